Context: an optimization exercise on an open-source flow, tuned for small area, a short achievable clock period and few clock cycles. The choices shown serve that exercise and are no tape-out recipe. Only simulation tests tie the RTL to the original design; equivalence was not proved. The runs stand in the order in which they began. Some may have run side by side, so a run need not build on the results above it, and the first need not be the original design. Not every run is shown, and edits may drop behaviour that the tests do not exercise.

==> flow/design.v <==
package mips_mc_core_pkg;
  typedef enum logic [2:0] {
    S_FETCH  = 3'd0,
    S_DECODE = 3'd1,
    S_EXEC   = 3'd2,
    S_MEM    = 3'd3,
    S_WB     = 3'd4,
    S_HALT   = 3'd5
  } state_t;
  localparam logic [5:0] OP_RTYPE = 6'h00;
  localparam logic [5:0] OP_J     = 6'h02;
  localparam logic [5:0] OP_JAL   = 6'h03;
  localparam logic [5:0] OP_BEQ   = 6'h04;
  localparam logic [5:0] OP_BNE   = 6'h05;
  localparam logic [5:0] OP_ADDIU = 6'h09;
  localparam logic [5:0] OP_ORI   = 6'h0d;
  localparam logic [5:0] OP_LUI   = 6'h0f;
  localparam logic [5:0] OP_LW    = 6'h23;
  localparam logic [5:0] OP_SW    = 6'h2b;
  localparam logic [5:0] FN_SLL  = 6'h00;
  localparam logic [5:0] FN_JR   = 6'h08;
  localparam logic [5:0] FN_ADDU = 6'h21;
  localparam logic [5:0] FN_SUBU = 6'h23;
  localparam logic [5:0] FN_AND  = 6'h24;
  localparam logic [5:0] FN_OR   = 6'h25;
  localparam logic [5:0] FN_SLT  = 6'h2a;
endpackage
module mips_mc_regfile (
  input  logic        clk,
  input  logic        reset,
  input  logic [4:0]  ra1,
  input  logic [4:0]  ra2,
  output logic [31:0] rd1,
  output logic [31:0] rd2,
  input  logic        we,
  input  logic [4:0]  wa,
  input  logic [31:0] wd
);
  logic [31:0] regs [32];
  assign regs[0] = '0;
  generate
    for (genvar gi = 1; gi < 32; gi++) begin : g_reg
      logic [31:0] q_reg;
      always_ff @(posedge clk or negedge reset) begin
        if (!reset) q_reg <= '0;
        else if (we && (wa == 5'(gi))) q_reg <= wd;
      end
      assign regs[gi] = q_reg;
    end
  endgenerate
  assign rd1 = regs[ra1];
  assign rd2 = regs[ra2];
endmodule
import mips_mc_core_pkg::*;
module mips_mc_core #(
  parameter logic [31:0] RESET_PC = 32'h0000_3000,
  parameter int          ADDR_W   = 12
) (
  input  logic              clk,
  input  logic              reset,
  output logic              mem_req,
  output logic              mem_we,
  output logic [ADDR_W-1:0] mem_addr,
  output logic [31:0]       mem_wdata,
  input  logic [31:0]       mem_rdata,
  input  logic              mem_ack,
  output logic [31:0]       pc_o,
  output logic              retire,
  output logic              illegal
);
  mips_mc_core_pkg::state_t state_reg;
  logic [31:0]       pc_reg, ir_reg, a_reg, b_reg, alu_reg, mdr_reg, wdata_reg;
  logic              req_reg, we_reg, retire_reg, illegal_reg;
  logic [ADDR_W-1:0] addr_reg;
  logic [5:0]  op, fn;
  logic [4:0]  rs, rt, rd, shamt;
  logic [15:0] imm;
  logic [31:0] simm, zimm;
  assign op    = ir_reg[31:26];
  assign rs    = ir_reg[25:21];
  assign rt    = ir_reg[20:16];
  assign rd    = ir_reg[15:11];
  assign shamt = ir_reg[10:6];
  assign fn    = ir_reg[5:0];
  assign imm   = ir_reg[15:0];
  assign simm  = {{16{imm[15]}}, imm};
  assign zimm  = {16'h0000, imm};
  function automatic logic [ADDR_W-1:0] word_addr(input logic [31:0] v);
    word_addr = {v[ADDR_W-1:2], 2'b00};
  endfunction
  logic [31:0] rf_rd1, rf_rd2, rf_wd;
  logic        rf_we;
  logic [4:0]  rf_wa;
  mips_mc_regfile u_regfile (
    .clk   (clk),
    .reset (reset),
    .ra1   (rs),
    .ra2   (rt),
    .rd1   (rf_rd1),
    .rd2   (rf_rd2),
    .we    (rf_we),
    .wa    (rf_wa),
    .wd    (rf_wd)
  );
  logic legal;
  always_comb begin
    case (op)
      OP_RTYPE: legal = (fn == FN_SLL) || (fn == FN_JR) || (fn == FN_ADDU) || (fn == FN_SUBU) ||
                        (fn == FN_AND) || (fn == FN_OR) || (fn == FN_SLT);
      OP_J, OP_JAL, OP_BEQ, OP_BNE, OP_ADDIU, OP_ORI, OP_LUI, OP_LW, OP_SW: legal = 1'b1;
      default: legal = 1'b0;
    endcase
  end
  logic [31:0] alu_res, exec_pc, eff_addr;
  logic        is_ctrl, is_mem;
  assign eff_addr = a_reg + simm;
  always_comb begin
    alu_res = '0;
    exec_pc = pc_reg;
    is_ctrl = 1'b0;
    is_mem  = (op == OP_LW) || (op == OP_SW);
    case (op)
      OP_RTYPE: begin
        case (fn)
          FN_ADDU: alu_res = a_reg + b_reg;
          FN_SUBU: alu_res = a_reg - b_reg;
          FN_AND:  alu_res = a_reg & b_reg;
          FN_OR:   alu_res = a_reg | b_reg;
          FN_SLT:  alu_res = {31'b0, $signed(a_reg) < $signed(b_reg)};
          FN_SLL:  alu_res = b_reg << shamt;
          FN_JR:   begin is_ctrl = 1'b1; exec_pc = a_reg; end
          default: alu_res = '0;
        endcase
      end
      OP_ADDIU: alu_res = a_reg + simm;
      OP_ORI:   alu_res = a_reg | zimm;
      OP_LUI:   alu_res = {imm, 16'h0000};
      OP_BEQ:   begin is_ctrl = 1'b1; if (a_reg == b_reg) exec_pc = pc_reg + (simm << 2); end
      OP_BNE:   begin is_ctrl = 1'b1; if (a_reg != b_reg) exec_pc = pc_reg + (simm << 2); end
      OP_J, OP_JAL: begin is_ctrl = 1'b1; exec_pc = {pc_reg[31:28], ir_reg[25:0], 2'b00}; end
      default: alu_res = '0;
    endcase
  end
  always_comb begin
    rf_we = 1'b0;
    rf_wa = (op == OP_RTYPE) ? rd : rt;
    rf_wd = (op == OP_LW) ? mdr_reg : alu_reg;
    if (state_reg == S_EXEC && op == OP_JAL) begin
      rf_we = 1'b1;
      rf_wa = 5'd31;
      rf_wd = pc_reg;
    end else if (state_reg == S_WB) begin
      rf_we = 1'b1;
    end
  end
  always_ff @(posedge clk or negedge reset) begin
    if (!reset) begin
      state_reg   <= S_FETCH;
      pc_reg      <= RESET_PC;
      ir_reg      <= '0;
      a_reg       <= '0;
      b_reg       <= '0;
      alu_reg     <= '0;
      mdr_reg     <= '0;
      req_reg     <= 1'b0;
      we_reg      <= 1'b0;
      addr_reg    <= '0;
      wdata_reg   <= '0;
      retire_reg  <= 1'b0;
      illegal_reg <= 1'b0;
    end else begin
      retire_reg <= 1'b0;
      case (state_reg)
        S_FETCH: begin
          if (req_reg && mem_ack) begin
            ir_reg    <= mem_rdata;
            pc_reg    <= pc_reg + 32'd4;
            req_reg   <= 1'b0;
            state_reg <= S_DECODE;
          end else if (!req_reg) begin
            req_reg  <= 1'b1;
            we_reg   <= 1'b0;
            addr_reg <= word_addr(pc_reg);
          end
        end
        S_DECODE: begin
          a_reg <= rf_rd1;
          b_reg <= rf_rd2;
          if (!legal) begin
            illegal_reg <= 1'b1;
            state_reg   <= S_HALT;
          end else begin
            state_reg <= S_EXEC;
          end
        end
        S_EXEC: begin
          if (is_ctrl) begin
            pc_reg     <= exec_pc;
            retire_reg <= 1'b1;
            req_reg    <= 1'b1;
            we_reg     <= 1'b0;
            addr_reg   <= word_addr(exec_pc);
            state_reg  <= S_FETCH;
          end else if (is_mem) begin
            alu_reg   <= eff_addr;
            req_reg   <= 1'b1;
            we_reg    <= (op == OP_SW);
            addr_reg  <= word_addr(eff_addr);
            wdata_reg <= b_reg;
            state_reg <= S_MEM;
          end else begin
            alu_reg   <= alu_res;
            state_reg <= S_WB;
          end
        end
        S_MEM: begin
          if (req_reg && mem_ack) begin
            we_reg <= 1'b0;
            if (op == OP_SW) begin
              retire_reg <= 1'b1;
              addr_reg   <= word_addr(pc_reg);
              state_reg  <= S_FETCH;
            end else begin
              mdr_reg   <= mem_rdata;
              req_reg   <= 1'b0;
              state_reg <= S_WB;
            end
          end
        end
        S_WB: begin
          retire_reg <= 1'b1;
          req_reg    <= 1'b1;
          we_reg     <= 1'b0;
          addr_reg   <= word_addr(pc_reg);
          state_reg  <= S_FETCH;
        end
        S_HALT:  req_reg <= 1'b0;
        default: state_reg <= S_FETCH;
      endcase
    end
  end
  assign mem_req   = req_reg;
  assign mem_we    = we_reg;
  assign mem_addr  = addr_reg;
  assign mem_wdata = wdata_reg;
  assign pc_o      = pc_reg;
  assign retire    = retire_reg;
  assign illegal   = illegal_reg;
endmodule
==> flow/run.sh <==
#!/bin/bash
# synth_recipe.tcl (not shown) runs the flow's synth.tcl, then flattens the netlist and writes it again
# the make line also repeats each setting of config.mk as NAME=value (left out here)
make -C /OpenROAD-flow-scripts/flow DESIGN_CONFIG=/design/flow/config.mk WORK_HOME=/design/flow/orfs CLKGATE_MAP_FILE= SYNTH_SCRIPT=/design/flow/synth_recipe.tcl finish
==> flow/config.mk <==
export PLATFORM = sky130hd
export DESIGN_NAME = mips_mc_core
export DESIGN_NICKNAME = mips_mc_core
export VERILOG_FILES = /design/flow/design.v
export SDC_FILE = /design/flow/constraint.sdc
export NUM_CORES = 4
export LEC_CHECK = 0
export CAP_MARGIN = 20
export CELL_PAD_IN_SITES_DETAIL_PLACEMENT = 1
export CELL_PAD_IN_SITES_GLOBAL_PLACEMENT = 2
export CORE_MARGIN = 2
export CORE_UTILIZATION = 40
export GPL_ROUTABILITY_DRIVEN = 1
export SLEW_MARGIN = 20
==> flow/constraint.sdc <==
create_clock -name core_clock -period 8.0 [get_ports {clk}]
set_input_delay 1.6000 -clock core_clock [delete_from_list [all_inputs] [get_ports {clk}]]
set_output_delay 1.6000 -clock core_clock [all_outputs]
set_load 0.01 [all_outputs]
==> flow_summary.toml, run 1 <==
[logic_synthesis]
yosysSeqAreaShare = 0.4587
synth-compound-area-share = 0.2802
async_flop_share = 1.000
netlist_instances = 7554
syn_area_mm2 = 0.06727
synth_mux_area_frac = 0.02985
synthXorXnorAreaFrac = 0.009895
synth_comb_area_leader = "compound AO/OA/AOI/OAI gates"
synth_warnings = 3
yosys.area_share.simple = 0.1412
yosys.cell_types.count = 94
synth-edff-count = 0
synth_fa_ha_area_frac = 0.03467
yosys_most_used_dff = "dfrtp_1"
ys_ff_latch = 1233
post_synth.cell_area_avg_um2 = 8.905

[worst_setup_path]
slowest_stage = "nor3_1"
crit_fanout = 18
path_cells = "inv_1 > ha_1 > nor3_1 > nand4_1 > or4_4 > a21oi_2 > nand2_2 > a2111oi_0 > a31oi_1 > a31oi_1"
worstSetupPathType = "flop to flop"
critPathLaunchType = "flop"
worst_setup_path_end_kind = "flop"
path_common_cell = "a31oi_1"
slowest_delay_ns = 0.84
critPathBufInv = 1
path_delay_family = "simple AND/OR/NAND/NOR gates"
critPathArrivalTime_ns = 6.08
crit_required_ns = 8.78
rrSetupSlack_ns = 2.70

[cts]
cts_tree = "built"
clkLatencyLatePin_ns = 0.88
clock_sinks = 1233
ctsHoldBuffers = 0
cts_resized = 0
cts_max_path_buffers = 3
htree_num_levels = 4
cts-root-buf = "clkbuf_16"
path_clk_slew_ns = 0.07
cts_setup_buffers = 0
cts_made_buffers = 147

[sta]
period_share = 0.6620
finClkSkew_ns = 0.08380
hold_viol_final = 0
rsz0062_at_grt = "no"
tns_ns = 0
tightest_slew_ns = 1.275
period_needed_ns = 5.296
slew_headroom = 0.1427
max_freq_ghz = 0.1888
final-setup-viol-count = 0
slew_viol_final = 0

[placement]
io_buffers = 112
dp_hpwl_um = 248100
place_congestion = 0.9958
postPlaceCellArea_mm2 = 0.07158

[global_route]
grt_max_degree = 126
grt_usage = 0.4530
overflow = 0
use_met2 = 0.6601
grt_pass1_wl_um = 547500
busiest_layer = "met2"
antenna_found_initial = 24
use_met1 = 0.5693
grtUsageMet3 = 0.1463
grt_pass1_vias = 67180

[floorplanning]
ios = 115
die_w_um = 414.1
rows = 150
start_util = 0.4027
die_y_um = 414.1
fp.coreArea_mm2 = 0.1670
dieArea_mm2 = 0.1715

[detailed_routing]
first_pass_iters = 8
drt-initial-drc-count = 10350
ant_nets = 0
post_drt_via_cell_ratio = 7.077
wl_per_cell_um = 40.93
drc = 0
vias = 68830
routed_wl_um = 398000

[layout]
stdcell_area_mm2 = 0.07678
areaGrowthSynthToFinish_pct = 14.15
final_nets = 7609
largest_reg_flops = 992
layout-drive-gt1-share = 0.1009

[outcome]
outcome = "complete, no violations"

[job]
maxCapViolations = 0

[hold_path]
hold_class = "flop to flop"
through the flow:
stage          hold slack, ns  worst slack [ns]  std cells    util
2_1_floorplan          0.4492             4.066       7555       -
3_3_place_gp           0.4629             2.831       9443  0.4283
3_5_place_dp           0.4698             2.772       9444  0.4285
4_1_cts                0.4804             2.800       9709  0.4591
5_1_grt                0.5000             2.620       9710  0.4595
6_report               0.4758             2.704       9725  0.4597
path summary, 6_finish.rpt:
path,cells past startpoint,to,startpoint
max in group asynchronous,3,u_regfile.g_reg[19].q_reg[11]$_DFFE_PN0P_,reset
min,2,wdata_reg[13]$_DFFE_PN0P_,wdata_reg[13]$_DFFE_PN0P_
min reg2reg,2,wdata_reg[13]$_DFFE_PN0P_,wdata_reg[13]$_DFFE_PN0P_
min in group asynchronous,1,addr_reg[5]$_DFFE_PN0P_,reset
max,10,pc_reg[30]$_DFFE_PN0P_,a_reg[23]$_DFFE_PN0N_
max reg2reg,10,pc_reg[30]$_DFFE_PN0P_,a_reg[23]$_DFFE_PN0N_
Yosys cell counts (10+ instances only):
library cell	instances	area [um^2]
mux4_2	25	563.0
or2_2	18	112.6
inv_1	134	503.0
a21oi_1	229	1146
mux2_2	51	574.3
mux2i_1	87	870.8
dfrtp_1	1231	30800
clkbuf_1	587	2203
nand3_1	180	900.9
a2111oi_0	10	87.58
buf_2	19	95.09
o31ai_1	23	172.7
nand2_1	1338	5022
buf_1	53	198.9
a221oi_1	249	2181
a211o_1	11	96.34
o21ai_0	1270	6356
a222oi_1	83	830.8
a211oi_1	34	255.2
a31oi_1	33	206.5
a22o_1	238	2085
xor2_1	27	236.5
or3_1	19	118.9
a21o_1	38	285.3
o21bai_1	18	135.1
o221ai_1	21	183.9
nand3b_1	10	75.07
nor3b_1	10	75.07
nor4_1	37	231.5
o22ai_1	29	181.4
nor2b_1	15	93.84
o211ai_1	19	142.6
ha_1	180	2252
nor2_1	288	1081
nor3_1	98	490.5
a22oi_1	476	3573
xnor2_1	49	429.2
nand2b_1	24	150.1
and3_1	25	156.4
and2_1	11	68.82
o21a_1	19	142.6
nand4_1	117	732.0
worst reg2reg max path, cell delays in order, from the launching register on:
cell       delay [ns]
dfrtp_1          0.54
inv_1            0.11
ha_1             0.52
nor3_1           0.84
nand4_1          0.62
or4_4            0.68
a21oi_2          0.70
nand2_2          0.46
a2111oi_0        0.51
a31oi_1          0.09
a31oi_1          0.20
layout by cell type, fill, tap and decap left out, types with 25 or more instances in the layout:
cell             synthesis  final
clkbuf_8                 0     35
a21oi_1                229    195
a222oi_1                83     83
a211oi_1                34     34
dfrtp_1               1231   1228
mux4_2                  25     25
nor2_4                   0     65
mux2_2                  51     51
inv_1                  134    134
nand3_1                180    180
a21o_1                  38     38
a221oi_1               249    249
xnor2_1                 49     49
xor2_1                  27     27
clkdlybuf4s50_1          0    111
o22ai_1                 29     29
o21ai_0               1270   1269
nor4_1                  37     30
nor3_1                  98     77
ha_1                   180    180
clkbuf_16                0    149
a31oi_1                 33     33
a22oi_1                476    476
buf_4                    2    227
mux2i_1                 87     87
nand4_1                117    117
nor2_1                 288    220
a22o_1                 238    238
nand2_1               1338   1318
clkbuf_1               587     25
final cells by class:
type	count	area [um^2]
fillers	19040	90250
multi-input cells	5522	34450
flip-flops and latches	1233	30860
clock buffers	209	4304
repair buffers	350	3063
well taps	2204	2758
clock inverters	56	800.8
inverters	136	510.5
diodes	15	37.54
per-layer routing:
metal / routed length [um] / up-vias
met1: 150400 / 34980
met2: 167500 / 4765
met3: 46680 / 1510
li1: - / 27550
met5: 163 / -
met4: 33280 / 24
cells by family (layout without fill, tap and decap cells):
logic type	Yosys count	count (layout)
muxes	163	163
xor gates and xnor gates	76	76
adders and majority gates	184	184
buffers and inverters	800	751
and+or+nand+nor	2211	2211
AOI/OAI and AO/OA	2886	2886
DFF	1233	1233
other	1	17
Testbench counts, summed over its fixed seeds: cycles 27,731.
Power of run 1 is not shown: the default activity estimate is doubtful for this run.
==> run 2, diff against run 1 <==
==> flow/design.v (replaced) <==
package mips_mc_core_pkg;
  localparam logic [5:0] OP_RTYPE = 6'h00;
  localparam logic [5:0] OP_J     = 6'h02;
  localparam logic [5:0] OP_JAL   = 6'h03;
  localparam logic [5:0] OP_BEQ   = 6'h04;
  localparam logic [5:0] OP_BNE   = 6'h05;
  localparam logic [5:0] OP_ADDIU = 6'h09;
  localparam logic [5:0] OP_ORI   = 6'h0d;
  localparam logic [5:0] OP_LUI   = 6'h0f;
  localparam logic [5:0] OP_LW    = 6'h23;
  localparam logic [5:0] OP_SW    = 6'h2b;
  localparam logic [5:0] FN_SLL  = 6'h00;
  localparam logic [5:0] FN_JR   = 6'h08;
  localparam logic [5:0] FN_ADDU = 6'h21;
  localparam logic [5:0] FN_SUBU = 6'h23;
  localparam logic [5:0] FN_AND  = 6'h24;
  localparam logic [5:0] FN_OR   = 6'h25;
  localparam logic [5:0] FN_SLT  = 6'h2a;
endpackage
module mips_mc_regfile (
  input  logic        clk,
  input  logic        reset,
  input  logic [4:0]  ra1,
  input  logic [4:0]  ra2,
  output logic [31:0] rd1,
  output logic [31:0] rd2,
  input  logic        we,
  input  logic [4:0]  wa,
  input  logic [31:0] wd
);
  logic [31:0] regs [32];
  logic [31:0] vld;
  assign regs[0] = '0;
  assign vld[0]  = 1'b0;
  generate
    for (genvar gi = 1; gi < 32; gi++) begin : g_reg
      logic [31:0] q_reg;
      logic        v_reg;
      always_ff @(posedge clk) begin
        if (we && (wa == 5'(gi))) q_reg <= wd;
      end
      always_ff @(posedge clk or negedge reset) begin
        if (!reset) v_reg <= 1'b0;
        else if (we && (wa == 5'(gi))) v_reg <= 1'b1;
      end
      assign regs[gi] = q_reg;
      assign vld[gi]  = v_reg;
    end
  endgenerate
  always_comb begin
    rd1 = '0;
    rd2 = '0;
    for (int i = 1; i < 32; i++) begin
      rd1 = rd1 | ({32{(ra1 == 5'(i)) && vld[i]}} & regs[i]);
      rd2 = rd2 | ({32{(ra2 == 5'(i)) && vld[i]}} & regs[i]);
    end
  end
endmodule
import mips_mc_core_pkg::*;
module mips_mc_core #(
  parameter logic [31:0] RESET_PC = 32'h0000_3000,
  parameter int          ADDR_W   = 12
) (
  input  logic              clk,
  input  logic              reset,
  output logic              mem_req,
  output logic              mem_we,
  output logic [ADDR_W-1:0] mem_addr,
  output logic [31:0]       mem_wdata,
  input  logic [31:0]       mem_rdata,
  input  logic              mem_ack,
  output logic [31:0]       pc_o,
  output logic              retire,
  output logic              illegal
);
  logic [31:0] pc_reg, ir_reg, a_reg, b_reg;
  logic        xv_reg, retire_reg, illegal_reg;
  logic [5:0]  op, fn;
  logic [4:0]  rs, rt, rd, shamt;
  logic [15:0] imm;
  assign op    = ir_reg[31:26];
  assign rs    = ir_reg[25:21];
  assign rt    = ir_reg[20:16];
  assign rd    = ir_reg[15:11];
  assign shamt = ir_reg[10:6];
  assign fn    = ir_reg[5:0];
  assign imm   = ir_reg[15:0];
  logic x_rtype, x_sll, x_jr, x_addu, x_subu, x_and, x_or, x_slt;
  logic x_j, x_jal, x_beq, x_bne, x_addiu, x_ori, x_lui, x_lw, x_sw;
  assign x_rtype = (op == OP_RTYPE);
  assign x_sll   = x_rtype && (fn == FN_SLL);
  assign x_jr    = x_rtype && (fn == FN_JR);
  assign x_addu  = x_rtype && (fn == FN_ADDU);
  assign x_subu  = x_rtype && (fn == FN_SUBU);
  assign x_and   = x_rtype && (fn == FN_AND);
  assign x_or    = x_rtype && (fn == FN_OR);
  assign x_slt   = x_rtype && (fn == FN_SLT);
  assign x_j     = (op == OP_J);
  assign x_jal   = (op == OP_JAL);
  assign x_beq   = (op == OP_BEQ);
  assign x_bne   = (op == OP_BNE);
  assign x_addiu = (op == OP_ADDIU);
  assign x_ori   = (op == OP_ORI);
  assign x_lui   = (op == OP_LUI);
  assign x_lw    = (op == OP_LW);
  assign x_sw    = (op == OP_SW);
  logic x_legal, x_ldst;
  assign x_legal = x_sll | x_jr | x_addu | x_subu | x_and | x_or | x_slt |
                   x_j | x_jal | x_beq | x_bne | x_addiu | x_ori | x_lui | x_lw | x_sw;
  assign x_ldst  = x_lw | x_sw;
  logic        x_sub;
  logic [31:0] sum, alu_res, pc_plus4;
  logic        lt;
  assign x_sub = x_subu | x_slt;
  assign sum   = a_reg + (x_sub ? ~b_reg : b_reg) + {31'b0, x_sub};
  assign lt    = (a_reg[31] ^ b_reg[31]) ? a_reg[31] : sum[31];
  assign pc_plus4 = pc_reg + 32'd4;
  always_comb begin
    alu_res = '0;
    if (x_addu | x_subu | x_addiu) alu_res = alu_res | sum;
    if (x_and)                     alu_res = alu_res | (a_reg & b_reg);
    if (x_or | x_ori | x_lui)      alu_res = alu_res | (a_reg | b_reg);
    if (x_slt)                     alu_res = alu_res | {31'b0, lt};
    if (x_sll)                     alu_res = alu_res | (b_reg << shamt);
    if (x_jal)                     alu_res = alu_res | pc_plus4;
  end
  logic [4:0] x_wa;
  logic       x_we;
  assign x_wa = x_rtype ? rd : (x_jal ? 5'd31 : rt);
  assign x_we = xv_reg && (x_wa != 5'd0) &&
                (x_addu | x_subu | x_and | x_or | x_slt | x_sll |
                 x_addiu | x_ori | x_lui | x_jal);
  logic        eq, taken;
  logic [31:0] br_target, target, npc;
  assign eq        = (a_reg == b_reg);
  assign taken     = x_j | x_jal | x_jr | (x_beq & eq) | (x_bne & ~eq);
  assign br_target = pc_plus4 + {{14{imm[15]}}, imm, 2'b00};
  always_comb begin
    if (x_jr)             target = a_reg;
    else if (x_j | x_jal) target = {pc_plus4[31:28], ir_reg[25:0], 2'b00};
    else                  target = br_target;
  end
  assign npc = taken ? target : pc_plus4;
  logic [ADDR_W-1:0] ea;
  assign ea = a_reg[ADDR_W-1:0] + imm[ADDR_W-1:0];
  logic x_mem, fetching, fetch_done, x_done;
  assign x_mem      = xv_reg & x_ldst;
  assign mem_req    = reset & ~illegal_reg & ~(xv_reg & ~x_legal);
  assign mem_we     = xv_reg & x_sw;
  assign mem_wdata  = b_reg;
  always_comb begin
    if (x_mem)       mem_addr = {ea[ADDR_W-1:2], 2'b00};
    else if (xv_reg) mem_addr = {npc[ADDR_W-1:2], 2'b00};
    else             mem_addr = {pc_reg[ADDR_W-1:2], 2'b00};
  end
  assign fetching   = ~x_mem;
  assign fetch_done = mem_req & mem_ack & fetching;
  assign x_done     = xv_reg & (~x_ldst | mem_ack);
  logic [31:0] rf_rd1, rf_rd2, rf_wd;
  logic        rf_we;
  logic [4:0]  rf_wa;
  assign rf_we = x_we | (xv_reg & x_lw & mem_ack & (rt != 5'd0));
  assign rf_wa = x_wa;
  assign rf_wd = x_lw ? mem_rdata : alu_res;
  logic [4:0] f_rs, f_rt;
  assign f_rs = mem_rdata[25:21];
  assign f_rt = mem_rdata[20:16];
  mips_mc_regfile u_regfile (
    .clk   (clk),
    .reset (reset),
    .ra1   (f_rs),
    .ra2   (f_rt),
    .rd1   (rf_rd1),
    .rd2   (rf_rd2),
    .we    (rf_we),
    .wa    (rf_wa),
    .wd    (rf_wd)
  );
  logic [5:0]  f_op;
  logic [15:0] f_imm;
  logic        f_lui, f_imm_op, byp_a, byp_b;
  logic [31:0] f_ext, a_next, b_next;
  assign f_op     = mem_rdata[31:26];
  assign f_imm    = mem_rdata[15:0];
  assign f_lui    = (f_op == OP_LUI);
  assign f_imm_op = (f_op == OP_ADDIU) | (f_op == OP_ORI) | f_lui;
  always_comb begin
    if (f_lui)                 f_ext = {f_imm, 16'h0000};
    else if (f_op == OP_ORI)   f_ext = {16'h0000, f_imm};
    else                       f_ext = {{16{f_imm[15]}}, f_imm};
  end
  assign byp_a  = x_we && (x_wa == f_rs);
  assign byp_b  = x_we && (x_wa == f_rt);
  assign a_next = f_lui ? 32'h0 : (byp_a ? alu_res : rf_rd1);
  assign b_next = f_imm_op ? f_ext : (byp_b ? alu_res : rf_rd2);
  always_ff @(posedge clk) begin
    if (fetch_done) begin
      ir_reg <= mem_rdata;
      a_reg  <= a_next;
      b_reg  <= b_next;
    end
  end
  always_ff @(posedge clk or negedge reset) begin
    if (!reset) begin
      pc_reg      <= RESET_PC;
      xv_reg      <= 1'b0;
      retire_reg  <= 1'b0;
      illegal_reg <= 1'b0;
    end else begin
      retire_reg <= x_done & x_legal;
      if (x_done) begin
        pc_reg <= npc;
        if (!x_legal) illegal_reg <= 1'b1;
      end
      if (fetch_done)  xv_reg <= 1'b1;
      else if (x_done) xv_reg <= 1'b0;
    end
  end
  assign pc_o    = pc_reg;
  assign retire  = retire_reg;
  assign illegal = illegal_reg;
endmodule
==> flow_summary.toml, run 2 <==
[layout]
largest_reg_flops = 992
layout.cells.most_common = "edfxtp_1"
final_cell_mix = "edfxtp_1 (1088), a221oi_1 (367), a22o_1 (360)"
final_nets = 4770
areaGrowthSynthToFinish_pct = 15.92
layout-drive-gt1-share = 0.1518

[logic_synthesis]
synth-edff-count = 1088
async_flop_share = 0.05719
yosys-top-cells-count = "edfxtp_1 (1088), a221oi_1 (368), a22o_1 (360), clkbuf_1 (315), a22oi_1 (214)"
yosys_most_used_dff = "edfxtp_1"
ys_ff_latch = 1154
yosysSeqAreaShare = 0.5988
yosys.cell_types.count = 89
netlist_instances = 4449
post_synth.cell_area_avg_um2 = 12.88
syn_area_mm2 = 0.05732
synth_warnings = 3
synth_top_area_frac = 0.5700
synth_area_leaders = "edfxtp_1 (57%), a221oi_1 (5.6%), a22o_1 (5.5%)"
synth.largest_area_cell = "edfxtp_1"
synth.most_common_cell = "edfxtp_1"

[worst_setup_path]
path_cells = "inv_1 > ha_1 > nor4_1 > nand4_1 > or3_1 > a21oi_1 > buf_4 > nand2b_1 > mux2i_1 > nor2_1 > a21oi_1 > a21oi_1 > clkdlybuf4s50_1"
path_common_cell = "a21oi_1"
crit_required_ns = 6.40
path_delay_family = "simple AND/OR/NAND/NOR gates"
slowest_stage = "edfxtp_1"
critPathArrivalTime_ns = 5.74
critPathBufInv = 3
slowest_delay_ns = 0.64
worst_setup_path_end_kind = "output port"
crit_fanout = 9
critPathLaunchType = "flop"
worstSetupPathType = "flop to output port"

[sta]
slew_viol_final = 0
layout_setup_ws_ns = 0.6628
max_freq_ghz = 0.1363
tightest_slew_ns = 1.300
finClkSkew_ns = 0.04193
final-setup-viol-count = 0
period_needed_ns = 7.337
tns_ns = 0
rsz0062_at_grt = "no"
hold_viol_final = 0
slew_headroom = 0.1266
period_share = 0.9172

[cts]
clkLatencyLatePin_ns = 0.81
htree_num_levels = 4
clock_sinks = 1154
cts_tree = "built"
path_clk_slew_ns = 0.06
cts_made_buffers = 132
cts_max_path_buffers = 3
cts_resized = 0
cts-root-buf = "clkbuf_16"
cts_setup_buffers = 0
ctsHoldBuffers = 0

[floorplanning]
rows = 138
fp.coreArea_mm2 = 0.1419
dieArea_mm2 = 0.1464
die_y_um = 382.6
start_util = 0.4039
ios = 115
die_w_um = 382.6

[global_route]
use_met1 = 0.5360
grt_usage = 0.4438
overflow = 0
grt_pass1_vias = 48750
grt_pass1_wl_um = 440400
grt_max_degree = 71
use_met2 = 0.6714
grtUsageMet3 = 0.1528
antenna_found_initial = 18
busiest_layer = "met2"

[placement]
place_congestion = 0.9694
pre_cts_ws_ns = 1.573
dp_hpwl_um = 217000
io_buffers = 112

[detailed_routing]
wl_per_cell_um = 50.27
routed_wl_um = 332200
ant_nets = 0
drc = 0
drt-initial-drc-count = 9394
vias = 50970
post_drt_via_cell_ratio = 7.714
first_pass_iters = 7

[job]
maxCapViolations = 0

[outcome]
outcome = "complete, no violations"

[hold_path]
hold_class = "flop to flop"
run 2: cell types whose count changed after synthesis, sizes merged, moves of 122 or more:
cell,delta
dfrtp,-1167
a22oi,-262
a22o,+122
nand2,-1202
edfxtp,+1088
o21ai,-1177
clkbuf,-273
run 2: cells by family after synthesis:
family                   synth area share
AO/OA/AOI/OAI                      0.2129
flip-flops                         0.5988
AND/OR/NAND/NOR                   0.08711
buffers and inverters             0.03200
adder cells (fa/ha/maj)           0.02995
XOR/XNOR                          0.01727
multiplexers                      0.02185
other                          0.00006542
run 2: layout make-up:
class / instances / area, um^2
fillers: 14290 / 75480
clock inverters: 77 / 767.0
diodes: 15 / 37.54
well taps: 1890 / 2365
repair buffers: 384 / 3398
flip-flops and latches: 1154 / 34330
multi-input cells: 2822 / 21730
inverters: 105 / 394.1
clock buffers: 161 / 3433
run 2: per-stage QoR:
step	instances	hold slack (ns)	utilization	area, um^2
finish	6608	0.4769	0.4682	66450
global route	6594	0.5002	0.4679	66410
CTS	6589	0.4806	0.4671	66290
detailed placement	6351	0.4700	0.4375	62090
global placement	6345	0.4621	0.4367	61980
floorplan	4450	0.4455	-	57330
run 2: layer usage:
metal | vias up | routed length (um)
met5 | - | 264
met4 | 16 | 27040
met3 | 1401 | 44210
met2 | 4764 | 144700
met1 | 25960 | 116000
li1 | 18840 | -
run 2: path summary, 6_finish.rpt:
path	start	endpoint	slack [ns]	depth (start not counted)
setup / recovery	b_reg[0]$_DFFE_PP_	mem_addr[3]	0.66	13
hold / removal	illegal_reg$_DFFE_PN0P_	illegal_reg$_DFFE_PN0P_	0.48	1
setup reg to reg	ir_reg[27]$_DFFE_PP_	u_regfile.g_reg[27].q_reg[17]$_DFFE_PP_	1.42	15
hold reg to reg	illegal_reg$_DFFE_PN0P_	illegal_reg$_DFFE_PN0P_	0.48	1
max in group asynchronous	reset	u_regfile.g_reg[1].v_reg$_DFFE_PN0P_	6.28	2
min in group asynchronous	reset	pc_reg[30]$_DFFE_PN0P_	0.78	1
Testbench counts for the RTL of run 2, summed over its fixed seeds: cycles 9,790.
Power of run 2 is not shown: the default activity estimate is doubtful for this run.
==> run 3, diff against run 2 <==
==> flow/design.v (replaced) <==
package mips_mc_core_pkg;
  localparam logic [5:0] OP_RTYPE = 6'h00;
  localparam logic [5:0] OP_J     = 6'h02;
  localparam logic [5:0] OP_JAL   = 6'h03;
  localparam logic [5:0] OP_BEQ   = 6'h04;
  localparam logic [5:0] OP_BNE   = 6'h05;
  localparam logic [5:0] OP_ADDIU = 6'h09;
  localparam logic [5:0] OP_ORI   = 6'h0d;
  localparam logic [5:0] OP_LUI   = 6'h0f;
  localparam logic [5:0] OP_LW    = 6'h23;
  localparam logic [5:0] OP_SW    = 6'h2b;
  localparam logic [5:0] FN_SLL  = 6'h00;
  localparam logic [5:0] FN_JR   = 6'h08;
  localparam logic [5:0] FN_ADDU = 6'h21;
  localparam logic [5:0] FN_SUBU = 6'h23;
  localparam logic [5:0] FN_AND  = 6'h24;
  localparam logic [5:0] FN_OR   = 6'h25;
  localparam logic [5:0] FN_SLT  = 6'h2a;
endpackage
module mips_mc_regfile (
  input  logic        clk,
  input  logic        reset,
  input  logic [4:0]  ra1,
  input  logic [4:0]  ra2,
  output logic [31:0] rd1,
  output logic [31:0] rd2,
  input  logic        we,
  input  logic [4:0]  wa,
  input  logic [31:0] wd
);
  logic [31:0] regs [32];
  logic [31:0] vld;
  assign regs[0] = '0;
  assign vld[0]  = 1'b0;
  generate
    for (genvar gi = 1; gi < 32; gi++) begin : g_reg
      logic [31:0] q_reg;
      logic        v_reg;
      always_ff @(posedge clk) begin
        if (we && (wa == 5'(gi))) q_reg <= wd;
      end
      always_ff @(posedge clk or negedge reset) begin
        if (!reset) v_reg <= 1'b0;
        else if (we && (wa == 5'(gi))) v_reg <= 1'b1;
      end
      assign regs[gi] = q_reg;
      assign vld[gi]  = v_reg;
    end
  endgenerate
  always_comb begin
    rd1 = '0;
    rd2 = '0;
    for (int i = 1; i < 32; i++) begin
      rd1 = rd1 | ({32{(ra1 == 5'(i)) && vld[i]}} & regs[i]);
      rd2 = rd2 | ({32{(ra2 == 5'(i)) && vld[i]}} & regs[i]);
    end
  end
endmodule
import mips_mc_core_pkg::*;
module mips_mc_core #(
  parameter logic [31:0] RESET_PC = 32'h0000_3000,
  parameter int          ADDR_W   = 12
) (
  input  logic              clk,
  input  logic              reset,
  output logic              mem_req,
  output logic              mem_we,
  output logic [ADDR_W-1:0] mem_addr,
  output logic [31:0]       mem_wdata,
  input  logic [31:0]       mem_rdata,
  input  logic              mem_ack,
  output logic [31:0]       pc_o,
  output logic              retire,
  output logic              illegal
);
  localparam int AW = ADDR_W - 2;   
  logic [31:0]   pc_reg, ir_reg, a_reg, b_reg;
  logic          xv_reg, retire_reg, illegal_reg;
  logic [AW-1:0] addr_reg;
  logic          req_reg, we_reg;
  logic       c_sub, c_sum, c_and, c_or, c_slt, c_sll, c_link;
  logic       c_we, c_lwe, c_lw, c_sw, c_br, c_bne, c_jr, c_jmp, c_legal;
  logic [4:0] c_wa;
  logic [4:0]  shamt;
  logic [15:0] imm;
  assign shamt = ir_reg[10:6];
  assign imm   = ir_reg[15:0];
  logic [31:0] sum, alu_res, pc_plus4;
  logic        lt;
  assign sum      = a_reg + (b_reg ^ {32{c_sub}}) + {31'b0, c_sub};
  assign lt       = (a_reg[31] ^ b_reg[31]) ? a_reg[31] : sum[31];
  assign pc_plus4 = pc_reg + 32'd4;
  always_comb begin
    alu_res = '0;
    if (c_sum)  alu_res = alu_res | sum;
    if (c_and)  alu_res = alu_res | (a_reg & b_reg);
    if (c_or)   alu_res = alu_res | (a_reg | b_reg);
    if (c_slt)  alu_res = alu_res | {31'b0, lt};
    if (c_sll)  alu_res = alu_res | (b_reg << shamt);
    if (c_link) alu_res = alu_res | pc_plus4;
  end
  logic        x_we;
  assign x_we = xv_reg & c_we;
  logic        eq, taken;
  logic [31:0] br_target, target, npc;
  assign eq        = (a_reg == b_reg);
  assign taken     = c_jmp | c_jr | (c_br & (eq ^ c_bne));
  assign br_target = pc_plus4 + {{14{imm[15]}}, imm, 2'b00};
  always_comb begin
    if (c_jr)       target = a_reg;
    else if (c_jmp) target = {pc_plus4[31:28], ir_reg[25:0], 2'b00};
    else            target = br_target;
  end
  assign npc = taken ? target : pc_plus4;
  logic [ADDR_W-1:0] x_ea;
  assign x_ea = a_reg[ADDR_W-1:0] + imm[ADDR_W-1:0];
  logic x_ldst, xfer_done, fetch_done, x_done;
  assign x_ldst     = c_lw | c_sw;
  assign xfer_done  = req_reg & mem_ack;
  assign fetch_done = xfer_done & ~(xv_reg & x_ldst);
  assign x_done     = xv_reg & (~x_ldst | xfer_done);
  logic [31:0] rf_rd1, rf_rd2, rf_wd;
  logic        rf_we;
  assign rf_we = x_we | (xv_reg & c_lwe & xfer_done);
  assign rf_wd = c_lw ? mem_rdata : alu_res;
  logic [5:0]  f_op, f_fn;
  logic [4:0]  f_rs, f_rt, f_rd;
  logic [15:0] f_imm;
  assign f_op  = mem_rdata[31:26];
  assign f_rs  = mem_rdata[25:21];
  assign f_rt  = mem_rdata[20:16];
  assign f_rd  = mem_rdata[15:11];
  assign f_fn  = mem_rdata[5:0];
  assign f_imm = mem_rdata[15:0];
  mips_mc_regfile u_regfile (
    .clk   (clk),
    .reset (reset),
    .ra1   (f_rs),
    .ra2   (f_rt),
    .rd1   (rf_rd1),
    .rd2   (rf_rd2),
    .we    (rf_we),
    .wa    (c_wa),
    .wd    (rf_wd)
  );
  logic f_rtype, f_sll, f_jr, f_addu, f_subu, f_and, f_or, f_slt;
  logic f_j, f_jal, f_beq, f_bne, f_addiu, f_ori, f_lui, f_lw, f_sw;
  assign f_rtype = (f_op == OP_RTYPE);
  assign f_sll   = f_rtype && (f_fn == FN_SLL);
  assign f_jr    = f_rtype && (f_fn == FN_JR);
  assign f_addu  = f_rtype && (f_fn == FN_ADDU);
  assign f_subu  = f_rtype && (f_fn == FN_SUBU);
  assign f_and   = f_rtype && (f_fn == FN_AND);
  assign f_or    = f_rtype && (f_fn == FN_OR);
  assign f_slt   = f_rtype && (f_fn == FN_SLT);
  assign f_j     = (f_op == OP_J);
  assign f_jal   = (f_op == OP_JAL);
  assign f_beq   = (f_op == OP_BEQ);
  assign f_bne   = (f_op == OP_BNE);
  assign f_addiu = (f_op == OP_ADDIU);
  assign f_ori   = (f_op == OP_ORI);
  assign f_lui   = (f_op == OP_LUI);
  assign f_lw    = (f_op == OP_LW);
  assign f_sw    = (f_op == OP_SW);
  logic       f_legal, f_alu, f_imm_op;
  logic [4:0] f_wa;
  assign f_legal  = f_sll | f_jr | f_addu | f_subu | f_and | f_or | f_slt |
                    f_j | f_jal | f_beq | f_bne | f_addiu | f_ori | f_lui | f_lw | f_sw;
  assign f_alu    = f_sll | f_addu | f_subu | f_and | f_or | f_slt | f_addiu | f_ori | f_lui;
  assign f_imm_op = f_addiu | f_ori | f_lui;
  assign f_wa     = f_rtype ? f_rd : (f_jal ? 5'd31 : f_rt);
  logic        byp_a, byp_b;
  logic [31:0] f_ext, a_next, b_next;
  always_comb begin
    if (f_lui)      f_ext = {f_imm, 16'h0000};
    else if (f_ori) f_ext = {16'h0000, f_imm};
    else            f_ext = {{16{f_imm[15]}}, f_imm};
  end
  assign byp_a  = x_we && (c_wa == f_rs);
  assign byp_b  = x_we && (c_wa == f_rt);
  assign a_next = f_lui ? 32'h0 : (byp_a ? alu_res : rf_rd1);
  assign b_next = f_imm_op ? f_ext : (byp_b ? alu_res : rf_rd2);
  logic              f_eq, f_stale, f_redirect;
  logic [ADDR_W-1:0] f_ea;
  logic [AW-1:0]     f_seq, f_br, f_next;
  assign f_eq    = (rf_rd1 == rf_rd2);
  assign f_ea    = rf_rd1[ADDR_W-1:0] + f_imm[ADDR_W-1:0];
  assign f_seq   = addr_reg + AW'(1);
  assign f_br    = f_seq + f_imm[AW-1:0];
  assign f_stale = ((f_lw | f_sw | f_jr | f_beq | f_bne) & byp_a) | ((f_beq | f_bne) & byp_b);
  always_comb begin
    if (f_lw | f_sw)                                  f_next = f_ea[ADDR_W-1:2];
    else if (f_j | f_jal)                             f_next = mem_rdata[AW-1:0];
    else if (f_jr)                                    f_next = rf_rd1[ADDR_W-1:2];
    else if ((f_beq & f_eq) | (f_bne & ~f_eq))        f_next = f_br;
    else                                              f_next = f_seq;
  end
  always_ff @(posedge clk) begin
    if (fetch_done) begin
      ir_reg  <= mem_rdata;
      a_reg   <= a_next;
      b_reg   <= b_next;
      c_sub   <= f_subu | f_slt;
      c_sum   <= f_addu | f_subu | f_addiu;
      c_and   <= f_and;
      c_or    <= f_or | f_ori | f_lui;
      c_slt   <= f_slt;
      c_sll   <= f_sll;
      c_link  <= f_jal;
      c_we    <= (f_alu | f_jal) && (f_wa != 5'd0);
      c_lwe   <= f_lw && (f_rt != 5'd0);
      c_wa    <= f_wa;
      c_lw    <= f_lw;
      c_sw    <= f_sw;
      c_br    <= f_beq | f_bne;
      c_bne   <= f_bne;
      c_jr    <= f_jr;
      c_jmp   <= f_j | f_jal;
      c_legal <= f_legal;
    end
  end
  always_ff @(posedge clk or negedge reset) begin
    if (!reset) begin
      pc_reg      <= RESET_PC;
      xv_reg      <= 1'b0;
      retire_reg  <= 1'b0;
      illegal_reg <= 1'b0;
      addr_reg    <= RESET_PC[ADDR_W-1:2];
      req_reg     <= 1'b0;
      we_reg      <= 1'b0;
    end else begin
      retire_reg <= x_done & c_legal;
      if (x_done) begin
        pc_reg <= npc;
        if (!c_legal) illegal_reg <= 1'b1;
      end
      if (fetch_done)  xv_reg <= 1'b1;
      else if (x_done) xv_reg <= 1'b0;
      if (fetch_done) begin
        addr_reg <= f_next;
        we_reg   <= f_sw;
        req_reg  <= f_legal & ~f_stale;
      end else if (xv_reg && !req_reg && c_legal && x_ldst) begin
        addr_reg <= x_ea[ADDR_W-1:2];
        we_reg   <= c_sw;
        req_reg  <= 1'b1;
      end else if (x_done && c_legal && (x_ldst || !req_reg)) begin
        addr_reg <= npc[ADDR_W-1:2];
        we_reg   <= 1'b0;
        req_reg  <= 1'b1;
      end else if (!xv_reg && !req_reg && !illegal_reg) begin
        req_reg <= 1'b1;
      end
    end
  end
  assign mem_req   = req_reg;
  assign mem_we    = we_reg;
  assign mem_addr  = {addr_reg, 2'b00};
  assign mem_wdata = b_reg;
  assign pc_o      = pc_reg;
  assign retire    = retire_reg;
  assign illegal   = illegal_reg;
endmodule
==> flow_summary.toml, run 3 <==
[layout]
final_nets = 6623
stdcell_area_mm2 = 0.07545
layout.cells.most_common = "nand2_1"
layout-drive-gt1-share = 0.1405
final_cell_mix = "nand2_1 (1182), edfxtp_1 (1103), o22ai_1 (645)"
fin_cells = 8681
areaGrowthSynthToFinish_pct = 17.38
largest_reg_flops = 992
fin_util = 0.4715

[detailed_routing]
post_drt_via_cell_ratio = 7.803
drt-initial-drc-count = 12850
drc = 0
first_pass_iters = 8
ant_nets = 0
vias = 67730
routed_wl_um = 453700
wl_per_cell_um = 52.26

[outcome]
outcome = "finished with violations"
failed_checks = "setup timing"

[sta]
tightest_slew_ns = 1.365
slew_viol_final = 0
slew_headroom = 0.08753
period_share = 1.018
layout_setup_ws_ns = -0.1426
max_freq_ghz = 0.1228
period_needed_ns = 8.143
hold_viol_final = 0
finClkSkew_ns = 0.04614
rsz0062_at_grt = "no"
final-setup-viol-count = 7

[placement]
place_congestion = 1.084
pre_cts_ws_ns = -0.4027
io_buffers = 112
dp_hpwl_um = 301100
dp_cells = 8372
postPlaceCellArea_mm2 = 0.07067

[logic_synthesis]
synth_top_area_frac = 0.5153
synth_warnings = 3
post_synth.cell_area_avg_um2 = 10.37
yosys_most_used_dff = "edfxtp_1"
synth-edff-count = 1103
yosysSeqAreaShare = 0.5457
syn_area_mm2 = 0.06428
yosys-top-cells-count = "nand2_1 (1206), edfxtp_1 (1103), o22ai_1 (645), clkbuf_1 (329), or3_1 (233)"
netlist_instances = 6199
ys_ff_latch = 1181
synth_area_leaders = "edfxtp_1 (52%), nand2_1 (7.0%), o22ai_1 (6.3%)"
yosys.cell_types.count = 94
synth.largest_area_cell = "edfxtp_1"
async_flop_share = 0.06605
synth.most_common_cell = "nand2_1"

[floorplanning]
dieArea_mm2 = 0.1639
die_w_um = 404.9
die_y_um = 404.9
fp.coreArea_mm2 = 0.1600
ios = 115
start_util = 0.4017
rows = 147

[cts]
cts_made_buffers = 142
cts_setup_buffers = 0
clkLatencyLatePin_ns = 0.86
clock_sinks = 1181
htree_num_levels = 4
cts_resized = 0
cts_max_path_buffers = 3
path_clk_slew_ns = 0.06
ctsHoldBuffers = 0
cts_tree = "built"
cts-root-buf = "clkbuf_16"

[worst_setup_path]
critPathLaunchType = "primary input"
critPathArrivalTime_ns = 8.81
crit_fanout = 10
worst_setup_path_end_kind = "flop"
crit_required_ns = 8.67
worstSetupPathType = "primary input to flop"
rrSetupSlack_ns = 1.30

[global_route]
antenna_found_initial = 47
grt_pass1_wl_um = 589000
grt_max_degree = 81
grt_pass1_vias = 63190
grt_usage = 0.5399
overflow = 0

[hold_path]
hold_class = "flop to flop"

[job]
maxCapViolations = 0
## run 3: changes by cell type after synthesis, sizes merged, moves of 74 or more
cell     change
nand2     +1079
o22ai      +630
a22o       -352
a221oi     -338
or3        +211
a22oi      -207
nor3       +142
o2111ai    +113
buf        +100
nand4       +83
nor4        +74
## run 3: cell families after synthesis
family,share of synthesized area
other cells,0.00005834
flops,0.5457
xor+xnor,0.02562
fa+ha+maj,0.03091
compound gates,0.1436
simple gates,0.1943
buf+inv,0.03996
mux,0.01987
## run 3: per-layer routing
metal / track usage / up-vias / part of all wire
li1: - / 24260 / -
met1: 0.6287 / 33480 / 0.34
met2: 0.7472 / 7446 / 0.40
met3: 0.2571 / 2519 / 0.16
met4: 0.4461 / 32 / 0.10
met5: 0.01398 / - / 0.0011
## run 3: worst paths after layout
path | from | to | depth (start not counted)
setup / recovery | mem_rdata[20] | addr_reg[3]$_DFFE_PN0P_ | 21
hold reg to reg | u_regfile.g_reg[23].v_reg$_DFFE_PN0P_ | u_regfile.g_reg[23].v_reg$_DFFE_PN0P_ | 1
hold / removal | u_regfile.g_reg[23].v_reg$_DFFE_PN0P_ | u_regfile.g_reg[23].v_reg$_DFFE_PN0P_ | 1
max in group asynchronous | reset | u_regfile.g_reg[7].v_reg$_DFFE_PN0P_ | 2
min in group asynchronous | reset | pc_reg[18]$_DFFE_PN0P_ | 1
setup reg to reg | pc_reg[2]$_DFFE_PN0P_ | pc_reg[30]$_DFFE_PN0P_ | 16
## run 3: final cells by class
cell class	count	area, um^2
inverter	139	526.8
clock inverter	77	823.3
timing repair buffer	570	5330
multi-input combinational	4397	27100
tap	2086	2610
sequential	1181	35120
antenna	47	117.6
clock buffer	184	3825
fill	17120	84560
## run 3: stage by stage
step,hold WS (ns),TNS [ns]
after floorplan,0.4987,0
after global placement,0.4832,-2.593
after detailed placement,0.5034,-2.922
after CTS,0.5170,0
after global routing,0.5380,0
final,0.5118,-0.6534
## run 3: worst max-delay path, cell delays in order
cell	delay [ns]
clkdlybuf4s50_1	0.82
buf_4	0.40
nor3_4	0.92
nand2_2	0.51
buf_4	0.39
o22ai_1	0.17
nor4_1	0.09
and4_1	0.22
xnor2_1	0.89
buf_4	0.26
nand4_1	0.11
buf_4	0.19
nor4_2	0.72
buf_4	0.30
a21oi_1	0.13
or2_4	0.33
buf_4	0.17
buf_4	0.13
mux2i_1	0.12
a21oi_1	0.18
o22ai_1	0.09
Testbench counts for the RTL of run 3, summed over its fixed seeds: cycles 9,981.
Power of run 3 is not shown: the default activity estimate is doubtful for this run.
==> run 4, diff against run 3 <==
--- a/flow/design.v
+++ b/flow/design.v
@@ -79,3 +79,3 @@
   logic [AW-1:0] addr_reg;
-  logic          req_reg, we_reg;
+  logic          req_reg, we_reg, kill_reg;
   logic       c_sub, c_sum, c_and, c_or, c_slt, c_sll, c_link;
@@ -116,6 +116,8 @@
   assign x_ea = a_reg[ADDR_W-1:0] + imm[ADDR_W-1:0];
-  logic x_ldst, xfer_done, fetch_done, x_done;
+  logic x_ldst, xfer_done, fetch_xfer, fetch_done, x_done, mispredict;
   assign x_ldst     = c_lw | c_sw;
   assign xfer_done  = req_reg & mem_ack;
-  assign fetch_done = xfer_done & ~(xv_reg & x_ldst);
+  assign fetch_xfer = xfer_done & ~(xv_reg & x_ldst);
+  assign mispredict = xv_reg & c_br & ~taken & (imm != 16'h0);
+  assign fetch_done = fetch_xfer & ~kill_reg & ~mispredict;
   assign x_done     = xv_reg & (~x_ldst | xfer_done);
@@ -182,6 +184,5 @@
   assign b_next = f_imm_op ? f_ext : (byp_b ? alu_res : rf_rd2);
-  logic              f_eq, f_stale, f_redirect;
+  logic              f_stale;
   logic [ADDR_W-1:0] f_ea;
   logic [AW-1:0]     f_seq, f_br, f_next;
-  assign f_eq    = (rf_rd1 == rf_rd2);
   assign f_ea    = rf_rd1[ADDR_W-1:0] + f_imm[ADDR_W-1:0];
@@ -189,3 +190,3 @@
   assign f_br    = f_seq + f_imm[AW-1:0];
-  assign f_stale = ((f_lw | f_sw | f_jr | f_beq | f_bne) & byp_a) | ((f_beq | f_bne) & byp_b);
+  assign f_stale = (f_lw | f_sw | f_jr) & byp_a;
   always_comb begin
@@ -194,3 +195,3 @@
     else if (f_jr)                                    f_next = rf_rd1[ADDR_W-1:2];
-    else if ((f_beq & f_eq) | (f_bne & ~f_eq))        f_next = f_br;
+    else if (f_beq | f_bne)                           f_next = f_br;
     else                                              f_next = f_seq;
@@ -198,3 +199,3 @@
   always_ff @(posedge clk) begin
-    if (fetch_done) begin
+    if (fetch_xfer) begin
       ir_reg  <= mem_rdata;
@@ -230,2 +231,3 @@
       we_reg      <= 1'b0;
+      kill_reg    <= 1'b0;
     end else begin
@@ -238,3 +240,13 @@
       else if (x_done) xv_reg <= 1'b0;
-      if (fetch_done) begin
+      if (mispredict) begin
+        if (xfer_done) begin
+          addr_reg <= npc[ADDR_W-1:2];
+          we_reg   <= 1'b0;
+        end else begin
+          kill_reg <= 1'b1;
+        end
+      end else if (fetch_xfer && kill_reg) begin
+        addr_reg <= pc_reg[ADDR_W-1:2];
+        kill_reg <= 1'b0;
+      end else if (fetch_done) begin
         addr_reg <= f_next;
@@ -250,3 +262,3 @@
         req_reg  <= 1'b1;
-      end else if (!xv_reg && !req_reg && !illegal_reg) begin
+      end else if (!xv_reg && !req_reg && !illegal_reg && !kill_reg) begin
         req_reg <= 1'b1;
==> flow_summary.toml, run 4 <==
[worst_setup_path]
path_cells = "clkdlybuf4s50_1 > nor3b_1 > and3_2 > buf_4 > a22oi_1 > nand4_1 > or4_1 > ha_1 > nor2b_1 > o21ai_0 > a21oi_1 > o211ai_1 > a21oi_1 > o31a_1 > o31ai_1"
critPathArrivalTime_ns = 7.06
worstRegToRegCells = 16
cp.depth = 15
slowest_delay_ns = 1.09
path_delay_family = "simple AND/OR/NAND/NOR gates"
slowest_stage = "clkdlybuf4s50_1"
worstSetupPathType = "primary input to flop"
cp-endpoint = "addr_reg[9]$_DFFE_PN0P_"
path_common_cell = "a21oi_1"
worst_setup_path_end_kind = "flop"
critPathLaunchType = "primary input"
crit_required_ns = 8.72
crit_fanout = 25
r2r-end = "pc_reg[30]$_DFFE_PN0P_"
rrSetupSlack_ns = 2.14
startpoint = "mem_rdata[25]"
r2r_start = "pc_reg[2]$_DFFE_PN0P_"
critPathBufInv = 2

[detailed_routing]
drt-initial-drc-count = 9988
vias = 52720
drc = 0
ant_nets = 0
post_drt_via_cell_ratio = 7.550
routed_wl_um = 341700
wl_per_cell_um = 48.94
first_pass_iters = 10

[layout]
largest_reg_flops = 992
final_nets = 5127
final_cell_mix = "edfxtp_1 (1103), a22oi_1 (469), nand2_1 (284)"
layout.cells.most_common = "edfxtp_1"
layout-drive-gt1-share = 0.1340
areaGrowthSynthToFinish_pct = 16.10

[placement]
dp_hpwl_um = 221600
place_congestion = 1.012
io_buffers = 112

[logic_synthesis]
synth.most_common_cell = "edfxtp_1"
syn_area_mm2 = 0.05924
post_synth.cell_area_avg_um2 = 12.36
yosys-top-cells-count = "edfxtp_1 (1103), a22oi_1 (469), clkbuf_1 (303), nand2_1 (284), a221oi_1 (246)"
netlist_instances = 4795
ys_ff_latch = 1182
synth_top_area_frac = 0.5591
yosys_most_used_dff = "edfxtp_1"
synth-edff-count = 1103
synth_warnings = 3
async_flop_share = 0.06684
yosys.cell_types.count = 86
synth.largest_area_cell = "edfxtp_1"
yosysSeqAreaShare = 0.5925
synth_area_leaders = "edfxtp_1 (56%), a22oi_1 (5.9%), a221oi_1 (3.6%)"

[global_route]
grt_pass1_wl_um = 453700
grt_pass1_vias = 50600
antenna_found_initial = 18
grt_max_degree = 72
overflow = 0
grt_usage = 0.4418

[cts]
cts_setup_buffers = 0
cts_tree = "built"
clkLatencyLatePin_ns = 0.82
path_clk_slew_ns = 0.06
cts_resized = 0
cts_made_buffers = 135
ctsHoldBuffers = 0
clock_sinks = 1182
cts_max_path_buffers = 3
htree_num_levels = 4
cts-root-buf = "clkbuf_16"

[sta]
max_freq_ghz = 0.1576
hold_viol_final = 0
slew_headroom = 0.1509
tns_ns = 0
period_share = 0.7929
tightest_slew_ns = 1.274
rsz0062_at_grt = "no"
finClkSkew_ns = 0.03871
period_needed_ns = 6.343
slew_viol_final = 0
final-setup-viol-count = 0

[floorplanning]
fp.coreArea_mm2 = 0.1473
ios = 115
rows = 141
start_util = 0.4022
dieArea_mm2 = 0.1512
die_w_um = 388.9
die_y_um = 388.9

[hold_path]
whs_path_depth = 1
hold_class = "flop to flop"

[outcome]
outcome = "complete, no violations"

[job]
maxCapViolations = 0
## run 4: worst min path at each step
stage	start	endpoint
final	u_regfile.g_reg[17].v_reg$_DFFE_PN0P_	u_regfile.g_reg[17].v_reg$_DFFE_PN0P_
after global routing	u_regfile.g_reg[1].v_reg$_DFFE_PN0P_	u_regfile.g_reg[1].v_reg$_DFFE_PN0P_
after CTS	u_regfile.g_reg[17].v_reg$_DFFE_PN0P_	u_regfile.g_reg[17].v_reg$_DFFE_PN0P_
after detailed placement	u_regfile.g_reg[3].v_reg$_DFFE_PN0P_	u_regfile.g_reg[3].v_reg$_DFFE_PN0P_
after global placement	u_regfile.g_reg[3].v_reg$_DFFE_PN0P_	u_regfile.g_reg[3].v_reg$_DFFE_PN0P_
after floorplan	u_regfile.g_reg[10].v_reg$_DFFE_PN0P_	u_regfile.g_reg[10].v_reg$_DFFE_PN0P_
## run 4: metal layers
metal	up-vias	routed length (um)	track usage
li1	19780	-	-
met1	26690	124400	0.5589
met2	4885	145500	0.6559
met3	1351	45960	0.1514
met4	20	25500	0.2607
met5	-	285	0
## run 4: final cells by class
type	count	area, um^2
fill	14880	78530
sequential	1182	35100
multi-input combinational	3108	22750
clock buffer	166	3568
timing repair buffer	376	3337
tap	1930	2415
clock inverter	81	1102
inverter	131	491.7
antenna	8	20.02
## run 4: cells by family (layout without fill, tap and decap cells)
group                      Yosys count  in the layout  share of synthesized area
adders and majority gates          158            158                    0.03375
and+or+nand+nor                   1102           1102                    0.09390
DFF                               1182           1182                     0.5925
muxes                              100            100                    0.02167
AOI/OAI and AO/OA                 1606           1606                     0.2050
buffers and inverters              506            754                    0.03246
other                                1             10                 0.00006330
xor gates and xnor gates           140            140                    0.02070
## run 4: metrics by stage
step / cells / hold WS (ns) / area, um^2 / utilization / setup slack [ns]
CTS: 6971 / 0.5177 / 68710 / 0.4664 / 1.828
finish: 6982 / 0.5180 / 68780 / 0.4669 / 1.657
floorplan: 4796 / 0.4455 / 59250 / - / 0.09051
global route: 6976 / 0.5371 / 68770 / 0.4668 / 1.474
global placement: 6719 / 0.4984 / 63940 / 0.4341 / 1.076
detailed placement: 6724 / 0.4925 / 64040 / 0.4347 / 0.9934
Testbench counts for the RTL of run 4, summed over its fixed seeds: cycles 10,013.
Power of run 4 is not shown: the default activity estimate is doubtful for this run.
==> run 5, diff against run 4 <==
--- a/flow/config.mk
+++ b/flow/config.mk
@@ -13,2 +13,3 @@
 export GPL_ROUTABILITY_DRIVEN = 1
+export SETUP_SLACK_MARGIN = 3.0
 export SLEW_MARGIN = 20
==> flow_summary.toml, run 5 <==
[outcome]
outcome = "complete, no violations"

[worst_setup_path]
critPathLaunchType = "primary input"
slowest_delay_ns = 1.04
worstRegToRegCells = 14
crit_fanout = 17
path_delay_family = "simple AND/OR/NAND/NOR gates"
slowest_stage = "and3_2"
crit_required_ns = 8.66
worst_setup_path_end_kind = "flop"
cp.depth = 11
path_cells = "clkdlybuf4s50_1 > nand2_1 > nor2_1 > and3_2 > buf_4 > a22o_1 > a221oi_1 > nand4_1 > nor3_1 > a31oi_1 > a221o_1"
critPathBufInv = 2
critPathArrivalTime_ns = 5.72
worstSetupPathType = "primary input to flop"

[sta]
period_needed_ns = 5.063
slew_headroom = 0.1408
finClkSkew_ns = 0.04466
hold_viol_final = 0
rsz0062_at_grt = "yes"
final-setup-viol-count = 0
slew_viol_final = 0
tightest_slew_ns = 1.289
period_share = 0.6329
tns_ns = 0
max_freq_ghz = 0.1975

[logic_synthesis]
post_synth.cell_area_avg_um2 = 12.36
synth.most_common_cell = "edfxtp_1"
yosys_most_used_dff = "edfxtp_1"
synth.largest_area_cell = "edfxtp_1"
yosys-top-cells-count = "edfxtp_1 (1103), a22oi_1 (469), clkbuf_1 (303), nand2_1 (284), a221oi_1 (246)"
netlist_instances = 4795
async_flop_share = 0.06684
synth_warnings = 3
yosys.cell_types.count = 86
synth_top_area_frac = 0.5591
ys_ff_latch = 1182
yosysSeqAreaShare = 0.5925
synth_area_leaders = "edfxtp_1 (56%), a22oi_1 (5.9%), a221oi_1 (3.6%)"
syn_area_mm2 = 0.05924
synth-edff-count = 1103

[floorplanning]
rows = 141
die_w_um = 388.9
fp.coreArea_mm2 = 0.1473
dieArea_mm2 = 0.1512
ios = 115
die_y_um = 388.9
start_util = 0.4022

[detailed_routing]
routed_wl_um = 337900
drc = 0
wl_per_cell_um = 48.36
vias = 52680
drt-initial-drc-count = 9868
first_pass_iters = 12
ant_nets = 0
post_drt_via_cell_ratio = 7.539

[placement]
dp_hpwl_um = 220100
io_buffers = 112
place_congestion = 0.9652

[hold_path]
hold_class = "flop to flop"
whs_path_depth = 1

[layout]
final_nets = 5130
largest_reg_flops = 992
final_cell_mix = "edfxtp_1 (1103), a22oi_1 (469), nand2_1 (282)"
layout-drive-gt1-share = 0.1453
areaGrowthSynthToFinish_pct = 16.47
layout.cells.most_common = "edfxtp_1"

[global_route]
grt_usage = 0.4358
grt_pass1_wl_um = 448800
grt_pass1_vias = 50600
antenna_found_initial = 19
overflow = 0
grt_max_degree = 69

[cts]
clock_sinks = 1182
cts_made_buffers = 134
path_clk_slew_ns = 0.06
cts_max_path_buffers = 3
cts_tree = "built"
cts-root-buf = "clkbuf_16"
htree_num_levels = 4
ctsHoldBuffers = 0
clkLatencyLatePin_ns = 0.82

[job]
maxCapViolations = 0
run 5: final timing paths:
| check | start | endpoint | slack, ns |
|---|---|---|---|
| hold / removal | u_regfile.g_reg[17].v_reg$_DFFE_PN0P_ | u_regfile.g_reg[17].v_reg$_DFFE_PN0P_ | 0.50 |
| setup reg to reg | b_reg[26]$_DFFE_PP_ | addr_reg[8]$_DFFE_PN0P_ | 3.17 |
| setup / recovery | mem_rdata[17] | b_reg[19]$_DFFE_PP_ | 2.94 |
| hold reg to reg | u_regfile.g_reg[17].v_reg$_DFFE_PN0P_ | u_regfile.g_reg[17].v_reg$_DFFE_PN0P_ | 0.50 |
| max in group asynchronous | reset | u_regfile.g_reg[14].v_reg$_DFFE_PN0P_ | 6.04 |
| min in group asynchronous | reset | pc_reg[23]$_DFFE_PN0P_ | 0.85 |
run 5: per-stage QoR:
stage	hold slack [ns]	instance area, um^2	std cells	utilization	setup WS, ns
after floorplan	0.4455	59440	4796	-	2.860
after global placement	0.4905	63680	6689	0.4323	1.234
after detailed placement	0.4814	63760	6696	0.4328	1.198
after CTS	0.4951	68580	6953	0.4656	2.836
after global routing	0.5237	68970	6976	0.4682	2.883
final	0.5015	69000	6988	0.4684	2.937
run 5: routing by layer:
layer | track usage | part of all wire
met5 | 0 | 0.0010
met4 | 0.2656 | 0.077
met3 | 0.1399 | 0.13
met2 | 0.6495 | 0.43
met1 | 0.5520 | 0.36
run 5: worst register-to-register path, stage by stage (launching register included):
cell and delay, ns:
edfxtp_1 0.73, inv_1 0.11, ha_1 0.31, nor4_1 0.43, and4_1 0.48, a21oi_1 0.16
o21ai_2 0.46, buf_4 0.33, and2_2 0.35, a21oi_1 0.08, a22oi_1 0.47, nor2_1 0.10
nor3_1 0.31, a31oi_1 0.07, a221o_1 0.32
run 5: cell families (layout without fill, tap and decap cells):
group | count (synthesis) | after routing | synth area share
flops | 1182 | 1182 | 0.5925
other cells | 1 | 14 | 0.00006330
fa+ha+maj | 158 | 158 | 0.03375
simple gates | 1102 | 1102 | 0.09390
xor+xnor | 140 | 140 | 0.02070
buf+inv | 506 | 755 | 0.03246
mux | 100 | 101 | 0.02167
compound gates | 1606 | 1606 | 0.2050
run 5: final cells by class:
| cell class | count | area [um^2] |
|---|---|---|
| diodes | 12 | 30.03 |
| clock buffers | 165 | 3511 |
| clock inverters | 80 | 1012 |
| fillers | 14900 | 78310 |
| inverters | 131 | 495.5 |
| multi-input cells | 3109 | 23160 |
| flip-flops and latches | 1182 | 35100 |
| well taps | 1930 | 2415 |
| repair buffers | 379 | 3281 |
run 5: repair_timing:
item,CTS,global route
endpoints found under the hold margin,0,0
setup endpoints to repair,291,274
setup buffers,11,21
resized for setup,77,39
cloned,1,0
pin swaps,3,8
Power of run 5 is not shown: the default activity estimate is doubtful for this run.
==> run 6, diff against run 5 <==
--- a/flow/design.v
+++ b/flow/design.v
@@ -89,4 +89,4 @@
   logic        lt;
-  assign sum      = a_reg + (b_reg ^ {32{c_sub}}) + {31'b0, c_sub};
-  assign lt       = (a_reg[31] ^ b_reg[31]) ? a_reg[31] : sum[31];
+  assign sum      = a_reg + b_reg + {31'b0, c_sub};
+  assign lt       = (a_reg[31] == b_reg[31]) ? a_reg[31] : sum[31];
   assign pc_plus4 = pc_reg + 32'd4;
@@ -100,2 +100,3 @@
     if (c_link) alu_res = alu_res | pc_plus4;
+    if (c_lw)   alu_res = alu_res | mem_rdata;
   end
@@ -107,3 +108,5 @@
   assign taken     = c_jmp | c_jr | (c_br & (eq ^ c_bne));
-  assign br_target = pc_plus4 + {{14{imm[15]}}, imm, 2'b00};
+  logic [29:0] boff;
+  assign boff      = {{14{imm[15]}}, imm} + 30'd1;
+  assign br_target = pc_reg + {boff, 2'b00};
   always_comb begin
@@ -126,3 +129,3 @@
   assign rf_we = x_we | (xv_reg & c_lwe & xfer_done);
-  assign rf_wd = c_lw ? mem_rdata : alu_res;
+  assign rf_wd = alu_res;
   logic [5:0]  f_op, f_fn;
@@ -183,3 +186,3 @@
   assign a_next = f_lui ? 32'h0 : (byp_a ? alu_res : rf_rd1);
-  assign b_next = f_imm_op ? f_ext : (byp_b ? alu_res : rf_rd2);
+  assign b_next = (f_imm_op ? f_ext : (byp_b ? alu_res : rf_rd2)) ^ {32{f_subu | f_slt}};
   logic              f_stale;
--- a/flow/config.mk
+++ b/flow/config.mk
@@ -13,3 +13,3 @@
 export GPL_ROUTABILITY_DRIVEN = 1
-export SETUP_SLACK_MARGIN = 3.0
+export SETUP_SLACK_MARGIN = 4.0
 export SLEW_MARGIN = 20
==> flow_summary.toml, run 6 <==
[logic_synthesis]
synth-edff-count = 1103
synth_warnings = 3
post_synth.cell_area_avg_um2 = 12.18
yosys.cell_types.count = 83
syn_area_mm2 = 0.05955
synth_top_area_frac = 0.5562
yosys-top-cells-count = "edfxtp_1 (1103), a22oi_1 (546), clkbuf_1 (302), nand2_1 (269), a221oi_1 (218)"
yosysSeqAreaShare = 0.5894
async_flop_share = 0.06684
netlist_instances = 4889
yosys_most_used_dff = "edfxtp_1"
synth_area_leaders = "edfxtp_1 (56%), a22oi_1 (6.9%), dfrtp_1 (3.2%)"
ys_ff_latch = 1182
synth.largest_area_cell = "edfxtp_1"
synth.most_common_cell = "edfxtp_1"

[layout]
multiInputGateArea_mm2 = 0.02486
layout.cells.most_common = "edfxtp_1"
areaGrowthSynthToFinish_pct = 25.17
layout-drive-gt1-share = 0.2375
final_nets = 5553
final_cell_mix = "edfxtp_1 (1103), a22oi_1 (540), buf_4 (506)"
largest_reg_flops = 992
n_fill_cell = 14920
seqCellArea_mm2 = 0.03510
fin_cells = 7439

[floorplanning]
rows = 141
start_util = 0.4028
fp.coreArea_mm2 = 0.1478
dieArea_mm2 = 0.1520
die_w_um = 389.8
die_y_um = 389.8
ios = 115

[cts]
cts_tree = "built"
path_clk_slew_ns = 0.06
cts_made_buffers = 135
cts-root-buf = "clkbuf_16"
clock_sinks = 1182
clkLatencyLatePin_ns = 0.80
ctsHoldBuffers = 0
cts_max_path_buffers = 3
htree_num_levels = 4

[hold_path]
hold_class = "flop to flop"

[global_route]
overflow = 0
grt_usage = 0.4639
grt_pass1_vias = 53090
grt_max_degree = 69
antenna_found_initial = 28
grt_pass1_wl_um = 477400

[detailed_routing]
top_layer = "met5"
post_drt_via_cell_ratio = 7.573
drt-initial-drc-count = 10110
vias = 56340
drc = 0
ant_nets = 0
routed-wl-met3_um = 50830
wl_per_cell_um = 48.75
first_pass_iters = 10
wl_met1_um = 127400
wl_met2_um = 152300
routed_wl_um = 362600

[worst_setup_path]
rrSetupSlack_ns = 3.56
critPathArrivalTime_ns = 5.20
path_cells = "buf_16 > buf_4 > nor3b_2 > and3_4 > a22oi_1 > nand3_1 > or4_4 > ha_4 > and4_4 > a211o_1 > a21oi_2 > xnor2_2 > o311a_1 > a221o_1"
worstSetupPathType = "primary input to flop"
crit_fanout = 21
slowest_delay_ns = 0.68
crit_required_ns = 8.65
slowest_stage = "and3_4"
path_delay_family = "simple AND/OR/NAND/NOR gates"
worst_setup_path_end_kind = "flop"
critPathBufInv = 2
critPathLaunchType = "primary input"

[sta]
slew_viol_final = 0
final-setup-viol-count = 0
max_freq_ghz = 0.2198
rsz0062_at_grt = "yes"
slew_headroom = 0.2704
tightest_slew_ns = 1.093
period_share = 0.5687
period_needed_ns = 4.550
hold_viol_final = 0
timing.hold.ws_ns = 0.4995
finClkSkew_ns = 0.05291
tns_ns = 0

[placement]
dp_cells = 6818
place_congestion = 0.9986
io_buffers = 112
dp_hpwl_um = 224700

[outcome]
outcome = "complete, no violations"

[job]
maxCapViolations = 0
run 6: cell types whose count changed in the layout (fill, tap and decap cells not counted), moves of 26 or more:
cell,delta
nor3_1,-29
buf_4,+254
nand2_1,-26
ha_1,-45
a22o_1,-39
a221oi_1,-49
nand4_1,-26
nand3_1,+52
a22oi_1,+71
xor2_1,-29
buf_12,+50
run 6: cell families (layout without fill, tap and decap cells):
| kind of cell | after synthesis | after routing | synth area share |
|---|---|---|---|
| AO/OA/AOI/OAI | 1665 | 1665 | 0.2082 |
| XOR/XNOR | 144 | 144 | 0.02118 |
| adder cells (fa/ha/maj) | 131 | 131 | 0.02803 |
| buffers and inverters | 506 | 1104 | 0.03225 |
| flip-flops | 1182 | 1182 | 0.5894 |
| multiplexers | 72 | 72 | 0.01849 |
| other | 1 | 17 | 0.00006297 |
| AND/OR/NAND/NOR | 1188 | 1194 | 0.1024 |
run 6: what timing repair did:
action / CTS / global route
setup buffers: 279 / 66
pin swaps: 165 / 70
cloned: 14 / 3
resized for setup: 464 / 110
endpoints found under the setup margin: 1604 / 467
run 6: path summary, 6_finish.rpt:
kind | from | end | cells past startpoint
min in group asynchronous | reset | pc_reg[22]$_DFFE_PN0P_ | 1
hold / removal | illegal_reg$_DFFE_PN0P_ | illegal_reg$_DFFE_PN0P_ | 1
setup reg to reg | ir_reg[0]$_DFFE_PP_ | pc_reg[28]$_DFFE_PN0P_ | 20
setup / recovery | mem_rdata[24] | addr_reg[3]$_DFFE_PN0P_ | 14
hold reg to reg | illegal_reg$_DFFE_PN0P_ | illegal_reg$_DFFE_PN0P_ | 1
max in group asynchronous | reset | pc_reg[3]$_DFFE_PN0P_ | 2
run 6: area by class of cell:
type	count	area share
antenna	15	0.0005036
inverter	129	0.007117
clock inverter	92	0.01544
clock buffer	152	0.04675
tap	1930	0.03240
sequential	1182	0.4709
multi-input combinational	3208	0.3335
timing repair buffer	727	0.09299
timing repair inverter	4	0.0004028
run 6: through the flow:
step | utilization | cell area [um^2] | setup WS [ns]
CTS | 0.4968 | 73440 | 3.560
floorplan | - | 59990 | 3.019
detailed placement | 0.4356 | 64400 | 1.157
global route | 0.5040 | 74510 | 3.385
global placement | 0.4351 | 64330 | 1.036
finish | 0.5042 | 74540 | 3.450
run 6: routing by layer:
layer / global-route usage / vias up
met1: 0.5705 / 28430
met4: 0.3205 / 26
met3: 0.1680 / 1558
li1: - / 20920
met2: 0.6791 / 5406
met5: 0 / -
Testbench counts for the RTL of run 6, summed over its fixed seeds: cycles 10,013.
Power of run 6 is not shown: the default activity estimate is doubtful for this run.
==> run 7, diff against run 6 <==
--- a/flow/config.mk
+++ b/flow/config.mk
@@ -11,3 +11,3 @@
 export CORE_MARGIN = 2
-export CORE_UTILIZATION = 40
+export CORE_UTILIZATION = 55
 export GPL_ROUTABILITY_DRIVEN = 1
==> flow_summary.toml, run 7 <==
[logic_synthesis]
synth_mux_area_frac = 0.01849
yosys-top-cells-count = "edfxtp_1 (1103), a22oi_1 (546), clkbuf_1 (302), nand2_1 (269), a221oi_1 (218)"
synth_comb_area_leader = "compound AO/OA/AOI/OAI gates"
synth-compound-area-share = 0.2082
synth.most_common_cell = "edfxtp_1"
netlist_instances = 4889
yosys.cell_types.count = 83
synth_area_leaders = "edfxtp_1 (56%), a22oi_1 (6.9%), dfrtp_1 (3.2%)"
synth-edff-count = 1103
synthXorXnorAreaFrac = 0.02118
synth.largest_area_cell = "edfxtp_1"
yosys.area_share.simple = 0.1024
synth_warnings = 3
yosys_most_used_dff = "edfxtp_1"
synth_fa_ha_area_frac = 0.02803
post_synth.cell_area_avg_um2 = 12.18
ys_ff_latch = 1182
syn_area_mm2 = 0.05955
async_flop_share = 0.06684
synth_top_area_frac = 0.5562
yosysSeqAreaShare = 0.5894

[placement]
io_buffers = 112
place_congestion = 1.034
dp_hpwl_um = 199100
dp_cells = 6238

[outcome]
error = "[ERROR DPL-0033] detailed placement checks failed during check placement."
outcome = "stopped before the end"
stop_stage = "global routing"

[cts]
cts-root-buf = "clkbuf_16"
cts_max_path_buffers = 3
htree_num_levels = 3
clock_sinks = 1182
ctsHoldBuffers = 0
cts_made_buffers = 119

[global_route]
antenna_found_initial = 65
grt_max_degree = 65

[floorplanning]
die_y_um = 333.1
rows = 120
ios = 115
die_w_um = 333.1
start_util = 0.5555

[sta]
worst-ep-kind = "register data pin"
postGrtWorstEndpoint = "addr_reg[6]$_DFFE_PN0P_/D"
==> run 7: cell counts after synthesis <==
No cell type changed its count.
==> run 7: what timing repair did <==
| item | CTS |
|---|---|
| setup buffers | 339 |
| cloned | 12 |
| setup endpoints to repair | 1483 |
| gates resized for setup | 462 |
| pin swaps | 160 |
==> run 7: metrics by stage <==
stage	hold WS, ns	setup slack (ns)	util	instance area (um^2)
after floorplan	0.4455	3.019	-	59990
after CTS	0.4968	3.622	0.6730	72140
after detailed placement	0.4780	1.330	0.5902	63270
after global placement	0.4737	1.415	0.5894	63190
==> run 7: kinds of logic after synthesis <==
group | count (synthesis)
fa+ha+maj | 131
mux | 72
buf+inv | 506
xor+xnor | 144
compound gates | 1665
flops | 1182
simple gates | 1188
other cells | 1
==> run 7: how the worst min path moves through the flow <==
| stage | from | endpoint | slack, ns | cells after the start |
|---|---|---|---|---|
| after floorplan | u_regfile.g_reg[11].v_reg$_DFFE_PN0P_ | u_regfile.g_reg[11].v_reg$_DFFE_PN0P_ | 0.45 | 1 |
| after global placement | u_regfile.g_reg[25].v_reg$_DFFE_PN0P_ | u_regfile.g_reg[25].v_reg$_DFFE_PN0P_ | 0.47 | 1 |
| after detailed placement | u_regfile.g_reg[25].v_reg$_DFFE_PN0P_ | u_regfile.g_reg[25].v_reg$_DFFE_PN0P_ | 0.48 | 1 |
| after CTS | u_regfile.g_reg[25].v_reg$_DFFE_PN0P_ | u_regfile.g_reg[25].v_reg$_DFFE_PN0P_ | 0.50 | 1 |
==> run 8, diff against run 7 <==
--- a/flow/design.v
+++ b/flow/design.v
@@ -76,11 +76,15 @@
   localparam int AW = ADDR_W - 2;   
-  logic [31:0]   pc_reg, ir_reg, a_reg, b_reg;
+  logic [31:0]   pc_reg, ir_reg, a_reg, b_reg, wdata_reg;
   logic          xv_reg, retire_reg, illegal_reg;
-  logic [AW-1:0] addr_reg;
-  logic          req_reg, we_reg, kill_reg;
-  logic       c_sub, c_sum, c_and, c_or, c_slt, c_sll, c_link;
-  logic       c_we, c_lwe, c_lw, c_sw, c_br, c_bne, c_jr, c_jmp, c_legal;
+  logic [AW-1:0] addr_reg, fa_reg;
+  logic          req_reg, we_reg, kill_reg, fa_req;
+  logic          m_valid, m_lw;
+  logic [4:0]    m_wa;
+  logic       c_sub, c_sum, c_and, c_or, c_slt, c_sll, c_link, c_ars, c_brt;
+  logic       c_we, c_lw, c_sw, c_br, c_bne, c_jr, c_jmp, c_legal;
   logic [4:0] c_wa;
-  logic [4:0]  shamt;
+  logic [4:0]  x_rs, x_rt, shamt;
   logic [15:0] imm;
+  assign x_rs  = ir_reg[25:21];
+  assign x_rt  = ir_reg[20:16];
   assign shamt = ir_reg[10:6];
@@ -91,3 +95,3 @@
   assign lt       = (a_reg[31] == b_reg[31]) ? a_reg[31] : sum[31];
-  assign pc_plus4 = pc_reg + 32'd4;
+  assign pc_plus4 = {pc_reg[31:2] + 30'd1, pc_reg[1:0]};
   always_comb begin
@@ -100,7 +104,5 @@
     if (c_link) alu_res = alu_res | pc_plus4;
-    if (c_lw)   alu_res = alu_res | mem_rdata;
-  end
-  logic        x_we;
-  assign x_we = xv_reg & c_we;
+  end
   logic        eq, taken;
+  logic [30:0] br_sum;
   logic [31:0] br_target, target, npc;
@@ -108,5 +110,4 @@
   assign taken     = c_jmp | c_jr | (c_br & (eq ^ c_bne));
-  logic [29:0] boff;
-  assign boff      = {{14{imm[15]}}, imm} + 30'd1;
-  assign br_target = pc_reg + {boff, 2'b00};
+  assign br_sum    = {pc_reg[31:2], 1'b1} + {{14{imm[15]}}, imm, 1'b1};
+  assign br_target = {br_sum[30:1], pc_reg[1:0]};
   always_comb begin
@@ -119,13 +120,18 @@
   assign x_ea = a_reg[ADDR_W-1:0] + imm[ADDR_W-1:0];
-  logic x_ldst, xfer_done, fetch_xfer, fetch_done, x_done, mispredict;
+  logic x_act, x_ldst, xfer_done, fetch_xfer, fetch_done, x_done, m_done, mispredict, x_we;
+  assign x_act      = xv_reg & ~m_valid;
   assign x_ldst     = c_lw | c_sw;
   assign xfer_done  = req_reg & mem_ack;
-  assign fetch_xfer = xfer_done & ~(xv_reg & x_ldst);
-  assign mispredict = xv_reg & c_br & ~taken & (imm != 16'h0);
+  assign m_done     = m_valid & xfer_done;
+  assign fetch_xfer = xfer_done & ~m_valid;
+  assign mispredict = x_act & c_br & ~taken & (imm != 16'h0);
   assign fetch_done = fetch_xfer & ~kill_reg & ~mispredict;
-  assign x_done     = xv_reg & (~x_ldst | xfer_done);
+  assign x_done     = x_act & (~x_ldst | fetch_xfer);
+  assign x_we       = x_act & c_we;
   logic [31:0] rf_rd1, rf_rd2, rf_wd;
   logic        rf_we;
-  assign rf_we = x_we | (xv_reg & c_lwe & xfer_done);
-  assign rf_wd = alu_res;
+  logic [4:0]  rf_wa;
+  assign rf_we = x_we | (m_done & m_lw);
+  assign rf_wa = m_valid ? m_wa : c_wa;
+  assign rf_wd = m_valid ? mem_rdata : alu_res;
   logic [5:0]  f_op, f_fn;
@@ -147,3 +153,3 @@
     .we    (rf_we),
-    .wa    (c_wa),
+    .wa    (rf_wa),
     .wd    (rf_wd)
@@ -169,3 +175,3 @@
   assign f_sw    = (f_op == OP_SW);
-  logic       f_legal, f_alu, f_imm_op;
+  logic       f_legal, f_alu, f_imm_op, f_sub;
   logic [4:0] f_wa;
@@ -175,2 +181,3 @@
   assign f_imm_op = f_addiu | f_ori | f_lui;
+  assign f_sub    = f_subu | f_slt;
   assign f_wa     = f_rtype ? f_rd : (f_jal ? 5'd31 : f_rt);
@@ -186,17 +193,19 @@
   assign a_next = f_lui ? 32'h0 : (byp_a ? alu_res : rf_rd1);
-  assign b_next = (f_imm_op ? f_ext : (byp_b ? alu_res : rf_rd2)) ^ {32{f_subu | f_slt}};
-  logic              f_stale;
-  logic [ADDR_W-1:0] f_ea;
-  logic [AW-1:0]     f_seq, f_br, f_next;
-  assign f_ea    = rf_rd1[ADDR_W-1:0] + f_imm[ADDR_W-1:0];
-  assign f_seq   = addr_reg + AW'(1);
-  assign f_br    = f_seq + f_imm[AW-1:0];
-  assign f_stale = (f_lw | f_sw | f_jr) & byp_a;
-  always_comb begin
-    if (f_lw | f_sw)                                  f_next = f_ea[ADDR_W-1:2];
-    else if (f_j | f_jal)                             f_next = mem_rdata[AW-1:0];
-    else if (f_jr)                                    f_next = rf_rd1[ADDR_W-1:2];
-    else if (f_beq | f_bne)                           f_next = f_br;
-    else                                              f_next = f_seq;
-  end
+  assign b_next = (f_imm_op ? f_ext : (byp_b ? alu_res : rf_rd2)) ^ {32{f_sub}};
+  logic          f_stale;
+  logic [AW-1:0] f_seq, f_next;
+  logic [AW:0]   f_br_sum;
+  assign f_seq    = addr_reg + AW'(1);
+  assign f_br_sum = {addr_reg, 1'b1} + {f_imm[AW-1:0], 1'b1};
+  assign f_stale  = f_jr & (byp_a | (xv_reg & c_lw & (c_wa == f_rs)));
+  always_comb begin
+    if (f_j | f_jal)       f_next = mem_rdata[AW-1:0];
+    else if (f_jr)         f_next = rf_rd1[ADDR_W-1:2];
+    else if (f_beq | f_bne) f_next = f_br_sum[AW:1];
+    else                   f_next = f_seq;
+  end
+  logic snoop, snoop_a, snoop_b;
+  assign snoop   = m_done & m_lw;
+  assign snoop_a = snoop & c_ars & (x_rs == m_wa);
+  assign snoop_b = snoop & c_brt & (x_rt == m_wa);
   always_ff @(posedge clk) begin
@@ -206,3 +215,3 @@
       b_reg   <= b_next;
-      c_sub   <= f_subu | f_slt;
+      c_sub   <= f_sub;
       c_sum   <= f_addu | f_subu | f_addiu;
@@ -213,4 +222,5 @@
       c_link  <= f_jal;
+      c_ars   <= ~f_lui;
+      c_brt   <= ~f_imm_op;
       c_we    <= (f_alu | f_jal) && (f_wa != 5'd0);
-      c_lwe   <= f_lw && (f_rt != 5'd0);
       c_wa    <= f_wa;
@@ -223,2 +233,10 @@
       c_legal <= f_legal;
+    end else begin
+      if (snoop_a) a_reg <= mem_rdata;
+      if (snoop_b) b_reg <= mem_rdata ^ {32{c_sub}};
+    end
+    if (x_act && x_ldst && fetch_xfer) begin
+      wdata_reg <= b_reg;
+      m_lw      <= c_lw && (x_rt != 5'd0);
+      m_wa      <= x_rt;
     end
@@ -235,4 +253,7 @@
       kill_reg    <= 1'b0;
+      fa_reg      <= '0;
+      fa_req      <= 1'b0;
+      m_valid     <= 1'b0;
     end else begin
-      retire_reg <= x_done & c_legal;
+      retire_reg <= (x_done & c_legal & ~x_ldst) | m_done;
       if (x_done) begin
@@ -244,8 +265,4 @@
       if (mispredict) begin
-        if (xfer_done) begin
-          addr_reg <= npc[ADDR_W-1:2];
-          we_reg   <= 1'b0;
-        end else begin
-          kill_reg <= 1'b1;
-        end
+        if (xfer_done) addr_reg <= npc[ADDR_W-1:2];
+        else           kill_reg <= 1'b1;
       end else if (fetch_xfer && kill_reg) begin
@@ -253,15 +270,20 @@
         kill_reg <= 1'b0;
+      end else if (x_act && x_ldst && fetch_xfer) begin
+        addr_reg <= x_ea[ADDR_W-1:2];
+        we_reg   <= c_sw;
+        m_valid  <= 1'b1;
+        fa_reg   <= f_next;
+        fa_req   <= f_legal & ~f_stale;
+      end else if (m_done) begin
+        addr_reg <= fa_reg;
+        we_reg   <= 1'b0;
+        req_reg  <= fa_req;
+        m_valid  <= 1'b0;
       end else if (fetch_done) begin
         addr_reg <= f_next;
-        we_reg   <= f_sw;
         req_reg  <= f_legal & ~f_stale;
-      end else if (xv_reg && !req_reg && c_legal && x_ldst) begin
-        addr_reg <= x_ea[ADDR_W-1:2];
-        we_reg   <= c_sw;
+      end else if (x_done && c_legal && !req_reg) begin
+        addr_reg <= npc[ADDR_W-1:2];
         req_reg  <= 1'b1;
-      end else if (x_done && c_legal && (x_ldst || !req_reg)) begin
-        addr_reg <= npc[ADDR_W-1:2];
-        we_reg   <= 1'b0;
-        req_reg  <= 1'b1;
-      end else if (!xv_reg && !req_reg && !illegal_reg && !kill_reg) begin
+      end else if (!xv_reg && !req_reg && !illegal_reg && !kill_reg && !m_valid) begin
         req_reg <= 1'b1;
@@ -273,3 +295,3 @@
   assign mem_addr  = {addr_reg, 2'b00};
-  assign mem_wdata = b_reg;
+  assign mem_wdata = wdata_reg;
   assign pc_o      = pc_reg;
--- a/flow/config.mk
+++ b/flow/config.mk
@@ -11,3 +11,3 @@
 export CORE_MARGIN = 2
-export CORE_UTILIZATION = 55
+export CORE_UTILIZATION = 40
 export GPL_ROUTABILITY_DRIVEN = 1
==> flow_summary.toml, run 8 <==
[detailed_routing]
routed_wl_um = 367400
ant_nets = 0
first_pass_iters = 8
vias = 55560
wl_per_cell_um = 49.48
drt-initial-drc-count = 10270
post_drt_via_cell_ratio = 7.482
drc = 0

[sta]
rsz0062_at_grt = "yes"
period_needed_ns = 4.075
tightest_slew_ns = 1.260
hold_viol_final = 0
period_share = 0.5094
finClkSkew_ns = 0.05478
timing.hold.ws_ns = 0.4669
final-setup-viol-count = 0
tns_ns = 0
slew_headroom = 0.1598
max_freq_ghz = 0.2454
slew_viol_final = 0
layout_setup_ws_ns = 3.925

[worst_setup_path]
slowest_stage = "clkdlybuf4s50_1"
critPathLaunchType = "primary input"
critPathArrivalTime_ns = 4.59
crit_fanout = 9
crit_required_ns = 8.52
worst_setup_path_end_kind = "flop"
worstSetupPathType = "primary input to flop"
slowest_delay_ns = 0.49
critPathBufInv = 4
path_delay_family = "buffers and inverters"
path_cells = "clkdlybuf4s50_1 > buf_4 > inv_1 > nand2_1 > and2_2 > clkinvlp_4 > o31a_1 > a221o_1 > a21oi_1 > xor2_1 > o21ai_2"

[cts]
path_clk_slew_ns = 0.07
clkLatencyLatePin_ns = 0.81
htree_num_levels = 4
ctsHoldBuffers = 0
clock_sinks = 1233
cts_max_path_buffers = 3
cts_made_buffers = 139
cts-root-buf = "clkbuf_16"
cts_tree = "built"

[logic_synthesis]
post_synth.cell_area_avg_um2 = 12.31
netlist_instances = 5005
syn_area_mm2 = 0.06159
synth.most_common_cell = "edfxtp_1"
ys_ff_latch = 1233
synth_top_area_frac = 0.5568
yosys.cell_types.count = 93
yosys_most_used_dff = "edfxtp_1"
async_flop_share = 0.07380
synth_warnings = 3
synth_area_leaders = "edfxtp_1 (56%), a22oi_1 (5.9%), dfrtp_1 (3.6%)"
yosysSeqAreaShare = 0.5938
synth.largest_area_cell = "edfxtp_1"
synth-edff-count = 1142
yosys-top-cells-count = "edfxtp_1 (1142), a22oi_1 (481), nand2_1 (270), clkbuf_1 (245), a221oi_1 (231)"

[global_route]
grt_max_degree = 58
antenna_found_initial = 34
overflow = 0
use_met2 = 0.6891
grt_pass1_wl_um = 482400
grt_usage = 0.4533
use_met1 = 0.5294
grtUsageMet3 = 0.1404
grt_pass1_vias = 53410
busiest_layer = "met2"

[floorplanning]
die_w_um = 396.4
die_y_um = 396.4
start_util = 0.4040
dieArea_mm2 = 0.1571
rows = 143
ios = 115
fp.coreArea_mm2 = 0.1524

[layout]
multiInputGateArea_mm2 = 0.02479
final_nets = 5420
n_fill_cell = 15420
layout.cells.most_common = "edfxtp_1"
layout-drive-gt1-share = 0.1880
areaGrowthSynthToFinish_pct = 19.80
seqCellArea_mm2 = 0.03658
largest_reg_flops = 992
fin_cells = 7426
final_cell_mix = "edfxtp_1 (1142), a22oi_1 (479), buf_4 (296)"

[job]
maxCapViolations = 0

[placement]
pre_cts_ws_ns = 1.667
dp_cells = 6940
io_buffers = 112
dp_hpwl_um = 222200
place_congestion = 0.9416

[outcome]
outcome = "complete, no violations"

[hold_path]
hold_class = "flop to flop"
[run 8: cell count changes after synthesis, sizes merged, moves of 23 or more]
cell    delta
buf       +72
a22oi     -65
clkbuf    -57
mux2i     +46
nand3     -40
o21ai     +40
edfxtp    +39
xnor2     -30
a22o      +29
nand4     +27
mux2      +23
[run 8: final timing paths]
kind,slack [ns],depth (start not counted),end,startpoint
setup / recovery,3.92,11,b_reg[19]$_DFFE_PP_,mem_rdata[28]
hold / removal,0.47,1,illegal_reg$_DFFE_PN0P_,c_legal$_DFFE_PP_
setup reg to reg,3.98,14,addr_reg[9]$_DFFE_PN0P_,b_reg[9]$_DFFE_PP_
hold reg to reg,0.47,1,illegal_reg$_DFFE_PN0P_,c_legal$_DFFE_PP_
max in group asynchronous,5.88,2,m_valid$_DFFE_PN0P_,reset
min in group asynchronous,0.83,1,addr_reg[1]$_DFFE_PN0P_,reset
[run 8: metal layers]
layer  share of wire  vias up
met2            0.43     4892
met1            0.34    28100
met4            0.10       30
met3            0.12     1610
li1                -    20930
met5         0.00059        -
[run 8: final cells by class]
class	instances	share of cell area
diodes	17	0.0005766
repair buffers	496	0.06363
inverters	125	0.006851
clock buffers	173	0.05042
multi-input cells	3272	0.3360
clock inverters	80	0.01231
flip-flops and latches	1233	0.4958
well taps	2030	0.03443
[run 8: cells by family after synthesis]
| family | count (synthesis) | share of synthesized area |
|---|---|---|
| AOI/OAI and AO/OA | 1713 | 0.2064 |
| xor gates and xnor gates | 133 | 0.01891 |
| adders and majority gates | 118 | 0.02446 |
| buffers and inverters | 517 | 0.03409 |
| DFF | 1233 | 0.5938 |
| muxes | 128 | 0.02481 |
| other | 1 | 0.00006089 |
| and+or+nand+nor | 1162 | 0.09747 |
[run 8: what timing repair did]
action | 4_1_cts | 5_1_grt
endpoints found under the setup margin | 1731 | 1042
setup buffers | 135 | 65
pin swaps | 55 | 36
gates resized for setup | 315 | 145
gates cloned | 13 | 3
[run 8: metrics by stage]
step / utilization / cell area [um^2]
after floorplan: - / 61600
after global placement: 0.4294 / 65460
after detailed placement: 0.4302 / 65580
after CTS: 0.4758 / 72530
after global routing: 0.4838 / 73750
final: 0.4840 / 73780
Testbench counts for the RTL of run 8, summed over its fixed seeds: cycles 10,011.
Power of run 8 is not shown: the default activity estimate is doubtful for this run.
==> run 9, diff against run 8 <==
--- a/flow/design.v
+++ b/flow/design.v
@@ -243,2 +243,77 @@
   end
+  logic          h_xv, k_xv, h_retire, k_retire, h_illegal, k_illegal;
+  logic [31:0]   h_pc, k_pc;
+  logic [AW-1:0] h_addr, k_addr, k_fa;
+  logic          h_req, k_req, h_we, k_we, h_kill, k_kill, h_m, k_m, k_fa_req;
+  always_comb begin
+    h_xv      = xv_reg;
+    h_retire  = 1'b0;
+    h_illegal = illegal_reg;
+    h_pc      = pc_reg;
+    h_addr    = addr_reg;
+    h_req     = req_reg;
+    h_we      = we_reg;
+    h_kill    = kill_reg;
+    h_m       = m_valid;
+    if (x_act && !x_ldst) begin
+      h_xv     = 1'b0;
+      h_retire = c_legal;
+      h_pc     = npc;
+      if (!c_legal) h_illegal = 1'b1;
+    end
+    if (mispredict) begin
+      h_kill = 1'b1;
+    end else if (x_act && !x_ldst && c_legal && !req_reg) begin
+      h_addr = npc[ADDR_W-1:2];
+      h_req  = 1'b1;
+    end else if (!xv_reg && !req_reg && !illegal_reg && !kill_reg && !m_valid) begin
+      h_req = 1'b1;
+    end
+  end
+  always_comb begin
+    k_xv      = xv_reg;
+    k_retire  = 1'b0;
+    k_illegal = illegal_reg;
+    k_pc      = pc_reg;
+    k_addr    = addr_reg;
+    k_req     = req_reg;
+    k_we      = we_reg;
+    k_kill    = kill_reg;
+    k_m       = m_valid;
+    k_fa      = fa_reg;
+    k_fa_req  = fa_req;
+    if (m_valid) begin
+      k_retire = 1'b1;
+      k_addr   = fa_reg;
+      k_we     = 1'b0;
+      k_req    = fa_req;
+      k_m      = 1'b0;
+    end else begin
+      if (xv_reg) begin
+        k_pc     = npc;
+        k_retire = c_legal & ~x_ldst;
+        if (!c_legal) k_illegal = 1'b1;
+      end
+      if (mispredict) begin
+        k_xv   = 1'b0;
+        k_addr = npc[ADDR_W-1:2];
+      end else if (kill_reg) begin
+        k_xv   = 1'b0;
+        k_addr = pc_reg[ADDR_W-1:2];
+        k_kill = 1'b0;
+      end else begin
+        k_xv = 1'b1;
+        if (xv_reg && x_ldst) begin
+          k_addr   = x_ea[ADDR_W-1:2];
+          k_we     = c_sw;
+          k_m      = 1'b1;
+          k_fa     = f_next;
+          k_fa_req = f_legal & ~f_stale;
+        end else begin
+          k_addr = f_next;
+          k_req  = f_legal & ~f_stale;
+        end
+      end
+    end
+  end
   always_ff @(posedge clk or negedge reset) begin
@@ -256,36 +331,24 @@
       m_valid     <= 1'b0;
+    end else if (xfer_done) begin
+      pc_reg      <= k_pc;
+      xv_reg      <= k_xv;
+      retire_reg  <= k_retire;
+      illegal_reg <= k_illegal;
+      addr_reg    <= k_addr;
+      req_reg     <= k_req;
+      we_reg      <= k_we;
+      kill_reg    <= k_kill;
+      fa_reg      <= k_fa;
+      fa_req      <= k_fa_req;
+      m_valid     <= k_m;
     end else begin
-      retire_reg <= (x_done & c_legal & ~x_ldst) | m_done;
-      if (x_done) begin
-        pc_reg <= npc;
-        if (!c_legal) illegal_reg <= 1'b1;
-      end
-      if (fetch_done)  xv_reg <= 1'b1;
-      else if (x_done) xv_reg <= 1'b0;
-      if (mispredict) begin
-        if (xfer_done) addr_reg <= npc[ADDR_W-1:2];
-        else           kill_reg <= 1'b1;
-      end else if (fetch_xfer && kill_reg) begin
-        addr_reg <= pc_reg[ADDR_W-1:2];
-        kill_reg <= 1'b0;
-      end else if (x_act && x_ldst && fetch_xfer) begin
-        addr_reg <= x_ea[ADDR_W-1:2];
-        we_reg   <= c_sw;
-        m_valid  <= 1'b1;
-        fa_reg   <= f_next;
-        fa_req   <= f_legal & ~f_stale;
-      end else if (m_done) begin
-        addr_reg <= fa_reg;
-        we_reg   <= 1'b0;
-        req_reg  <= fa_req;
-        m_valid  <= 1'b0;
-      end else if (fetch_done) begin
-        addr_reg <= f_next;
-        req_reg  <= f_legal & ~f_stale;
-      end else if (x_done && c_legal && !req_reg) begin
-        addr_reg <= npc[ADDR_W-1:2];
-        req_reg  <= 1'b1;
-      end else if (!xv_reg && !req_reg && !illegal_reg && !kill_reg && !m_valid) begin
-        req_reg <= 1'b1;
-      end
+      pc_reg      <= h_pc;
+      xv_reg      <= h_xv;
+      retire_reg  <= h_retire;
+      illegal_reg <= h_illegal;
+      addr_reg    <= h_addr;
+      req_reg     <= h_req;
+      we_reg      <= h_we;
+      kill_reg    <= h_kill;
+      m_valid     <= h_m;
     end
==> flow/flow/run.sh (new file) <==
#!/bin/bash
# Own layout flow: the standard ORFS flow (standard.sh, unchanged
# synthesis, floorplan, power grid and taps), with two make settings:
#  - the port buffers are buf_4 cells rather than the flow's default pick;
#  - timing repair may resize a cell to one of another footprint.
set -euo pipefail
here=$(pwd)
bash "$here/standard.sh" \
  "BUFFER_PORTS_ARGS=-buffer_cell sky130_fd_sc_hd__buf_4" \
  MATCH_CELL_FOOTPRINT=0 \
  finish > "$here/standard.log" 2>&1
==> flow/standard.sh (new file) <==
#!/bin/bash
# synth_recipe.tcl (not shown) runs the flow's synth.tcl, then flattens the netlist and writes it again
# the make line also repeats each setting of config.mk as NAME=value (left out here)
make -C /OpenROAD-flow-scripts/flow DESIGN_CONFIG=/design/flow/config.mk WORK_HOME=/design/flow/orfs CLKGATE_MAP_FILE= SYNTH_SCRIPT=/design/flow/synth_recipe.tcl "${@:-finish}"
removed: flow/run.sh
==> flow_summary.toml, run 9 <==
[hold_path]
hold_class = "flop to flop"

[detailed_routing]
routed_wl_um = 349900
post_drt_via_cell_ratio = 7.420
first_pass_iters = 7
drt-initial-drc-count = 10350
wl_per_cell_um = 47.75
ant_nets = 0
drc = 0
vias = 54370

[logic_synthesis]
synth.most_common_cell = "edfxtp_1"
async_flop_share = 0.07380
yosys-top-cells-count = "edfxtp_1 (1142), a22oi_1 (457), clkbuf_1 (283), nand2_1 (252), a221oi_1 (247)"
yosys_most_used_dff = "edfxtp_1"
post_synth.cell_area_avg_um2 = 12.31
synth-edff-count = 1142
netlist_instances = 4994
yosysSeqAreaShare = 0.5948
syn_area_mm2 = 0.06149
synth_area_leaders = "edfxtp_1 (56%), a22oi_1 (5.6%), dfrtp_1 (3.6%)"
synth.largest_area_cell = "edfxtp_1"
synth_top_area_frac = 0.5577
synth_warnings = 3
yosys.cell_types.count = 90
ys_ff_latch = 1233

[layout]
seqCellArea_mm2 = 0.03658
areaGrowthSynthToFinish_pct = 18.30
final_nets = 5332
multiInputGateArea_mm2 = 0.02454
largest_reg_flops = 992
layout.cells.most_common = "edfxtp_1"
fin_util = 0.4777
stdcell_area_mm2 = 0.07274
final_cell_mix = "edfxtp_1 (1142), a22oi_1 (457), buf_4 (373)"
layout-drive-gt1-share = 0.2012
n_fill_cell = 15310

[placement]
postPlaceCellArea_mm2 = 0.06534
io_buffers = 112
place_congestion = 0.9536
dp_hpwl_um = 220900
pre_cts_ws_ns = 2.375

[cts]
cts_tree = "built"
clock_sinks = 1233
clkLatencyLatePin_ns = 0.83
path_clk_slew_ns = 0.05
cts-root-buf = "clkbuf_16"
cts_made_buffers = 142
htree_num_levels = 4
cts_max_path_buffers = 3

[sta]
slew_viol_final = 0
max_freq_ghz = 0.2388
tns_ns = 0
period_needed_ns = 4.188
rsz0062_at_grt = "yes"
period_share = 0.5235
hold_viol_final = 0
tightest_slew_ns = 1.213
finClkSkew_ns = 0.06020
slew_headroom = 0.1911
layout_setup_ws_ns = 3.812
final-setup-viol-count = 0

[job]
maxCapViolations = 0

[global_route]
grt_usage = 0.4344
antenna_found_initial = 13
grt_pass1_wl_um = 465100
grt_pass1_vias = 52070
grt_max_degree = 61
overflow = 0

[floorplanning]
ios = 115
rows = 143
start_util = 0.4038
die_y_um = 396.1
dieArea_mm2 = 0.1569
fp.coreArea_mm2 = 0.1523
die_w_um = 396.1

[outcome]
outcome = "complete, no violations"

[worst_setup_path]
worstSetupPathType = "primary input to flop"
critPathArrivalTime_ns = 4.91
critPathLaunchType = "primary input"
worst_setup_path_end_kind = "flop"
crit_required_ns = 8.72
crit_fanout = 15
-- run 9: kinds of logic (layout without fill, tap and decap cells) --
kind of cell	count (synthesis)	in the layout	share of synthesized area
other	1	5	0.00006099
flip-flops	1233	1233	0.5948
AO/OA/AOI/OAI	1723	1723	0.2081
adder cells (fa/ha/maj)	119	119	0.02470
multiplexers	139	144	0.02814
XOR/XNOR	120	120	0.01709
buffers and inverters	531	824	0.03406
AND/OR/NAND/NOR	1128	1129	0.09309
-- run 9: per-layer routing --
| layer | track usage | up-vias | part of all wire |
|---|---|---|---|
| met5 | 0 | - | 0.00035 |
| met4 | 0.2724 | 18 | 0.079 |
| met3 | 0.1441 | 1330 | 0.13 |
| met2 | 0.6546 | 4881 | 0.43 |
| met1 | 0.5370 | 27450 | 0.36 |
| li1 | - | 20690 | - |
-- run 9: path summary, 6_finish.rpt --
kind                                  startpoint                                 endpoint  slack (ns)  depth (start not counted)
min in group asynchronous                  reset    u_regfile.g_reg[18].v_reg$_DFFE_PN0P_        0.77                          1
max in group asynchronous                  reset                    pc_reg[2]$_DFFE_PN0P_        5.87                          2
max reg2reg                   b_reg[9]$_DFFE_PP_  u_regfile.g_reg[20].q_reg[15]$_DFFE_PP_        4.02                         10
min                        fa_reg[2]$_DFFE_PN0P_                    fa_reg[2]$_DFFE_PN0P_        0.48                          2
max                                mem_rdata[24]                  addr_reg[8]$_DFFE_PN0P_        3.81                         11
min reg2reg                fa_reg[2]$_DFFE_PN0P_                    fa_reg[2]$_DFFE_PN0P_        0.48                          2
-- run 9: cell type report --
class,count,share of cell area
sequential,1233,0.5029
multi-input combinational,3237,0.3374
timing repair buffer,447,0.05379
clock buffer,175,0.05186
tap,2030,0.03492
clock inverter,85,0.01283
inverter,117,0.006210
antenna,3,0.0001032
-- run 9: critical path: stages --
cell     delay [ns]
buf_4          0.19
nor3b_1        0.55
and3_4         0.52
buf_4          0.44
a22oi_1        0.12
nand4_1        0.16
or4_1          0.36
o21a_1         0.18
mux2i_1        0.10
or4b_1         0.48
a31oi_1        0.16
-- run 9: metrics by stage --
step,hold slack (ns),std cells
after global placement,0.4662,6913
final,0.4849,7327
after global routing,0.5208,7325
after floorplan,0.4336,4995
after detailed placement,0.4730,6919
after CTS,0.4864,7271
-- run 9: timing repair --
item	CTS	global route
hold buffers	0	0
pin swaps	40	40
setup buffers	89	48
endpoints found under the hold margin	0	0
endpoints found under the setup margin	1130	764
gates resized for setup	223	147
cloned	3	3
Testbench counts for the RTL of run 9, summed over its fixed seeds: cycles 10,011.
Power of run 9 is not shown: the default activity estimate is doubtful for this run.
==> run 10, diff against run 9 <==
==> flow/run.sh (new file) <==
#!/bin/bash
# synth_recipe.tcl (not shown) runs the flow's synth.tcl, then flattens the netlist and writes it again
# the make line also repeats each setting of config.mk as NAME=value (left out here)
make -C /OpenROAD-flow-scripts/flow DESIGN_CONFIG=/design/flow/config.mk WORK_HOME=/design/flow/orfs CLKGATE_MAP_FILE= SYNTH_SCRIPT=/design/flow/synth_recipe.tcl finish
--- a/flow/config.mk
+++ b/flow/config.mk
@@ -12,2 +12,4 @@
 export CORE_UTILIZATION = 40
+export CTS_CLUSTER_DIAMETER = 60
+export CTS_CLUSTER_SIZE = 22
 export GPL_ROUTABILITY_DRIVEN = 1
removed: flow/flow/run.sh
removed: flow/standard.sh
==> flow_summary.toml, run 10 <==
[outcome]
outcome = "complete, no violations"

[floorplanning]
dieArea_mm2 = 0.1569
rows = 143
fp.coreArea_mm2 = 0.1523
ios = 115
start_util = 0.4038
die_w_um = 396.1
die_y_um = 396.1

[layout]
stdcell_area_mm2 = 0.07465
final_nets = 5491
multiInputGateArea_mm2 = 0.02488
final_cell_mix = "edfxtp_1 (1142), a22oi_1 (457), buf_4 (415)"
areaGrowthSynthToFinish_pct = 21.40
seqCellArea_mm2 = 0.03658
layout.cells.most_common = "edfxtp_1"
layout-drive-gt1-share = 0.2224
n_fill_cell = 15320
largest_reg_flops = 992

[sta]
rsz0062_at_grt = "yes"
final-setup-viol-count = 0
finClkSkew_ns = 0.07227
slew_headroom = 0.1904
tns_ns = 0
tightest_slew_ns = 1.214
period_share = 0.5146
hold_viol_final = 0
period_needed_ns = 4.117
slew_viol_final = 0
max_freq_ghz = 0.2429

[global_route]
grt_usage = 0.4335
antenna_found_initial = 23
overflow = 0
grt_pass1_wl_um = 466000
grt_max_degree = 60
grt_pass1_vias = 52850

[detailed_routing]
drt-initial-drc-count = 10900
wl_per_cell_um = 47.14
routed_wl_um = 352700
post_drt_via_cell_ratio = 7.465
vias = 55850
drc = 0
ant_nets = 0
first_pass_iters = 9

[logic_synthesis]
yosysSeqAreaShare = 0.5948
yosys-top-cells-count = "edfxtp_1 (1142), a22oi_1 (457), clkbuf_1 (283), nand2_1 (252), a221oi_1 (247)"
synth_area_leaders = "edfxtp_1 (56%), a22oi_1 (5.6%), dfrtp_1 (3.6%)"
syn_area_mm2 = 0.06149
synth_top_area_frac = 0.5577
netlist_instances = 4994
synth.largest_area_cell = "edfxtp_1"
yosys.cell_types.count = 90
synth-edff-count = 1142
yosys_most_used_dff = "edfxtp_1"
ys_ff_latch = 1233
post_synth.cell_area_avg_um2 = 12.31
synth_warnings = 3
async_flop_share = 0.07380
synth.most_common_cell = "edfxtp_1"

[cts]
clkLatencyLatePin_ns = 0.80
cts-root-buf = "clkbuf_16"
cts_tree = "built"
htree_num_levels = 3
cts_made_buffers = 115
cts_max_path_buffers = 3
clock_sinks = 1233
path_clk_slew_ns = 0.07
ctsHoldBuffers = 0

[hold_path]
whs_path_depth = 1
hold_class = "flop to flop"

[worst_setup_path]
critPathLaunchType = "primary input"
worstSetupPathType = "primary input to flop"
crit_fanout = 15
critPathArrivalTime_ns = 4.80
worstRegToRegCells = 9
crit_required_ns = 8.68
worst_setup_path_end_kind = "flop"

[placement]
dp_hpwl_um = 218700
postPlaceCellArea_mm2 = 0.06605
place_congestion = 0.9448
io_buffers = 112

[job]
maxCapViolations = 0
run 10: cell types whose count changed in the layout (fill, tap and decap cells not counted), moves of 22 or more:
cell / previous run / this run
clkdlybuf4s50_1: 0 / 94
buf_4: 373 / 415
buf_12: 24 / 46
clkbuf_1: 28 / 3
clkinv_1: 32 / 2
clkbuf_16: 146 / 119
run 10: cell families (layout without fill, tap and decap cells):
family                     Yosys count  in the layout  share of synthesized area
muxes                              139            144                    0.02814
and+or+nand+nor                   1128           1132                    0.09309
other                                1             19                 0.00006099
xor gates and xnor gates           120            120                    0.01709
adders and majority gates          119            119                    0.02470
buffers and inverters              531            962                    0.03406
DFF                               1233           1233                     0.5948
AOI/OAI and AO/OA                 1723           1723                     0.2081
run 10: final cells by class:
class                           instances  area share
Timing Repair Buffer                  630     0.07913
Sequential cell                      1233      0.4900
Inverter                              117    0.006302
Antenna cell                           17   0.0005699
Tap cell                             2030     0.03403
Clock inverter                         94     0.01715
Clock buffer                          121     0.03956
Multi-Input combinational cell       3240      0.3332
run 10: final timing paths:
path | from | to | slack, ns
max | mem_rdata[23] | addr_reg[7]$_DFFE_PN0P_ | 3.88
min | c_legal$_DFFE_PP_ | illegal_reg$_DFFE_PN0P_ | 0.47
max reg2reg | ir_reg[6]$_DFFE_PP_ | b_reg[7]$_DFFE_PP_ | 3.96
min reg2reg | c_legal$_DFFE_PP_ | illegal_reg$_DFFE_PN0P_ | 0.47
max in group asynchronous | reset | m_valid$_DFFE_PN0P_ | 5.77
min in group asynchronous | reset | u_regfile.g_reg[7].v_reg$_DFFE_PN0P_ | 0.79
run 10: critical path, stage by stage:
cell	delay, ns
buf_4	0.18
buf_6	0.18
nor3b_2	0.45
and3_4	0.53
buf_6	0.37
a222oi_1	0.17
nand3_1	0.14
or4_4	0.18
a21oi_1	0.08
a22oi_1	0.44
a211o_1	0.20
nand3_1	0.07
a21oi_1	0.17
run 10: metal layers:
layer | up-vias | track usage | wire length (um)
li1 | 21030 | - | -
met1 | 28210 | 0.5423 | 126400
met2 | 5068 | 0.6502 | 150200
met3 | 1531 | 0.1417 | 47380
met4 | 16 | 0.2661 | 28550
met5 | - | 0.0009236 | 136
run 10: metrics by stage:
step	hold slack (ns)	utilization	worst slack, ns	std cells
2_1_floorplan	0.4336	-	3.799	4995
3_3_place_gp	0.4606	0.4332	1.881	6962
3_5_place_dp	0.4691	0.4338	1.756	6966
4_1_cts	0.4748	0.4815	3.802	7379
5_1_grt	0.4842	0.4900	3.893	7467
6_report	0.4652	0.4902	3.883	7482
run 10: timing repair:
| action | in CTS | in global routing |
|---|---|---|
| gates resized for setup | 375 | 137 |
| pin swaps | 119 | 69 |
| setup endpoints to repair | 1055 | 871 |
| setup buffers | 192 | 79 |
| gates cloned | 6 | 7 |
Power of run 10 is not shown: the default activity estimate is doubtful for this run.
==> run 11, diff against run 10 <==
--- a/flow/design.v
+++ b/flow/design.v
@@ -91,15 +91,24 @@
   assign imm   = ir_reg[15:0];
+  logic [32:0] sum33;
   logic [31:0] sum, alu_res, pc_plus4;
-  logic        lt;
-  assign sum      = a_reg + b_reg + {31'b0, c_sub};
+  logic        lt, s_sum, s_and, s_or, s_slt, s_sll, s_link;
+  assign sum33    = {a_reg, 1'b1} + {b_reg, c_sub};
+  assign sum      = sum33[32:1];
   assign lt       = (a_reg[31] == b_reg[31]) ? a_reg[31] : sum[31];
   assign pc_plus4 = {pc_reg[31:2] + 30'd1, pc_reg[1:0]};
+  assign s_sum    = c_sum  & ~m_valid;
+  assign s_and    = c_and  & ~m_valid;
+  assign s_or     = c_or   & ~m_valid;
+  assign s_slt    = c_slt  & ~m_valid;
+  assign s_sll    = c_sll  & ~m_valid;
+  assign s_link   = c_link & ~m_valid;
   always_comb begin
     alu_res = '0;
-    if (c_sum)  alu_res = alu_res | sum;
-    if (c_and)  alu_res = alu_res | (a_reg & b_reg);
-    if (c_or)   alu_res = alu_res | (a_reg | b_reg);
-    if (c_slt)  alu_res = alu_res | {31'b0, lt};
-    if (c_sll)  alu_res = alu_res | (b_reg << shamt);
-    if (c_link) alu_res = alu_res | pc_plus4;
+    if (s_sum)   alu_res = alu_res | sum;
+    if (s_and)   alu_res = alu_res | (a_reg & b_reg);
+    if (s_or)    alu_res = alu_res | (a_reg | b_reg);
+    if (s_slt)   alu_res = alu_res | {31'b0, lt};
+    if (s_sll)   alu_res = alu_res | (b_reg << shamt);
+    if (s_link)  alu_res = alu_res | pc_plus4;
+    if (m_valid) alu_res = alu_res | mem_rdata;
   end
@@ -135,3 +144,3 @@
   assign rf_wa = m_valid ? m_wa : c_wa;
-  assign rf_wd = m_valid ? mem_rdata : alu_res;
+  assign rf_wd = alu_res;
   logic [5:0]  f_op, f_fn;
@@ -183,7 +192,11 @@
   assign f_wa     = f_rtype ? f_rd : (f_jal ? 5'd31 : f_rt);
-  logic        byp_a, byp_b;
+  logic        byp_a, byp_b, o_imm, o_lui, o_ori, o_sub;
   logic [31:0] f_ext, a_next, b_next;
+  assign o_imm = (f_op[5:3] == 3'b001);
+  assign o_lui = f_op[1];
+  assign o_ori = f_op[2] & ~f_op[1];
+  assign o_sub = f_rtype & f_fn[1];
   always_comb begin
-    if (f_lui)      f_ext = {f_imm, 16'h0000};
-    else if (f_ori) f_ext = {16'h0000, f_imm};
+    if (o_lui)      f_ext = {f_imm, 16'h0000};
+    else if (o_ori) f_ext = {16'h0000, f_imm};
     else            f_ext = {{16{f_imm[15]}}, f_imm};
@@ -192,4 +205,4 @@
   assign byp_b  = x_we && (c_wa == f_rt);
-  assign a_next = f_lui ? 32'h0 : (byp_a ? alu_res : rf_rd1);
-  assign b_next = (f_imm_op ? f_ext : (byp_b ? alu_res : rf_rd2)) ^ {32{f_sub}};
+  assign a_next = (o_imm & o_lui) ? 32'h0 : (byp_a ? alu_res : rf_rd1);
+  assign b_next = o_imm ? f_ext : ((byp_b ? alu_res : rf_rd2) ^ {32{o_sub}});
   logic          f_stale;
==> flow_summary.toml, run 11 <==
[outcome]
outcome = "complete, no violations"

[placement]
dp_hpwl_um = 223200
place_congestion = 0.9829
postPlaceCellArea_mm2 = 0.06599
pre_cts_ws_ns = 1.654
io_buffers = 112

[logic_synthesis]
yosys_most_used_dff = "edfxtp_1"
synth_top_area_frac = 0.5571
yosys-top-cells-count = "edfxtp_1 (1142), a22oi_1 (463), nand2_1 (319), clkbuf_1 (270), a221oi_1 (241)"
synth.most_common_cell = "edfxtp_1"
yosysSeqAreaShare = 0.5941
synth_warnings = 3
yosys.cell_types.count = 98
synth-edff-count = 1142
synth_area_leaders = "edfxtp_1 (56%), a22oi_1 (5.6%), dfrtp_1 (3.6%)"
netlist_instances = 5034
synth.largest_area_cell = "edfxtp_1"
post_synth.cell_area_avg_um2 = 12.23
syn_area_mm2 = 0.06156
async_flop_share = 0.07380
ys_ff_latch = 1233

[worst_setup_path]
worst_setup_path_end_kind = "flop"
path_delay_family = "compound AO/OA/AOI/OAI gates"
path_cells = "inv_1 > ha_2 > and4_2 > o211ai_1 > o21ai_2 > nand4_1 > and3_2 > o31a_1 > o211ai_1 > buf_4 > buf_6 > o22ai_1 > xnor2_1 > a221oi_2"
critPathLaunchType = "flop"
slowest_stage = "edfxtp_1"
critPathBufInv = 3
crit_fanout = 17
critPathArrivalTime_ns = 4.65
worstSetupPathType = "flop to flop"
path_common_cell = "o211ai_1"
slowest_delay_ns = 0.56
crit_required_ns = 8.54

[sta]
max_freq_ghz = 0.2428
period_share = 0.5148
tightest_slew_ns = 1.226
tns_ns = 0
final-setup-viol-count = 0
hold_viol_final = 0
finClkSkew_ns = 0.07841
layout_setup_ws_ns = 3.882
slew_headroom = 0.1825
slew_viol_final = 0
rsz0062_at_grt = "yes"
period_needed_ns = 4.118

[floorplanning]
start_util = 0.4038
die_y_um = 396.3
dieArea_mm2 = 0.1570
fp.coreArea_mm2 = 0.1524
rows = 143
die_w_um = 396.3
ios = 115

[detailed_routing]
drt-initial-drc-count = 9862
routed_wl_um = 362000
post_drt_via_cell_ratio = 7.417
routed-wl-met3_um = 48940
wl_met1_um = 127800
first_pass_iters = 9
vias = 56000
ant_nets = 0
top_layer = "met5"
wl_per_cell_um = 47.95
wl_met2_um = 150300
drc = 0

[global_route]
grt_usage = 0.4504
grt_pass1_wl_um = 480700
overflow = 0
grt_pass1_vias = 53910
antenna_found_initial = 18
grt_max_degree = 61

[layout]
final_nets = 5560
largest_reg_flops = 992
final_cell_mix = "edfxtp_1 (1142), a22oi_1 (460), buf_4 (375)"
fin_util = 0.4917
stdcell_area_mm2 = 0.07495
layout.cells.most_common = "edfxtp_1"
layout-drive-gt1-share = 0.2161
n_fill_cell = 15480
areaGrowthSynthToFinish_pct = 21.76

[cts]
clkLatencyLatePin_ns = 0.82
path_clk_slew_ns = 0.06
ctsHoldBuffers = 0
cts_tree = "built"
cts_made_buffers = 114
cts_max_path_buffers = 3
cts-root-buf = "clkbuf_16"
htree_num_levels = 3
clock_sinks = 1233

[hold_path]
hold_class = "flop to flop"

[job]
maxCapViolations = 0
[run 11: per-stage QoR]
step,cells,hold WS [ns]
detailed placement,7010,0.4689
global route,7538,0.5153
global placement,7008,0.4650
finish,7550,0.4805
CTS,7489,0.4831
floorplan,5035,0.4334
[run 11: worst register-to-register path, cell delays in order, from the launching register on]
cell      delay (ns)
edfxtp_1        0.56
inv_1           0.10
ha_2            0.44
and4_2          0.30
o211ai_1        0.17
o21ai_2         0.23
nand4_1         0.21
and3_2          0.33
o31a_1          0.30
o211ai_1        0.21
buf_4           0.17
buf_6           0.18
o22ai_1         0.19
xnor2_1         0.19
a221oi_2        0.34
[run 11: metal layers]
layer,global-route usage,vias to the layer above
met2,0.6546,5098
met5,0.02371,-
met4,0.3308,28
met1,0.5434,28080
li1,-,21190
met3,0.1697,1608
[run 11: logic make-up (layout without fill, tap and decap cells)]
logic type                 count (synthesis)  in the layout  share of synthesized area
AOI/OAI and AO/OA                       1708           1710                     0.2073
DFF                                     1233           1233                     0.5941
and+or+nand+nor                         1219           1229                    0.09958
buffers and inverters                    512            972                    0.03417
xor gates and xnor gates                 141            141                    0.02006
adders and majority gates                118            118                    0.02435
muxes                                    102            102                    0.02033
other                                      1             15                 0.00006092
[run 11: final timing paths]
check / from / endpoint / slack (ns) / depth (start not counted)
worst max register to register: b_reg[9]$_DFFE_PP_ / b_reg[29]$_DFFE_PP_ / 3.88 / 14
worst min-delay path: fa_reg[2]$_DFFE_PN0P_ / fa_reg[2]$_DFFE_PN0P_ / 0.48 / 2
worst max-delay path: b_reg[9]$_DFFE_PP_ / b_reg[29]$_DFFE_PP_ / 3.88 / 14
worst min register to register: fa_reg[2]$_DFFE_PN0P_ / fa_reg[2]$_DFFE_PN0P_ / 0.48 / 2
max in group asynchronous: reset / pc_reg[2]$_DFFE_PN0P_ / 5.82 / 2
min in group asynchronous: reset / u_regfile.g_reg[14].v_reg$_DFFE_PN0P_ / 0.78 / 1
[run 11: what timing repair did]
item,in CTS,in global routing
gates resized for setup,384,163
endpoints found under the setup margin,1475,571
pin swaps,100,57
setup buffers,245,48
cloned,18,0
[run 11: final cells by class]
cell class / count / area (um^2) / area share
Sequential cell: 1233 / 36580 / 0.4880
Multi-Input combinational cell: 3302 / 24970 / 0.3331
Timing Repair Buffer: 630 / 6254 / 0.08343
Clock buffer: 123 / 2993 / 0.03993
Tap cell: 2030 / 2540 / 0.03389
Clock inverter: 93 / 1069 / 0.01426
Inverter: 123 / 499.2 / 0.006661
Antenna cell: 13 / 32.53 / 0.0004340
Timing Repair inverter: 3 / 20.02 / 0.0002671
Testbench counts for the RTL of run 11, summed over its fixed seeds: cycles 10,011.
Power of run 11 is not shown: the default activity estimate is doubtful for this run.
==> run 12, diff against run 11 <==
--- a/flow/design.v
+++ b/flow/design.v
@@ -26,4 +26,3 @@
   output logic [31:0] rd2,
-  input  logic        we,
-  input  logic [4:0]  wa,
+  input  logic [31:1] we_row,
   input  logic [31:0] wd
@@ -39,3 +38,3 @@
       always_ff @(posedge clk) begin
-        if (we && (wa == 5'(gi))) q_reg <= wd;
+        if (we_row[gi]) q_reg <= wd;
       end
@@ -43,3 +42,3 @@
         if (!reset) v_reg <= 1'b0;
-        else if (we && (wa == 5'(gi))) v_reg <= 1'b1;
+        else if (we_row[gi]) v_reg <= 1'b1;
       end
@@ -140,6 +139,10 @@
   logic [31:0] rf_rd1, rf_rd2, rf_wd;
-  logic        rf_we;
-  logic [4:0]  rf_wa;
-  assign rf_we = x_we | (m_done & m_lw);
-  assign rf_wa = m_valid ? m_wa : c_wa;
+  logic [31:1] x_row, m_row, we_row;
+  always_comb begin
+    for (int i = 1; i < 32; i++) begin
+      x_row[i]  = x_we && (c_wa == 5'(i));
+      m_row[i]  = m_valid && m_lw && (m_wa == 5'(i));
+      we_row[i] = x_row[i] | (m_row[i] & xfer_done);
+    end
+  end
   assign rf_wd = alu_res;
@@ -161,4 +164,3 @@
     .rd2   (rf_rd2),
-    .we    (rf_we),
-    .wa    (rf_wa),
+    .we_row(we_row),
     .wd    (rf_wd)
--- a/flow/config.mk
+++ b/flow/config.mk
@@ -12,4 +12,2 @@
 export CORE_UTILIZATION = 40
-export CTS_CLUSTER_DIAMETER = 60
-export CTS_CLUSTER_SIZE = 22
 export GPL_ROUTABILITY_DRIVEN = 1
==> flow_summary.toml, run 12 <==
[placement]
place_congestion = 0.9720
dp_hpwl_um = 218000
io_buffers = 112
pre_cts_ws_ns = 1.893

[logic_synthesis]
synth.most_common_cell = "edfxtp_1"
yosys-top-cells-count = "edfxtp_1 (1142), a22oi_1 (413), clkbuf_1 (342), nand2_1 (291), a221oi_1 (276)"
synth.largest_area_cell = "edfxtp_1"
synth_warnings = 3
synth_mux_area_frac = 0.01915
synth-edff-count = 1142
syn_area_mm2 = 0.06116
ys_ff_latch = 1233
synth_fa_ha_area_frac = 0.02451
yosysSeqAreaShare = 0.5980
synthXorXnorAreaFrac = 0.02033
yosys.area_share.simple = 0.09527
netlist_instances = 4973
synth-compound-area-share = 0.2103
yosys.cell_types.count = 84
yosys_most_used_dff = "edfxtp_1"
synth_area_leaders = "edfxtp_1 (56%), a22oi_1 (5.1%), a221oi_1 (4.0%)"
post_synth.cell_area_avg_um2 = 12.30
async_flop_share = 0.07380
synth_top_area_frac = 0.5607
synth_comb_area_leader = "compound AO/OA/AOI/OAI gates"

[sta]
finClkSkew_ns = 0.03743
layout_setup_ws_ns = 3.757
slew_viol_final = 0
hold_viol_final = 0
max_freq_ghz = 0.2357
period_needed_ns = 4.243
final-setup-viol-count = 0
tightest_slew_ns = 1.121
slew_headroom = 0.2519
period_share = 0.5304
tns_ns = 0
rsz0062_at_grt = "yes"
timing.hold.ws_ns = 0.4878

[cts]
cts-root-buf = "clkbuf_16"
clkLatencyLatePin_ns = 0.82
clock_sinks = 1233
cts_max_path_buffers = 3
path_clk_slew_ns = 0.06
cts_tree = "built"
htree_num_levels = 4
cts_made_buffers = 138

[floorplanning]
start_util = 0.4026
fp.coreArea_mm2 = 0.1519
ios = 115
dieArea_mm2 = 0.1560
die_y_um = 395.0
die_w_um = 395.0
rows = 143

[worst_setup_path]
worst_setup_path_end_kind = "flop"
critPathArrivalTime_ns = 4.80
worstSetupPathType = "primary input to flop"
crit_required_ns = 8.56
critPathLaunchType = "primary input"
worstRegToRegCells = 12
crit_fanout = 12

[global_route]
grt_usage = 0.4445
grt_max_degree = 69
grt_pass1_vias = 53310
antenna_found_initial = 19
grt_pass1_wl_um = 473300
overflow = 0

[detailed_routing]
ant_nets = 0
wl_per_cell_um = 48.20
drt-initial-drc-count = 9681
vias = 55350
drc = 0
routed_wl_um = 357300
post_drt_via_cell_ratio = 7.467
first_pass_iters = 9

[layout]
final_nets = 5413
fin_util = 0.4866
largest_reg_flops = 992
layout.cells.most_common = "edfxtp_1"
layout-drive-gt1-share = 0.1931
areaGrowthSynthToFinish_pct = 20.86
final_cell_mix = "edfxtp_1 (1142), a22oi_1 (412), buf_4 (330)"

[outcome]
outcome = "complete, no violations"

[job]
maxCapViolations = 0

[hold_path]
hold_class = "flop to flop"
whs_path_depth = 2
==> run 12: cell families (layout without fill, tap and decap cells) <==
group | after synthesis | after routing
AO/OA/AOI/OAI | 1729 | 1731
flip-flops | 1233 | 1233
AND/OR/NAND/NOR | 1145 | 1148
buffers and inverters | 518 | 909
XOR/XNOR | 142 | 142
adder cells (fa/ha/maj) | 118 | 118
multiplexers | 87 | 87
other | 1 | 15
==> run 12: timing repair <==
action	CTS	global route
gates resized for setup	362	144
setup buffers	143	40
cloned	7	2
setup endpoints to repair	1785	1020
hold buffers	0	0
pin swaps	60	32
==> run 12: stage by stage <==
| step | instances | instance area, um^2 |
|---|---|---|
| 2_1_floorplan | 4974 | 61470 |
| 3_3_place_gp | 6956 | 65870 |
| 3_5_place_dp | 6958 | 65900 |
| 4_1_cts | 7358 | 73020 |
| 5_1_grt | 7402 | 73890 |
| 6_report | 7413 | 73920 |
==> run 12: worst max-delay path, stage by stage <==
cell,delay [ns]
buf_2,0.16
buf_8,0.17
and3b_1,0.22
and3_4,0.30
buf_4,0.29
a22o_1,0.29
a221oi_1,0.24
nand3_1,0.11
nor3_1,0.23
nand4_1,0.58
nand2_1,0.23
o21ai_0,0.11
a22o_1,0.22
==> run 12: final timing paths <==
kind                                  startpoint                                     to  slack [ns]
max in group asynchronous                  reset                  pc_reg[5]$_DFFE_PN0P_        5.79
min reg2reg                fa_reg[2]$_DFFE_PN0P_                  fa_reg[2]$_DFFE_PN0P_        0.49
min                        fa_reg[2]$_DFFE_PN0P_                  fa_reg[2]$_DFFE_PN0P_        0.49
max                                mem_rdata[22]                    a_reg[28]$_DFFE_PP_        3.76
min in group asynchronous                  reset  u_regfile.g_reg[11].v_reg$_DFFE_PN0P_        0.79
max reg2reg                  ir_reg[6]$_DFFE_PP_                    b_reg[14]$_DFFE_PP_        3.98
==> run 12: cell type report <==
cell class,count,area (um^2)
Fill cell,15250,77980
Sequential cell,1233,36580
Multi-Input combinational cell,3228,24630
Timing Repair Buffer,540,5132
Clock buffer,176,3680
Tap cell,2030,2540
Clock inverter,74,823.3
Inverter,117,485.5
Antenna cell,13,32.53
Timing Repair inverter,2,15.01
==> run 12: metal layers <==
layer / part of all wire / global-route usage
met3: 0.14 / 0.1597
met4: 0.084 / 0.2994
met2: 0.43 / 0.6610
met5: 0.00052 / 0
met1: 0.35 / 0.5409
Testbench counts for the RTL of run 12, summed over its fixed seeds: cycles 10,011.
Power of run 12 is not shown: the default activity estimate is doubtful for this run.
==> run 13, diff against run 12 <==
==> flow/flow/run.sh (new file) <==
#!/bin/bash
# Own layout flow: the standard ORFS flow (standard.sh, unchanged
# synthesis, floorplan, power grid and taps), with two make settings:
#  - the port buffers are buf_4 cells rather than the flow's default pick;
#  - timing repair may resize a cell to one of another footprint.
set -euo pipefail
here=$(pwd)
bash "$here/standard.sh" \
  "BUFFER_PORTS_ARGS=-buffer_cell sky130_fd_sc_hd__buf_4" \
  MATCH_CELL_FOOTPRINT=0 \
  finish > "$here/standard.log" 2>&1
==> flow/standard.sh (new file) <==
#!/bin/bash
# synth_recipe.tcl (not shown) runs the flow's synth.tcl, then flattens the netlist and writes it again
# the make line also repeats each setting of config.mk as NAME=value (left out here)
make -C /OpenROAD-flow-scripts/flow DESIGN_CONFIG=/design/flow/config.mk WORK_HOME=/design/flow/orfs CLKGATE_MAP_FILE= SYNTH_SCRIPT=/design/flow/synth_recipe.tcl "${@:-finish}"
removed: flow/run.sh
==> flow_summary.toml, run 13 <==
[outcome]
outcome = "complete, no violations"

[worst_setup_path]
slowest_delay_ns = 0.65
worst_setup_path_end_kind = "flop"
worstSetupPathType = "primary input to flop"
critPathLaunchType = "primary input"
crit_required_ns = 8.75
path_cells = "buf_6 > nor3b_4 > and3_4 > buf_4 > a22oi_1 > nand3_1 > or4_4 > a22oi_1 > o21ai_1 > nand2_1 > a21oi_1 > a221oi_2 > a21oi_1"
critPathBufInv = 2
path_delay_family = "simple AND/OR/NAND/NOR gates"
crit_fanout = 16
slowest_stage = "and3_4"
critPathArrivalTime_ns = 4.85

[floorplanning]
fp.coreArea_mm2 = 0.1519
start_util = 0.4026
ios = 115
die_w_um = 395.0
rows = 143
die_y_um = 395.0
dieArea_mm2 = 0.1560

[detailed_routing]
routed_wl_um = 358300
post_drt_via_cell_ratio = 7.523
first_pass_iters = 10
vias = 55820
drc = 0
drt-initial-drc-count = 10100
ant_nets = 0
wl_per_cell_um = 48.29

[sta]
layout_setup_ws_ns = 3.902
rsz0062_at_grt = "yes"
tightest_slew_ns = 1.121
slew_viol_final = 0
slew_headroom = 0.2527
period_share = 0.5122
finClkSkew_ns = 0.04302
tns_ns = 0
period_needed_ns = 4.098
hold_viol_final = 0
final-setup-viol-count = 0
max_freq_ghz = 0.2440

[layout]
areaGrowthSynthToFinish_pct = 21.07
largest_reg_flops = 992
multiInputGateArea_mm2 = 0.02483
n_fill_cell = 15250
final_nets = 5404
layout.cells.most_common = "edfxtp_1"
layout-drive-gt1-share = 0.2144
final_cell_mix = "edfxtp_1 (1142), buf_4 (418), a22oi_1 (410)"
seqCellArea_mm2 = 0.03658

[logic_synthesis]
yosys.cell_types.count = 84
yosysSeqAreaShare = 0.5980
synth_area_leaders = "edfxtp_1 (56%), a22oi_1 (5.1%), a221oi_1 (4.0%)"
yosys_most_used_dff = "edfxtp_1"
synth-edff-count = 1142
netlist_instances = 4973
synth_top_area_frac = 0.5607
yosys-top-cells-count = "edfxtp_1 (1142), a22oi_1 (413), clkbuf_1 (342), nand2_1 (291), a221oi_1 (276)"
synth_warnings = 3
syn_area_mm2 = 0.06116
async_flop_share = 0.07380
synth.largest_area_cell = "edfxtp_1"
post_synth.cell_area_avg_um2 = 12.30
synth.most_common_cell = "edfxtp_1"
ys_ff_latch = 1233

[global_route]
grt_usage = 0.4409
overflow = 0
grt_pass1_wl_um = 470100
grt_max_degree = 59
antenna_found_initial = 31
grt_pass1_vias = 53090

[cts]
cts_made_buffers = 141
clock_sinks = 1233
cts_max_path_buffers = 3
clkLatencyLatePin_ns = 0.84
ctsHoldBuffers = 0
htree_num_levels = 4
cts-root-buf = "clkbuf_16"
path_clk_slew_ns = 0.06
cts_tree = "built"

[placement]
pre_cts_ws_ns = 2.220
place_congestion = 0.9560
dp_hpwl_um = 220000
io_buffers = 112

[hold_path]
hold_class = "flop to flop"

[job]
maxCapViolations = 0
==> run 13: cell counts after synthesis <==
No cell type changed its count.
==> run 13: per-stage QoR <==
stage | hold slack, ns | area (um^2) | util | cells
4_1_cts | 0.4871 | 72300 | 0.4759 | 7299
2_1_floorplan | 0.4336 | 61750 | - | 4974
3_3_place_gp | 0.4642 | 65310 | 0.4299 | 6919
6_report | 0.4891 | 74050 | 0.4875 | 7420
5_1_grt | 0.5016 | 74000 | 0.4872 | 7401
3_5_place_dp | 0.4767 | 65310 | 0.4299 | 6919
==> run 13: what timing repair did <==
item | in CTS | in global routing
gates cloned | 12 | 12
endpoints found under the setup margin | 1334 | 398
hold endpoints to repair | 0 | 0
pin swaps | 42 | 64
gates resized for setup | 260 | 179
setup buffers | 107 | 88
==> run 13: cell families after synthesis <==
logic type,synth area share
buffers and inverters,0.03238
AND/OR/NAND/NOR,0.09527
flip-flops,0.5980
AO/OA/AOI/OAI,0.2103
adder cells (fa/ha/maj),0.02451
multiplexers,0.01915
other,0.00006131
XOR/XNOR,0.02033
==> run 13: routing by layer <==
metal / part of all wire / wire length, um / global-route usage / vias up
met3: 0.14 / 49120 / 0.1593 / 1552
met2: 0.43 / 154500 / 0.6649 / 5219
met1: 0.35 / 125500 / 0.5331 / 28150
met5: 0.00075 / 269 / 0 / -
met4: 0.081 / 28880 / 0.2841 / 26
li1: - / - / - / 20870
==> run 13: final timing paths <==
kind / depth (start not counted) / slack [ns] / startpoint / end
setup / recovery: 13 / 3.90 / mem_rdata[21] / addr_reg[5]$_DFFE_PN0P_
hold / removal: 2 / 0.49 / fa_reg[4]$_DFFE_PN0P_ / fa_reg[4]$_DFFE_PN0P_
setup reg to reg: 16 / 4.06 / b_reg[7]$_DFFE_PP_ / a_reg[30]$_DFFE_PP_
hold reg to reg: 2 / 0.49 / fa_reg[4]$_DFFE_PN0P_ / fa_reg[4]$_DFFE_PN0P_
max in group asynchronous: 2 / 5.84 / reset / u_regfile.g_reg[11].v_reg$_DFFE_PN0P_
min in group asynchronous: 1 / 0.76 / reset / addr_reg[3]$_DFFE_PN0P_
==> run 13: worst register-to-register path, delay by kind of cell (launching register included) <==
kind / cells / cell delay [ns]
AO/OA/AOI/OAI: 6 / 1.37
buffers and inverters: 4 / 0.71
AND/OR/NAND/NOR: 4 / 0.65
flip-flops: 1 / 0.51
adder cells (fa/ha/maj): 1 / 0.24
multiplexers: 1 / 0.23
==> run 13: area by class of cell <==
type,instances,area share
diodes,21,0.0007097
clock buffers,167,0.04966
clock inverters,94,0.01715
inverters,117,0.006235
multi-input cells,3238,0.3352
flip-flops and latches,1233,0.4940
well taps,2030,0.03430
repair buffers,517,0.06243
repair inverters,3,0.0002703
Power of run 13 is not shown: the default activity estimate is doubtful for this run.
==> run 14, diff against run 13 <==
==> flow/run.sh (new file) <==
#!/bin/bash
# synth_recipe.tcl (not shown) runs the flow's synth.tcl, then flattens the netlist and writes it again
# the make line also repeats each setting of config.mk as NAME=value (left out here)
make -C /OpenROAD-flow-scripts/flow DESIGN_CONFIG=/design/flow/config.mk WORK_HOME=/design/flow/orfs CLKGATE_MAP_FILE= SYNTH_SCRIPT=/design/flow/synth_recipe.tcl finish
--- a/flow/config.mk
+++ b/flow/config.mk
@@ -8,4 +8,4 @@
 export CAP_MARGIN = 20
-export CELL_PAD_IN_SITES_DETAIL_PLACEMENT = 1
-export CELL_PAD_IN_SITES_GLOBAL_PLACEMENT = 2
+export CELL_PAD_IN_SITES_DETAIL_PLACEMENT = 0
+export CELL_PAD_IN_SITES_GLOBAL_PLACEMENT = 1
 export CORE_MARGIN = 2
removed: flow/flow/run.sh
removed: flow/standard.sh
==> flow_summary.toml, run 14 <==
[cts]
path_clk_slew_ns = 0.06
cts_made_buffers = 138
cts_max_path_buffers = 3
clkLatencyLatePin_ns = 0.83
cts-root-buf = "clkbuf_16"
htree_num_levels = 4
cts_tree = "built"
ctsHoldBuffers = 0
clock_sinks = 1233

[worst_setup_path]
worstSetupPathType = "primary input to flop"
cp-endpoint = "a_reg[19]$_DFFE_PP_"
crit_required_ns = 8.55
critPathLaunchType = "primary input"
critPathArrivalTime_ns = 4.63
worstRegToRegCells = 15
r2r-end = "b_reg[15]$_DFFE_PP_"
rrSetupSlack_ns = 4.00
r2r_start = "a_reg[6]$_DFFE_PP_"
crit_fanout = 14
startpoint = "mem_rdata[21]"
worst_setup_path_end_kind = "flop"

[logic_synthesis]
synth_top_area_frac = 0.5607
async_flop_share = 0.07380
synth.most_common_cell = "edfxtp_1"
syn_area_mm2 = 0.06116
ys_ff_latch = 1233
synth_area_leaders = "edfxtp_1 (56%), a22oi_1 (5.1%), a221oi_1 (4.0%)"
yosysSeqAreaShare = 0.5980
post_synth.cell_area_avg_um2 = 12.30
synth.largest_area_cell = "edfxtp_1"
yosys-top-cells-count = "edfxtp_1 (1142), a22oi_1 (413), clkbuf_1 (342), nand2_1 (291), a221oi_1 (276)"
synth_warnings = 3
yosys_most_used_dff = "edfxtp_1"
netlist_instances = 4973
synth-edff-count = 1142
yosys.cell_types.count = 84

[placement]
dp_cells = 6950
io_buffers = 112
place_congestion = 0.9893
postPlaceCellArea_mm2 = 0.06590
dp_hpwl_um = 206800

[sta]
period_share = 0.5101
slew_headroom = 0.2516
final-setup-viol-count = 0
rsz0062_at_grt = "yes"
tightest_slew_ns = 1.118
period_needed_ns = 4.081
finClkSkew_ns = 0.04936
max_freq_ghz = 0.2451
slew_viol_final = 0
hold_viol_final = 0
tns_ns = 0

[global_route]
grt_max_degree = 55
overflow = 0
antenna_found_initial = 20
grt_pass1_vias = 51190
grt_usage = 0.4200
grt_pass1_wl_um = 448900

[layout]
final_nets = 5477
fin_cells = 7483
seqCellArea_mm2 = 0.03658
layout.cells.most_common = "edfxtp_1"
final_cell_mix = "edfxtp_1 (1142), a22oi_1 (409), buf_4 (374)"
n_fill_cell = 13350
largest_reg_flops = 992
stdcell_area_mm2 = 0.07484
layout-drive-gt1-share = 0.2086
areaGrowthSynthToFinish_pct = 22.36
multiInputGateArea_mm2 = 0.02497

[detailed_routing]
vias = 55430
post_drt_via_cell_ratio = 7.407
ant_nets = 0
wl_per_cell_um = 45.69
drt-initial-drc-count = 11570
first_pass_iters = 8
drc = 0
routed_wl_um = 341900

[outcome]
outcome = "complete, no violations"

[hold_path]
hold_class = "flop to flop"

[floorplanning]
rows = 143
start_util = 0.4026
dieArea_mm2 = 0.1560
die_w_um = 395.0
fp.coreArea_mm2 = 0.1519
ios = 115
die_y_um = 395.0

[job]
maxCapViolations = 0
==> run 14: cell counts after synthesis <==
Identical to the previous run, type by type.
==> run 14: kinds of logic after synthesis <==
logic type,synth area share
AOI/OAI and AO/OA,0.2103
DFF,0.5980
and+or+nand+nor,0.09527
buffers and inverters,0.03238
xor gates and xnor gates,0.02033
adders and majority gates,0.02451
muxes,0.01915
other,0.00006131
==> run 14: final cells by class <==
type                       count  area share
sequential                  1233      0.4888
multi-input combinational   3234      0.3336
timing repair buffer         597     0.07495
clock buffer                 182     0.05017
tap                         2030     0.03394
clock inverter                71     0.01147
inverter                     117    0.006236
antenna                       16   0.0005350
timing repair inverter         3   0.0003009
==> run 14: how the worst min path moves through the flow <==
stage / start / to / slack (ns) / cells past startpoint
5_1_grt: fa_req$_DFFE_PN0P_ / fa_req$_DFFE_PN0P_ / 0.52 / 1
4_1_cts: fa_reg[4]$_DFFE_PN0P_ / fa_reg[4]$_DFFE_PN0P_ / 0.49 / 2
6_report: fa_reg[4]$_DFFE_PN0P_ / fa_reg[4]$_DFFE_PN0P_ / 0.48 / 2
3_5_place_dp: fa_reg[4]$_DFFE_PN0P_ / fa_reg[4]$_DFFE_PN0P_ / 0.47 / 2
3_3_place_gp: fa_reg[4]$_DFFE_PN0P_ / fa_reg[4]$_DFFE_PN0P_ / 0.46 / 2
2_1_floorplan: c_legal$_DFFE_PP_ / illegal_reg$_DFFE_PN0P_ / 0.43 / 1
==> run 14: metal layers <==
metal	vias to the layer above	track usage	part of all wire
met5	-	0	0.0013
met4	33	0.2695	0.084
met3	1586	0.1560	0.15
met2	5527	0.6144	0.41
met1	27260	0.5220	0.35
li1	21020	-	-
==> run 14: per-stage QoR <==
| step | utilization | hold slack, ns | setup slack, ns |
|---|---|---|---|
| 3_3_place_gp | 0.4336 | 0.4635 | 1.534 |
| 4_1_cts | 0.4810 | 0.4858 | 3.900 |
| 5_1_grt | 0.4924 | 0.5165 | 3.886 |
| 3_5_place_dp | 0.4338 | 0.4724 | 1.540 |
| 2_1_floorplan | - | 0.4336 | 3.090 |
| 6_report | 0.4926 | 0.4813 | 3.919 |
==> run 14: critical path, stage by stage <==
cell and delay (ns):
buf_4 0.17, buf_12 0.16, and3b_2 0.27, and3_4 0.24
buf_6 0.17, bufbuf_16 0.32, a22o_1 0.20, a221oi_1 0.27
nand4_1 0.17, nor3_2 0.67, a21oi_1 0.17, o21ai_0 0.11
nand2_1 0.07
==> run 14: repair_timing <==
item	in CTS	in global routing
setup buffers	140	107
gates resized for setup	319	183
pin swaps	74	78
setup endpoints to repair	1634	255
cloned	8	9
Power of run 14 is not shown: the default activity estimate is doubtful for this run.
==> run 15, diff against run 14 <==
==> flow/flow/run.sh (new file) <==
#!/bin/bash
# Own layout flow: the standard ORFS flow (standard.sh, unchanged
# synthesis, floorplan, power grid and taps), with two make settings:
#  - the port buffers are buf_4 cells rather than the flow's default pick;
#  - timing repair may resize a cell to one of another footprint.
set -euo pipefail
here=$(pwd)
bash "$here/standard.sh" \
  "BUFFER_PORTS_ARGS=-buffer_cell sky130_fd_sc_hd__buf_4" \
  MATCH_CELL_FOOTPRINT=0 \
  finish > "$here/standard.log" 2>&1
==> flow/standard.sh (new file) <==
#!/bin/bash
# synth_recipe.tcl (not shown) runs the flow's synth.tcl, then flattens the netlist and writes it again
# the make line also repeats each setting of config.mk as NAME=value (left out here)
make -C /OpenROAD-flow-scripts/flow DESIGN_CONFIG=/design/flow/config.mk WORK_HOME=/design/flow/orfs CLKGATE_MAP_FILE= SYNTH_SCRIPT=/design/flow/synth_recipe.tcl "${@:-finish}"
--- a/flow/config.mk
+++ b/flow/config.mk
@@ -8,6 +8,8 @@
 export CAP_MARGIN = 20
-export CELL_PAD_IN_SITES_DETAIL_PLACEMENT = 0
-export CELL_PAD_IN_SITES_GLOBAL_PLACEMENT = 1
+export CELL_PAD_IN_SITES_DETAIL_PLACEMENT = 1
+export CELL_PAD_IN_SITES_GLOBAL_PLACEMENT = 2
 export CORE_MARGIN = 2
-export CORE_UTILIZATION = 40
+export CORE_UTILIZATION = 45
+export CTS_CLUSTER_DIAMETER = 60
+export CTS_CLUSTER_SIZE = 26
 export GPL_ROUTABILITY_DRIVEN = 1
removed: flow/run.sh
==> flow_summary.toml, run 15 <==
[outcome]
outcome = "complete, no violations"

[sta]
slew_viol_final = 0
rsz0062_at_grt = "yes"
final-setup-viol-count = 0
hold_viol_final = 0
finClkSkew_ns = 0.06742
slew_headroom = 0.2777
max_freq_ghz = 0.2429
period_needed_ns = 4.117
period_share = 0.5146
tightest_slew_ns = 1.072
tns_ns = 0

[cts]
cts_made_buffers = 113
cts_max_path_buffers = 3
clock_sinks = 1233
htree_num_levels = 3
path_clk_slew_ns = 0.06
clkLatencyLatePin_ns = 0.80
cts-root-buf = "clkbuf_16"
cts_tree = "built"

[global_route]
use_met1 = 0.5715
overflow = 0
antenna_found_initial = 17
grt_max_degree = 59
busiest_layer = "met2"
grt_pass1_vias = 53150
use_met2 = 0.6870
grt_usage = 0.4694
grt_pass1_wl_um = 450700
grtUsageMet3 = 0.1732

[detailed_routing]
wl_per_cell_um = 47.81
first_pass_iters = 11
vias = 56000
drt-initial-drc-count = 11390
post_drt_via_cell_ratio = 7.910
routed_wl_um = 338400
drc = 0
ant_nets = 0

[logic_synthesis]
netlist_instances = 4973
synth_warnings = 3
synth-compound-area-share = 0.2103
syn_area_mm2 = 0.06116
post_synth.cell_area_avg_um2 = 12.30
ys_ff_latch = 1233
yosys-top-cells-count = "edfxtp_1 (1142), a22oi_1 (413), clkbuf_1 (342), nand2_1 (291), a221oi_1 (276)"
yosys.cell_types.count = 84
synthXorXnorAreaFrac = 0.02033
synth-edff-count = 1142
synth.most_common_cell = "edfxtp_1"
synth_area_leaders = "edfxtp_1 (56%), a22oi_1 (5.1%), a221oi_1 (4.0%)"
yosys.area_share.simple = 0.09527
async_flop_share = 0.07380
synth_fa_ha_area_frac = 0.02451
yosysSeqAreaShare = 0.5980
synth_mux_area_frac = 0.01915
synth_top_area_frac = 0.5607
synth.largest_area_cell = "edfxtp_1"
synth_comb_area_leader = "compound AO/OA/AOI/OAI gates"
yosys_most_used_dff = "edfxtp_1"

[floorplanning]
rows = 135
start_util = 0.4526
ios = 115
dieArea_mm2 = 0.1389
fp.coreArea_mm2 = 0.1351
die_w_um = 372.7
die_y_um = 372.7

[worst_setup_path]
worst_setup_path_end_kind = "flop"
cp-endpoint = "addr_reg[8]$_DFFE_PN0P_"
worstRegToRegCells = 11
rrSetupSlack_ns = 4.02
critPathArrivalTime_ns = 4.77
r2r_start = "ir_reg[6]$_DFFE_PP_"
worstSetupPathType = "primary input to flop"
crit_fanout = 15
crit_required_ns = 8.65
startpoint = "mem_rdata[24]"
critPathLaunchType = "primary input"
r2r-end = "b_reg[21]$_DFFE_PP_"

[layout]
largest_reg_flops = 992
final_cell_mix = "edfxtp_1 (1142), a22oi_1 (411), buf_4 (390)"
final_nets = 5335
n_fill_cell = 13520
layout.cells.most_common = "edfxtp_1"
areaGrowthSynthToFinish_pct = 18.65
layout-drive-gt1-share = 0.2058

[placement]
dp_hpwl_um = 213700
io_buffers = 112
place_congestion = 1.021

[hold_path]
hold_class = "flop to flop"

[job]
maxCapViolations = 0
run 15: cells by family (layout without fill, tap and decap cells):
group	Yosys count	in the layout
mux	87	87
fa+ha+maj	118	118
xor+xnor	142	142
compound gates	1729	1732
simple gates	1145	1146
other cells	1	18
flops	1233	1233
buf+inv	518	822
run 15: worst min-delay path by stage:
stage | startpoint | endpoint | slack (ns) | depth (start not counted)
floorplan | c_legal$_DFFE_PP_ | illegal_reg$_DFFE_PN0P_ | 0.43 | 1
global placement | fa_reg[1]$_DFFE_PN0P_ | fa_reg[1]$_DFFE_PN0P_ | 0.47 | 2
detailed placement | c_legal$_DFFE_PP_ | illegal_reg$_DFFE_PN0P_ | 0.47 | 1
CTS | c_legal$_DFFE_PP_ | illegal_reg$_DFFE_PN0P_ | 0.48 | 1
global route | c_legal$_DFFE_PP_ | illegal_reg$_DFFE_PN0P_ | 0.49 | 1
finish | c_legal$_DFFE_PP_ | illegal_reg$_DFFE_PN0P_ | 0.47 | 1
run 15: stage by stage:
step	util	instance area, um^2	hold WS [ns]	setup slack [ns]	std cells
global route	0.5367	72530	0.4947	3.808	7063
global placement	0.4813	65040	0.4668	2.454	6671
detailed placement	0.4824	65190	0.4692	2.526	6676
floorplan	-	61750	0.4336	3.875	4974
finish	0.5370	72570	0.4745	3.883	7079
CTS	0.5269	71200	0.4800	3.988	6984
run 15: cell type report:
cell class | count | area, um^2 | share of cell area
diodes | 16 | 40.04 | 0.0005517
clock buffers | 123 | 2995 | 0.04128
clock inverters | 92 | 1284 | 0.01769
inverters | 117 | 464.2 | 0.006397
multi-input cells | 3227 | 24510 | 0.3378
flip-flops and latches | 1233 | 36580 | 0.5041
well taps | 1781 | 2228 | 0.03071
repair buffers | 488 | 4452 | 0.06134
repair inverters | 2 | 15.01 | 0.0002069
run 15: repair_timing:
action / CTS / global route
gates cloned: 4 / 3
resized for setup: 228 / 151
hold buffers: 0 / 0
setup buffers: 89 / 75
endpoints found under the setup margin: 1046 / 604
pin swaps: 39 / 47
run 15: per-layer routing:
metal,wire length [um],up-vias,part of all wire
li1,-,20720,-
met1,115300,27870,0.34
met2,142500,5713,0.42
met3,50540,1683,0.15
met4,30050,6,0.089
met5,39,-,0.00012
run 15: worst max-delay path, stage by stage:
cell and delay, ns:
buf_4 0.20, nor2b_4 0.33, and3_4 0.57, buf_4 0.42, buf_4 0.32, a221oi_1 0.12, nand3_1 0.10, or4_4 0.21
nand2_1 0.07, a31oi_1 0.43, a21oi_1 0.14, o31ai_1 0.24
Power of run 15 is not shown: the default activity estimate is doubtful for this run.
==> run 16, diff against run 15 <==
==> flow/design.v: back to that of run 8 <==
==> flow_summary.toml, run 16 <==
[sta]
rsz0062_at_grt = "yes"
finClkSkew_ns = 0.08708
final-setup-viol-count = 0
slew_viol_final = 0
tightest_slew_ns = 1.269
period_needed_ns = 4.216
max_freq_ghz = 0.2372
hold_viol_final = 0
period_share = 0.5270
tns_ns = 0
slew_headroom = 0.1539

[global_route]
overflow = 0
grt_pass1_vias = 52870
grt_usage = 0.4805
grt_max_degree = 58
grt_pass1_wl_um = 460100
antenna_found_initial = 21

[logic_synthesis]
yosys.cell_types.count = 93
synth.most_common_cell = "edfxtp_1"
synth_mux_area_frac = 0.02481
post_synth.cell_area_avg_um2 = 12.31
ys_ff_latch = 1233
yosys-top-cells-count = "edfxtp_1 (1142), a22oi_1 (481), nand2_1 (270), clkbuf_1 (245), a221oi_1 (231)"
synth_area_leaders = "edfxtp_1 (56%), a22oi_1 (5.9%), dfrtp_1 (3.6%)"
synth_top_area_frac = 0.5568
synth_fa_ha_area_frac = 0.02446
netlist_instances = 5005
synthXorXnorAreaFrac = 0.01891
synth-edff-count = 1142
synth_comb_area_leader = "compound AO/OA/AOI/OAI gates"
yosys_most_used_dff = "edfxtp_1"
async_flop_share = 0.07380
synth-compound-area-share = 0.2064
synth_warnings = 3
yosys.area_share.simple = 0.09747
yosysSeqAreaShare = 0.5938
synth.largest_area_cell = "edfxtp_1"
syn_area_mm2 = 0.06159

[placement]
dp_hpwl_um = 212900
io_buffers = 112
place_congestion = 0.9896

[worst_setup_path]
critPathArrivalTime_ns = 4.84
slowest_stage = "or4_4"
cp.depth = 12
rrSetupSlack_ns = 3.93
r2r-end = "b_reg[15]$_DFFE_PP_"
critPathLaunchType = "primary input"
path_cells = "buf_4 > nor2_2 > and3_4 > buf_6 > a2111oi_4 > nand3_1 > or4_4 > a21oi_2 > a22oi_1 > o211ai_1 > a22oi_1 > a21o_1"
r2r_start = "m_valid$_DFFE_PN0P_"
worstRegToRegCells = 10
crit_fanout = 18
path_delay_family = "simple AND/OR/NAND/NOR gates"
startpoint = "mem_rdata[21]"
slowest_delay_ns = 0.64
cp-endpoint = "addr_reg[4]$_DFFE_PN0P_"
path_common_cell = "a22oi_1"
worstSetupPathType = "primary input to flop"
crit_required_ns = 8.63
critPathBufInv = 2
worst_setup_path_end_kind = "flop"

[detailed_routing]
first_pass_iters = 10
wl_met2_um = 147800
post_drt_via_cell_ratio = 7.803
vias = 55240
drt-initial-drc-count = 10890
ant_nets = 0
routed-wl-met3_um = 48750
wl_per_cell_um = 48.78
routed_wl_um = 345400
wl_met1_um = 112400
drc = 0
top_layer = "met5"

[floorplanning]
dieArea_mm2 = 0.1398
rows = 135
die_y_um = 374.0
start_util = 0.4541
ios = 115
fp.coreArea_mm2 = 0.1356
die_w_um = 374.0

[cts]
cts_made_buffers = 108
path_clk_slew_ns = 0.06
cts-root-buf = "clkbuf_16"
htree_num_levels = 3
cts_tree = "built"
clock_sinks = 1233
cts_max_path_buffers = 3
clkLatencyLatePin_ns = 0.81

[outcome]
outcome = "complete, no violations"

[layout]
layout.cells.most_common = "edfxtp_1"
final_cell_mix = "edfxtp_1 (1142), a22oi_1 (480), buf_4 (399)"
final_nets = 5355
areaGrowthSynthToFinish_pct = 16.68
layout-drive-gt1-share = 0.1976
largest_reg_flops = 992
n_fill_cell = 13470

[hold_path]
hold_class = "flop to flop"

[job]
maxCapViolations = 0
run 16: changes by cell type after synthesis, moves of 26 or more:
cell / previous run / this run
a22o_1: 246 / 207
mux2_2: 10 / 37
a221oi_1: 276 / 231
buf_2: 8 / 103
clkbuf_1: 342 / 245
a22oi_1: 413 / 481
xnor2_1: 97 / 62
xor2_1: 45 / 71
run 16: worst min-delay path by stage:
stage	from	end	slack [ns]	cells past startpoint
after floorplan	c_legal$_DFFE_PP_	illegal_reg$_DFFE_PN0P_	0.43	1
after global placement	fa_reg[5]$_DFFE_PN0P_	fa_reg[5]$_DFFE_PN0P_	0.46	1
after detailed placement	fa_reg[5]$_DFFE_PN0P_	fa_reg[5]$_DFFE_PN0P_	0.46	1
after CTS	fa_reg[5]$_DFFE_PN0P_	fa_reg[5]$_DFFE_PN0P_	0.47	1
after global routing	c_legal$_DFFE_PP_	illegal_reg$_DFFE_PN0P_	0.50	1
final	c_legal$_DFFE_PP_	illegal_reg$_DFFE_PN0P_	0.47	1
run 16: metal layers:
metal | vias to the layer above | GRT usage
li1 | 20770 | -
met5 | - | 0
met1 | 27560 | 0.5514
met2 | 5173 | 0.7188
met3 | 1713 | 0.1820
met4 | 22 | 0.3857
run 16: through the flow:
step	util	setup slack [ns]	hold WS [ns]	cells	area, um^2
2_1_floorplan	-	3.734	0.4336	5006	61600
4_1_cts	0.5218	3.686	0.4738	7007	70780
3_5_place_dp	0.4791	2.244	0.4606	6689	64990
6_report	0.5298	3.784	0.4725	7080	71860
5_1_grt	0.5297	3.806	0.5045	7077	71850
3_3_place_gp	0.4786	2.305	0.4576	6686	64910
run 16: cells by family after synthesis:
| family | after synthesis |
|---|---|
| buffers and inverters | 517 |
| AOI/OAI and AO/OA | 1713 |
| and+or+nand+nor | 1162 |
| other | 1 |
| xor gates and xnor gates | 133 |
| muxes | 128 |
| adders and majority gates | 118 |
| DFF | 1233 |
run 16: cell type report:
class,instances,area (um^2),share of cell area
antenna,6,15.01,0.0002089
inverter,125,484.2,0.006738
clock buffer,111,2724,0.03790
clock inverter,90,1261,0.01755
tap,1781,2228,0.03101
sequential,1233,36580,0.5090
multi-input combinational,3260,24410,0.3396
timing repair buffer,474,4161,0.05791
run 16: timing repair:
item	4_1_cts	5_1_grt
resized for setup	174	128
hold buffers	0	0
setup buffers	115	64
gates cloned	2	2
endpoints found under the setup margin	1125	441
pin swaps	38	40
Testbench counts for the RTL of run 16, summed over its fixed seeds: cycles 10,011.
Power of run 16 is not shown: the default activity estimate is doubtful for this run.
==> run 17, diff against run 16 <==
==> flow/design.v: back to that of run 12 <==
--- a/flow/config.mk
+++ b/flow/config.mk
@@ -11,3 +11,3 @@
 export CORE_MARGIN = 2
-export CORE_UTILIZATION = 45
+export CORE_UTILIZATION = 48
 export CTS_CLUSTER_DIAMETER = 60
==> flow_summary.toml, run 17 <==
[outcome]
outcome = "complete, no violations"

[sta]
hold_viol_final = 0
tightest_slew_ns = 1.230
slew_viol_final = 0
layout_setup_ws_ns = 3.841
period_share = 0.5199
period_needed_ns = 4.159
rsz0062_at_grt = "yes"
final-setup-viol-count = 0
slew_headroom = 0.1711
tns_ns = 0
finClkSkew_ns = 0.06687
max_freq_ghz = 0.2404

[global_route]
overflow = 0
antenna_found_initial = 25
grt_pass1_wl_um = 454200
grt_pass1_vias = 53620
grt_usage = 0.5074
grt_max_degree = 59

[logic_synthesis]
netlist_instances = 4973
yosys_most_used_dff = "edfxtp_1"
synth.most_common_cell = "edfxtp_1"
ys_ff_latch = 1233
post_synth.cell_area_avg_um2 = 12.30
syn_area_mm2 = 0.06116
yosys-top-cells-count = "edfxtp_1 (1142), a22oi_1 (413), clkbuf_1 (342), nand2_1 (291), a221oi_1 (276)"
synth_top_area_frac = 0.5607
synth_area_leaders = "edfxtp_1 (56%), a22oi_1 (5.1%), a221oi_1 (4.0%)"
synth_warnings = 3
async_flop_share = 0.07380
synth-edff-count = 1142
synth.largest_area_cell = "edfxtp_1"
yosys.cell_types.count = 84
yosysSeqAreaShare = 0.5980

[layout]
fin_util = 0.5778
areaGrowthSynthToFinish_pct = 19.09
n_fill_cell = 12290
final_cell_mix = "edfxtp_1 (1142), buf_4 (417), a22oi_1 (410)"
layout.cells.most_common = "edfxtp_1"
final_nets = 5363
largest_reg_flops = 992
layout-drive-gt1-share = 0.2159

[job]
maxCapViolations = 0

[placement]
io_buffers = 112
place_congestion = 1.009
pre_cts_ws_ns = 2.132
dp_hpwl_um = 205300

[hold_path]
hold_class = "flop to flop"

[worst_setup_path]
critPathBufInv = 2
slowest_delay_ns = 0.41
path_common_cell = "mux2i_1"
critPathArrivalTime_ns = 4.62
worstSetupPathType = "flop to flop"
slowest_stage = "mux2i_1"
crit_required_ns = 8.46
path_delay_family = "compound AO/OA/AOI/OAI gates"
critPathLaunchType = "flop"
crit_fanout = 41
worst_setup_path_end_kind = "flop"
path_cells = "buf_6 > mux2i_1 > mux2i_1 > mux2i_4 > nand2_1 > o21ai_2 > nor2_1 > a21oi_1 > o221ai_2 > buf_4 > o21ai_0 > xnor2_1 > o221ai_1"

[detailed_routing]
ant_nets = 0
drc = 0
drt-initial-drc-count = 12740
vias = 57320
post_drt_via_cell_ratio = 8.218
wl_per_cell_um = 49.27
routed_wl_um = 343700
first_pass_iters = 10

[floorplanning]
die_y_um = 361.0
dieArea_mm2 = 0.1303
start_util = 0.4852
rows = 130
ios = 115
fp.coreArea_mm2 = 0.1261
die_w_um = 361.0

[cts]
cts_made_buffers = 112
cts_tree = "built"
clock_sinks = 1233
clkLatencyLatePin_ns = 0.83
cts-root-buf = "clkbuf_16"
path_clk_slew_ns = 0.07
htree_num_levels = 3
ctsHoldBuffers = 0
cts_max_path_buffers = 3
run 17: cell types whose count changed after synthesis, sizes merged, moves of 35 or more:
cell	before	now
clkbuf	245	342
buf	147	59
a22oi	481	413
a221oi	233	278
a22o	207	246
xnor2	62	97
run 17: metrics by stage:
stage / instances / hold slack, ns / area (um^2)
4_1_cts: 6861 / 0.4957 / 71120
3_3_place_gp: 6525 / 0.4591 / 64700
6_report: 6975 / 0.4987 / 72840
2_1_floorplan: 4974 / 0.4336 / 61750
3_5_place_dp: 6530 / 0.4616 / 64830
5_1_grt: 6958 / 0.5179 / 72790
run 17: path summary, 6_finish.rpt:
kind | startpoint | end | slack (ns) | cells after the start
worst max-delay path | ir_reg[7]$_DFFE_PP_ | b_reg[12]$_DFFE_PP_ | 3.84 | 13
worst min register to register | fa_reg[3]$_DFFE_PN0P_ | fa_reg[3]$_DFFE_PN0P_ | 0.50 | 2
worst max register to register | ir_reg[7]$_DFFE_PP_ | b_reg[12]$_DFFE_PP_ | 3.84 | 13
min in group asynchronous | reset | fa_reg[7]$_DFFE_PN0P_ | 0.77 | 1
max in group asynchronous | reset | u_regfile.g_reg[12].v_reg$_DFFE_PN0P_ | 5.89 | 2
worst min-delay path | fa_reg[3]$_DFFE_PN0P_ | fa_reg[3]$_DFFE_PN0P_ | 0.50 | 2
run 17: logic make-up (layout without fill, tap and decap cells):
| kind of cell | count (synthesis) | in the layout | share of synthesized area |
|---|---|---|---|
| adder cells (fa/ha/maj) | 118 | 118 | 0.02451 |
| AND/OR/NAND/NOR | 1145 | 1148 | 0.09527 |
| flip-flops | 1233 | 1233 | 0.5980 |
| other | 1 | 19 | 0.00006131 |
| XOR/XNOR | 142 | 142 | 0.02033 |
| AO/OA/AOI/OAI | 1729 | 1736 | 0.2103 |
| multiplexers | 87 | 87 | 0.01915 |
| buffers and inverters | 518 | 842 | 0.03238 |
run 17: what timing repair did:
| action | 4_1_cts | 5_1_grt |
|---|---|---|
| gates cloned | 6 | 9 |
| gates resized for setup | 276 | 191 |
| setup buffers | 113 | 88 |
| pin swaps | 63 | 70 |
| setup endpoints to repair | 1492 | 486 |
run 17: area by class of cell:
type | instances | area, um^2 | share of cell area
sequential | 1233 | 36580 | 0.5022
multi-input combinational | 3233 | 24930 | 0.3423
timing repair buffer | 512 | 4612 | 0.06332
clock buffer | 118 | 2899 | 0.03980
tap | 1650 | 2064 | 0.02834
clock inverter | 94 | 1236 | 0.01697
inverter | 117 | 464.2 | 0.006373
antenna | 17 | 42.54 | 0.0005841
timing repair inverter | 1 | 7.507 | 0.0001031
run 17: worst register-to-register path, stage by stage, from the launching register on:
cell	delay, ns
edfxtp_1	0.34
buf_6	0.39
mux2i_1	0.47
mux2i_1	0.20
mux2i_4	0.37
nand2_1	0.13
o21ai_2	0.24
nor2_1	0.10
a21oi_1	0.29
o221ai_2	0.22
buf_4	0.30
o21ai_0	0.39
xnor2_1	0.17
o221ai_1	0.24
run 17: metal layers:
| metal | routed length, um | GRT usage | vias up |
|---|---|---|---|
| met3 | 58090 | 0.2380 | 2047 |
| met2 | 138000 | 0.7092 | 6391 |
| li1 | - | - | 20760 |
| met1 | 112300 | 0.6013 | 28090 |
| met4 | 34710 | 0.3914 | 34 |
| met5 | 549 | 0.01813 | - |
Testbench counts for the RTL of run 17, summed over its fixed seeds: cycles 10,011.
Power of run 17 is not shown: the default activity estimate is doubtful for this run.
==> run 18, diff against run 17 <==
==> flow/design.v: back to that of run 8 <==
--- a/flow/config.mk
+++ b/flow/config.mk
@@ -11,5 +11,3 @@
 export CORE_MARGIN = 2
-export CORE_UTILIZATION = 48
-export CTS_CLUSTER_DIAMETER = 60
-export CTS_CLUSTER_SIZE = 26
+export CORE_UTILIZATION = 40
 export GPL_ROUTABILITY_DRIVEN = 1
==> flow_summary.toml, run 18 <==
[worst_setup_path]
worstSetupPathType = "primary input to flop"
critPathArrivalTime_ns = 4.66
worst_setup_path_end_kind = "flop"
critPathLaunchType = "primary input"
crit_fanout = 17
crit_required_ns = 8.55

[logic_synthesis]
syn_area_mm2 = 0.06159
netlist_instances = 5005
async_flop_share = 0.07380
post_synth.cell_area_avg_um2 = 12.31
yosys-top-cells-count = "edfxtp_1 (1142), a22oi_1 (481), nand2_1 (270), clkbuf_1 (245), a221oi_1 (231)"
synth_warnings = 3
synthXorXnorAreaFrac = 0.01891
yosys.cell_types.count = 93
synth-compound-area-share = 0.2064
ys_ff_latch = 1233
synth_mux_area_frac = 0.02481
synth.largest_area_cell = "edfxtp_1"
yosys_most_used_dff = "edfxtp_1"
synth_fa_ha_area_frac = 0.02446
synth.most_common_cell = "edfxtp_1"
synth_top_area_frac = 0.5568
yosysSeqAreaShare = 0.5938
synth_comb_area_leader = "compound AO/OA/AOI/OAI gates"
synth-edff-count = 1142
synth_area_leaders = "edfxtp_1 (56%), a22oi_1 (5.9%), dfrtp_1 (3.6%)"
yosys.area_share.simple = 0.09747

[cts]
clock_sinks = 1233
htree_num_levels = 4
cts_tree = "built"
cts_max_path_buffers = 3
cts-root-buf = "clkbuf_16"
ctsHoldBuffers = 0
path_clk_slew_ns = 0.06
cts_made_buffers = 139
clkLatencyLatePin_ns = 0.84

[layout]
fin_cells = 7429
final_cell_mix = "edfxtp_1 (1142), a22oi_1 (480), buf_4 (445)"
fin_util = 0.4813
largest_reg_flops = 992
final_nets = 5429
areaGrowthSynthToFinish_pct = 19.14
layout.cells.most_common = "edfxtp_1"
layout-drive-gt1-share = 0.2041

[floorplanning]
die_w_um = 396.4
ios = 115
rows = 143
fp.coreArea_mm2 = 0.1524
die_y_um = 396.4
dieArea_mm2 = 0.1571
start_util = 0.4040

[global_route]
grt_max_degree = 58
antenna_found_initial = 19
grt_pass1_wl_um = 481500
grt_pass1_vias = 52910
grt_usage = 0.4526
overflow = 0

[sta]
period_needed_ns = 4.104
slew_viol_final = 0
tns_ns = 0
period_share = 0.5130
tightest_slew_ns = 1.232
hold_viol_final = 0
slew_headroom = 0.1785
final-setup-viol-count = 0
max_freq_ghz = 0.2437
rsz0062_at_grt = "yes"
finClkSkew_ns = 0.07289

[detailed_routing]
ant_nets = 0
first_pass_iters = 11
wl_per_cell_um = 49.30
wl_met2_um = 157900
post_drt_via_cell_ratio = 7.518
drt-initial-drc-count = 10560
drc = 0
routed-wl-met3_um = 47290
top_layer = "met5"
wl_met1_um = 126400
routed_wl_um = 366200
vias = 55850

[placement]
place_congestion = 0.9516
dp_cells = 6954
io_buffers = 112
dp_hpwl_um = 225200

[outcome]
outcome = "complete, no violations"

[job]
maxCapViolations = 0

[hold_path]
hold_class = "flop to flop"
==> run 18: routing by layer <==
layer | global-route usage | vias to the layer above
li1 | - | 20930
met1 | 0.5411 | 28260
met2 | 0.6824 | 5052
met3 | 0.1486 | 1599
met4 | 0.3326 | 12
met5 | 0 | -
==> run 18: cell type report <==
type                            instances  area [um^2]
Antenna cell                           14        35.03
Clock buffer                          157         3556
Clock inverter                         93         1249
Fill cell                           15460        79070
Inverter                              125        491.7
Multi-Input combinational cell       3267        24530
Sequential cell                      1233        36580
Tap cell                             2030         2540
Timing Repair Buffer                  510         4393
==> run 18: final timing paths <==
path                       cells after the start                 from  slack (ns)                                    end
setup / recovery                              11        mem_rdata[17]        3.90                    b_reg[22]$_DFFE_PP_
hold / removal                                 1    c_legal$_DFFE_PP_        0.48                illegal_reg$_DFFE_PN0P_
setup reg to reg                              14  b_reg[18]$_DFFE_PP_        4.01                addr_reg[9]$_DFFE_PN0P_
hold reg to reg                                1    c_legal$_DFFE_PP_        0.48                illegal_reg$_DFFE_PN0P_
max in group asynchronous                      2                reset        5.81  u_regfile.g_reg[18].v_reg$_DFFE_PN0P_
min in group asynchronous                      1                reset        0.79                  pc_reg[4]$_DFFE_PN0P_
==> run 18: cells by family (layout without fill, tap and decap cells) <==
logic type | count (synthesis) | count (layout)
adders and majority gates | 118 | 118
muxes | 128 | 132
xor gates and xnor gates | 133 | 133
other | 1 | 16
AOI/OAI and AO/OA | 1713 | 1714
and+or+nand+nor | 1162 | 1168
DFF | 1233 | 1233
buffers and inverters | 517 | 885
==> run 18: worst max-delay path, cell delays in order <==
cell       delay, ns
buf_4           0.18
nor2_4          0.41
and3_4          0.60
buf_6           0.41
a221oi_1        0.16
nand3_1         0.16
nor4_4          0.07
a21oi_2         0.31
nand2b_1        0.16
mux2i_1         0.07
a2111oi_1       0.42
==> run 18: what timing repair did <==
| action | 4_1_cts | 5_1_grt |
|---|---|---|
| setup buffers | 124 | 76 |
| pin swaps | 49 | 36 |
| setup endpoints to repair | 1213 | 649 |
| gates resized for setup | 190 | 110 |
| gates cloned | 7 | 4 |
==> run 18: stage by stage <==
| step | worst slack, ns | hold WS [ns] | instance area (um^2) |
|---|---|---|---|
| after floorplan | 3.734 | 0.4336 | 61600 |
| after global placement | 2.176 | 0.4583 | 65330 |
| after detailed placement | 2.167 | 0.4618 | 65400 |
| after CTS | 3.829 | 0.4755 | 72230 |
| after global routing | 3.959 | 0.4883 | 73340 |
| final | 3.896 | 0.4809 | 73370 |
Testbench counts for the RTL of run 18, summed over its fixed seeds: cycles 10,011.
Power of run 18 is not shown: the default activity estimate is doubtful for this run.
==> run 19, diff against run 18 <==
==> flow/design.v: back to that of run 11 <==
--- a/flow/config.mk
+++ b/flow/config.mk
@@ -11,3 +11,5 @@
 export CORE_MARGIN = 2
-export CORE_UTILIZATION = 40
+export CORE_UTILIZATION = 45
+export CTS_CLUSTER_DIAMETER = 60
+export CTS_CLUSTER_SIZE = 26
 export GPL_ROUTABILITY_DRIVEN = 1
==> flow_summary.toml, run 19 <==
[outcome]
outcome = "complete, no violations"

[logic_synthesis]
synth_mux_area_frac = 0.02033
synth-compound-area-share = 0.2073
yosys_most_used_dff = "edfxtp_1"
post_synth.cell_area_avg_um2 = 12.23
synthXorXnorAreaFrac = 0.02006
yosysSeqAreaShare = 0.5941
async_flop_share = 0.07380
synth_top_area_frac = 0.5571
synth_area_leaders = "edfxtp_1 (56%), a22oi_1 (5.6%), dfrtp_1 (3.6%)"
syn_area_mm2 = 0.06156
ys_ff_latch = 1233
netlist_instances = 5034
yosys.cell_types.count = 98
synth_comb_area_leader = "compound AO/OA/AOI/OAI gates"
synth_warnings = 3
synth_fa_ha_area_frac = 0.02435
synth.most_common_cell = "edfxtp_1"
synth.largest_area_cell = "edfxtp_1"
yosys-top-cells-count = "edfxtp_1 (1142), a22oi_1 (463), nand2_1 (319), clkbuf_1 (270), a221oi_1 (241)"
synth-edff-count = 1142
yosys.area_share.simple = 0.09958

[detailed_routing]
vias = 56930
first_pass_iters = 10
wl_per_cell_um = 48.64
routed_wl_um = 349200
post_drt_via_cell_ratio = 7.930
top_layer = "met5"
wl_met2_um = 143700
drt-initial-drc-count = 11170
wl_met1_um = 118300
routed-wl-met3_um = 53010
ant_nets = 0
drc = 0

[placement]
io_buffers = 112
place_congestion = 0.9935
dp_hpwl_um = 216100

[sta]
slew_headroom = 0.2393
final-setup-viol-count = 0
max_freq_ghz = 0.2375
slew_viol_final = 0
tightest_slew_ns = 1.141
period_share = 0.5264
period_needed_ns = 4.211
rsz0062_at_grt = "yes"
hold_viol_final = 0
tns_ns = 0
finClkSkew_ns = 0.1041

[layout]
layout-drive-gt1-share = 0.2138
n_fill_cell = 13470
largest_reg_flops = 992
final_nets = 5435
layout.cells.most_common = "edfxtp_1"
final_cell_mix = "edfxtp_1 (1142), a22oi_1 (463), buf_4 (416)"
areaGrowthSynthToFinish_pct = 18.28

[worst_setup_path]
rrSetupSlack_ns = 3.85
worstSetupPathType = "primary input to flop"
critPathArrivalTime_ns = 4.73
crit_required_ns = 8.52
worst_setup_path_end_kind = "flop"
critPathLaunchType = "primary input"
crit_fanout = 18

[job]
maxCapViolations = 0

[cts]
cts_made_buffers = 112
cts_tree = "built"
cts-root-buf = "clkbuf_16"
cts_max_path_buffers = 3
path_clk_slew_ns = 0.07
clock_sinks = 1233
clkLatencyLatePin_ns = 0.85
htree_num_levels = 3

[global_route]
grt_pass1_wl_um = 461600
grt_pass1_vias = 53510
grt_max_degree = 69
grt_usage = 0.4823
antenna_found_initial = 20
overflow = 0

[floorplanning]
die_y_um = 373.9
dieArea_mm2 = 0.1398
ios = 115
start_util = 0.4538
rows = 135
fp.coreArea_mm2 = 0.1356
die_w_um = 373.9

[hold_path]
hold_class = "flop to flop"
==> run 19: changes by cell type after synthesis, sizes merged, moves of 20 or more <==
cell / previous run / this run
nand2: 270 / 319
nor2: 175 / 212
buf: 147 / 116
clkbuf: 245 / 273
xnor2: 62 / 90
nand3: 168 / 191
nand4: 125 / 103
xor2: 71 / 51
==> run 19: through the flow <==
stage	std cells	area [um^2]	util	setup slack, ns	hold slack [ns]
after floorplan	5035	61740	-	4.012	0.4334
after global placement	6736	65050	0.4796	2.054	0.4682
after detailed placement	6738	65100	0.4799	2.065	0.4633
after CTS	7101	71530	0.5274	3.755	0.4677
after global routing	7161	72760	0.5364	3.804	0.4956
final	7179	72800	0.5368	3.789	0.4906
==> run 19: cells by family after synthesis <==
group	after synthesis
flops	1233
simple gates	1219
xor+xnor	141
mux	102
other cells	1
compound gates	1708
buf+inv	512
fa+ha+maj	118
==> run 19: routing by layer <==
layer,global-route usage,vias up
li1,-,20960
met1,0.5792,28270
met2,0.6913,5875
met3,0.1974,1808
met4,0.3625,16
met5,0.009949,-
==> run 19: what timing repair did <==
action,CTS,global route
gates cloned,12,5
hold buffers,0,0
resized for setup,253,159
endpoints found under the hold margin,0,0
setup buffers,139,55
setup endpoints to repair,1305,333
pin swaps,45,49
==> run 19: layout make-up <==
class,count,area (um^2),share of cell area
repair buffers,507,4502,0.06183
well taps,1781,2228,0.03061
inverters,123,503.0,0.006909
flip-flops and latches,1233,36580,0.5025
clock inverters,97,1236,0.01698
diodes,18,45.04,0.0006187
multi-input cells,3300,24830,0.3411
repair inverters,5,30.03,0.0004125
clock buffers,115,2845,0.03908
==> run 19: worst max-delay path: stages <==
cell and delay [ns]:
buf_4 0.19, nor2_2 0.41, and3_4 0.60, buf_4 0.55, a22oi_1 0.18, nand3_1 0.13
nor2_1 0.06, nand3_1 0.14, o22ai_4 0.16, xnor2_1 0.21, a221oi_2 0.39
==> run 19: worst paths after layout <==
check	start	end	cells after the start
max	mem_rdata[17]	b_reg[29]$_DFFE_PP_	11
min	c_legal$_DFFE_PP_	illegal_reg$_DFFE_PN0P_	1
max reg2reg	a_reg[7]$_DFFE_PP_	b_reg[21]$_DFFE_PP_	13
min reg2reg	c_legal$_DFFE_PP_	illegal_reg$_DFFE_PN0P_	1
max in group asynchronous	reset	pc_reg[2]$_DFFE_PN0P_	2
min in group asynchronous	reset	u_regfile.g_reg[15].v_reg$_DFFE_PN0P_	1
Testbench counts for the RTL of run 19, summed over its fixed seeds: cycles 10,011.
Power of run 19 is not shown: the default activity estimate is doubtful for this run.
==> run 20, diff against run 19 <==
==> flow/design.v: back to that of run 8 <==
--- a/flow/config.mk
+++ b/flow/config.mk
@@ -8,6 +8,6 @@
 export CAP_MARGIN = 20
-export CELL_PAD_IN_SITES_DETAIL_PLACEMENT = 1
-export CELL_PAD_IN_SITES_GLOBAL_PLACEMENT = 2
+export CELL_PAD_IN_SITES_DETAIL_PLACEMENT = 0
+export CELL_PAD_IN_SITES_GLOBAL_PLACEMENT = 1
 export CORE_MARGIN = 2
-export CORE_UTILIZATION = 45
+export CORE_UTILIZATION = 48
 export CTS_CLUSTER_DIAMETER = 60
@@ -15,2 +15,3 @@
 export GPL_ROUTABILITY_DRIVEN = 1
+export PLACE_DENSITY = 0.7
 export SETUP_SLACK_MARGIN = 4.0
==> flow_summary.toml, run 20 <==
[outcome]
outcome = "complete, no violations"

[sta]
slew_headroom = 0.2350
final-setup-viol-count = 0
tns_ns = 0
slew_viol_final = 0
finClkSkew_ns = 0.05112
max_freq_ghz = 0.2276
period_needed_ns = 4.394
tightest_slew_ns = 1.148
period_share = 0.5492
hold_viol_final = 0
rsz0062_at_grt = "yes"

[hold_path]
hold_class = "flop to flop"
hold_end = "illegal_reg$_DFFE_PN0P_"
worstHoldStart = "c_legal$_DFFE_PP_"
whs_path_depth = 1

[logic_synthesis]
synth_area_leaders = "edfxtp_1 (56%), a22oi_1 (5.9%), dfrtp_1 (3.6%)"
post_synth.cell_area_avg_um2 = 12.31
yosys.cell_types.count = 93
syn_area_mm2 = 0.06159
netlist_instances = 5005
yosys.area_share.simple = 0.09747
yosys_most_used_dff = "edfxtp_1"
yosys-top-cells-count = "edfxtp_1 (1142), a22oi_1 (481), nand2_1 (270), clkbuf_1 (245), a221oi_1 (231)"
synth_mux_area_frac = 0.02481
async_flop_share = 0.07380
synthXorXnorAreaFrac = 0.01891
yosysSeqAreaShare = 0.5938
synth.most_common_cell = "edfxtp_1"
synth-compound-area-share = 0.2064
synth_fa_ha_area_frac = 0.02446
synth_warnings = 3
synth-edff-count = 1142
synth_top_area_frac = 0.5568
ys_ff_latch = 1233
synth.largest_area_cell = "edfxtp_1"
synth_comb_area_leader = "compound AO/OA/AOI/OAI gates"

[detailed_routing]
wl_per_cell_um = 46.02
post_drt_via_cell_ratio = 7.920
drc = 0
routed_wl_um = 319400
first_pass_iters = 15
drt-initial-drc-count = 13280
vias = 54960
ant_nets = 0

[placement]
dp_hpwl_um = 188500
place_congestion = 1.024
io_buffers = 112
postPlaceCellArea_mm2 = 0.06454

[worst_setup_path]
critPathArrivalTime_ns = 4.86
worstRegToRegCells = 10
r2r-end = "u_regfile.g_reg[25].q_reg[10]$_DFFE_PP_"
startpoint = "mem_rdata[20]"
crit_required_ns = 8.47
rrSetupSlack_ns = 4.00
critPathLaunchType = "primary input"
crit_fanout = 17
r2r_start = "a_reg[0]$_DFFE_PP_"
worstSetupPathType = "primary input to flop"
worst_setup_path_end_kind = "flop"

[layout]
final_cell_mix = "edfxtp_1 (1142), a22oi_1 (480), buf_4 (375)"
stdcell_area_mm2 = 0.07121
largest_reg_flops = 992
layout.cells.most_common = "edfxtp_1"
final_nets = 5320
layout-drive-gt1-share = 0.1901
areaGrowthSynthToFinish_pct = 15.63

[cts]
path_clk_slew_ns = 0.08
cts_tree = "built"
clock_sinks = 1233
cts_max_path_buffers = 3
cts-root-buf = "clkbuf_16"
clkLatencyLatePin_ns = 0.78
cts_made_buffers = 106
ctsHoldBuffers = 0
htree_num_levels = 3

[floorplanning]
fp.coreArea_mm2 = 0.1275
dieArea_mm2 = 0.1312
rows = 131
ios = 115
die_w_um = 362.2
die_y_um = 362.2
start_util = 0.4830

[global_route]
grt_usage = 0.4740
grt_pass1_wl_um = 425300
antenna_found_initial = 20
grt_pass1_vias = 50260
grt_max_degree = 64
overflow = 0

[job]
maxCapViolations = 0
-- run 20: cell types whose count changed after synthesis, moves of 20 or more --
cell,change
buf_2,+51
nand2_1,-49
nor2_1,-37
xnor2_1,-28
clkbuf_1,-25
nand3_1,-23
nand4_1,+22
xor2_1,+20
-- run 20: critical path, cell delays in order --
cell	delay, ns
buf_4	0.19
nor3_2	0.60
and3_4	0.39
buf_4	0.51
a22o_1	0.23
a221oi_1	0.05
nand3_1	0.13
nor4_1	0.07
a21oi_2	0.45
o21ai_0	0.28
xor2_1	0.19
o221ai_1	0.14
-- run 20: timing repair --
item	4_1_cts	5_1_grt
resized for setup	160	130
gates cloned	9	1
setup buffers	68	95
endpoints found under the setup margin	1002	664
pin swaps	34	29
hold endpoints to repair	0	0
-- run 20: cell type report --
| type | count | area, um^2 |
|---|---|---|
| well taps | 1662 | 2079 |
| clock inverters | 91 | 1256 |
| diodes | 17 | 42.54 |
| clock buffers | 111 | 2693 |
| flip-flops and latches | 1233 | 36580 |
| inverters | 125 | 483.0 |
| fillers | 10600 | 56310 |
| multi-input cells | 3266 | 24370 |
| repair buffers | 435 | 3709 |
-- run 20: cells by family (layout without fill, tap and decap cells) --
logic type,after synthesis,after routing
AO/OA/AOI/OAI,1713,1713
XOR/XNOR,133,133
adder cells (fa/ha/maj),118,118
buffers and inverters,517,762
flip-flops,1233,1233
multiplexers,128,130
other,1,19
AND/OR/NAND/NOR,1162,1170
-- run 20: layer usage --
metal | track usage | vias up | routed length, um
met1 | 0.5632 | 26490 | 104500
met5 | 0.01887 | - | 464
met2 | 0.6714 | 5867 | 129600
met4 | 0.3791 | 22 | 33270
met3 | 0.1996 | 1851 | 51560
li1 | - | 20730 | -
-- run 20: how the worst max path moves through the flow --
stage / endpoint / slack, ns / depth (start not counted)
final: b_reg[14]$_DFFE_PP_ / 3.61 / 12
after detailed placement: b_reg[14]$_DFFE_PP_ / 2.51 / 11
after global placement: b_reg[14]$_DFFE_PP_ / 2.49 / 11
after global routing: b_reg[20]$_DFFE_PP_ / 3.70 / 12
after floorplan: u_regfile.g_reg[10].q_reg[0]$_DFFE_PP_ / 3.73 / 6
after CTS: addr_reg[0]$_DFFE_PN0P_ / 3.87 / 11
-- run 20: through the flow --
stage / hold slack (ns) / utilization / std cells / worst slack, ns
2_1_floorplan: 0.4336 / - / 5006 / 3.734
3_3_place_gp: 0.4637 / 0.5060 / 6547 / 2.493
3_5_place_dp: 0.4658 / 0.5061 / 6548 / 2.510
4_1_cts: 0.4848 / 0.5478 / 6827 / 3.870
5_1_grt: 0.4911 / 0.5582 / 6926 / 3.696
6_report: 0.4835 / 0.5585 / 6940 / 3.606
Testbench counts for the RTL of run 20, summed over its fixed seeds: cycles 10,011.
Power of run 20 is not shown: the default activity estimate is doubtful for this run.
==> run 21, diff against run 20 <==
==> flow/run.sh (new file) <==
#!/bin/bash
# synth_recipe.tcl (not shown) runs the flow's synth.tcl, then flattens the netlist and writes it again
# the make line also repeats each setting of config.mk as NAME=value (left out here)
make -C /OpenROAD-flow-scripts/flow DESIGN_CONFIG=/design/flow/config.mk WORK_HOME=/design/flow/orfs CLKGATE_MAP_FILE= SYNTH_SCRIPT=/design/flow/synth_recipe.tcl finish
--- a/flow/config.mk
+++ b/flow/config.mk
@@ -8,6 +8,6 @@
 export CAP_MARGIN = 20
-export CELL_PAD_IN_SITES_DETAIL_PLACEMENT = 0
-export CELL_PAD_IN_SITES_GLOBAL_PLACEMENT = 1
+export CELL_PAD_IN_SITES_DETAIL_PLACEMENT = 1
+export CELL_PAD_IN_SITES_GLOBAL_PLACEMENT = 2
 export CORE_MARGIN = 2
-export CORE_UTILIZATION = 48
+export CORE_UTILIZATION = 45
 export CTS_CLUSTER_DIAMETER = 60
@@ -15,3 +15,2 @@
 export GPL_ROUTABILITY_DRIVEN = 1
-export PLACE_DENSITY = 0.7
 export SETUP_SLACK_MARGIN = 4.0
removed: flow/flow/run.sh
removed: flow/standard.sh
==> flow_summary.toml, run 21 <==
[floorplanning]
ios = 115
die_w_um = 374.0
fp.coreArea_mm2 = 0.1356
die_y_um = 374.0
start_util = 0.4541
dieArea_mm2 = 0.1398
rows = 135

[worst_setup_path]
slowest_delay_ns = 0.58
worstSetupPathType = "primary input to flop"
critPathBufInv = 3
path_delay_family = "simple AND/OR/NAND/NOR gates"
crit_fanout = 17
startpoint = "mem_rdata[22]"
worst_setup_path_end_kind = "flop"
path_cells = "buf_4 > nor2b_1 > and3_4 > buf_6 > buf_4 > a221oi_1 > nand3_1 > nor3_1 > nand4_1 > a21oi_2 > o22ai_1"
slowest_stage = "nand4_1"
crit_required_ns = 8.50
critPathArrivalTime_ns = 4.64
r2r_start = "ir_reg[6]$_DFFE_PP_"
path_common_cell = "buf_4"
critPathLaunchType = "primary input"

[logic_synthesis]
synth_top_area_frac = 0.5568
netlist_instances = 5005
synth-edff-count = 1142
synth.largest_area_cell = "edfxtp_1"
yosys-top-cells-count = "edfxtp_1 (1142), a22oi_1 (481), nand2_1 (270), clkbuf_1 (245), a221oi_1 (231)"
syn_area_mm2 = 0.06159
yosys_most_used_dff = "edfxtp_1"
synth.most_common_cell = "edfxtp_1"
yosys.cell_types.count = 93
async_flop_share = 0.07380
synth_warnings = 3
yosysSeqAreaShare = 0.5938
synth_area_leaders = "edfxtp_1 (56%), a22oi_1 (5.9%), dfrtp_1 (3.6%)"
post_synth.cell_area_avg_um2 = 12.31
ys_ff_latch = 1233

[global_route]
antenna_found_initial = 30
grt_usage = 0.4897
overflow = 0
grt_pass1_wl_um = 468300
grt_pass1_vias = 53870
grt_max_degree = 61

[layout]
largest_reg_flops = 992
layout-drive-gt1-share = 0.1858
fin_util = 0.5359
layout.cells.most_common = "edfxtp_1"
n_fill_cell = 13570
areaGrowthSynthToFinish_pct = 18.03
final_cell_mix = "edfxtp_1 (1142), a22oi_1 (479), buf_4 (303)"
fin_cells = 7139
final_nets = 5398

[job]
maxCapViolations = 0

[placement]
io_buffers = 112
dp_cells = 6711
place_congestion = 0.9725
dp_hpwl_um = 215900

[sta]
tns_ns = 0
rsz0062_at_grt = "yes"
max_freq_ghz = 0.2410
slew_headroom = 0.06729
slew_viol_final = 0
timing.hold.ws_ns = 0.4821
finClkSkew_ns = 0.09161
period_needed_ns = 4.149
period_share = 0.5186
hold_viol_final = 0
tightest_slew_ns = 1.399
final-setup-viol-count = 0

[cts]
cts_made_buffers = 107
cts-root-buf = "clkbuf_16"
cts_tree = "built"
clock_sinks = 1233
path_clk_slew_ns = 0.06
cts_max_path_buffers = 3
clkLatencyLatePin_ns = 0.81
htree_num_levels = 3

[detailed_routing]
wl_per_cell_um = 49.35
first_pass_iters = 12
routed_wl_um = 352300
drc = 0
vias = 56490
drt-initial-drc-count = 11400
ant_nets = 0
post_drt_via_cell_ratio = 7.912

[hold_path]
worstHoldStart = "c_legal$_DFFE_PP_"
hold_class = "flop to flop"

[outcome]
outcome = "complete, no violations"
run 21: cell counts after synthesis:
No cell type changed its count.
run 21: worst paths after layout:
kind,end,slack (ns),cells after the start
setup / recovery,a_reg[25]$_DFFE_PP_,3.85,11
hold reg to reg,illegal_reg$_DFFE_PN0P_,0.48,1
min in group asynchronous,u_regfile.g_reg[28].v_reg$_DFFE_PN0P_,0.72,1
max in group asynchronous,m_valid$_DFFE_PN0P_,5.81,2
hold / removal,illegal_reg$_DFFE_PN0P_,0.48,1
setup reg to reg,u_regfile.g_reg[25].q_reg[17]$_DFFE_PP_,4.00,8
run 21: final cells by class:
type                            instances  area (um^2)  share of cell area
Clock inverter                         88         1150             0.01582
Clock buffer                          114         2745             0.03776
Inverter                              125        503.0            0.006919
Timing Repair Buffer                  513         4915             0.06761
Tap cell                             1781         2228             0.03066
Antenna cell                           20        50.05           0.0006885
Sequential cell                      1233        36580              0.5032
Multi-Input combinational cell       3265        24520              0.3373
run 21: timing repair:
action / 4_1_cts / 5_1_grt
setup endpoints to repair: 1628 / 1279
gates cloned: 7 / 2
resized for setup: 279 / 141
pin swaps: 44 / 39
hold buffers: 0 / 0
setup buffers: 152 / 45
run 21: worst register-to-register path, cell delays in order, from the launching register on:
cell and delay, ns:
edfxtp_1 0.52, buf_6 0.34, mux4_2 0.66, nand2_1 0.11
nand2_1 0.07, o21ai_0 0.70, o21ai_0 0.21, a221o_1 0.49
mux2_2 0.59
run 21: layer usage:
layer | track usage | vias to the layer above | part of all wire
met3 | 0.1890 | 1945 | 0.14
li1 | - | 20910 | -
met5 | 0.03431 | - | 0.0023
met4 | 0.4346 | 30 | 0.11
met1 | 0.5553 | 28090 | 0.33
met2 | 0.7150 | 5512 | 0.42
run 21: logic make-up after synthesis:
kind of cell	after synthesis	synth area share
xor gates and xnor gates	133	0.01891
AOI/OAI and AO/OA	1713	0.2064
DFF	1233	0.5938
other	1	0.00006089
buffers and inverters	517	0.03409
muxes	128	0.02481
and+or+nand+nor	1162	0.09747
adders and majority gates	118	0.02446
run 21: stage by stage:
step,setup slack (ns),cell area [um^2]
global placement,1.802,65340
CTS,3.763,71670
detailed placement,1.653,65380
finish,3.851,72690
global route,3.900,72660
floorplan,3.734,61600
Power of run 21 is not shown: the default activity estimate is doubtful for this run.
==> run 22, diff against run 21 <==
==> flow/design.v: back to that of run 12 <==
==> flow_summary.toml, run 22 <==
[outcome]
outcome = "complete, no violations"

[global_route]
grt_max_degree = 54
grt_usage = 0.4874
grt_pass1_wl_um = 465800
antenna_found_initial = 24
grt_pass1_vias = 54030
overflow = 0

[sta]
max_freq_ghz = 0.2360
period_share = 0.5297
hold_viol_final = 0
final-setup-viol-count = 0
slew_headroom = 0.09276
finClkSkew_ns = 0.07946
tightest_slew_ns = 1.351
layout_setup_ws_ns = 3.762
rsz0062_at_grt = "yes"
tns_ns = 0
slew_viol_final = 0
period_needed_ns = 4.238

[logic_synthesis]
yosys_most_used_dff = "edfxtp_1"
post_synth.cell_area_avg_um2 = 12.30
syn_area_mm2 = 0.06116
synth-edff-count = 1142
async_flop_share = 0.07380
synth_area_leaders = "edfxtp_1 (56%), a22oi_1 (5.1%), a221oi_1 (4.0%)"
synth_warnings = 3
netlist_instances = 4973
yosysSeqAreaShare = 0.5980
ys_ff_latch = 1233
synth.most_common_cell = "edfxtp_1"
yosys.cell_types.count = 84
synth.largest_area_cell = "edfxtp_1"
synth_top_area_frac = 0.5607
yosys-top-cells-count = "edfxtp_1 (1142), a22oi_1 (413), clkbuf_1 (342), nand2_1 (291), a221oi_1 (276)"

[layout]
final_cell_mix = "edfxtp_1 (1142), a22oi_1 (408), buf_4 (390)"
final_nets = 5470
areaGrowthSynthToFinish_pct = 21.89
layout-drive-gt1-share = 0.2181
largest_reg_flops = 992
n_fill_cell = 13310
layout.cells.most_common = "edfxtp_1"

[worst_setup_path]
critPathLaunchType = "primary input"
worstSetupPathType = "primary input to flop"
crit_required_ns = 8.48
critPathArrivalTime_ns = 4.72
crit_fanout = 12
worst_setup_path_end_kind = "flop"

[floorplanning]
rows = 135
dieArea_mm2 = 0.1389
die_w_um = 372.7
start_util = 0.4526
fp.coreArea_mm2 = 0.1351
ios = 115
die_y_um = 372.7

[detailed_routing]
post_drt_via_cell_ratio = 7.949
ant_nets = 0
first_pass_iters = 8
routed_wl_um = 350400
drc = 0
vias = 57400
wl_per_cell_um = 48.53
drt-initial-drc-count = 11690

[hold_path]
hold_class = "flop to flop"

[cts]
clock_sinks = 1233
cts_max_path_buffers = 3
ctsHoldBuffers = 0
cts_made_buffers = 109
cts_tree = "built"
path_clk_slew_ns = 0.08
clkLatencyLatePin_ns = 0.80
cts-root-buf = "clkbuf_16"
htree_num_levels = 3

[placement]
io_buffers = 112
place_congestion = 0.9897
dp_hpwl_um = 210400
pre_cts_ws_ns = 1.951

[job]
maxCapViolations = 0
## run 22: logic make-up (layout without fill, tap and decap cells)
family                   after synthesis  count (layout)  share of synthesized area
other                                  1              27                 0.00006131
adder cells (fa/ha/maj)              118             118                    0.02451
multiplexers                          87              87                    0.01915
XOR/XNOR                             142             142                    0.02033
buffers and inverters                518             946                    0.03238
flip-flops                          1233            1233                     0.5980
AND/OR/NAND/NOR                     1145            1153                    0.09527
AO/OA/AOI/OAI                       1729            1733                     0.2103
## run 22: timing repair
| action | in CTS | in global routing |
|---|---|---|
| gates cloned | 12 | 4 |
| hold endpoints to repair | 0 | 0 |
| setup endpoints to repair | 1676 | 754 |
| gates resized for setup | 400 | 195 |
| pin swaps | 87 | 48 |
| setup buffers | 180 | 79 |
## run 22: final timing paths
kind / startpoint / to / slack, ns / depth (start not counted)
min in group asynchronous: reset / addr_reg[4]$_DFFE_PN0P_ / 0.85 / 1
min: fa_reg[2]$_DFFE_PN0P_ / fa_reg[2]$_DFFE_PN0P_ / 0.49 / 2
min reg2reg: fa_reg[2]$_DFFE_PN0P_ / fa_reg[2]$_DFFE_PN0P_ / 0.49 / 2
max reg2reg: b_reg[1]$_DFFE_PP_ / b_reg[13]$_DFFE_PP_ / 3.91 / 13
max in group asynchronous: reset / u_regfile.g_reg[20].v_reg$_DFFE_PN0P_ / 5.82 / 2
max: mem_rdata[17] / b_reg[13]$_DFFE_PP_ / 3.76 / 14
## run 22: routing by layer
metal,up-vias,part of all wire,GRT usage
met1,28620,0.34,0.5875
met4,30,0.095,0.3644
li1,20990,-,-
met2,5949,0.41,0.6911
met3,1807,0.15,0.2071
met5,-,0.0013,0.01083
## run 22: cell type report
cell class	count	area, um^2	area share
Antenna cell	25	62.56	0.0008392
Tap cell	1781	2228	0.02989
Multi-Input combinational cell	3235	25050	0.3359
Clock inverter	94	1439	0.01930
Timing Repair inverter	1	7.507	0.0001007
Timing Repair Buffer	620	5921	0.07942
Inverter	117	479.2	0.006428
Clock buffer	114	2789	0.03741
Sequential cell	1233	36580	0.4907
## run 22: worst max-delay path: stages
cell      delay [ns]
clkbuf_4        0.21
buf_4           0.22
and3b_1         0.26
and3_4          0.32
buf_4           0.27
a22o_1          0.27
a221oi_1        0.32
nand3_1         0.22
nor3_1          0.22
buf_4           0.23
nand2_1         0.07
o21ai_0         0.13
xnor2_1         0.17
o221ai_1        0.16
## run 22: per-stage QoR
stage,hold WS [ns],area (um^2),instances,utilization
6_report,0.4929,74550,7220,0.5517
5_1_grt,0.5289,74500,7201,0.5514
4_1_cts,0.4963,73000,7112,0.5402
3_5_place_dp,0.4759,65650,6712,0.4858
3_3_place_gp,0.4669,65590,6709,0.4854
2_1_floorplan,0.4336,61470,4974,-
Testbench counts for the RTL of run 22, summed over its fixed seeds: cycles 10,011.
Power of run 22 is not shown: the default activity estimate is doubtful for this run.
==> run 23, diff against run 22 <==
==> flow/design.v: back to that of run 8 <==
--- a/flow/config.mk
+++ b/flow/config.mk
@@ -15,3 +15,3 @@
 export GPL_ROUTABILITY_DRIVEN = 1
-export SETUP_SLACK_MARGIN = 4.0
+export SETUP_SLACK_MARGIN = 3.8
 export SLEW_MARGIN = 20
==> flow_summary.toml, run 23 <==
[logic_synthesis]
synth_area_leaders = "edfxtp_1 (56%), a22oi_1 (5.9%), dfrtp_1 (3.6%)"
yosysSeqAreaShare = 0.5938
syn_area_mm2 = 0.06159
yosys-top-cells-count = "edfxtp_1 (1142), a22oi_1 (481), nand2_1 (270), clkbuf_1 (245), a221oi_1 (231)"
yosys_most_used_dff = "edfxtp_1"
netlist_instances = 5005
synth.largest_area_cell = "edfxtp_1"
synth.most_common_cell = "edfxtp_1"
synth-edff-count = 1142
async_flop_share = 0.07380
yosys.cell_types.count = 93
synth_warnings = 3
ys_ff_latch = 1233
synth_top_area_frac = 0.5568
post_synth.cell_area_avg_um2 = 12.31

[global_route]
grt_max_degree = 60
antenna_found_initial = 34
grt_pass1_wl_um = 463300
grt_usage = 0.4835
grt_pass1_vias = 53540
overflow = 0

[sta]
max_freq_ghz = 0.2296
slew_headroom = 0.2282
slew_viol_final = 0
tns_ns = 0
hold_viol_final = 0
layout_setup_ws_ns = 3.644
rsz0062_at_grt = "yes"
final-setup-viol-count = 0
period_share = 0.5445
finClkSkew_ns = 0.06486
period_needed_ns = 4.356
tightest_slew_ns = 1.158

[worst_setup_path]
worstSetupPathType = "primary input to flop"
critPathLaunchType = "primary input"
crit_fanout = 14
critPathArrivalTime_ns = 4.82
crit_required_ns = 8.46
worst_setup_path_end_kind = "flop"

[detailed_routing]
first_pass_iters = 14
routed_wl_um = 348400
ant_nets = 0
drc = 0
vias = 55910
wl_per_cell_um = 49.20
post_drt_via_cell_ratio = 7.895
drt-initial-drc-count = 11200

[cts]
clock_sinks = 1233
clkLatencyLatePin_ns = 0.80
cts_max_path_buffers = 3
htree_num_levels = 3
cts-root-buf = "clkbuf_16"
cts_tree = "built"
cts_made_buffers = 105
path_clk_slew_ns = 0.07

[placement]
dp_hpwl_um = 216500
dp_cells = 6724
place_congestion = 0.9873
pre_cts_ws_ns = 1.488
postPlaceCellArea_mm2 = 0.06546
io_buffers = 112

[floorplanning]
rows = 135
die_w_um = 374.0
ios = 115
die_y_um = 374.0
start_util = 0.4541
fp.coreArea_mm2 = 0.1356
dieArea_mm2 = 0.1398

[job]
maxCapViolations = 0

[layout]
areaGrowthSynthToFinish_pct = 16.22
final_nets = 5346
stdcell_area_mm2 = 0.07158
layout-drive-gt1-share = 0.1706
final_cell_mix = "edfxtp_1 (1142), a22oi_1 (479), buf_4 (299)"
layout.cells.most_common = "edfxtp_1"
fin_cells = 7082
largest_reg_flops = 992

[hold_path]
hold_class = "flop to flop"

[outcome]
outcome = "complete, no violations"
==> run 23: cell families (layout without fill, tap and decap cells) <==
group / Yosys count / count (layout) / share of synthesized area
compound gates: 1713 / 1714 / 0.2064
xor+xnor: 133 / 133 / 0.01891
fa+ha+maj: 118 / 118 / 0.02446
buf+inv: 517 / 790 / 0.03409
flops: 1233 / 1233 / 0.5938
mux: 128 / 129 / 0.02481
other cells: 1 / 17 / 0.00006089
simple gates: 1162 / 1167 / 0.09747
==> run 23: routing by layer <==
layer / wire length [um] / track usage
met5: 342 / 0
met1: 116100 / 0.5603
met4: 36630 / 0.3994
met3: 48510 / 0.1825
met2: 146800 / 0.7125
==> run 23: path summary, 6_finish.rpt <==
path                                        from                                 endpoint  slack, ns  depth (start not counted)
setup / recovery                   mem_rdata[18]                      b_reg[11]$_DFFE_PP_       3.64                         12
hold / removal             fa_reg[5]$_DFFE_PN0P_                    fa_reg[5]$_DFFE_PN0P_       0.47                          1
setup reg to reg              b_reg[2]$_DFFE_PP_  u_regfile.g_reg[21].q_reg[13]$_DFFE_PP_       3.77                         10
hold reg to reg            fa_reg[5]$_DFFE_PN0P_                    fa_reg[5]$_DFFE_PN0P_       0.47                          1
max in group asynchronous                  reset                      m_valid$_DFFE_PN0P_       5.90                          2
min in group asynchronous                  reset                    pc_reg[7]$_DFFE_PN0P_       0.80                          1
==> run 23: cell type report <==
type	count	area [um^2]
well taps	1781	2228
clock inverters	85	1102
flip-flops and latches	1233	36580
diodes	15	37.54
repair buffers	464	4164
repair inverters	1	5.005
fillers	13470	64060
clock buffers	115	2749
inverters	125	495.5
multi-input cells	3263	24220
==> run 23: through the flow <==
stage	utilization	hold slack (ns)
2_1_floorplan	-	0.4336
5_1_grt	0.5274	0.5113
3_5_place_dp	0.4826	0.4611
6_report	0.5277	0.4700
3_3_place_gp	0.4821	0.4571
4_1_cts	0.5229	0.4754
==> run 23: what timing repair did <==
item	4_1_cts	5_1_grt
cloned	7	1
pin swaps	40	13
setup buffers	100	35
gates resized for setup	223	80
endpoints found under the hold margin	0	0
endpoints found under the setup margin	1075	905
hold buffers	0	0
==> run 23: worst max-delay path, cell delays in order <==
cell and delay, ns:
buf_2 0.20, and3b_1 0.48, and3_4 0.57, buf_6 0.35
buf_4 0.35, a22oi_1 0.14, nand4_1 0.12, nor3_1 0.06
a21oi_1 0.43, o21ai_1 0.17, xor2_1 0.16, o221ai_1 0.13
Testbench counts for the RTL of run 23, summed over its fixed seeds: cycles 10,011.
Power of run 23 is not shown: the default activity estimate is doubtful for this run.
==> run 24, diff against run 23 <==
--- a/flow/config.mk
+++ b/flow/config.mk
@@ -15,3 +15,3 @@
 export GPL_ROUTABILITY_DRIVEN = 1
-export SETUP_SLACK_MARGIN = 3.8
+export SETUP_SLACK_MARGIN = 4.2
 export SLEW_MARGIN = 20
==> flow_summary.toml, run 24 <==
[layout]
largest_reg_flops = 992
multiInputGateArea_mm2 = 0.02555
final_cell_mix = "edfxtp_1 (1142), a22oi_1 (477), buf_4 (330)"
n_fill_cell = 13300
fin_util = 0.5510
layout-drive-gt1-share = 0.2215
seqCellArea_mm2 = 0.03658
areaGrowthSynthToFinish_pct = 21.35
layout.cells.most_common = "edfxtp_1"
stdcell_area_mm2 = 0.07474
final_nets = 5484

[sta]
slew_headroom = 0.2184
period_share = 0.4981
finClkSkew_ns = 0.09609
period_needed_ns = 3.985
hold_viol_final = 0
tns_ns = 0
rsz0062_at_grt = "yes"
final-setup-viol-count = 0
max_freq_ghz = 0.2510
tightest_slew_ns = 1.150
slew_viol_final = 0
layout_setup_ws_ns = 4.015

[logic_synthesis]
synthXorXnorAreaFrac = 0.01891
netlist_instances = 5005
synth-compound-area-share = 0.2064
synth-edff-count = 1142
ys_ff_latch = 1233
yosys.cell_types.count = 93
async_flop_share = 0.07380
yosysSeqAreaShare = 0.5938
synth_warnings = 3
yosys-top-cells-count = "edfxtp_1 (1142), a22oi_1 (481), nand2_1 (270), clkbuf_1 (245), a221oi_1 (231)"
syn_area_mm2 = 0.06159
synth_mux_area_frac = 0.02481
synth.most_common_cell = "edfxtp_1"
post_synth.cell_area_avg_um2 = 12.31
synth_comb_area_leader = "compound AO/OA/AOI/OAI gates"
synth_area_leaders = "edfxtp_1 (56%), a22oi_1 (5.9%), dfrtp_1 (3.6%)"
yosys_most_used_dff = "edfxtp_1"
synth_top_area_frac = 0.5568
yosys.area_share.simple = 0.09747
synth.largest_area_cell = "edfxtp_1"
synth_fa_ha_area_frac = 0.02446

[cts]
cts_tree = "built"
htree_num_levels = 3
cts-root-buf = "clkbuf_16"
cts_made_buffers = 111
cts_max_path_buffers = 3
ctsHoldBuffers = 0
clock_sinks = 1233
path_clk_slew_ns = 0.07
clkLatencyLatePin_ns = 0.81

[global_route]
overflow = 0
busiest_layer = "met2"
grt_pass1_vias = 54270
grt_max_degree = 53
grt_usage = 0.4976
grt_pass1_wl_um = 474900
antenna_found_initial = 36
grtUsageMet3 = 0.1979
use_met2 = 0.7215
use_met1 = 0.5675

[job]
maxCapViolations = 0

[worst_setup_path]
slowest_delay_ns = 0.48
critPathBufInv = 5
worst_setup_path_end_kind = "flop"
crit_fanout = 7
path_common_cell = "buf_4"
critPathArrivalTime_ns = 4.47
crit_required_ns = 8.49
worstSetupPathType = "primary input to flop"
critPathLaunchType = "primary input"
path_delay_family = "compound AO/OA/AOI/OAI gates"
path_cells = "buf_6 > buf_12 > nor2_4 > buf_4 > and3_4 > buf_4 > buf_4 > a22oi_1 > nand3_1 > nor4_1 > a21oi_2 > o21ai_0 > o22ai_1 > a21oi_1"
slowest_stage = "a21oi_2"

[placement]
dp_hpwl_um = 210600
place_congestion = 0.9657
io_buffers = 112
pre_cts_ws_ns = 1.520
postPlaceCellArea_mm2 = 0.06542

[floorplanning]
dieArea_mm2 = 0.1398
rows = 135
ios = 115
die_y_um = 374.0
fp.coreArea_mm2 = 0.1356
die_w_um = 374.0
start_util = 0.4541

[outcome]
outcome = "complete, no violations"

[detailed_routing]
ant_nets = 0
drc = 0
first_pass_iters = 13
wl_per_cell_um = 49.84
routed_wl_um = 360700
drt-initial-drc-count = 12090
vias = 57560
post_drt_via_cell_ratio = 7.953

[hold_path]
hold_class = "flop to flop"
-- run 24: through the flow --
step | std cells | hold WS [ns]
floorplan | 5006 | 0.4336
global placement | 6697 | 0.4566
detailed placement | 6697 | 0.4694
CTS | 7130 | 0.4835
global route | 7219 | 0.5088
finish | 7237 | 0.4802
-- run 24: cell families after synthesis --
family,count (synthesis)
XOR/XNOR,133
other,1
buffers and inverters,517
flip-flops,1233
adder cells (fa/ha/maj),118
AND/OR/NAND/NOR,1162
AO/OA/AOI/OAI,1713
multiplexers,128
-- run 24: repair_timing --
item,4_1_cts,5_1_grt
setup buffers,206,69
pin swaps,104,78
endpoints found under the setup margin,2032,1295
cloned,19,8
gates resized for setup,432,234
-- run 24: layout make-up --
cell class              count  share of cell area
repair inverters            1           0.0001005
inverters                 125            0.006831
flip-flops and latches   1233              0.4895
clock inverters            89             0.01552
repair buffers            577             0.07713
clock buffers             119             0.03827
diodes                     30            0.001005
well taps                1781             0.02982
multi-input cells        3282              0.3419
-- run 24: path summary, 6_finish.rpt --
kind                                             from  depth (start not counted)                                     to  slack (ns)
min in group asynchronous                       reset                          1                    m_valid$_DFFE_PN0P_        0.84
max in group asynchronous                       reset                          2  u_regfile.g_reg[25].v_reg$_DFFE_PN0P_        5.90
worst min-delay path            fa_reg[5]$_DFFE_PN0P_                          1                  fa_reg[5]$_DFFE_PN0P_        0.48
worst max register to register    m_valid$_DFFE_PN0P_                         12                    b_reg[26]$_DFFE_PP_        4.12
worst min register to register  fa_reg[5]$_DFFE_PN0P_                          1                  fa_reg[5]$_DFFE_PN0P_        0.48
worst max-delay path                    mem_rdata[16]                         14                    b_reg[26]$_DFFE_PP_        4.02
-- run 24: per-layer routing --
metal	vias up	share of wire
met1	28440	0.32
met4	48	0.12
met3	2109	0.14
met5	-	0.0037
li1	21110	-
met2	5858	0.41
Power of run 24 is not shown: the default activity estimate is doubtful for this run.

[what the ideal ports hide]
No port has a modelled driver above. Below, the same layouts with a new extraction and two added sets of constraints.
Step 1: set_driving_cell puts a clkbuf_16 on clk and a buf_2 on each other input, an assumption about the parent block.
Step 2, shift: input delay + t, output delay - t, t = (earliest + latest rising clock arrival at the registers) / 2. This alone moves slack from input paths to output paths.
Slacks: no drivers / after step 1 / after step 2; pairs: no drivers / after step 1.
run | shift t [ns] | setup WS [ns] | worst slew at a driven data input, ns
run 1 | 0.924 | 2.704 / 2.704 / 2.704 | 0.09
run 2 | 0.877 | 0.663 / 0.571 / 1.417 | 0.06
run 3 | 0.920 | -0.143 / -0.083 / -1.003 | 0.07
run 4 | 0.889 | 1.657 / 1.717 / 0.827 | 0.04
run 5 | 0.891 | 2.937 / 3.007 / 2.116 | 0.04
run 6 | 0.873 | 3.450 / 3.318 / 2.445 | 0.25
run 8 | 0.869 | 3.925 / 3.891 / 3.023 | 0.12
run 9 | 0.891 | 3.812 / 3.832 / 2.941 | 0.14
run 10 | 0.846 | 3.883 / 3.933 / 3.088 | 0.12
run 11 | 0.859 | 3.882 / 3.882 / 3.132 | 0.07
run 12 | 0.887 | 3.757 / 3.829 / 2.942 | 0.11
run 13 | 0.896 | 3.902 / 3.869 / 2.973 | 0.13
run 14 | 0.887 | 3.919 / 3.985 / 3.098 | 0.04
run 15 | 0.858 | 3.883 / 3.907 / 3.049 | 0.12
run 16 | 0.861 | 3.784 / 3.832 / 2.971 | 0.17
run 17 | 0.881 | 3.841 / 3.841 / 3.020 | 0.12
run 18 | 0.889 | 3.896 / 3.950 / 3.060 | 0.13
run 19 | 0.877 | 3.789 / 3.820 / 2.943 | 0.11
run 20 | 0.831 | 3.606 / 3.594 / 2.763 | 0.12
run 21 | 0.850 | 3.851 / 3.917 / 3.068 | 0.12
run 22 | 0.850 | 3.762 / 3.811 / 2.962 | 0.16
run 23 | 0.848 | 3.644 / 3.690 / 2.842 | 0.15
run 24 | 0.849 | 4.015 / 4.020 / 3.171 | 0.12
The setup slack of run 6, which loses most, moves by -0.132 ns with the drivers and by -1.005 ns with both steps.
